From an optimization exercise on the open Yosys and OpenROAD flow, aimed at small area and a short achievable clock period; shortcuts taken in it are not production practice.
RTL that was checked went through simulation tests only; none was proved equivalent to the original.
Runs are listed by start time; runs that overlapped did not see each other's results, and the first one shown may already differ from the original design.
Not every run is shown, and edits may drop behaviour that the tests do not exercise.
Only the layout flow was run in runs 11, 12, 14 and 15; the RTL was not checked for function there.

==> flow/design.v <==
package sync_fifo_pkg;
    localparam int DEF_WIDTH = 32;
    localparam int DEF_DEPTH = 64;
    localparam int PTR_ADDR_W = 32;
    typedef struct packed {
        logic                  wrap;
        logic [PTR_ADDR_W-1:0] addr;
    } fifo_ptr_t;
    function automatic int clog2(input int unsigned n);
        int r;
        r = 0;
        for (int i = 0; i < 32; i++) begin
            if (((n - 32'd1) >> i) != 32'd0) begin
                r = i + 1;
            end
        end
        clog2 = r;
    endfunction
    function automatic fifo_ptr_t ptr_inc(input fifo_ptr_t p, input int unsigned depth);
        fifo_ptr_t n;
        n = p;
        if (p.addr == (depth - 32'd1)) begin
            n.addr = '0;
            n.wrap = ~p.wrap;
        end else begin
            n.addr = p.addr + 32'd1;
        end
        ptr_inc = n;
    endfunction
endpackage
module sync_fifo_ram #(
    parameter int WIDTH = 32,
    parameter int DEPTH = 64,
    parameter int AW    = 6
) (
    input  logic             clk_i,
    input  logic             rst_i,
    input  logic             we_i,
    input  logic [AW-1:0]    waddr_i,
    input  logic [WIDTH-1:0] wdata_i,
    input  logic             re_i,
    input  logic [AW-1:0]    raddr_i,
    output logic [WIDTH-1:0] rdata_o
);
    logic [WIDTH-1:0] mem_q [DEPTH];
    always_ff @(posedge clk_i) begin
        if (we_i) begin
            mem_q[waddr_i] <= wdata_i;
        end
    end
    logic [WIDTH-1:0] rdata_q;
    always_ff @(posedge clk_i or posedge rst_i) begin
        if (rst_i) begin
            rdata_q <= '0;
        end else if (re_i) begin
            rdata_q <= mem_q[raddr_i];
        end
    end
    assign rdata_o = rdata_q;
endmodule
module sync_fifo #(
    parameter int WIDTH     = sync_fifo_pkg::DEF_WIDTH,
    parameter int DEPTH     = sync_fifo_pkg::DEF_DEPTH,
    parameter int AFULL_TH  = DEPTH - 4,
    parameter int AEMPTY_TH = 4
) (
    input  logic                       clk,
    input  logic                       m_rst,
    input  logic                       w_valid,
    input  logic [WIDTH-1:0]           w_data,
    output logic                       w_ready,
    input  logic                       r_valid,
    output logic [WIDTH-1:0]           r_data,
    output logic                       r_data_valid,
    output logic                       full,
    output logic                       empty,
    output logic                       almost_full,
    output logic                       almost_empty,
    output logic [sync_fifo_pkg::clog2(DEPTH):0]      level,
    output logic                       overflow,
    output logic                       underflow
);
    localparam int AW = sync_fifo_pkg::clog2(DEPTH);
    localparam logic [AW:0] AFULL_LVL  = (AW + 1)'(AFULL_TH);
    localparam logic [AW:0] AEMPTY_LVL = (AW + 1)'(AEMPTY_TH);
    sync_fifo_pkg::fifo_ptr_t wr_ptr_q;
    sync_fifo_pkg::fifo_ptr_t wr_ptr_d;
    sync_fifo_pkg::fifo_ptr_t rd_ptr_q;
    sync_fifo_pkg::fifo_ptr_t rd_ptr_d;
    logic        full_w;
    logic        empty_w;
    logic        wr_acc;
    logic        rd_acc;
    logic [AW:0] level_w;
    logic        overflow_q;
    logic        underflow_q;
    logic [WIDTH-1:0] ram_rdata;
    assign empty_w = (wr_ptr_q == rd_ptr_q);
    assign full_w  = (wr_ptr_q.wrap != rd_ptr_q.wrap) && (wr_ptr_q.addr == rd_ptr_q.addr);
    assign level_w = {wr_ptr_q.wrap, wr_ptr_q.addr[AW-1:0]}
                   - {rd_ptr_q.wrap, rd_ptr_q.addr[AW-1:0]};
    assign wr_acc = w_valid && !full_w;
    assign rd_acc = r_valid && !empty_w;
    always_comb begin
        wr_ptr_d = wr_ptr_q;
        rd_ptr_d = rd_ptr_q;
        if (wr_acc) begin
            wr_ptr_d = sync_fifo_pkg::ptr_inc(wr_ptr_q, DEPTH);
        end
        if (rd_acc) begin
            rd_ptr_d = sync_fifo_pkg::ptr_inc(rd_ptr_q, DEPTH);
        end
    end
    always_ff @(posedge clk or posedge m_rst) begin
        if (m_rst) begin
            wr_ptr_q <= '0;
            rd_ptr_q <= '0;
        end else begin
            wr_ptr_q <= wr_ptr_d;
            rd_ptr_q <= rd_ptr_d;
        end
    end
    always_ff @(posedge clk or posedge m_rst) begin
        if (m_rst) begin
            overflow_q  <= 1'b0;
            underflow_q <= 1'b0;
        end else begin
            overflow_q  <= w_valid && full_w;
            underflow_q <= r_valid && empty_w;
        end
    end
    sync_fifo_ram #(
        .WIDTH (WIDTH),
        .DEPTH (DEPTH),
        .AW    (AW)
    ) u_ram (
        .clk_i   (clk),
        .rst_i   (m_rst),
        .we_i    (wr_acc),
        .waddr_i (wr_ptr_q.addr[AW-1:0]),
        .wdata_i (w_data),
        .re_i    (rd_acc),
        .raddr_i (rd_ptr_q.addr[AW-1:0]),
        .rdata_o (ram_rdata)
    );
    logic r_data_valid_q;
    always_ff @(posedge clk or posedge m_rst) begin
        if (m_rst) begin
            r_data_valid_q <= 1'b0;
        end else begin
            r_data_valid_q <= rd_acc;
        end
    end
    assign r_data_valid = r_data_valid_q;
    assign r_data       = ram_rdata;
    assign w_ready      = !full_w;
    assign full         = full_w;
    assign empty        = empty_w;
    assign level        = level_w;
    assign almost_full  = (level_w >= AFULL_LVL);
    assign almost_empty = (level_w <= AEMPTY_LVL);
    assign overflow     = overflow_q;
    assign underflow    = underflow_q;
endmodule
==> flow/run.sh <==
#!/bin/bash
# synth_recipe.tcl (not shown) runs the flow's synth.tcl, then flattens the netlist and writes it again
# the make line also repeats each setting of config.mk as NAME=value (left out here)
make -C /OpenROAD-flow-scripts/flow DESIGN_CONFIG=/design/flow/config.mk WORK_HOME=/design/flow/orfs CLKGATE_MAP_FILE= SYNTH_SCRIPT=/design/flow/synth_recipe.tcl finish
==> flow/config.mk <==
export PLATFORM = sky130hd
export DESIGN_NAME = sync_fifo
export DESIGN_NICKNAME = sync_fifo
export VERILOG_FILES = /design/flow/design.v
export SDC_FILE = /design/flow/constraint.sdc
export NUM_CORES = 4
export LEC_CHECK = 0
export CAP_MARGIN = 20
export CORE_MARGIN = 2
export CORE_UTILIZATION = 40
export SLEW_MARGIN = 20
==> flow/constraint.sdc <==
create_clock -name core_clock -period 4.5 [get_ports {clk}]
set_input_delay 0.9000 -clock core_clock [delete_from_list [all_inputs] [get_ports {clk}]]
set_output_delay 0.9000 -clock core_clock [all_outputs]
set_load 0.01 [all_outputs]
==> results of run 1 <==
## layout make-up
type / instances / area [µm²] / area share
inverters: 17 / 70.1 / 0.000732
diodes: 4 / 10.0 / 0.000105
multi-input cells: 2197 / 19300 / 0.202
well taps: 2805 / 3510 / 0.0367
repair buffers: 256 / 2130 / 0.0222
flip-flops and latches: 2149 / 64000 / 0.669
clock buffers: 293 / 5710 / 0.0597
clock inverters: 94 / 943 / 0.00986
## critical path, stage by stage (launching register included)
cell and delay [ps]:
sky130_fd_sc_hd__dfrtp_4 470, sky130_fd_sc_hd__inv_2 100, sky130_fd_sc_hd__ha_1 280, sky130_fd_sc_hd__nor2b_1 150
sky130_fd_sc_hd__o21ai_1 180, sky130_fd_sc_hd__a21boi_1 110, sky130_fd_sc_hd__or2_2 300, sky130_fd_sc_hd__o311ai_1 260
sky130_fd_sc_hd__buf_4 200, sky130_fd_sc_hd__clkdlybuf4s50_1 530
## worst max path at each step
stage | end | slack [ps] | cells after the start
floorplan | u_ram.mem_q[60][0] | -250 | 12
global placement | u_ram.mem_q[37][30] | 420 | 6
detailed placement | u_ram.mem_q[37][30] | 400 | 6
CTS | almost_full | 3 | 10
global route | level[6] | 60 | 9
finish | level[6] | 150 | 9
## per-layer routing
metal,routed length [µm],part of all wire
met4,3700,0.017
met5,0,0
met2,102000,0.48
met1,91400,0.43
met3,15400,0.072
## sequential cells by signal, indices dropped and copies added (netlist names)
name            flops
overflow_q          1
r_data_valid_q      1
rd_ptr_q           33
u_ram.mem_q      2048
u_ram.rdata_q      32
underflow_q         1
wr_ptr_q           33
## Yosys cell counts (all sizes together) (32+ instances only)
master	instances
mux4	192
a211oi	64
nor2b	70
a31oi	33
dfrtp	101
o22ai	32
o211ai	34
nand4	67
nand2b	35
clkbuf	147
mux2i	576
or3	38
xnor2	54
buf	136
nor2	121
edfxtp	2048
a21oi	139
nand2	227
nand3	123
a41o	33
a22oi	192
## cell families (layout without fill, tap and decap cells)
family          count (synthesis)  after routing  share of synthesized area
buf+inv                       300            660                     0.0163
other cells                     0              4                          0
mux                           770            770                      0.120
fa+ha+maj                       9              9                    0.00143
flops                        2149           2149                      0.761
simple gates                  778            778                     0.0462
xor+xnor                       77             77                    0.00820
compound gates                563            563                     0.0461
## timing repair
item | CTS | global route
setup endpoints to repair | 3 | 1
pin swaps | 0 | 2
hold endpoints to repair | 0 | 0
cloned | 0 | 0
gates resized for setup | 6 | 5
hold buffers | 0 | 0
## metrics by stage
step	worst slack, ps	cells	utilization	cell area (µm²)	TNS (ps)
after floorplan	-252	4646	-	84100	-41510
after global placement	423	7423	0.425	89000	0
after detailed placement	403	7424	0.425	89000	0
after CTS	2.74	7811	0.457	95700	0
after global routing	57.5	7812	0.457	95700	0
final	153	7815	0.457	95700	0
==> results.py, run 1 <==
metrics = {
    "synth": {
        "number_of_synthesized_flops_with_an_enable_pin": 2048,
        "yosysTopAreaCellShare": 0.731,
        "synth_cells": 4646,
        "synth_top_flop_cell": "sky130_fd_sc_hd__edfxtp_1",
        "synthDominantAreaCellType": "sky130_fd_sc_hd__edfxtp_1",
        "yosys.cell_types.count": 62,
        "synth.area.top_cells": "sky130_fd_sc_hd__edfxtp_1 (73%), sky130_fd_sc_hd__mux2i_1 (6.9%), sky130_fd_sc_hd__mux4_2 (5.1%), sky130_fd_sc_hd__dfrtp_1 (3.0%), sky130_fd_sc_hd__a22oi_1 (1.7%)",
        "ys_warn_count": 2,
        "synth-seq-cells": 2149,
        "ys_async_sr_fraction": 0.0470,
        "mappedNetlistNets": 4691,
        "synth.avg_cell_area_um2": 18.1,
        "synth_seq_area_share": 0.761,
        "synth.cell_area_um2": 84100,
    },
    "timing": {
        "min_period_ps": 4350,
        "grt_setup_unrepaired": "no",
        "worst_pin_slew_ps": 1160,
        "setup_viol": 0,
        "final.setup_skew_ps": 52.5,
        "slew-limit-headroom": 0.225,
        "min_period_over_period": 0.966,
        "timing.final.max_slew_violations": 0,
        "holdWs_ps": 346,
        "final-hold-violation-count": 0,
        "fmax_ghz": 0.230,
    },
    "die": {
        "fp-row-count": 168,
        "floorplan.die.height_um": 462,
        "dieWidth_um": 462,
        "floorplan.initialDensity": 0.402,
        "design.core.area_um2": 209000,
        "die_area_um2": 214000,
        "design.portCount": 83,
    },
    "global_route": {
        "global_route.overflow_total": 0,
        "grt_max_degree": 140,
        "grt_pass1_vias": 43073,
        "global_route.usage.total": 0.195,
        "grt_util_met3": 0.0373,
        "grt_pass1_wl_um": 306000,
        "grt-busiest-layer": "met2",
        "antenna_violations_before_repair": 12,
        "use_met1": 0.276,
        "global_route.usage.met2": 0.314,
    },
    "detailed_routing": {
        "vias": 43711,
        "detail_route.first_pass.iterations": 5,
        "route.final.wire_length_um": 213000,
        "wl_per_cell_um": 27.2,
        "route.antenna.remaining_nets": 0,
        "detail_route.drc_violations": 0,
        "via_per_inst": 5.59,
        "drt_iter0_drc": 4690,
    },
    "final_layout": {
        "final_cell_mix": "sky130_fd_sc_hd__edfxtp_1 (2048), sky130_fd_sc_hd__mux2i_1 (576), sky130_fd_sc_hd__nand2_1 (226)",
        "nNetsFinal": 4878,
        "drive_gt1_frac": 0.157,
        "layout_commonest_cell": "sky130_fd_sc_hd__edfxtp_1",
        "final.fill_count": 17818,
        "flow.area_growth_from_synthesis_pct": 13.8,
    },
    "min_path": {
        "min_delay_path_depth": 1,
        "whs_endpoint": "u_ram.mem_q[54][24]",
        "worstHoldStart": "w_data[24]",
        "min-delay-path-class": "in2reg",
    },
    "clock_tree": {
        "clockBufferDepth": 3,
        "clk-insertion-delay-late_ps": 860,
        "cts_setup_buffers": 0,
        "clk_transition_reported_paths_ps": 60,
        "cts_buffers": 212,
        "cts_htree_levels": 4,
        "cts_tree": "built",
        "buffer_type_at_the_clock_tree_root": "sky130_fd_sc_hd__clkbuf_16",
        "clock-sinks": 2149,
    },
    "setup_path": {
        "startpoint": "rd_ptr_q[2]",
        "cp_endpoint_kind": "primary output",
        "cp.arrival_ps": 3450,
        "path_class": "reg2out",
        "r2r.worst_path.cells": 8,
        "worst_r2r_startpoint": "rd_ptr_q[1]",
        "critical_path_peak_fanout": 4,
        "startpoint_type": "flip-flop",
        "worstReg2RegEnd": "u_ram.rdata_q[13]",
        "crit_required_ps": 3600,
        "rrSetupSlack_ps": 470,
    },
    "placed_design": {
        "place.port_buffers": 82,
        "gpl.final_weighted_congestion": 0.824,
        "hpwlAfterDp_um": 126000,
    },
    "status": {
        "run_status": "timing/DRC/antenna clean",
    },
    "run": {
        "drv.max_cap_violation_count": 0,
    },
}
Power of run 1 is not shown: the default activity estimate is doubtful for this run.
==> inputs of run 2 (changes only) <==
==> flow/design.v (replaced) <==
package sync_fifo_pkg;
    localparam int DEF_WIDTH = 32;
    localparam int DEF_DEPTH = 64;
    localparam int PTR_ADDR_W = 32;
    typedef struct packed {
        logic                  wrap;
        logic [PTR_ADDR_W-1:0] addr;
    } fifo_ptr_t;
    function automatic int clog2(input int unsigned n);
        int r;
        r = 0;
        for (int i = 0; i < 32; i++) begin
            if (((n - 32'd1) >> i) != 32'd0) begin
                r = i + 1;
            end
        end
        clog2 = r;
    endfunction
    function automatic fifo_ptr_t ptr_inc(input fifo_ptr_t p, input int unsigned depth);
        fifo_ptr_t n;
        n = p;
        if (p.addr == (depth - 32'd1)) begin
            n.addr = '0;
            n.wrap = ~p.wrap;
        end else begin
            n.addr = p.addr + 32'd1;
        end
        ptr_inc = n;
    endfunction
endpackage
module sync_fifo_ram #(
    parameter int WIDTH = 32,
    parameter int DEPTH = 64,
    parameter int AW    = 6
) (
    input  logic             clk_i,
    input  logic             rst_i,
    input  logic             we_i,
    input  logic [AW-1:0]    waddr_i,
    input  logic [WIDTH-1:0] wdata_i,
    input  logic             re_i,
    input  logic [AW-1:0]    raddr_i,
    output logic [WIDTH-1:0] rdata_o
);
    logic [WIDTH-1:0] mem_q [DEPTH];
    logic [DEPTH-1:0] wsel;
    logic [DEPTH-1:0] rsel;
    logic [WIDTH-1:0] rmux;
    logic [WIDTH-1:0] rdata_q;
    always_comb begin
        for (int i = 0; i < DEPTH; i++) begin
            wsel[i] = (waddr_i == AW'(i));
            rsel[i] = (raddr_i == AW'(i));
        end
    end
    for (genvar i = 0; i < DEPTH; i++) begin : g_word
        always_ff @(posedge clk_i) begin
            if (we_i && wsel[i]) begin
                mem_q[i] <= wdata_i;
            end
        end
    end
    always_comb begin
        rmux = '0;
        for (int i = 0; i < DEPTH; i++) begin
            rmux = rmux | (mem_q[i] & {WIDTH{rsel[i]}});
        end
    end
    always_ff @(posedge clk_i or posedge rst_i) begin
        if (rst_i) begin
            rdata_q <= '0;
        end else if (re_i) begin
            rdata_q <= rmux;
        end
    end
    assign rdata_o = rdata_q;
endmodule
module sync_fifo #(
    parameter int WIDTH     = sync_fifo_pkg::DEF_WIDTH,
    parameter int DEPTH     = sync_fifo_pkg::DEF_DEPTH,
    parameter int AFULL_TH  = DEPTH - 4,
    parameter int AEMPTY_TH = 4
) (
    input  logic                       clk,
    input  logic                       m_rst,
    input  logic                       w_valid,
    input  logic [WIDTH-1:0]           w_data,
    output logic                       w_ready,
    input  logic                       r_valid,
    output logic [WIDTH-1:0]           r_data,
    output logic                       r_data_valid,
    output logic                       full,
    output logic                       empty,
    output logic                       almost_full,
    output logic                       almost_empty,
    output logic [sync_fifo_pkg::clog2(DEPTH):0]      level,
    output logic                       overflow,
    output logic                       underflow
);
    localparam int AW = sync_fifo_pkg::clog2(DEPTH);
    logic [AW-1:0] wr_addr_q;
    logic [AW-1:0] rd_addr_q;
    logic [AW:0]   level_q;
    logic          full_q;
    logic          wready_q;
    logic          empty_q;
    logic          afull_q;
    logic          aempty_q;
    logic          overflow_q;
    logic          underflow_q;
    logic          rvalid_q;
    logic          wr_acc;
    logic          rd_acc;
    logic          inc;
    logic          dec;
    logic [AW:0]   level_p1;
    logic [AW:0]   level_m1;
    assign wr_acc = w_valid && !full_q;
    assign rd_acc = r_valid && !empty_q;
    assign inc    = wr_acc && !rd_acc;
    assign dec    = rd_acc && !wr_acc;
    assign level_p1 = level_q + 1'b1;
    assign level_m1 = level_q - 1'b1;
    always_ff @(posedge clk or posedge m_rst) begin
        if (m_rst) begin
            wr_addr_q   <= '0;
            rd_addr_q   <= '0;
            level_q     <= '0;
            full_q      <= 1'b0;
            wready_q    <= 1'b1;
            empty_q     <= 1'b1;
            afull_q     <= 1'b0;
            aempty_q    <= 1'b1;
            overflow_q  <= 1'b0;
            underflow_q <= 1'b0;
            rvalid_q    <= 1'b0;
        end else begin
            if (wr_acc) wr_addr_q <= wr_addr_q + 1'b1;
            if (rd_acc) rd_addr_q <= rd_addr_q + 1'b1;
            if (inc) begin
                level_q  <= level_p1;
                full_q   <= (level_p1 == (AW + 1)'(DEPTH));
                wready_q <= (level_p1 != (AW + 1)'(DEPTH));
                empty_q  <= 1'b0;
                afull_q  <= (level_p1 >= (AW + 1)'(AFULL_TH));
                aempty_q <= (level_p1 <= (AW + 1)'(AEMPTY_TH));
            end else if (dec) begin
                level_q  <= level_m1;
                full_q   <= 1'b0;
                wready_q <= 1'b1;
                empty_q  <= (level_m1 == '0);
                afull_q  <= (level_m1 >= (AW + 1)'(AFULL_TH));
                aempty_q <= (level_m1 <= (AW + 1)'(AEMPTY_TH));
            end
            overflow_q  <= w_valid && full_q;
            underflow_q <= r_valid && empty_q;
            rvalid_q    <= rd_acc;
        end
    end
    sync_fifo_ram #(
        .WIDTH (WIDTH),
        .DEPTH (DEPTH),
        .AW    (AW)
    ) u_ram (
        .clk_i   (clk),
        .rst_i   (m_rst),
        .we_i    (wr_acc),
        .waddr_i (wr_addr_q),
        .wdata_i (w_data),
        .re_i    (rd_acc),
        .raddr_i (rd_addr_q),
        .rdata_o (r_data)
    );
    assign w_ready      = wready_q;
    assign full         = full_q;
    assign empty        = empty_q;
    assign level        = level_q;
    assign almost_full  = afull_q;
    assign almost_empty = aempty_q;
    assign overflow     = overflow_q;
    assign underflow    = underflow_q;
    assign r_data_valid = rvalid_q;
endmodule
==> results.py, run 2 <==
metrics = {
    "final_layout": {
        "final.fill_count": 15889,
        "layout_commonest_cell": "sky130_fd_sc_hd__edfxtp_1",
        "post_layout_nonfiller_instances": 7452,
        "register_area_um2": 63000,
        "largest_register": "u_ram.mem_q",
        "nNetsFinal": 4785,
        "drive_gt1_frac": 0.176,
        "flow.area_growth_from_synthesis_pct": 17.5,
        "largest_register_ffs": 2048,
        "area_occupied_by_multi_input_gates_um2": 14400,
        "final_cell_mix": "sky130_fd_sc_hd__edfxtp_1 (2048), sky130_fd_sc_hd__a22oi_1 (817), sky130_fd_sc_hd__buf_4 (275)",
        "reg.largest.list": "u_ram.mem_q (2048), u_ram.rdata_q (32), level_q (7)",
    },
    "synth": {
        "synthSimpleGateAreaFrac": 0.0618,
        "synth.avg_cell_area_um2": 17.8,
        "ys_async_sr_fraction": 0.0280,
        "synth.cell_area_um2": 77800,
        "share_of_the_synthesized_area_in_compound_gates_ao_oa_aoi_oai": 0.102,
        "synthDominantAreaCellType": "sky130_fd_sc_hd__edfxtp_1",
        "number_of_synthesized_flops_with_an_enable_pin": 2048,
        "synthMostInstantiatedCell": "sky130_fd_sc_hd__edfxtp_1",
        "synth-seq-cells": 2107,
        "synth_seq_area_share": 0.810,
        "synth_top_flop_cell": "sky130_fd_sc_hd__edfxtp_1",
        "synth_commonest_cells": "sky130_fd_sc_hd__edfxtp_1 (2048), sky130_fd_sc_hd__a22oi_1 (817), sky130_fd_sc_hd__nand2_1 (188)",
        "synth_comb_area_leader": "compound AO/OA/AOI/OAI gates",
        "post_synth_mux_area_share": 0.00534,
        "ys_warn_count": 3,
        "synthAdderAreaFrac": 0.00193,
        "mappedNetlistNets": 4407,
        "synth_cells": 4359,
        "synth.area.top_cells": "sky130_fd_sc_hd__edfxtp_1 (79%), sky130_fd_sc_hd__a22oi_1 (7.9%), sky130_fd_sc_hd__dfrtp_1 (1.8%), sky130_fd_sc_hd__and3_1 (1.0%), sky130_fd_sc_hd__nand4_1 (1.0%)",
        "yosys.cell_types.count": 76,
        "yosysTopAreaCellShare": 0.791,
        "xor_xnor_share_of_the_synthesized_area": 0.00225,
    },
    "die": {
        "floorplan.initialDensity": 0.403,
        "fp-row-count": 161,
        "design.core.area_um2": 193000,
        "floorplan.die.height_um": 445,
        "dieWidth_um": 445,
        "design.portCount": 83,
        "die_area_um2": 198000,
    },
    "timing": {
        "min_period_ps": 4000,
        "slew-limit-headroom": 0.141,
        "timing.final.max_slew_violations": 0,
        "fmax_ghz": 0.250,
        "setup_viol": 0,
        "min_period_over_period": 0.888,
        "grt_setup_unrepaired": "no",
        "final-hold-violation-count": 0,
        "final.setup_skew_ps": 39.8,
        "setup_tns_ps": 0,
        "worst_pin_slew_ps": 1280,
    },
    "setup_path": {
        "worstPathCellList": "buf_4 > nand2b_1 > nor2_4 > buf_12 > a2111oi_0 > nand3_1 > nor4_1 > a31oi_1",
        "cp_endpoint_kind": "flip-flop",
        "path_class": "reg2reg",
        "critical_path_peak_fanout": 18,
        "worst_r2r_startpoint": "rd_addr_q[3]",
        "crit_required_ps": 5190,
        "crit_buf_inv": 2,
        "cp.arrival_ps": 4680,
        "startpoint": "rd_addr_q[3]",
        "cpPeakStageDelay_ps": 710,
        "rrSetupSlack_ps": 500,
        "startpoint_type": "flip-flop",
        "critical_path_top_delay_cell": "sky130_fd_sc_hd__nor4_1",
        "critPathTopFamily": "simple AND/OR/NAND/NOR gates",
    },
    "clock_tree": {
        "buffer_type_at_the_clock_tree_root": "sky130_fd_sc_hd__clkbuf_16",
        "cts_htree_levels": 4,
        "clockBufferDepth": 3,
        "clock-sinks": 2107,
        "clk_transition_reported_paths_ps": 70,
        "cts_hold_repair.buffers": 0,
        "cts.repair.resized": 0,
        "clk-insertion-delay-late_ps": 860,
        "cts_tree": "built",
        "cts_buffers": 207,
        "cts_setup_buffers": 0,
    },
    "detailed_routing": {
        "route.antenna.remaining_nets": 0,
        "via_per_inst": 7.09,
        "wl_per_cell_um": 47.0,
        "drt_iter0_drc": 12690,
        "detail_route.drc_violations": 0,
        "route.final.wire_length_um": 350000,
        "detail_route.first_pass.iterations": 8,
        "vias": 52863,
    },
    "placed_design": {
        "gpl.final_weighted_congestion": 0.954,
        "place.port_buffers": 82,
        "hpwlAfterDp_um": 201000,
        "placedCellCount": 7050,
    },
    "global_route": {
        "grt_pass1_vias": 47551,
        "global_route.overflow_total": 0,
        "grt_pass1_wl_um": 452000,
        "grt_max_degree": 65,
        "global_route.usage.total": 0.346,
        "antenna_violations_before_repair": 30,
    },
    "min_path": {
        "min-delay-path-class": "in2reg",
        "worstHoldStart": "w_data[10]",
    },
    "run": {
        "drv.max_cap_violation_count": 0,
    },
    "status": {
        "run_status": "timing/DRC/antenna clean",
    },
}
==> run 2: changes by cell type after synthesis, moves of 37 or more <==
cell	change
sky130_fd_sc_hd__a211oi_1	-59
sky130_fd_sc_hd__a21oi_1	-103
sky130_fd_sc_hd__a22oi_1	+625
sky130_fd_sc_hd__and3_1	+114
sky130_fd_sc_hd__clkbuf_1	-62
sky130_fd_sc_hd__dfrtp_1	-45
sky130_fd_sc_hd__mux2i_1	-548
sky130_fd_sc_hd__mux4_2	-192
sky130_fd_sc_hd__nand2_1	-38
sky130_fd_sc_hd__nand3_1	-48
sky130_fd_sc_hd__nand4_1	+61
sky130_fd_sc_hd__nor2b_1	-54
sky130_fd_sc_hd__or3_1	-38
sky130_fd_sc_hd__xnor2_1	-37
==> run 2: worst paths after layout <==
kind	depth (start not counted)	to
worst max register to register	8	u_ram.rdata_q[8]
max in group asynchronous	3	u_ram.rdata_q[26]
worst min register to register	2	wready_q
worst min-delay path	1	u_ram.mem_q[20][10]
min in group asynchronous	2	rvalid_q
worst max-delay path	8	u_ram.rdata_q[8]
==> run 2: per-stage QoR <==
step	instance area, µm²	hold WS (ps)	setup WS [ps]	utilization
2_1_floorplan	77800	467	53.3	-
3_3_place_gp	84400	465	119	0.438
3_5_place_dp	84500	465	744	0.438
4_1_cts	91200	322	791	0.473
5_1_grt	91400	352	474	0.474
6_report	91400	352	504	0.474
==> run 2: worst register-to-register path, cell delays in order (launching register included) <==
cell and delay (ps):
sky130_fd_sc_hd__dfrtp_2 670, sky130_fd_sc_hd__buf_4 320, sky130_fd_sc_hd__nand2b_1 390, sky130_fd_sc_hd__nor2_4 290, sky130_fd_sc_hd__buf_12 290, sky130_fd_sc_hd__a2111oi_0 740
sky130_fd_sc_hd__nand3_1 230, sky130_fd_sc_hd__nor4_1 720, sky130_fd_sc_hd__a31oi_1 170
==> run 2: cell families (layout without fill, tap and decap cells) <==
kind of cell / after synthesis / after routing
buffers and inverters: 259 / 809
DFF: 2107 / 2107
AOI/OAI and AO/OA: 1037 / 1037
and+or+nand+nor: 884 / 884
muxes: 40 / 40
adders and majority gates: 12 / 12
xor gates and xnor gates: 20 / 20
other: 0 / 17
==> run 2: layer usage <==
layer,share of wire,vias to the layer above,routed length (µm),track usage
met5,0.00080,-,280,0
met4,0.083,24,29100,0.235
met3,0.17,1405,58900,0.117
met2,0.42,6003,146000,0.490
met1,0.33,26602,116000,0.450
li1,-,18829,-,-
==> run 2: final cells by class <==
cell class                      instances  area share
Tap cell                             2526      0.0346
Timing Repair Buffer                  415      0.0440
Multi-Input combinational cell       1993       0.157
Sequential cell                      2107       0.689
Clock buffer                          269      0.0619
Antenna cell                           17    0.000466
Inverter                               13    0.000575
Clock inverter                        112      0.0122
Power of run 2 is not shown: the default activity estimate is doubtful for this run.
==> inputs of run 3 (changes only) <==
--- a/flow/design.v
+++ b/flow/design.v
@@ -31,31 +31,25 @@
 module sync_fifo_ram #(
     parameter int WIDTH = 32,
     parameter int DEPTH = 64,
-    parameter int AW    = 6
+    parameter int LO    = 8,
+    parameter int HI    = 8
 ) (
     input  logic             clk_i,
     input  logic             rst_i,
     input  logic             we_i,
-    input  logic [AW-1:0]    waddr_i,
+    input  logic [HI-1:0]    whi_i,
+    input  logic [LO-1:0]    wlo_i,
     input  logic [WIDTH-1:0] wdata_i,
     input  logic             re_i,
-    input  logic [AW-1:0]    raddr_i,
+    input  logic [DEPTH-1:0] rsel_i,
     output logic [WIDTH-1:0] rdata_o
 );
     logic [WIDTH-1:0] mem_q [DEPTH];
-    logic [DEPTH-1:0] wsel;
-    logic [DEPTH-1:0] rsel;
     logic [WIDTH-1:0] rmux;
     logic [WIDTH-1:0] rdata_q;
-    always_comb begin
-        for (int i = 0; i < DEPTH; i++) begin
-            wsel[i] = (waddr_i == AW'(i));
-            rsel[i] = (raddr_i == AW'(i));
-        end
-    end
     for (genvar i = 0; i < DEPTH; i++) begin : g_word
         always_ff @(posedge clk_i) begin
-            if (we_i && wsel[i]) begin
+            if (we_i && whi_i[i / LO] && wlo_i[i % LO]) begin
                 mem_q[i] <= wdata_i;
             end
         end
@@ -63,7 +57,7 @@
     always_comb begin
         rmux = '0;
         for (int i = 0; i < DEPTH; i++) begin
-            rmux = rmux | (mem_q[i] & {WIDTH{rsel[i]}});
+            rmux = rmux | (mem_q[i] & {WIDTH{rsel_i[i]}});
         end
     end
     always_ff @(posedge clk_i or posedge rst_i) begin
@@ -98,8 +92,14 @@
     output logic                       underflow
 );
     localparam int AW = sync_fifo_pkg::clog2(DEPTH);
-    logic [AW-1:0] wr_addr_q;
-    logic [AW-1:0] rd_addr_q;
+    localparam int LO = 1 << (AW / 2);
+    localparam int HI = DEPTH / LO;
+    logic [LO-1:0] wr_lo_q;
+    logic [HI-1:0] wr_hi_q;
+    logic [HI-1:0] wr_hi_ok_q;
+    logic [HI-1:0] wr_hi_d;
+    logic          full_d;
+    logic [DEPTH-1:0] rd_sel_q;
     logic [AW:0]   level_q;
     logic          full_q;
     logic          wready_q;
@@ -121,10 +121,14 @@
     assign dec    = rd_acc && !wr_acc;
     assign level_p1 = level_q + 1'b1;
     assign level_m1 = level_q - 1'b1;
+    assign wr_hi_d = (wr_acc && wr_lo_q[LO-1]) ? {wr_hi_q[HI-2:0], wr_hi_q[HI-1]} : wr_hi_q;
+    assign full_d  = inc ? (level_p1 == (AW + 1)'(DEPTH)) : (dec ? 1'b0 : full_q);
     always_ff @(posedge clk or posedge m_rst) begin
         if (m_rst) begin
-            wr_addr_q   <= '0;
-            rd_addr_q   <= '0;
+            wr_lo_q     <= LO'(1);
+            wr_hi_q     <= HI'(1);
+            wr_hi_ok_q  <= HI'(1);
+            rd_sel_q    <= DEPTH'(1);
             level_q     <= '0;
             full_q      <= 1'b0;
             wready_q    <= 1'b1;
@@ -135,18 +139,19 @@
             underflow_q <= 1'b0;
             rvalid_q    <= 1'b0;
         end else begin
-            if (wr_acc) wr_addr_q <= wr_addr_q + 1'b1;
-            if (rd_acc) rd_addr_q <= rd_addr_q + 1'b1;
+            if (wr_acc) wr_lo_q <= {wr_lo_q[LO-2:0], wr_lo_q[LO-1]};
+            wr_hi_q    <= wr_hi_d;
+            wr_hi_ok_q <= full_d ? '0 : wr_hi_d;
+            full_q     <= full_d;
+            if (rd_acc) rd_sel_q <= {rd_sel_q[DEPTH-2:0], rd_sel_q[DEPTH-1]};
             if (inc) begin
                 level_q  <= level_p1;
-                full_q   <= (level_p1 == (AW + 1)'(DEPTH));
                 wready_q <= (level_p1 != (AW + 1)'(DEPTH));
                 empty_q  <= 1'b0;
                 afull_q  <= (level_p1 >= (AW + 1)'(AFULL_TH));
                 aempty_q <= (level_p1 <= (AW + 1)'(AEMPTY_TH));
             end else if (dec) begin
                 level_q  <= level_m1;
-                full_q   <= 1'b0;
                 wready_q <= 1'b1;
                 empty_q  <= (level_m1 == '0);
                 afull_q  <= (level_m1 >= (AW + 1)'(AFULL_TH));
@@ -160,15 +165,17 @@
     sync_fifo_ram #(
         .WIDTH (WIDTH),
         .DEPTH (DEPTH),
-        .AW    (AW)
+        .LO    (LO),
+        .HI    (HI)
     ) u_ram (
         .clk_i   (clk),
         .rst_i   (m_rst),
-        .we_i    (wr_acc),
-        .waddr_i (wr_addr_q),
+        .we_i    (w_valid),
+        .whi_i   (wr_hi_ok_q),
+        .wlo_i   (wr_lo_q),
         .wdata_i (w_data),
         .re_i    (rd_acc),
-        .raddr_i (rd_addr_q),
+        .rsel_i  (rd_sel_q),
         .rdata_o (r_data)
     );
     assign w_ready      = wready_q;
--- a/flow/config.mk
+++ b/flow/config.mk
@@ -7,5 +7,9 @@
 export LEC_CHECK = 0
 export CAP_MARGIN = 20
 export CORE_MARGIN = 2
-export CORE_UTILIZATION = 40
+export CORE_UTILIZATION = 45
+export CTS_CLUSTER_DIAMETER = 60
+export CTS_CLUSTER_SIZE = 25
+export SETUP_SLACK_MARGIN = 2.5
 export SLEW_MARGIN = 20
+export TNS_END_PERCENT = 10
==> results.py, run 3 <==
metrics = {
    "status": {
        "run_status": "timing/DRC/antenna clean",
    },
    "final_layout": {
        "area_occupied_by_multi_input_gates_um2": 13200,
        "drive_gt1_frac": 0.239,
        "final_cell_mix": "sky130_fd_sc_hd__edfxtp_1 (2048), sky130_fd_sc_hd__a22oi_1 (721), sky130_fd_sc_hd__buf_4 (282)",
        "reg.largest.list": "u_ram.mem_q (2048), rd_sel_q (64), u_ram.rdata_q (32)",
        "postLayoutCoreUtil": 0.535,
        "largest_register_ffs": 2048,
        "flow.area_growth_from_synthesis_pct": 17.9,
        "largest_register": "u_ram.mem_q",
        "register_area_um2": 65200,
        "nNetsFinal": 4720,
        "layout_commonest_cell": "sky130_fd_sc_hd__edfxtp_1",
        "final.fill_count": 13500,
    },
    "clock_tree": {
        "clockBufferDepth": 3,
        "cts_tree": "built",
        "clk-insertion-delay-late_ps": 840,
        "cts_hold_repair.buffers": 0,
        "cts_buffers": 140,
        "clock-sinks": 2183,
        "cts_htree_levels": 4,
        "clk_transition_reported_paths_ps": 90,
        "buffer_type_at_the_clock_tree_root": "sky130_fd_sc_hd__clkbuf_16",
    },
    "setup_path": {
        "critical_path_peak_fanout": 2,
        "worstPathCellList": "buf_6",
        "worstReg2RegEnd": "u_ram.rdata_q[2]",
        "crit_required_ps": 3600,
        "startpoint_type": "flip-flop",
        "path_class": "reg2out",
        "r2r.worst_path.cells": 5,
        "critPathTopFamily": "flip-flops",
        "rrSetupSlack_ps": 2020,
        "worst_r2r_startpoint": "rd_sel_q[44]",
        "critical_path_top_delay_cell": "sky130_fd_sc_hd__dfrtp_2",
        "endpoint": "r_data[23]",
        "startpoint": "u_ram.rdata_q[23]",
        "cpPeakStageDelay_ps": 610,
        "critical_path_depth": 1,
        "crit_buf_inv": 1,
        "cp_endpoint_kind": "primary output",
        "cp.arrival_ps": 1600,
    },
    "detailed_routing": {
        "wl_per_cell_um": 49.0,
        "drt_iter0_drc": 12290,
        "vias": 53130,
        "route.final.wire_length_um": 350000,
        "via_per_inst": 7.43,
        "detail_route.drc_violations": 0,
        "route.antenna.remaining_nets": 0,
        "detail_route.first_pass.iterations": 6,
    },
    "min_path": {
        "min-delay-path-class": "in2reg",
    },
    "timing": {
        "worst_pin_slew_ps": 1290,
        "grt_setup_unrepaired": "yes",
        "fmax_ghz": 0.400,
        "final-hold-violation-count": 0,
        "timing.final.max_slew_violations": 0,
        "min_period_over_period": 0.555,
        "final.setup_skew_ps": 39.6,
        "holdWs_ps": 491,
        "setup_viol": 0,
        "min_period_ps": 2500,
        "setup_tns_ps": 0,
        "slew-limit-headroom": 0.140,
    },
    "run": {
        "drv.max_cap_violation_count": 0,
    },
    "placed_design": {
        "gpl.final_weighted_congestion": 0.872,
        "place.port_buffers": 82,
        "hpwlAfterDp_um": 176000,
    },
    "global_route": {
        "antenna_violations_before_repair": 26,
        "global_route.overflow_total": 0,
        "global_route.usage.total": 0.383,
        "grt_pass1_vias": 47904,
        "grt_pass1_wl_um": 452000,
        "grt_max_degree": 70,
    },
    "synth": {
        "synth_top_flop_cell": "sky130_fd_sc_hd__edfxtp_1",
        "number_of_synthesized_flops_with_an_enable_pin": 2048,
        "synth.avg_cell_area_um2": 18.6,
        "synth.area.top_cells": "sky130_fd_sc_hd__edfxtp_1 (78%), sky130_fd_sc_hd__a22oi_1 (7.3%), sky130_fd_sc_hd__dfrtp_1 (4.1%), sky130_fd_sc_hd__nand4_1 (1.5%), sky130_fd_sc_hd__a22o_1 (1.1%)",
        "mappedNetlistNets": 4294,
        "synthDominantAreaCellType": "sky130_fd_sc_hd__edfxtp_1",
        "ys_async_sr_fraction": 0.0618,
        "synth_seq_area_share": 0.821,
        "synth_commonest_cells": "sky130_fd_sc_hd__edfxtp_1 (2048), sky130_fd_sc_hd__a22oi_1 (769), sky130_fd_sc_hd__nand2_1 (222)",
        "synth-seq-cells": 2183,
        "synth.cell_area_um2": 79000,
        "synthMostInstantiatedCell": "sky130_fd_sc_hd__edfxtp_1",
        "ys_warn_count": 3,
        "yosys.cell_types.count": 46,
        "yosysTopAreaCellShare": 0.778,
        "synth_cells": 4253,
    },
    "die": {
        "die_area_um2": 179000,
        "floorplan.die.height_um": 423,
        "design.portCount": 83,
        "floorplan.initialDensity": 0.454,
        "dieWidth_um": 423,
        "design.core.area_um2": 174000,
        "fp-row-count": 153,
    },
}
==> run 3: cell types whose count changed after synthesis, moves of 48 or more <==
| cell | delta |
|---|---|
| sky130_fd_sc_hd__and3_1 | -65 |
| sky130_fd_sc_hd__buf_6 | +61 |
| sky130_fd_sc_hd__a221oi_1 | +58 |
| sky130_fd_sc_hd__dfrtp_1 | +72 |
| sky130_fd_sc_hd__nand4_1 | +65 |
| sky130_fd_sc_hd__nor2_1 | -112 |
| sky130_fd_sc_hd__a22o_1 | +70 |
| sky130_fd_sc_hd__a22oi_1 | -48 |
==> run 3: cells by family after synthesis <==
logic type | after synthesis | synth area share
multiplexers | 10 | 0.00141
buffers and inverters | 304 | 0.0234
XOR/XNOR | 13 | 0.00144
AND/OR/NAND/NOR | 656 | 0.0430
AO/OA/AOI/OAI | 1082 | 0.109
adder cells (fa/ha/maj) | 5 | 0.000791
flip-flops | 2183 | 0.821
==> run 3: worst min-delay path by stage <==
stage,from,end,slack (ps),depth (start not counted)
2_1_floorplan,wr_lo_q[0],wr_lo_q[0],470,2
3_3_place_gp,wr_hi_q[4],wr_hi_q[4],500,1
3_5_place_dp,wr_hi_q[6],wr_hi_q[6],510,1
4_1_cts,wr_hi_q[5],wr_hi_q[6],530,1
5_1_grt,w_data[30],u_ram.mem_q[55][30],470,1
6_report,w_data[12],u_ram.mem_q[14][12],490,1
==> run 3: worst reg2reg max path: cells and delay by family, from the launching register on <==
kind,cells,cell delay [ps]
AO/OA/AOI/OAI,2,980
flip-flops,1,530
AND/OR/NAND/NOR,1,510
buffers and inverters,2,350
==> run 3: final cells by class <==
class | count | share of cell area
Tap cell | 2325 | 0.0312
Timing Repair Buffer | 572 | 0.0727
Antenna cell | 25 | 0.000671
Inverter | 9 | 0.000456
Clock inverter | 99 | 0.0137
Multi-Input combinational cell | 1773 | 0.142
Clock buffer | 160 | 0.0405
Sequential cell | 2183 | 0.699
==> run 3: repair_timing <==
item | in CTS | in global routing
resized for setup | 618 | 44
endpoints found under the setup margin | 1867 | 1162
pin swaps | 91 | 42
setup buffers | 276 | 20
cloned | 12 | 4
==> run 3: routing by layer <==
metal / global-route usage / share of wire
met3: 0.150 / 0.18
met4: 0.248 / 0.084
met2: 0.536 / 0.41
met1: 0.498 / 0.32
met5: 0 / 0.00027
==> run 3: through the flow <==
| step | worst slack (ps) | area [µm²] | std cells |
|---|---|---|---|
| finish | 2000 | 93200 | 7146 |
| global route | 2020 | 93200 | 7126 |
| CTS | 2010 | 92600 | 7093 |
| detailed placement | 947 | 83000 | 6546 |
| global placement | 970 | 83000 | 6546 |
| floorplan | 1930 | 79200 | 4253 |
Power of run 3 is not shown: the default activity estimate is doubtful for this run.
==> inputs of run 4 (changes only) <==
==> flow/flow/run.sh (new file) <==
#!/bin/bash
# Standard layout, with one extra step before detailed placement (flow/move.tcl):
# each register that drives an output port is moved next to that port's output
# buffer, then detailed placement legalises it as usual.
set -euo pipefail
W=$(pwd)
bash standard.sh PRE_DETAIL_PLACE_TCL="$W/flow/move.tcl" finish > "$W/standard_flow.log" 2>&1
==> flow/flow/move.tcl (new file) <==
# Runs inside ORFS detail_place.tcl (PRE_DETAIL_PLACE_TCL hook), design loaded.
# Move each flip-flop that drives an output port (directly or through buffers)
# onto its output buffer's location; detailed placement then legalises it.
proc driver_inst {net} {
  foreach it [$net getITerms] {
    if {[$it isOutputSignal]} { return [$it getInst] }
  }
  return ""
}
proc input_net {inst} {
  foreach it [$inst getITerms] {
    if {[$it isInputSignal] && [$it getNet] ne "NULL"} { return [$it getNet] }
  }
  return ""
}
set block [ord::get_db_block]
set moved 0
foreach bterm [$block getBTerms] {
  if {[$bterm getIoType] ne "OUTPUT"} { continue }
  set net [$bterm getNet]
  set obuf [driver_inst $net]
  if {$obuf eq ""} { continue }
  lassign [$obuf getLocation] x y
  set inst $obuf
  for {set k 0} {$k < 4} {incr k} {
    set n [input_net $inst]
    if {$n eq ""} { break }
    set d [driver_inst $n]
    if {$d eq ""} { break }
    set mname [[$d getMaster] getName]
    if {[string match "*__df*" $mname]} {
      $d setLocation $x $y
      incr moved
      puts "move: [$d getName] ($mname) -> $x $y for [$bterm getName]"
      break
    }
    if {![string match "*buf*" $mname]} { break }
    set inst $d
  }
}
puts "move: moved $moved output flip-flops"
==> flow/standard.sh (new file) <==
#!/bin/bash
# synth_recipe.tcl (not shown) runs the flow's synth.tcl, then flattens the netlist and writes it again
# the make line also repeats each setting of config.mk as NAME=value (left out here)
make -C /OpenROAD-flow-scripts/flow DESIGN_CONFIG=/design/flow/config.mk WORK_HOME=/design/flow/orfs CLKGATE_MAP_FILE= SYNTH_SCRIPT=/design/flow/synth_recipe.tcl "${@:-finish}"
removed: flow/run.sh
==> results.py, run 4 <==
metrics = {
    "status": {
        "run_status": "timing/DRC/antenna clean",
    },
    "die": {
        "fp-row-count": 153,
        "design.portCount": 83,
        "die_area_um2": 179000,
        "dieWidth_um": 423,
        "floorplan.die.height_um": 423,
        "floorplan.initialDensity": 0.454,
        "design.core.area_um2": 174000,
    },
    "timing": {
        "worst_pin_slew_ps": 1280,
        "fmax_ghz": 0.398,
        "min_period_over_period": 0.558,
        "min_period_ps": 2510,
        "setup_tns_ps": 0,
        "final.setup_skew_ps": 54.0,
        "grt_setup_unrepaired": "yes",
        "slew-limit-headroom": 0.144,
        "timing.final.max_slew_violations": 0,
        "final-hold-violation-count": 0,
        "setup_viol": 0,
    },
    "detailed_routing": {
        "route.final.wire_length_um": 355000,
        "via_per_inst": 7.44,
        "vias": 53432,
        "wl_per_cell_um": 49.4,
        "drt_iter0_drc": 12330,
        "detail_route.drc_violations": 0,
        "detail_route.first_pass.iterations": 7,
        "route.antenna.remaining_nets": 0,
    },
    "setup_path": {
        "r2r.worst_path.cells": 7,
        "cp_endpoint_kind": "flip-flop",
        "worst_r2r_startpoint": "rd_sel_q[50]",
        "cp.arrival_ps": 3210,
        "rrSetupSlack_ps": 1990,
        "startpoint": "rd_sel_q[50]",
        "startpoint_type": "flip-flop",
        "worstReg2RegEnd": "u_ram.rdata_q[14]",
        "crit_path_frequent_cell": "sky130_fd_sc_hd__buf_12",
        "crit_required_ps": 5200,
        "critical_path_peak_fanout": 5,
        "worstPathCellList": "buf_12 > buf_12 > a22o_4 > a221oi_4 > nand3_2 > or4_1 > o32a_1",
        "cpPeakStageDelay_ps": 570,
        "path_class": "reg2reg",
        "critical_path_top_delay_cell": "sky130_fd_sc_hd__dfrtp_4",
        "endpoint": "u_ram.rdata_q[14]",
    },
    "run": {
        "drv.max_cap_violation_count": 0,
    },
    "synth": {
        "yosysTopAreaCellShare": 0.778,
        "mappedNetlistNets": 4294,
        "share_of_the_synthesized_area_in_compound_gates_ao_oa_aoi_oai": 0.109,
        "synth_comb_area_leader": "compound AO/OA/AOI/OAI gates",
        "ys_warn_count": 3,
        "synth_commonest_cells": "sky130_fd_sc_hd__edfxtp_1 (2048), sky130_fd_sc_hd__a22oi_1 (769), sky130_fd_sc_hd__nand2_1 (222)",
        "synth_seq_area_share": 0.821,
        "synth_cells": 4253,
        "synthAdderAreaFrac": 0.000791,
        "number_of_synthesized_flops_with_an_enable_pin": 2048,
        "synth.cell_area_um2": 79000,
        "synth_top_flop_cell": "sky130_fd_sc_hd__edfxtp_1",
        "yosys.cell_types.count": 46,
        "synthSimpleGateAreaFrac": 0.0430,
        "synth-seq-cells": 2183,
        "synth.area.top_cells": "sky130_fd_sc_hd__edfxtp_1 (78%), sky130_fd_sc_hd__a22oi_1 (7.3%), sky130_fd_sc_hd__dfrtp_1 (4.1%), sky130_fd_sc_hd__nand4_1 (1.5%), sky130_fd_sc_hd__a22o_1 (1.1%)",
        "synthDominantAreaCellType": "sky130_fd_sc_hd__edfxtp_1",
        "xor_xnor_share_of_the_synthesized_area": 0.00144,
        "post_synth_mux_area_share": 0.00141,
        "synth.avg_cell_area_um2": 18.6,
        "ys_async_sr_fraction": 0.0618,
        "synthMostInstantiatedCell": "sky130_fd_sc_hd__edfxtp_1",
    },
    "clock_tree": {
        "cts_buffers": 132,
        "clock-sinks": 2183,
        "clk-insertion-delay-late_ps": 850,
        "buffer_type_at_the_clock_tree_root": "sky130_fd_sc_hd__clkbuf_16",
        "clk_transition_reported_paths_ps": 110,
        "clockBufferDepth": 3,
        "cts_htree_levels": 4,
        "cts_tree": "built",
        "cts_hold_repair.buffers": 0,
    },
    "global_route": {
        "grt_pass1_vias": 47731,
        "global_route.usage.total": 0.388,
        "global_route.overflow_total": 0,
        "grt_pass1_wl_um": 455000,
        "antenna_violations_before_repair": 44,
        "grt_max_degree": 98,
    },
    "final_layout": {
        "drive_gt1_frac": 0.249,
        "flow.area_growth_from_synthesis_pct": 18.5,
        "final.fill_count": 13417,
        "layout_commonest_cell": "sky130_fd_sc_hd__edfxtp_1",
        "largest_register_ffs": 2048,
        "reg.largest.list": "u_ram.mem_q (2048), rd_sel_q (64), u_ram.rdata_q (32)",
        "final_cell_mix": "sky130_fd_sc_hd__edfxtp_1 (2048), sky130_fd_sc_hd__a22oi_1 (702), sky130_fd_sc_hd__buf_4 (315)",
        "nNetsFinal": 4753,
        "largest_register": "u_ram.mem_q",
    },
    "placed_design": {
        "place.port_buffers": 82,
        "hpwlAfterDp_um": 181000,
        "gpl.final_weighted_congestion": 0.872,
    },
    "min_path": {
        "min-delay-path-class": "in2reg",
        "worstHoldStart": "w_data[2]",
    },
}
-- run 4: cell counts after synthesis --
Identical to the previous run, type by type.
-- run 4: worst max-delay path, delay by kind of cell, from the launching register on --
family                 cells  cell delay, ps
DFF                        1             570
and+or+nand+nor            2             570
buffers and inverters      2             300
AOI/OAI and AO/OA          3             910
-- run 4: layer usage --
metal  track usage  up-vias  share of wire
met3         0.153     1453           0.18
met5             0        -        0.00043
met2         0.541     6183           0.41
met1         0.503    27104           0.32
met4         0.252       22          0.083
li1              -    18670              -
-- run 4: worst min-delay path by stage --
stage | end | slack, ps | depth (start not counted)
2_1_floorplan | wr_lo_q[0] | 470 | 2
3_3_place_gp | wr_hi_q[4] | 500 | 1
3_5_place_dp | wr_hi_q[1] | 510 | 1
4_1_cts | wr_hi_q[1] | 530 | 1
5_1_grt | u_ram.mem_q[63][2] | 450 | 1
6_report | u_ram.mem_q[63][2] | 440 | 1
-- run 4: kinds of logic (layout without fill, tap and decap cells) --
logic type / after synthesis / after routing
multiplexers: 10 / 10
AND/OR/NAND/NOR: 656 / 658
flip-flops: 2183 / 2183
adder cells (fa/ha/maj): 5 / 5
AO/OA/AOI/OAI: 1082 / 1083
XOR/XNOR: 13 / 13
buffers and inverters: 304 / 870
other: 0 / 35
-- run 4: per-stage QoR --
stage / area (µm²) / setup slack [ps] / hold slack, ps / cells / util
4_1_cts: 92500 / 2010 / 533 / 7109 / 0.531
5_1_grt: 93600 / 2040 / 449 / 7155 / 0.537
6_report: 93600 / 1990 / 445 / 7182 / 0.538
3_3_place_gp: 83000 / 970 / 499 / 6546 / 0.476
2_1_floorplan: 79200 / 1930 / 474 / 4253 / -
3_5_place_dp: 83000 / 725 / 510 / 6546 / 0.476
-- run 4: area by class of cell --
type | count | area (µm²) | share of cell area
flip-flops and latches | 2183 | 65200 | 0.696
multi-input cells | 1769 | 13400 | 0.143
repair buffers | 617 | 7280 | 0.0778
clock buffers | 156 | 3610 | 0.0386
well taps | 2325 | 2910 | 0.0311
clock inverters | 88 | 1120 | 0.0120
diodes | 35 | 87.6 | 0.000935
inverters | 9 | 42.5 | 0.000454
-- run 4: what timing repair did --
item | CTS | global route
gates cloned | 11 | 2
endpoints found under the setup margin | 1805 | 1098
pin swaps | 106 | 88
resized for setup | 597 | 123
setup buffers | 308 | 31
Power of run 4 is not shown: the default activity estimate is doubtful for this run.
==> inputs of run 5 (changes only) <==
==> flow/run.sh (new file) <==
#!/bin/bash
# synth_recipe.tcl (not shown) runs the flow's synth.tcl, then flattens the netlist and writes it again
# the make line also repeats each setting of config.mk as NAME=value (left out here)
make -C /OpenROAD-flow-scripts/flow DESIGN_CONFIG=/design/flow/config.mk WORK_HOME=/design/flow/orfs CLKGATE_MAP_FILE= SYNTH_SCRIPT=/design/flow/synth_recipe.tcl finish
--- a/flow/config.mk
+++ b/flow/config.mk
@@ -7,7 +7,7 @@
 export LEC_CHECK = 0
 export CAP_MARGIN = 20
 export CORE_MARGIN = 2
-export CORE_UTILIZATION = 45
+export CORE_UTILIZATION = 55
 export CTS_CLUSTER_DIAMETER = 60
 export CTS_CLUSTER_SIZE = 25
 export SETUP_SLACK_MARGIN = 2.5
removed: flow/flow/run.sh
removed: flow/flow/move.tcl
removed: flow/standard.sh
==> results.py, run 5 <==
metrics = {
    "final_layout": {
        "largest_register_ffs": 2048,
        "final_cell_mix": "sky130_fd_sc_hd__edfxtp_1 (2048), sky130_fd_sc_hd__a22oi_1 (740), sky130_fd_sc_hd__buf_4 (312)",
        "largest_register": "u_ram.mem_q",
        "nNetsFinal": 4652,
        "layout_commonest_cell": "sky130_fd_sc_hd__edfxtp_1",
        "final.fill_count": 9934,
        "reg.largest.list": "u_ram.mem_q (2048), rd_sel_q (64), u_ram.rdata_q (32)",
        "drive_gt1_frac": 0.217,
        "flow.area_growth_from_synthesis_pct": 15.0,
    },
    "detailed_routing": {
        "detail_route.first_pass.iterations": 9,
        "route.antenna.remaining_nets": 0,
        "via_per_inst": 7.88,
        "wl_per_cell_um": 52.1,
        "vias": 52454,
        "route.final.wire_length_um": 347000,
        "drt_iter0_drc": 11946,
        "detail_route.drc_violations": 0,
    },
    "synth": {
        "synth-seq-cells": 2183,
        "yosys.cell_types.count": 46,
        "synth_commonest_cells": "sky130_fd_sc_hd__edfxtp_1 (2048), sky130_fd_sc_hd__a22oi_1 (769), sky130_fd_sc_hd__nand2_1 (222)",
        "ys_warn_count": 3,
        "synthDominantAreaCellType": "sky130_fd_sc_hd__edfxtp_1",
        "synth_seq_area_share": 0.821,
        "synth.avg_cell_area_um2": 18.6,
        "number_of_synthesized_flops_with_an_enable_pin": 2048,
        "mappedNetlistNets": 4294,
        "synth.area.top_cells": "sky130_fd_sc_hd__edfxtp_1 (78%), sky130_fd_sc_hd__a22oi_1 (7.3%), sky130_fd_sc_hd__dfrtp_1 (4.1%), sky130_fd_sc_hd__nand4_1 (1.5%), sky130_fd_sc_hd__a22o_1 (1.1%)",
        "synth_top_flop_cell": "sky130_fd_sc_hd__edfxtp_1",
        "yosysTopAreaCellShare": 0.778,
        "synth.cell_area_um2": 79000,
        "ys_async_sr_fraction": 0.0618,
        "synthMostInstantiatedCell": "sky130_fd_sc_hd__edfxtp_1",
        "synth_cells": 4253,
    },
    "global_route": {
        "antenna_violations_before_repair": 20,
        "global_route.overflow_total": 0,
        "grt_max_degree": 98,
        "grt_pass1_vias": 47335,
        "global_route.usage.total": 0.469,
        "grt_pass1_wl_um": 446000,
    },
    "setup_path": {
        "critical_path_top_delay_cell": "sky130_fd_sc_hd__dfrtp_2",
        "cpPeakStageDelay_ps": 610,
        "path_class": "reg2out",
        "cp.arrival_ps": 1590,
        "critical_path_peak_fanout": 2,
        "startpoint_type": "flip-flop",
        "worstReg2RegEnd": "u_ram.rdata_q[3]",
        "cp_endpoint_kind": "primary output",
        "critPathTopFamily": "flip-flops",
        "rrSetupSlack_ps": 2070,
        "r2r.worst_path.cells": 5,
        "crit_buf_inv": 1,
        "worst_r2r_startpoint": "rd_sel_q[22]",
        "worstPathCellList": "buf_6",
        "crit_required_ps": 3600,
    },
    "die": {
        "fp-row-count": 139,
        "dieWidth_um": 383,
        "design.portCount": 83,
        "floorplan.initialDensity": 0.552,
        "die_area_um2": 147000,
        "design.core.area_um2": 143000,
        "floorplan.die.height_um": 383,
    },
    "timing": {
        "slew-limit-headroom": 0.180,
        "min_period_ps": 2490,
        "setup_tns_ps": 0,
        "timing.final.max_slew_violations": 0,
        "final.setup_skew_ps": 40.7,
        "worst_pin_slew_ps": 1230,
        "fmax_ghz": 0.401,
        "final-hold-violation-count": 0,
        "min_period_over_period": 0.554,
        "setup_viol": 0,
        "grt_setup_unrepaired": "yes",
    },
    "clock_tree": {
        "cts_hold_repair.buffers": 0,
        "cts_htree_levels": 4,
        "clk_transition_reported_paths_ps": 80,
        "clk-insertion-delay-late_ps": 840,
        "cts_tree": "built",
        "buffer_type_at_the_clock_tree_root": "sky130_fd_sc_hd__clkbuf_16",
        "clockBufferDepth": 3,
        "clock-sinks": 2183,
        "cts_buffers": 139,
    },
    "run": {
        "drv.max_cap_violation_count": 0,
    },
    "status": {
        "run_status": "timing/DRC/antenna clean",
    },
    "min_path": {
        "whs_endpoint": "u_ram.mem_q[35][25]",
        "worstHoldStart": "w_data[25]",
        "min_delay_path_depth": 1,
        "min-delay-path-class": "in2reg",
    },
    "placed_design": {
        "gpl.final_weighted_congestion": 0.896,
        "place.port_buffers": 82,
        "hpwlAfterDp_um": 186000,
    },
}
## run 5: cell count changes in the layout (fill, tap and decap cells not counted), moves of 10 or more
cell                      change
sky130_fd_sc_hd__a22oi_1     +38
sky130_fd_sc_hd__a22oi_2     -38
sky130_fd_sc_hd__buf_12      -52
sky130_fd_sc_hd__buf_16      -16
sky130_fd_sc_hd__buf_6       -29
sky130_fd_sc_hd__diode_2     -10
sky130_fd_sc_hd__o32a_1      +11
sky130_fd_sc_hd__or4_1       +14
sky130_fd_sc_hd__or4_4       -14
## run 5: worst max-delay path by stage
stage	start	to	slack (ps)	cells past startpoint
floorplan	m_rst	afull_q	1930	1
CTS	u_ram.rdata_q[12]	r_data[12]	2020	1
global route	empty_q	empty	2020	1
global placement	r_valid	u_ram.rdata_q[12]	1140	7
detailed placement	r_valid	u_ram.rdata_q[3]	1080	7
finish	u_ram.rdata_q[26]	r_data[26]	2010	1
## run 5: area by class of cell
cell class	count	area, µm²	area share
diodes	25	62.6	0.000688
flip-flops and latches	2183	65200	0.717
multi-input cells	1773	13000	0.143
well taps	1903	2380	0.0262
repair buffers	505	5310	0.0584
inverters	9	40.0	0.000440
clock inverters	98	1190	0.0130
clock buffers	161	3760	0.0414
## run 5: metrics by stage
step / util / setup WS, ps / area, µm² / std cells / hold slack, ps
after floorplan: - / 1930 / 79200 / 4253 / 474
after global placement: 0.577 / 1140 / 82500 / 6146 / 501
after detailed placement: 0.577 / 1080 / 82600 / 6150 / 503
after CTS: 0.633 / 2020 / 90600 / 6621 / 427
after global routing: 0.635 / 2020 / 90900 / 6638 / 459
final: 0.635 / 2010 / 90900 / 6657 / 466
## run 5: cell families (layout without fill, tap and decap cells)
logic type,count (synthesis),in the layout,share of synthesized area
buf+inv,304,773,0.0234
other cells,0,25,0
fa+ha+maj,5,5,0.000791
flops,2183,2183,0.821
xor+xnor,13,13,0.00144
mux,10,10,0.00141
simple gates,656,662,0.0430
compound gates,1082,1083,0.109
## run 5: layer usage
metal,share of wire,routed length (µm),global-route usage
met5,0.00053,185,0.000331
met4,0.085,29600,0.321
met3,0.17,59000,0.169
met2,0.42,146000,0.658
met1,0.32,112000,0.613
## run 5: timing repair
item	4_1_cts	5_1_grt
gates cloned	5	6
setup buffers	207	4
pin swaps	30	4
gates resized for setup	482	17
setup endpoints to repair	1585	948
Power of run 5 is not shown: the default activity estimate is doubtful for this run.
==> inputs of run 6 (changes only) <==
==> flow/flow/run.sh (new file) <==
#!/bin/bash
# Standard layout, with one extra step before detailed placement (flow/move.tcl):
# each register that drives an output port is moved next to that port's output
# buffer, then detailed placement legalises it as usual.
set -euo pipefail
W=$(pwd)
bash standard.sh PRE_DETAIL_PLACE_TCL="$W/flow/move.tcl" finish > "$W/standard_flow.log" 2>&1
==> flow/flow/move.tcl (new file) <==
# Runs inside ORFS detail_place.tcl (PRE_DETAIL_PLACE_TCL hook), design loaded.
# Move each flip-flop that drives an output port (directly or through buffers)
# onto its output buffer's location; detailed placement then legalises it.
proc driver_inst {net} {
  foreach it [$net getITerms] {
    if {[$it isOutputSignal]} { return [$it getInst] }
  }
  return ""
}
proc input_net {inst} {
  foreach it [$inst getITerms] {
    if {[$it isInputSignal] && [$it getNet] ne "NULL"} { return [$it getNet] }
  }
  return ""
}
set block [ord::get_db_block]
set moved 0
foreach bterm [$block getBTerms] {
  if {[$bterm getIoType] ne "OUTPUT"} { continue }
  set net [$bterm getNet]
  set obuf [driver_inst $net]
  if {$obuf eq ""} { continue }
  lassign [$obuf getLocation] x y
  set inst $obuf
  for {set k 0} {$k < 4} {incr k} {
    set n [input_net $inst]
    if {$n eq ""} { break }
    set d [driver_inst $n]
    if {$d eq ""} { break }
    set mname [[$d getMaster] getName]
    if {[string match "*__df*" $mname]} {
      $d setLocation $x $y
      incr moved
      puts "move: [$d getName] ($mname) -> $x $y for [$bterm getName]"
      break
    }
    if {![string match "*buf*" $mname]} { break }
    set inst $d
  }
}
puts "move: moved $moved output flip-flops"
==> flow/standard.sh (new file) <==
#!/bin/bash
# synth_recipe.tcl (not shown) runs the flow's synth.tcl, then flattens the netlist and writes it again
# the make line also repeats each setting of config.mk as NAME=value (left out here)
make -C /OpenROAD-flow-scripts/flow DESIGN_CONFIG=/design/flow/config.mk WORK_HOME=/design/flow/orfs CLKGATE_MAP_FILE= SYNTH_SCRIPT=/design/flow/synth_recipe.tcl "${@:-finish}"
--- a/flow/config.mk
+++ b/flow/config.mk
@@ -12,4 +12,4 @@
 export CTS_CLUSTER_SIZE = 25
 export SETUP_SLACK_MARGIN = 2.5
 export SLEW_MARGIN = 20
-export TNS_END_PERCENT = 10
+export TNS_END_PERCENT = 100
removed: flow/run.sh
==> results.py, run 6 <==
metrics = {
    "status": {
        "run_status": "timing/DRC/antenna clean",
    },
    "synth": {
        "yosys.cell_types.count": 46,
        "xor_xnor_share_of_the_synthesized_area": 0.00144,
        "post_synth_mux_area_share": 0.00141,
        "yosysTopAreaCellShare": 0.778,
        "synth.avg_cell_area_um2": 18.6,
        "synthAdderAreaFrac": 0.000791,
        "synthSimpleGateAreaFrac": 0.0430,
        "share_of_the_synthesized_area_in_compound_gates_ao_oa_aoi_oai": 0.109,
        "synthDominantAreaCellType": "sky130_fd_sc_hd__edfxtp_1",
        "synth_top_flop_cell": "sky130_fd_sc_hd__edfxtp_1",
        "synthMostInstantiatedCell": "sky130_fd_sc_hd__edfxtp_1",
        "synth_comb_area_leader": "compound AO/OA/AOI/OAI gates",
        "number_of_synthesized_flops_with_an_enable_pin": 2048,
        "synth.area.top_cells": "sky130_fd_sc_hd__edfxtp_1 (78%), sky130_fd_sc_hd__a22oi_1 (7.3%), sky130_fd_sc_hd__dfrtp_1 (4.1%), sky130_fd_sc_hd__nand4_1 (1.5%), sky130_fd_sc_hd__a22o_1 (1.1%)",
        "synth-seq-cells": 2183,
        "ys_async_sr_fraction": 0.0618,
        "ys_warn_count": 3,
        "synth.cell_area_um2": 79000,
        "synth_commonest_cells": "sky130_fd_sc_hd__edfxtp_1 (2048), sky130_fd_sc_hd__a22oi_1 (769), sky130_fd_sc_hd__nand2_1 (222)",
        "mappedNetlistNets": 4294,
        "synth_seq_area_share": 0.821,
        "synth_cells": 4253,
    },
    "die": {
        "fp-row-count": 139,
        "design.core.area_um2": 143000,
        "floorplan.die.height_um": 383,
        "design.portCount": 83,
        "die_area_um2": 147000,
        "floorplan.initialDensity": 0.552,
        "dieWidth_um": 383,
    },
    "global_route": {
        "global_route.overflow_total": 0,
        "antenna_violations_before_repair": 47,
        "grt_pass1_wl_um": 483000,
        "global_route.usage.total": 0.515,
        "grt_pass1_vias": 48860,
        "grt_max_degree": 98,
    },
    "detailed_routing": {
        "wl_per_cell_um": 55.2,
        "detail_route.first_pass.iterations": 9,
        "vias": 56341,
        "route.antenna.remaining_nets": 0,
        "detail_route.drc_violations": 0,
        "route.final.wire_length_um": 380000,
        "drt_iter0_drc": 14313,
        "via_per_inst": 8.18,
    },
    "timing": {
        "final.setup_skew_ps": 45.5,
        "worst_pin_slew_ps": 1060,
        "slew-limit-headroom": 0.293,
        "min_period_ps": 2460,
        "fmax_ghz": 0.407,
        "setup_slack_ps": 2040,
        "setup_viol": 0,
        "grt_setup_unrepaired": "yes",
        "final-hold-violation-count": 0,
        "timing.final.max_slew_violations": 0,
        "setup_tns_ps": 0,
        "min_period_over_period": 0.546,
    },
    "min_path": {
        "min-delay-path-class": "in2async",
    },
    "clock_tree": {
        "clock-sinks": 2183,
        "cts_buffers": 140,
        "clk_transition_reported_paths_ps": 100,
        "cts_tree": "built",
        "buffer_type_at_the_clock_tree_root": "sky130_fd_sc_hd__clkbuf_16",
        "clockBufferDepth": 3,
        "cts_htree_levels": 4,
        "clk-insertion-delay-late_ps": 840,
    },
    "setup_path": {
        "worstPathCellList": "buf_8 > buf_8 > a22oi_2 > nand4_1 > or4_4 > o32a_4",
        "cp.arrival_ps": 3140,
        "critical_path_top_delay_cell": "sky130_fd_sc_hd__or4_4",
        "cpPeakStageDelay_ps": 560,
        "cp_endpoint_kind": "flip-flop",
        "r2r.worst_path.cells": 6,
        "startpoint_type": "flip-flop",
        "crit_path_frequent_cell": "sky130_fd_sc_hd__buf_8",
        "crit_required_ps": 5180,
        "path_class": "reg2reg",
        "rrSetupSlack_ps": 2040,
        "critical_path_peak_fanout": 11,
    },
    "placed_design": {
        "hpwlAfterDp_um": 177000,
        "dp_worst_setup_slack_ps": 1110,
        "place.port_buffers": 82,
        "gpl.final_weighted_congestion": 0.860,
        "placement.cell_area_um2": 82400,
    },
    "final_layout": {
        "largest_register": "u_ram.mem_q",
        "reg.largest.list": "u_ram.mem_q (2048), rd_sel_q (64), u_ram.rdata_q (32)",
        "post-route-cell-area_um2": 94500,
        "largest_register_ffs": 2048,
        "register_area_um2": 65200,
        "final_cell_mix": "sky130_fd_sc_hd__edfxtp_1 (2048), sky130_fd_sc_hd__a22oi_1 (686), sky130_fd_sc_hd__buf_4 (356)",
        "drive_gt1_frac": 0.272,
        "flow.area_growth_from_synthesis_pct": 19.6,
        "final.fill_count": 9558,
        "layout_commonest_cell": "sky130_fd_sc_hd__edfxtp_1",
        "area_occupied_by_multi_input_gates_um2": 14000,
        "nNetsFinal": 4865,
    },
    "run": {
        "drv.max_cap_violation_count": 0,
    },
}
==> run 6: layer usage <==
metal  wire (µm)  vias up  GRT usage
met5         562        -     0.0317
met4       36200       26      0.372
met3       74900     1917      0.271
met2      150000     7127      0.677
met1      119000    28252      0.644
li1            -    19019          -
==> run 6: final cells by class <==
class                      instances  area share
clock inverter                    96      0.0113
clock buffer                     155      0.0389
multi-input combinational       1811       0.148
sequential                      2183       0.689
timing repair buffer             679      0.0852
tap                             1903      0.0252
inverter                           9    0.000424
antenna                           51     0.00135
==> run 6: timing repair <==
| item | CTS | global route |
|---|---|---|
| cloned | 53 | 1 |
| hold buffers | 0 | 0 |
| setup buffers | 395 | 31 |
| pin swaps | 138 | 74 |
| resized for setup | 635 | 99 |
| endpoints found under the setup margin | 1819 | 433 |
==> run 6: cell families after synthesis <==
kind of cell,count (synthesis)
DFF,2183
adders and majority gates,5
AOI/OAI and AO/OA,1082
and+or+nand+nor,656
xor gates and xnor gates,13
muxes,10
buffers and inverters,304
==> run 6: metrics by stage <==
step,hold WS [ps],instances,utilization
3_3_place_gp,504,6103,0.575
2_1_floorplan,486,4253,-
4_1_cts,470,6804,0.654
5_1_grt,501,6849,0.660
6_report,500,6887,0.660
3_5_place_dp,509,6105,0.575
==> run 6: path summary, 6_finish.rpt <==
check	to	from
setup / recovery	u_ram.rdata_q[26]	rd_sel_q[44]
hold / removal	u_ram.rdata_q[12]	m_rst
setup reg to reg	u_ram.rdata_q[26]	rd_sel_q[44]
hold reg to reg	wr_hi_q[5]	wr_hi_q[4]
max in group asynchronous	rd_sel_q[40]	m_rst
min in group core_clock	underflow_q	r_valid
==> run 6: critical path, delay by kind of cell, from the launching register on <==
kind | cells | cell delay, ps
AO/OA/AOI/OAI | 2 | 690
buffers and inverters | 2 | 370
flip-flops | 1 | 520
AND/OR/NAND/NOR | 2 | 700
Power of run 6 is not shown: the default activity estimate is doubtful for this run.
==> inputs of run 7 (changes only) <==
==> flow/flow/run.sh (replaced) <==
#!/bin/bash
# Standard layout with two changes:
#  - flow/move.tcl runs before detailed placement: each register that drives an
#    output port is moved next to that port's output buffer, then detailed
#    placement legalises it as usual.
#  - clock tree synthesis clusters up to 25 sinks within 100 um per leaf buffer
#    and inserts no dummy loads.
set -euo pipefail
W=$(pwd)
bash standard.sh \
  PRE_DETAIL_PLACE_TCL="$W/flow/move.tcl" \
  "CTS_ARGS=-sink_clustering_enable -repair_clock_nets -sink_clustering_size 25 -sink_clustering_max_diameter 100 -dont_use_dummy_load" \
  finish > "$W/standard_flow.log" 2>&1
--- a/flow/config.mk
+++ b/flow/config.mk
@@ -8,8 +8,6 @@
 export CAP_MARGIN = 20
 export CORE_MARGIN = 2
 export CORE_UTILIZATION = 55
-export CTS_CLUSTER_DIAMETER = 60
-export CTS_CLUSTER_SIZE = 25
 export SETUP_SLACK_MARGIN = 2.5
 export SLEW_MARGIN = 20
-export TNS_END_PERCENT = 100
+export TNS_END_PERCENT = 10
==> results.py, run 7 <==
metrics = {
    "synth": {
        "synthDominantAreaCellType": "sky130_fd_sc_hd__edfxtp_1",
        "mappedNetlistNets": 4294,
        "yosysTopAreaCellShare": 0.778,
        "number_of_synthesized_flops_with_an_enable_pin": 2048,
        "synth_seq_area_share": 0.821,
        "synth.area.top_cells": "sky130_fd_sc_hd__edfxtp_1 (78%), sky130_fd_sc_hd__a22oi_1 (7.3%), sky130_fd_sc_hd__dfrtp_1 (4.1%), sky130_fd_sc_hd__nand4_1 (1.5%), sky130_fd_sc_hd__a22o_1 (1.1%)",
        "ys_warn_count": 3,
        "synth_commonest_cells": "sky130_fd_sc_hd__edfxtp_1 (2048), sky130_fd_sc_hd__a22oi_1 (769), sky130_fd_sc_hd__nand2_1 (222)",
        "synthMostInstantiatedCell": "sky130_fd_sc_hd__edfxtp_1",
        "synth-seq-cells": 2183,
        "post_synth_mux_area_share": 0.00141,
        "synthSimpleGateAreaFrac": 0.0430,
        "share_of_the_synthesized_area_in_compound_gates_ao_oa_aoi_oai": 0.109,
        "xor_xnor_share_of_the_synthesized_area": 0.00144,
        "synth.cell_area_um2": 79000,
        "synth_comb_area_leader": "compound AO/OA/AOI/OAI gates",
        "yosys.cell_types.count": 46,
        "synthAdderAreaFrac": 0.000791,
        "ys_async_sr_fraction": 0.0618,
        "synth.avg_cell_area_um2": 18.6,
        "synth_cells": 4253,
        "synth_top_flop_cell": "sky130_fd_sc_hd__edfxtp_1",
    },
    "setup_path": {
        "rrSetupSlack_ps": 1740,
        "cpPeakStageDelay_ps": 610,
        "crit_buf_inv": 1,
        "startpoint_type": "flip-flop",
        "critical_path_depth": 5,
        "startpoint": "rd_sel_q[36]",
        "r2r.worst_path.cells": 5,
        "path_class": "reg2reg",
        "critical_path_top_delay_cell": "sky130_fd_sc_hd__or4_4",
        "cp.arrival_ps": 3380,
        "worstPathCellList": "buf_6 > a22oi_2 > nand4_1 > or4_4 > o32a_4",
        "worst_r2r_startpoint": "rd_sel_q[36]",
        "crit_required_ps": 5110,
        "critPathTopFamily": "simple AND/OR/NAND/NOR gates",
        "endpoint": "u_ram.rdata_q[7]",
        "cp_endpoint_kind": "flip-flop",
        "worstReg2RegEnd": "u_ram.rdata_q[7]",
        "critical_path_peak_fanout": 15,
    },
    "detailed_routing": {
        "wl_per_cell_um": 54.1,
        "route.final.wire_length_um": 357000,
        "detail_route.drc_violations": 0,
        "route.met3.wl_um": 63900,
        "topRoutingLayerUsed": "met5",
        "vias": 53255,
        "via_per_inst": 8.07,
        "met1Wirelength_um": 115000,
        "drt_iter0_drc": 12803,
        "met2_length_um": 146000,
        "detail_route.first_pass.iterations": 7,
        "route.antenna.remaining_nets": 0,
    },
    "global_route": {
        "global_route.overflow_total": 0,
        "global_route.usage.total": 0.477,
        "grt_pass1_wl_um": 453000,
        "grt_pass1_vias": 47415,
        "grt_max_degree": 98,
        "antenna_violations_before_repair": 34,
    },
    "timing": {
        "min_period_over_period": 0.614,
        "final.setup_skew_ps": 60.6,
        "timing.final.max_slew_violations": 0,
        "setup_tns_ps": 0,
        "setup_viol": 0,
        "grt_setup_unrepaired": "yes",
        "setup_slack_ps": 1740,
        "worst_pin_slew_ps": 1240,
        "fmax_ghz": 0.362,
        "min_period_ps": 2760,
        "final-hold-violation-count": 0,
        "slew-limit-headroom": 0.176,
    },
    "clock_tree": {
        "cts_buffers": 97,
        "buffer_type_at_the_clock_tree_root": "sky130_fd_sc_hd__clkbuf_16",
        "clock-sinks": 2183,
        "cts_hold_repair.buffers": 0,
        "clockBufferDepth": 3,
        "clk_transition_reported_paths_ps": 110,
        "cts_htree_levels": 3,
        "cts_tree": "built",
        "clk-insertion-delay-late_ps": 780,
    },
    "die": {
        "floorplan.initialDensity": 0.552,
        "dieWidth_um": 383,
        "fp-row-count": 139,
        "die_area_um2": 147000,
        "design.portCount": 83,
        "design.core.area_um2": 143000,
        "floorplan.die.height_um": 383,
    },
    "status": {
        "run_status": "timing/DRC/antenna clean",
    },
    "final_layout": {
        "largest_register": "u_ram.mem_q",
        "postLayoutCoreUtil": 0.627,
        "reg.largest.list": "u_ram.mem_q (2048), rd_sel_q (64), u_ram.rdata_q (32)",
        "drive_gt1_frac": 0.220,
        "final_cell_mix": "sky130_fd_sc_hd__edfxtp_1 (2048), sky130_fd_sc_hd__a22oi_1 (728), sky130_fd_sc_hd__buf_4 (368)",
        "final.fill_count": 9993,
        "flow.area_growth_from_synthesis_pct": 13.6,
        "layout_commonest_cell": "sky130_fd_sc_hd__edfxtp_1",
        "nNetsFinal": 4705,
        "largest_register_ffs": 2048,
    },
    "placed_design": {
        "hpwlAfterDp_um": 190000,
        "dp_worst_setup_slack_ps": 834,
        "gpl.final_weighted_congestion": 0.896,
        "place.port_buffers": 82,
    },
    "min_path": {
        "min-delay-path-class": "in2reg",
    },
    "run": {
        "drv.max_cap_violation_count": 0,
    },
}
-- run 7: repair_timing --
action,4_1_cts,5_1_grt
cloned,9,6
pin swaps,52,40
hold endpoints to repair,0,0
setup endpoints to repair,1792,1004
resized for setup,524,85
setup buffers,269,34
-- run 7: layout make-up --
cell class,count,area (µm²),share of cell area
repair buffers,597,6310,0.0703
well taps,1903,2380,0.0265
clock buffers,97,2430,0.0270
diodes,37,92.6,0.00103
inverters,9,40.0,0.000446
flip-flops and latches,2183,65200,0.726
multi-input cells,1776,13400,0.149
-- run 7: per-layer routing --
| layer | up-vias | track usage |
|---|---|---|
| met4 | 26 | 0.328 |
| met1 | 26955 | 0.626 |
| met2 | 6356 | 0.659 |
| met5 | - | 0.000661 |
| li1 | 18440 | - |
| met3 | 1478 | 0.185 |
-- run 7: cells by family after synthesis --
family                   after synthesis
multiplexers                          10
flip-flops                          2183
adder cells (fa/ha/maj)                5
XOR/XNOR                              13
buffers and inverters                304
AO/OA/AOI/OAI                       1082
AND/OR/NAND/NOR                      656
-- run 7: how the worst min path moves through the flow --
stage          startpoint                  end  depth (start not counted)
3_3_place_gp   wr_hi_q[5]           wr_hi_q[5]                          1
4_1_cts        w_data[25]   u_ram.mem_q[6][25]                          1
5_1_grt        w_data[25]  u_ram.mem_q[51][25]                          1
3_5_place_dp   wr_hi_q[5]           wr_hi_q[5]                          1
2_1_floorplan  wr_lo_q[0]           wr_lo_q[0]                          2
6_report       w_data[25]  u_ram.mem_q[35][25]                          1
-- run 7: metrics by stage --
step	hold WS, ps	std cells	cell area (µm²)
after CTS	492	6525	88800
after detailed placement	508	6150	82600
final	513	6602	89800
after floorplan	474	4253	79200
after global placement	501	6146	82500
after global routing	527	6581	89700
Power of run 7 is not shown: the default activity estimate is doubtful for this run.
==> inputs of run 8 (changes only) <==
--- a/flow/design.v
+++ b/flow/design.v
@@ -54,11 +54,26 @@
             end
         end
     end
-    always_comb begin
-        rmux = '0;
-        for (int i = 0; i < DEPTH; i++) begin
-            rmux = rmux | (mem_q[i] & {WIDTH{rsel_i[i]}});
-        end
+    localparam int GW = 8;
+    localparam int NG = DEPTH / GW;
+    logic [WIDTH-1:0] grp [NG];
+    for (genvar g = 0; g < NG; g++) begin : g_rgrp
+        logic [GW*WIDTH-1:0] words;
+        for (genvar k = 0; k < GW; k++) begin : g_w
+            assign words[k*WIDTH +: WIDTH] = mem_q[g*GW + k];
+        end
+        sync_fifo_rgrp #(
+            .WIDTH (WIDTH),
+            .N     (GW)
+        ) u_rgrp (
+            .sel_i   (rsel_i[g*GW +: GW]),
+            .words_i (words),
+            .or_o    (grp[g])
+        );
+    end
+    logic [NG*WIDTH-1:0] grp_flat;
+    for (genvar g = 0; g < NG; g++) begin : g_flat
+        assign grp_flat[g*WIDTH +: WIDTH] = grp[g];
     end
     always_ff @(posedge clk_i or posedge rst_i) begin
         if (rst_i) begin
@@ -67,7 +82,45 @@
             rdata_q <= rmux;
         end
     end
+    sync_fifo_ror #(
+        .WIDTH (WIDTH),
+        .N     (NG)
+    ) u_ror (
+        .grp_i (grp_flat),
+        .or_o  (rmux)
+    );
     assign rdata_o = rdata_q;
+endmodule
+module sync_fifo_rgrp #(
+    parameter int WIDTH = 32,
+    parameter int N     = 8
+) (
+    input  logic [N-1:0]       sel_i,
+    input  logic [N*WIDTH-1:0] words_i,
+    output logic [WIDTH-1:0]   or_o
+);
+    for (genvar b = 0; b < WIDTH; b++) begin : g_bit
+        logic [N-1:0] col;
+        for (genvar k = 0; k < N; k++) begin : g_k
+            assign col[k] = words_i[k*WIDTH + b];
+        end
+        assign or_o[b] = |(col & sel_i);
+    end
+endmodule
+module sync_fifo_ror #(
+    parameter int WIDTH = 32,
+    parameter int N     = 8
+) (
+    input  logic [N*WIDTH-1:0] grp_i,
+    output logic [WIDTH-1:0]   or_o
+);
+    for (genvar b = 0; b < WIDTH; b++) begin : g_bit
+        logic [N-1:0] col;
+        for (genvar k = 0; k < N; k++) begin : g_k
+            assign col[k] = grp_i[k*WIDTH + b];
+        end
+        assign or_o[b] = |col;
+    end
 endmodule
 module sync_fifo #(
     parameter int WIDTH     = sync_fifo_pkg::DEF_WIDTH,
@@ -102,10 +155,9 @@
     logic [DEPTH-1:0] rd_sel_q;
     logic [AW:0]   level_q;
     logic          full_q;
-    logic          wready_q;
-    logic          empty_q;
+    logic          nempty_q;
     logic          afull_q;
-    logic          aempty_q;
+    logic          naempty_q;
     logic          overflow_q;
     logic          underflow_q;
     logic          rvalid_q;
@@ -116,7 +168,7 @@
     logic [AW:0]   level_p1;
     logic [AW:0]   level_m1;
     assign wr_acc = w_valid && !full_q;
-    assign rd_acc = r_valid && !empty_q;
+    assign rd_acc = r_valid && nempty_q;
     assign inc    = wr_acc && !rd_acc;
     assign dec    = rd_acc && !wr_acc;
     assign level_p1 = level_q + 1'b1;
@@ -131,10 +183,9 @@
             rd_sel_q    <= DEPTH'(1);
             level_q     <= '0;
             full_q      <= 1'b0;
-            wready_q    <= 1'b1;
-            empty_q     <= 1'b1;
+            nempty_q    <= 1'b0;
             afull_q     <= 1'b0;
-            aempty_q    <= 1'b1;
+            naempty_q   <= 1'b0;
             overflow_q  <= 1'b0;
             underflow_q <= 1'b0;
             rvalid_q    <= 1'b0;
@@ -146,19 +197,17 @@
             if (rd_acc) rd_sel_q <= {rd_sel_q[DEPTH-2:0], rd_sel_q[DEPTH-1]};
             if (inc) begin
                 level_q  <= level_p1;
-                wready_q <= (level_p1 != (AW + 1)'(DEPTH));
-                empty_q  <= 1'b0;
+                nempty_q <= 1'b1;
                 afull_q  <= (level_p1 >= (AW + 1)'(AFULL_TH));
-                aempty_q <= (level_p1 <= (AW + 1)'(AEMPTY_TH));
+                naempty_q <= !(level_p1 <= (AW + 1)'(AEMPTY_TH));
             end else if (dec) begin
                 level_q  <= level_m1;
-                wready_q <= 1'b1;
-                empty_q  <= (level_m1 == '0);
+                nempty_q <= (level_m1 != '0);
                 afull_q  <= (level_m1 >= (AW + 1)'(AFULL_TH));
-                aempty_q <= (level_m1 <= (AW + 1)'(AEMPTY_TH));
+                naempty_q <= !(level_m1 <= (AW + 1)'(AEMPTY_TH));
             end
             overflow_q  <= w_valid && full_q;
-            underflow_q <= r_valid && empty_q;
+            underflow_q <= r_valid && !nempty_q;
             rvalid_q    <= rd_acc;
         end
     end
@@ -178,12 +227,12 @@
         .rsel_i  (rd_sel_q),
         .rdata_o (r_data)
     );
-    assign w_ready      = wready_q;
+    assign w_ready      = !full_q;
     assign full         = full_q;
-    assign empty        = empty_q;
+    assign empty        = !nempty_q;
     assign level        = level_q;
     assign almost_full  = afull_q;
-    assign almost_empty = aempty_q;
+    assign almost_empty = !naempty_q;
     assign overflow     = overflow_q;
     assign underflow    = underflow_q;
     assign r_data_valid = rvalid_q;
==> flow/run.sh (new file) <==
#!/bin/bash
# synth_recipe.tcl (not shown) runs the flow's synth.tcl, then flattens the netlist and writes it again
# the make line also repeats each setting of config.mk as NAME=value (left out here)
make -C /OpenROAD-flow-scripts/flow DESIGN_CONFIG=/design/flow/config.mk WORK_HOME=/design/flow/orfs CLKGATE_MAP_FILE= SYNTH_SCRIPT=/design/flow/synth_recipe.tcl finish
--- a/flow/config.mk
+++ b/flow/config.mk
@@ -8,6 +8,10 @@
 export CAP_MARGIN = 20
 export CORE_MARGIN = 2
 export CORE_UTILIZATION = 55
+export CTS_CLUSTER_DIAMETER = 60
+export CTS_CLUSTER_SIZE = 25
 export SETUP_SLACK_MARGIN = 2.5
 export SLEW_MARGIN = 20
+export SYNTH_HIERARCHICAL = 1
+export SYNTH_MINIMUM_KEEP_SIZE = 0
 export TNS_END_PERCENT = 10
removed: flow/flow/run.sh
removed: flow/flow/move.tcl
removed: flow/standard.sh
==> results.py, run 8 <==
metrics = {
    "timing": {
        "min_period_ps": 2490,
        "fmax_ghz": 0.402,
        "setup_tns_ps": 0,
        "worst_pin_slew_ps": 1170,
        "min_period_over_period": 0.553,
        "timing.final.max_slew_violations": 0,
        "grt_setup_unrepaired": "yes",
        "setup_viol": 0,
        "final.setup_skew_ps": 26.9,
        "final-hold-violation-count": 0,
        "slew-limit-headroom": 0.221,
    },
    "synth": {
        "synth_commonest_cells": "sky130_fd_sc_hd__edfxtp_1 (2048), sky130_fd_sc_hd__a22oi_1 (1026), sky130_fd_sc_hd__nand4_1 (256)",
        "ys_async_sr_fraction": 0.0614,
        "synth_seq_area_share": 0.825,
        "synth_cells": 4072,
        "synthMostInstantiatedCell": "sky130_fd_sc_hd__edfxtp_1",
        "number_of_synthesized_flops_with_an_enable_pin": 2048,
        "yosysTopAreaCellShare": 0.782,
        "synth.avg_cell_area_um2": 19.3,
        "mappedNetlistNets": 4113,
        "synth_top_flop_cell": "sky130_fd_sc_hd__edfxtp_1",
        "ys_warn_count": 11,
        "synth-seq-cells": 2182,
        "synthDominantAreaCellType": "sky130_fd_sc_hd__edfxtp_1",
        "synth.area.top_cells": "sky130_fd_sc_hd__edfxtp_1 (78%), sky130_fd_sc_hd__a22oi_1 (9.8%), sky130_fd_sc_hd__dfrtp_1 (4.1%), sky130_fd_sc_hd__nand4_1 (2.0%), sky130_fd_sc_hd__mux2_2 (1.1%)",
        "yosys.cell_types.count": 54,
        "synth.cell_area_um2": 78600,
    },
    "clock_tree": {
        "cts_buffers": 139,
        "cts_tree": "built",
        "buffer_type_at_the_clock_tree_root": "sky130_fd_sc_hd__clkbuf_16",
        "clk_transition_reported_paths_ps": 90,
        "clock-sinks": 2182,
        "cts_htree_levels": 4,
        "cts_hold_repair.buffers": 0,
        "clk-insertion-delay-late_ps": 790,
        "clockBufferDepth": 3,
    },
    "setup_path": {
        "critical_path_depth": 7,
        "r2r.worst_path.cells": 7,
        "critical_path_peak_fanout": 12,
        "crit_required_ps": 5180,
        "cp_endpoint_kind": "flip-flop",
        "startpoint_type": "flip-flop",
        "cpPeakStageDelay_ps": 530,
        "rrSetupSlack_ps": 2010,
        "crit_buf_inv": 2,
        "critPathTopFamily": "simple AND/OR/NAND/NOR gates",
        "path_class": "reg2reg",
        "cp.arrival_ps": 3160,
        "critical_path_top_delay_cell": "sky130_fd_sc_hd__nand4_1",
        "worstPathCellList": "buf_6 > a22oi_1 > nand4_1 > nor4_2 > buf_4 > nand2_1 > mux2_4",
    },
    "die": {
        "die_area_um2": 146000,
        "floorplan.initialDensity": 0.555,
        "floorplan.die.height_um": 382,
        "design.portCount": 83,
        "fp-row-count": 138,
        "dieWidth_um": 382,
        "design.core.area_um2": 142000,
    },
    "final_layout": {
        "reg.largest.list": "u_ram.mem_q (2048), rd_sel_q (64), u_ram.rdata_q (32)",
        "nNetsFinal": 4364,
        "layout_commonest_cell": "sky130_fd_sc_hd__edfxtp_1",
        "flow.area_growth_from_synthesis_pct": 12.9,
        "drive_gt1_frac": 0.214,
        "postLayoutCoreUtil": 0.626,
        "largest_register_ffs": 2048,
        "largest_register": "u_ram.mem_q",
        "final_cell_mix": "sky130_fd_sc_hd__edfxtp_1 (2048), sky130_fd_sc_hd__a22oi_1 (949), sky130_fd_sc_hd__nand4_1 (256)",
    },
    "global_route": {
        "global_route.usage.total": 0.303,
        "grt_max_degree": 65,
        "global_route.overflow_total": 0,
        "grt_pass1_wl_um": 309000,
        "grt_pass1_vias": 40207,
        "antenna_violations_before_repair": 16,
    },
    "detailed_routing": {
        "via_per_inst": 6.73,
        "wl_per_cell_um": 35.4,
        "detail_route.first_pass.iterations": 5,
        "detail_route.drc_violations": 0,
        "route.antenna.remaining_nets": 0,
        "drt_iter0_drc": 5466,
        "route.final.wire_length_um": 224000,
        "vias": 42570,
    },
    "placed_design": {
        "hpwlAfterDp_um": 134000,
        "place.port_buffers": 82,
        "gpl.final_weighted_congestion": 0.864,
    },
    "run": {
        "drv.max_cap_violation_count": 0,
    },
    "min_path": {
        "min-delay-path-class": "reg2reg",
        "min_delay_path_depth": 1,
    },
    "status": {
        "run_status": "timing/DRC/antenna clean",
    },
}
## run 8: per-stage QoR
step	instances	hold WS (ps)	setup WS, ps	cell area [µm²]
2_1_floorplan	4072	475	2200	78800
3_3_place_gp	5958	490	1330	81400
3_5_place_dp	5959	496	1320	81400
4_1_cts	6303	524	2060	88100
5_1_grt	6323	536	1980	88800
6_report	6328	527	2010	88800
## run 8: metal layers
metal / up-vias / global-route usage / routed length [µm]
met5: - / 0 / 32
met4: 6 / 0.116 / 9780
met3: 354 / 0.0484 / 18000
met2: 1955 / 0.485 / 107000
met1: 22519 / 0.424 / 88800
li1: 17736 / - / -
## run 8: timing repair
| action | 4_1_cts | 5_1_grt |
|---|---|---|
| pin swaps | 94 | 66 |
| setup endpoints to repair | 2185 | 1188 |
| setup buffers | 87 | 16 |
| hold endpoints to repair | 0 | 0 |
| gates resized for setup | 490 | 95 |
| gates cloned | 6 | 4 |
## run 8: worst reg2reg max path, stage by stage (launching register included)
cell and delay [ps]:
sky130_fd_sc_hd__dfrtp_2 520, sky130_fd_sc_hd__buf_6 200, sky130_fd_sc_hd__a22oi_1 190, sky130_fd_sc_hd__nand4_1 530, sky130_fd_sc_hd__nor4_2 340, sky130_fd_sc_hd__buf_4 230, sky130_fd_sc_hd__nand2_1 100, sky130_fd_sc_hd__mux2_4 270
## run 8: path summary, 6_finish.rpt
path,startpoint,to
max,rd_sel_q[25],u_ram.rdata_q[15]
min,wr_hi_q[6],wr_hi_q[7]
max reg2reg,rd_sel_q[25],u_ram.rdata_q[15]
min reg2reg,wr_hi_q[6],wr_hi_q[7]
max in group asynchronous,m_rst,level_q[0]
min in group asynchronous,m_rst,rd_sel_q[37]
## run 8: cell families after synthesis
logic type	Yosys count	share of synthesized area
fa+ha+maj	5	0.000796
flops	2182	0.825
simple gates	492	0.0374
buf+inv	228	0.0189
mux	105	0.0165
compound gates	1048	0.100
xor+xnor	12	0.00134
## run 8: area by class of cell
cell class | count | area (µm²)
Inverter | 11 | 53.8
Clock buffer | 158 | 3750
Sequential cell | 2182 | 65000
Tap cell | 1890 | 2360
Timing Repair Buffer | 327 | 3240
Clock inverter | 93 | 1100
Fill cell | 9965 | 53000
Antenna cell | 5 | 12.5
Multi-Input combinational cell | 1662 | 13300
Power of run 8 is not shown: the default activity estimate is doubtful for this run.
==> inputs of run 9 (changes only) <==
==> flow/flow/run.sh (new file) <==
#!/bin/bash
# Standard layout (standard.sh) with two changes:
#  - flow/move.tcl runs before detailed placement: each port buffer is resized
#    to a stronger buffer, and each register that drives an output port (with
#    any inverter between them) is moved next to that port's output buffer;
#    detailed placement then legalises them as usual.
#  - clock tree synthesis clusters up to 25 sinks within 100 um per leaf buffer
#    and inserts no dummy loads.
set -euo pipefail
W=$(pwd)
bash standard.sh \
  PRE_DETAIL_PLACE_TCL="$W/flow/move.tcl" \
  "CTS_ARGS=-sink_clustering_enable -repair_clock_nets -sink_clustering_size 25 -sink_clustering_max_diameter 100 -dont_use_dummy_load" \
  finish > "$W/standard_flow.log" 2>&1
==> flow/flow/move.tcl (new file) <==
# Runs inside ORFS detail_place.tcl (PRE_DETAIL_PLACE_TCL hook), design loaded.
# 1. Resize every port buffer (input and output) to a stronger buffer.
# 2. Move each flip-flop that drives an output port (directly or through
#    buffers/inverters) and the cells between them onto the output buffer's
#    location; detailed placement then legalises them.
proc driver_inst {net} {
  foreach it [$net getITerms] {
    if {[$it isOutputSignal]} { return [$it getInst] }
  }
  return ""
}
proc input_net {inst} {
  foreach it [$inst getITerms] {
    if {[$it isInputSignal] && [$it getNet] ne "NULL"} { return [$it getNet] }
  }
  return ""
}
set db [ord::get_db]
set block [ord::get_db_block]
set in_buf [$db findMaster sky130_fd_sc_hd__buf_8]
set out_buf [$db findMaster sky130_fd_sc_hd__buf_6]
set moved 0
set sized 0
foreach bterm [$block getBTerms] {
  set net [$bterm getNet]
  if {$net eq "NULL"} { continue }
  if {[$net getSigType] eq "CLOCK"} { continue }
  if {[$bterm getIoType] eq "INPUT"} {
    set loads {}
    foreach it [$net getITerms] { lappend loads [$it getInst] }
    if {[llength $loads] == 1} {
      set b [lindex $loads 0]
      if {[string match "*__buf_*" [[$b getMaster] getName]] || [string match "*dlybuf*" [[$b getMaster] getName]] || [string match "*dlygate*" [[$b getMaster] getName]]} {
        $b swapMaster $in_buf
        incr sized
      }
    }
    continue
  }
  if {[$bterm getIoType] ne "OUTPUT"} { continue }
  set obuf [driver_inst $net]
  if {$obuf eq ""} { continue }
  set oname [[$obuf getMaster] getName]
  if {[string match "*__buf_*" $oname] || [string match "*dlybuf*" $oname] || [string match "*dlygate*" $oname]} {
    $obuf swapMaster $out_buf
    incr sized
  }
  lassign [$obuf getLocation] x y
  set inst $obuf
  set chain {}
  for {set k 0} {$k < 4} {incr k} {
    set n [input_net $inst]
    if {$n eq ""} { break }
    set d [driver_inst $n]
    if {$d eq ""} { break }
    set mname [[$d getMaster] getName]
    if {[string match "*__df*" $mname]} {
      foreach c $chain { $c setLocation $x $y }
      $d setLocation $x $y
      incr moved
      puts "move: [$d getName] ($mname) -> $x $y for [$bterm getName] via [llength $chain] cells"
      break
    }
    if {![string match "*buf*" $mname] && ![string match "*inv*" $mname]} { break }
    lappend chain $d
    set inst $d
  }
}
puts "move: resized $sized port buffers, moved $moved output flip-flops"
==> flow/standard.sh (new file) <==
#!/bin/bash
# synth_recipe.tcl (not shown) runs the flow's synth.tcl, then flattens the netlist and writes it again
# the make line also repeats each setting of config.mk as NAME=value (left out here)
make -C /OpenROAD-flow-scripts/flow DESIGN_CONFIG=/design/flow/config.mk WORK_HOME=/design/flow/orfs CLKGATE_MAP_FILE= SYNTH_SCRIPT=/design/flow/synth_recipe.tcl "${@:-finish}"
--- a/flow/config.mk
+++ b/flow/config.mk
@@ -8,8 +8,6 @@
 export CAP_MARGIN = 20
 export CORE_MARGIN = 2
 export CORE_UTILIZATION = 55
-export CTS_CLUSTER_DIAMETER = 60
-export CTS_CLUSTER_SIZE = 25
 export SETUP_SLACK_MARGIN = 2.5
 export SLEW_MARGIN = 20
 export SYNTH_HIERARCHICAL = 1
removed: flow/run.sh
==> results.py, run 9 <==
metrics = {
    "setup_path": {
        "cp_endpoint_kind": "flip-flop",
        "worstPathCellList": "buf_12 > a22oi_2 > nand4_1 > nor4_2 > buf_4 > nand2_2 > mux2_4",
        "startpoint_type": "flip-flop",
        "cp.arrival_ps": 3140,
        "cpPeakStageDelay_ps": 530,
        "critical_path_peak_fanout": 7,
        "rrSetupSlack_ps": 1990,
        "path_class": "reg2reg",
        "critical_path_top_delay_cell": "sky130_fd_sc_hd__dfrtp_2",
        "worst_r2r_startpoint": "rd_sel_q[25]",
        "startpoint": "rd_sel_q[25]",
        "crit_required_ps": 5140,
        "worstReg2RegEnd": "u_ram.rdata_q[25]",
        "r2r.worst_path.cells": 7,
        "endpoint": "u_ram.rdata_q[25]",
    },
    "timing": {
        "final-hold-violation-count": 0,
        "min_period_ps": 2510,
        "setup_tns_ps": 0,
        "fmax_ghz": 0.399,
        "grt_setup_unrepaired": "yes",
        "slew-limit-headroom": 0.332,
        "timing.final.max_slew_violations": 0,
        "min_period_over_period": 0.557,
        "setup_slack_ps": 1990,
        "final.setup_skew_ps": 37.2,
        "setup_viol": 0,
        "worst_pin_slew_ps": 1000,
    },
    "placed_design": {
        "dp_worst_setup_slack_ps": 1420,
        "place.port_buffers": 82,
        "placedCellCount": 5959,
        "gpl.final_weighted_congestion": 0.864,
        "hpwlAfterDp_um": 137000,
    },
    "synth": {
        "synth.avg_cell_area_um2": 19.3,
        "synth_cells": 4072,
        "yosysTopAreaCellShare": 0.782,
        "ys_async_sr_fraction": 0.0614,
        "number_of_synthesized_flops_with_an_enable_pin": 2048,
        "synthMostInstantiatedCell": "sky130_fd_sc_hd__edfxtp_1",
        "synthDominantAreaCellType": "sky130_fd_sc_hd__edfxtp_1",
        "synth.area.top_cells": "sky130_fd_sc_hd__edfxtp_1 (78%), sky130_fd_sc_hd__a22oi_1 (9.8%), sky130_fd_sc_hd__dfrtp_1 (4.1%), sky130_fd_sc_hd__nand4_1 (2.0%), sky130_fd_sc_hd__mux2_2 (1.1%)",
        "synth-seq-cells": 2182,
        "synth_top_flop_cell": "sky130_fd_sc_hd__edfxtp_1",
        "yosys.cell_types.count": 54,
        "synth.cell_area_um2": 78600,
        "synth_commonest_cells": "sky130_fd_sc_hd__edfxtp_1 (2048), sky130_fd_sc_hd__a22oi_1 (1026), sky130_fd_sc_hd__nand4_1 (256)",
        "ys_warn_count": 11,
        "synth_seq_area_share": 0.825,
        "mappedNetlistNets": 4113,
    },
    "clock_tree": {
        "clock-sinks": 2182,
        "cts_htree_levels": 3,
        "buffer_type_at_the_clock_tree_root": "sky130_fd_sc_hd__clkbuf_16",
        "clockBufferDepth": 3,
        "cts_tree": "built",
        "cts_hold_repair.buffers": 0,
        "clk-insertion-delay-late_ps": 750,
        "cts_buffers": 97,
        "clk_transition_reported_paths_ps": 110,
    },
    "final_layout": {
        "nNetsFinal": 4292,
        "largest_register": "u_ram.mem_q",
        "largest_register_ffs": 2048,
        "drive_gt1_frac": 0.182,
        "flow.area_growth_from_synthesis_pct": 10.2,
        "post_layout_nonfiller_instances": 6145,
        "reg.largest.list": "u_ram.mem_q (2048), rd_sel_q (64), u_ram.rdata_q (32)",
        "layout_commonest_cell": "sky130_fd_sc_hd__edfxtp_1",
        "final_cell_mix": "sky130_fd_sc_hd__edfxtp_1 (2048), sky130_fd_sc_hd__a22oi_1 (935), sky130_fd_sc_hd__nand4_1 (256)",
    },
    "die": {
        "floorplan.die.height_um": 382,
        "die_area_um2": 146000,
        "dieWidth_um": 382,
        "floorplan.initialDensity": 0.555,
        "design.portCount": 83,
        "fp-row-count": 138,
        "design.core.area_um2": 142000,
    },
    "global_route": {
        "antenna_violations_before_repair": 22,
        "grt_pass1_wl_um": 311000,
        "grt_pass1_vias": 39710,
        "global_route.usage.total": 0.306,
        "grt_max_degree": 65,
        "global_route.overflow_total": 0,
    },
    "detailed_routing": {
        "via_per_inst": 6.84,
        "wl_per_cell_um": 36.6,
        "detail_route.drc_violations": 0,
        "drt_iter0_drc": 5668,
        "vias": 42041,
        "route.antenna.remaining_nets": 0,
        "detail_route.first_pass.iterations": 8,
        "route.final.wire_length_um": 225000,
    },
    "status": {
        "run_status": "timing/DRC/antenna clean",
    },
    "min_path": {
        "min-delay-path-class": "in2async",
    },
    "run": {
        "drv.max_cap_violation_count": 0,
    },
}
## run 9: worst max-delay path, delay by kind of cell, from the launching register on
family / cells / cell delay (ps)
AO/OA/AOI/OAI: 1 / 110
flip-flops: 1 / 530
buffers and inverters: 2 / 440
AND/OR/NAND/NOR: 3 / 1050
multiplexers: 1 / 260
## run 9: routing by layer
metal | track usage | vias up | part of all wire
met5 | 0 | - | 0.00025
met4 | 0.105 | 8 | 0.043
met3 | 0.0446 | 316 | 0.080
met2 | 0.493 | 1983 | 0.48
met1 | 0.433 | 22301 | 0.40
li1 | - | 17433 | -
## run 9: cell type report
type                            instances  area, µm²
Timing Repair Buffer                  297       3400
Fill cell                           10094      55200
Multi-Input combinational cell       1662      13400
Sequential cell                      2182      64900
Antenna cell                            6       15.0
Clock buffer                           97       2430
Tap cell                             1890       2360
Inverter                               11       52.6
## run 9: logic make-up after synthesis
| kind of cell | share of synthesized area |
|---|---|
| compound gates | 0.100 |
| xor+xnor | 0.00134 |
| fa+ha+maj | 0.000796 |
| buf+inv | 0.0189 |
| flops | 0.825 |
| mux | 0.0165 |
| simple gates | 0.0374 |
## run 9: repair_timing
item                        CTS  global route
setup endpoints to repair  2185          1347
setup buffers                73             2
gates cloned                  8             0
pin swaps                   135            30
gates resized for setup     326            35
## run 9: how the worst min path moves through the flow
stage / end / start / slack [ps] / depth (start not counted)
final: rd_sel_q[38] / m_rst / 190 / 2
after global routing: rd_sel_q[61] / m_rst / 180 / 2
after CTS: rd_sel_q[61] / m_rst / 160 / 2
after detailed placement: rd_sel_q[27] / rd_sel_q[26] / 500 / 1
after global placement: rd_sel_q[27] / rd_sel_q[26] / 490 / 1
after floorplan: wr_lo_q[0] / wr_lo_q[0] / 480 / 2
## run 9: per-stage QoR
step | util | hold slack (ps) | area [µm²]
4_1_cts | 0.610 | 162 | 86400
2_1_floorplan | - | 475 | 78800
3_5_place_dp | 0.577 | 497 | 81800
6_report | 0.611 | 193 | 86600
3_3_place_gp | 0.574 | 490 | 81400
5_1_grt | 0.611 | 184 | 86600
Power of run 9 is not shown: the default activity estimate is doubtful for this run.
==> inputs of run 10 (changes only) <==
--- a/flow/flow/move.tcl
+++ b/flow/flow/move.tcl
@@ -57,6 +57,23 @@
     if {[string match "*__df*" $mname]} {
       foreach c $chain { $c setLocation $x $y }
       $d setLocation $x $y
+      # Also move the hold logic that drives D from this flip-flop's own Q.
+      set qnet ""
+      foreach it [$d getITerms] { if {[$it isOutputSignal]} { set qnet [$it getNet] } }
+      set dnet ""
+      foreach it [$d getITerms] { if {[[$it getMTerm] getName] eq "D"} { set dnet [$it getNet] } }
+      if {$qnet ne "" && $qnet ne "NULL" && $dnet ne "" && $dnet ne "NULL"} {
+        set h [driver_inst $dnet]
+        if {$h ne ""} {
+          foreach it [$h getITerms] {
+            if {[$it isInputSignal] && [$it getNet] eq $qnet} {
+              $h setLocation $x $y
+              puts "move: hold cell [$h getName] ([[$h getMaster] getName])"
+              break
+            }
+          }
+        }
+      }
       incr moved
       puts "move: [$d getName] ($mname) -> $x $y for [$bterm getName] via [llength $chain] cells"
       break
--- a/flow/config.mk
+++ b/flow/config.mk
@@ -7,7 +7,7 @@
 export LEC_CHECK = 0
 export CAP_MARGIN = 20
 export CORE_MARGIN = 2
-export CORE_UTILIZATION = 55
+export CORE_UTILIZATION = 65
 export SETUP_SLACK_MARGIN = 2.5
 export SLEW_MARGIN = 20
 export SYNTH_HIERARCHICAL = 1
==> results.py, run 10 <==
metrics = {
    "status": {
        "run_status": "timing/DRC/antenna clean",
    },
    "die": {
        "dieWidth_um": 352,
        "floorplan.die.height_um": 352,
        "fp-row-count": 127,
        "design.core.area_um2": 120000,
        "floorplan.initialDensity": 0.655,
        "die_area_um2": 124000,
        "design.portCount": 83,
    },
    "global_route": {
        "grt_pass1_vias": 41203,
        "global_route.usage.total": 0.363,
        "global_route.overflow_total": 0,
        "grt_max_degree": 71,
        "grt_pass1_wl_um": 309000,
        "global_route.usage.met2": 0.580,
        "use_met1": 0.494,
        "antenna_violations_before_repair": 6,
        "grt-busiest-layer": "met2",
        "grt_util_met3": 0.0523,
    },
    "detailed_routing": {
        "route.final.wire_length_um": 226000,
        "detail_route.first_pass.iterations": 7,
        "drt_iter0_drc": 6501,
        "via_per_inst": 7.25,
        "vias": 43503,
        "wl_per_cell_um": 37.7,
        "route.antenna.remaining_nets": 0,
        "detail_route.drc_violations": 0,
    },
    "synth": {
        "yosysTopAreaCellShare": 0.782,
        "ys_async_sr_fraction": 0.0614,
        "synth_cells": 4072,
        "mappedNetlistNets": 4113,
        "ys_warn_count": 11,
        "synth_top_flop_cell": "sky130_fd_sc_hd__edfxtp_1",
        "synth.cell_area_um2": 78600,
        "synth.area.top_cells": "sky130_fd_sc_hd__edfxtp_1 (78%), sky130_fd_sc_hd__a22oi_1 (9.8%), sky130_fd_sc_hd__dfrtp_1 (4.1%), sky130_fd_sc_hd__nand4_1 (2.0%), sky130_fd_sc_hd__mux2_2 (1.1%)",
        "synthMostInstantiatedCell": "sky130_fd_sc_hd__edfxtp_1",
        "yosys.cell_types.count": 54,
        "synth_commonest_cells": "sky130_fd_sc_hd__edfxtp_1 (2048), sky130_fd_sc_hd__a22oi_1 (1026), sky130_fd_sc_hd__nand4_1 (256)",
        "synthDominantAreaCellType": "sky130_fd_sc_hd__edfxtp_1",
        "synth-seq-cells": 2182,
        "number_of_synthesized_flops_with_an_enable_pin": 2048,
        "synth_seq_area_share": 0.825,
        "synth.avg_cell_area_um2": 19.3,
    },
    "setup_path": {
        "critPathTopFamily": "simple AND/OR/NAND/NOR gates",
        "critical_path_top_delay_cell": "sky130_fd_sc_hd__nor4_4",
        "worstPathCellList": "buf_12 > buf_8 > a22oi_2 > nand4_1 > nor4_4 > nand2_1 > mux2_4",
        "cp_endpoint_kind": "flip-flop",
        "crit_required_ps": 5110,
        "crit_buf_inv": 2,
        "critical_path_peak_fanout": 5,
        "path_class": "reg2reg",
        "startpoint_type": "flip-flop",
        "cp.arrival_ps": 3230,
        "rrSetupSlack_ps": 1880,
        "cpPeakStageDelay_ps": 710,
    },
    "final_layout": {
        "nNetsFinal": 4429,
        "largest_register_ffs": 2048,
        "reg.largest.list": "u_ram.mem_q (2048), rd_sel_q (64), u_ram.rdata_q (32)",
        "flow.area_growth_from_synthesis_pct": 12.4,
        "largest_register": "u_ram.mem_q",
        "drive_gt1_frac": 0.228,
        "layout_commonest_cell": "sky130_fd_sc_hd__edfxtp_1",
        "final_cell_mix": "sky130_fd_sc_hd__edfxtp_1 (2048), sky130_fd_sc_hd__a22oi_1 (907), sky130_fd_sc_hd__nand4_1 (256)",
    },
    "clock_tree": {
        "clockBufferDepth": 3,
        "cts_buffers": 97,
        "buffer_type_at_the_clock_tree_root": "sky130_fd_sc_hd__clkbuf_16",
        "cts_hold_repair.buffers": 0,
        "clk-insertion-delay-late_ps": 730,
        "clock-sinks": 2182,
        "cts_htree_levels": 3,
        "cts_tree": "built",
        "clk_transition_reported_paths_ps": 90,
    },
    "placed_design": {
        "place.port_buffers": 82,
        "gpl.final_weighted_congestion": 0.918,
        "dp_worst_setup_slack_ps": 1090,
        "hpwlAfterDp_um": 127000,
    },
    "timing": {
        "final-hold-violation-count": 0,
        "setup_viol": 0,
        "final.setup_skew_ps": 43.2,
        "fmax_ghz": 0.381,
        "min_period_over_period": 0.583,
        "holdWs_ps": 295,
        "slew-limit-headroom": 0.320,
        "worst_pin_slew_ps": 1020,
        "setup_slack_ps": 1880,
        "setup_tns_ps": 0,
        "timing.final.max_slew_violations": 0,
        "min_period_ps": 2620,
        "grt_setup_unrepaired": "yes",
    },
    "min_path": {
        "min-delay-path-class": "in2async",
    },
    "run": {
        "drv.max_cap_violation_count": 0,
    },
}
## run 10: cell type report
| type | count | area (µm²) |
|---|---|---|
| Multi-Input combinational cell | 1664 | 14000 |
| Antenna cell | 2 | 5.00 |
| Inverter | 11 | 56.3 |
| Sequential cell | 2182 | 65000 |
| Timing Repair Buffer | 432 | 4870 |
| Clock buffer | 97 | 2430 |
| Tap cell | 1612 | 2020 |
| Fill cell | 6835 | 31600 |
## run 10: cells by family after synthesis
group	after synthesis	share of synthesized area
AOI/OAI and AO/OA	1048	0.100
xor gates and xnor gates	12	0.00134
adders and majority gates	5	0.000796
buffers and inverters	228	0.0189
DFF	2182	0.825
muxes	105	0.0165
and+or+nand+nor	492	0.0374
## run 10: layer usage
metal  part of all wire  routed length (µm)  vias up
li1                   -                   -    17712
met1               0.36               81100    22565
met2               0.48              108000     2752
met3              0.099               22400      472
met4              0.065               14600        2
met5           0.000053                  12        -
## run 10: what timing repair did
action	CTS	global route
setup endpoints to repair	1924	1598
endpoints found under the hold margin	0	0
cloned	8	3
resized for setup	333	149
pin swaps	120	123
setup buffers	166	55
## run 10: through the flow
stage	std cells	utilization	instance area [µm²]
2_1_floorplan	4072	-	78800
3_3_place_gp	5668	0.675	81000
3_5_place_dp	5669	0.679	81400
4_1_cts	5940	0.726	87100
5_1_grt	5998	0.737	88400
6_report	6000	0.737	88400
## run 10: worst reg2reg max path: cells and delay by family, from the launching register on
family | cells | cell delay (ps)
buffers and inverters | 2 | 280
muxes | 1 | 310
and+or+nand+nor | 3 | 1220
DFF | 1 | 550
AOI/OAI and AO/OA | 1 | 180
## run 10: path summary, 6_finish.rpt
path | from | end | cells after the start
worst max register to register | rd_sel_q[6] | u_ram.rdata_q[26] | 7
min in group core_clock | w_data[27] | u_ram.mem_q[18][27] | 1
worst min-delay path | m_rst | u_ram.rdata_q[13] | 3
max in group asynchronous | m_rst | level_q[0] | 3
worst min register to register | wr_hi_q[4] | wr_hi_q[4] | 1
worst max-delay path | rd_sel_q[6] | u_ram.rdata_q[26] | 7
Power of run 10 is not shown: the default activity estimate is doubtful for this run.
==> inputs of run 11 (changes only) <==
--- a/flow/design.v
+++ b/flow/design.v
@@ -41,12 +41,16 @@
     input  logic [LO-1:0]    wlo_i,
     input  logic [WIDTH-1:0] wdata_i,
     input  logic             re_i,
+    input  logic             hload_i,
     input  logic [DEPTH-1:0] rsel_i,
     output logic [WIDTH-1:0] rdata_o
 );
     logic [WIDTH-1:0] mem_q [DEPTH];
     logic [WIDTH-1:0] rmux;
     logic [WIDTH-1:0] rdata_q;
+    logic [WIDTH-1:0] head_q;
+    logic [DEPTH-1:0] nsel;
+    assign nsel = {rsel_i[DEPTH-2:0], rsel_i[DEPTH-1]};
     for (genvar i = 0; i < DEPTH; i++) begin : g_word
         always_ff @(posedge clk_i) begin
             if (we_i && whi_i[i / LO] && wlo_i[i % LO]) begin
@@ -66,7 +70,7 @@
             .WIDTH (WIDTH),
             .N     (GW)
         ) u_rgrp (
-            .sel_i   (rsel_i[g*GW +: GW]),
+            .sel_i   (nsel[g*GW +: GW]),
             .words_i (words),
             .or_o    (grp[g])
         );
@@ -74,12 +78,19 @@
     logic [NG*WIDTH-1:0] grp_flat;
     for (genvar g = 0; g < NG; g++) begin : g_flat
         assign grp_flat[g*WIDTH +: WIDTH] = grp[g];
+    end
+    always_ff @(posedge clk_i) begin
+        if (hload_i) begin
+            head_q <= wdata_i;
+        end else if (re_i) begin
+            head_q <= rmux;
+        end
     end
     always_ff @(posedge clk_i or posedge rst_i) begin
         if (rst_i) begin
             rdata_q <= '0;
         end else if (re_i) begin
-            rdata_q <= rmux;
+            rdata_q <= head_q;
         end
     end
     sync_fifo_ror #(
@@ -167,10 +178,12 @@
     logic          dec;
     logic [AW:0]   level_p1;
     logic [AW:0]   level_m1;
+    logic          hload;
     assign wr_acc = w_valid && !full_q;
     assign rd_acc = r_valid && nempty_q;
     assign inc    = wr_acc && !rd_acc;
     assign dec    = rd_acc && !wr_acc;
+    assign hload = wr_acc && (rd_acc ? (level_q == (AW + 1)'(1)) : !nempty_q);
     assign level_p1 = level_q + 1'b1;
     assign level_m1 = level_q - 1'b1;
     assign wr_hi_d = (wr_acc && wr_lo_q[LO-1]) ? {wr_hi_q[HI-2:0], wr_hi_q[HI-1]} : wr_hi_q;
@@ -224,6 +237,7 @@
         .wlo_i   (wr_lo_q),
         .wdata_i (w_data),
         .re_i    (rd_acc),
+        .hload_i (hload),
         .rsel_i  (rd_sel_q),
         .rdata_o (r_data)
     );
--- a/flow/config.mk
+++ b/flow/config.mk
@@ -7,7 +7,7 @@
 export LEC_CHECK = 0
 export CAP_MARGIN = 20
 export CORE_MARGIN = 2
-export CORE_UTILIZATION = 65
+export CORE_UTILIZATION = 55
 export SETUP_SLACK_MARGIN = 2.5
 export SLEW_MARGIN = 20
 export SYNTH_HIERARCHICAL = 1
==> results.py, run 11 <==
metrics = {
    "setup_path": {
        "critical_path_peak_fanout": 6,
        "crit_required_ps": 4990,
        "critical_path_top_delay_cell": "sky130_fd_sc_hd__dfrtp_4",
        "rrSetupSlack_ps": 1930,
        "path_class": "reg2reg",
        "crit_path_frequent_cell": "sky130_fd_sc_hd__buf_4",
        "r2r.worst_path.cells": 8,
        "cp.arrival_ps": 3060,
        "cpPeakStageDelay_ps": 540,
        "cp_endpoint_kind": "flip-flop",
        "worstReg2RegEnd": "u_ram.head_q[24]",
        "worstPathCellList": "buf_12 > buf_4 > a22oi_1 > nand4_1 > nor4_2 > buf_4 > nand2_2 > mux2_4",
        "startpoint_type": "flip-flop",
        "worst_r2r_startpoint": "rd_sel_q[53]",
    },
    "detailed_routing": {
        "drt_iter0_drc": 5492,
        "wl_per_cell_um": 36.0,
        "route.antenna.remaining_nets": 0,
        "vias": 43210,
        "detail_route.drc_violations": 0,
        "via_per_inst": 6.78,
        "route.final.wire_length_um": 229000,
        "detail_route.first_pass.iterations": 6,
    },
    "synth": {
        "synthMostInstantiatedCell": "sky130_fd_sc_hd__edfxtp_1",
        "yosys.cell_types.count": 49,
        "mappedNetlistNets": 4194,
        "synth.cell_area_um2": 80100,
        "ys_warn_count": 11,
        "synth-seq-cells": 2214,
        "synth_cells": 4152,
        "synth.area.top_cells": "sky130_fd_sc_hd__edfxtp_1 (78%), sky130_fd_sc_hd__a22oi_1 (9.6%), sky130_fd_sc_hd__dfrtp_1 (4.1%), sky130_fd_sc_hd__nand4_1 (2.0%), sky130_fd_sc_hd__mux2_2 (1.1%)",
        "synth_seq_area_share": 0.821,
        "number_of_synthesized_flops_with_an_enable_pin": 2080,
        "synth_top_flop_cell": "sky130_fd_sc_hd__edfxtp_1",
        "synth.avg_cell_area_um2": 19.3,
        "synthDominantAreaCellType": "sky130_fd_sc_hd__edfxtp_1",
        "ys_async_sr_fraction": 0.0605,
        "synth_commonest_cells": "sky130_fd_sc_hd__edfxtp_1 (2080), sky130_fd_sc_hd__a22oi_1 (1025), sky130_fd_sc_hd__nand4_1 (259)",
        "yosysTopAreaCellShare": 0.780,
    },
    "global_route": {
        "global_route.usage.total": 0.306,
        "antenna_violations_before_repair": 5,
        "grt_pass1_vias": 40992,
        "global_route.overflow_total": 0,
        "grt_max_degree": 73,
        "grt_pass1_wl_um": 317000,
    },
    "timing": {
        "setup_tns_ps": 0,
        "final.setup_skew_ps": 40.8,
        "timing.final.max_slew_violations": 0,
        "worst_pin_slew_ps": 1030,
        "final-hold-violation-count": 0,
        "grt_setup_unrepaired": "yes",
        "slew-limit-headroom": 0.312,
        "setup_viol": 0,
        "min_period_over_period": 0.571,
        "fmax_ghz": 0.389,
        "min_period_ps": 2570,
    },
    "final_layout": {
        "layout_commonest_cell": "sky130_fd_sc_hd__edfxtp_1",
        "drive_gt1_frac": 0.219,
        "nNetsFinal": 4496,
        "final_cell_mix": "sky130_fd_sc_hd__edfxtp_1 (2080), sky130_fd_sc_hd__a22oi_1 (925), sky130_fd_sc_hd__nand4_1 (259)",
        "largest_register_ffs": 2048,
        "largest_register": "u_ram.mem_q",
        "flow.area_growth_from_synthesis_pct": 11.7,
        "reg.largest.list": "u_ram.mem_q (2048), rd_sel_q (64)",
    },
    "clock_tree": {
        "clk_transition_reported_paths_ps": 100,
        "clk-insertion-delay-late_ps": 750,
        "clock-sinks": 2214,
        "cts_buffers": 98,
        "clockBufferDepth": 3,
        "buffer_type_at_the_clock_tree_root": "sky130_fd_sc_hd__clkbuf_16",
        "cts_htree_levels": 3,
        "cts_tree": "built",
    },
    "die": {
        "design.portCount": 83,
        "design.core.area_um2": 145000,
        "dieWidth_um": 386,
        "fp-row-count": 140,
        "floorplan.initialDensity": 0.552,
        "die_area_um2": 149000,
        "floorplan.die.height_um": 386,
    },
    "run": {
        "drv.max_cap_violation_count": 0,
    },
    "placed_design": {
        "place.port_buffers": 82,
        "gpl.final_weighted_congestion": 0.837,
        "hpwlAfterDp_um": 134000,
    },
    "min_path": {
        "min-delay-path-class": "in2async",
    },
    "status": {
        "run_status": "timing/DRC/antenna clean",
    },
}
[run 11: cell types whose count changed after synthesis, moves of 4 or more]
cell / previous run / this run
sky130_fd_sc_hd__edfxtp_1: 2048 / 2080
sky130_fd_sc_hd__mux2_4: 30 / 58
sky130_fd_sc_hd__nand2_1: 60 / 67
sky130_fd_sc_hd__clkbuf_2: 7 / 1
sky130_fd_sc_hd__nand2b_1: 2 / 8
sky130_fd_sc_hd__nor2b_2: 5 / 0
sky130_fd_sc_hd__mux2_2: 74 / 78
[run 11: kinds of logic after synthesis]
kind of cell,count (synthesis),synth area share
AOI/OAI and AO/OA,1049,0.0981
xor gates and xnor gates,10,0.00109
adders and majority gates,6,0.000937
buffers and inverters,232,0.0196
DFF,2214,0.821
muxes,137,0.0220
and+or+nand+nor,504,0.0369
[run 11: metrics by stage]
step | worst slack (ps) | utilization | hold WS [ps] | cells | area (µm²)
after floorplan | 2220 | - | 454 | 4152 | 80200
after global placement | 1070 | 0.571 | 459 | 6076 | 82900
after detailed placement | 1110 | 0.574 | 509 | 6077 | 83300
after CTS | 2020 | 0.611 | 160 | 6334 | 88700
after global routing | 1960 | 0.616 | 166 | 6369 | 89500
final | 1930 | 0.616 | 184 | 6371 | 89500
[run 11: worst max-delay path, delay by kind of cell, from the launching register on]
kind | cells | cell delay [ps]
and+or+nand+nor | 3 | 800
DFF | 1 | 540
buffers and inverters | 3 | 530
muxes | 1 | 260
AOI/OAI and AO/OA | 1 | 170
[run 11: layout make-up]
class | count | area (µm²)
well taps | 1917 | 2400
repair buffers | 424 | 4550
clock buffers | 98 | 2450
flip-flops and latches | 2214 | 66000
fillers | 10246 | 55700
inverters | 9 | 46.3
diodes | 2 | 5.00
multi-input cells | 1707 | 14000
[run 11: worst max-delay path by stage]
| stage | startpoint | to | slack (ps) | cells past startpoint |
|---|---|---|---|---|
| 2_1_floorplan | w_valid | u_ram.mem_q[3][0] | 2220 | 2 |
| 3_3_place_gp | r_valid | u_ram.head_q[30] | 1070 | 5 |
| 3_5_place_dp | rd_sel_q[36] | u_ram.head_q[16] | 1110 | 6 |
| 4_1_cts | rd_sel_q[37] | u_ram.head_q[16] | 2020 | 6 |
| 5_1_grt | rd_sel_q[51] | u_ram.head_q[8] | 1960 | 8 |
| 6_report | rd_sel_q[53] | u_ram.head_q[24] | 1930 | 8 |
[run 11: what timing repair did]
| item | 4_1_cts | 5_1_grt |
|---|---|---|
| setup endpoints to repair | 2259 | 1975 |
| setup buffers | 152 | 33 |
| gates resized for setup | 336 | 97 |
| hold buffers | 0 | 0 |
| cloned | 7 | 2 |
| pin swaps | 111 | 69 |
[run 11: routing by layer]
| layer | part of all wire | global-route usage | up-vias |
|---|---|---|---|
| met5 | 0 | 0 | - |
| met4 | 0.045 | 0.120 | 0 |
| met3 | 0.076 | 0.0434 | 300 |
| met2 | 0.48 | 0.492 | 1970 |
| met1 | 0.40 | 0.428 | 22955 |
| li1 | - | - | 17985 |
Power of run 11 is not shown: the default activity estimate is doubtful for this run.
==> inputs of run 12 (changes only) <==
--- a/flow/config.mk
+++ b/flow/config.mk
@@ -12,4 +12,4 @@
 export SLEW_MARGIN = 20
 export SYNTH_HIERARCHICAL = 1
 export SYNTH_MINIMUM_KEEP_SIZE = 0
-export TNS_END_PERCENT = 10
+export TNS_END_PERCENT = 30
==> results.py, run 12 <==
metrics = {
    "timing": {
        "min_period_over_period": 0.563,
        "slew-limit-headroom": 0.274,
        "final-hold-violation-count": 0,
        "final.setup_skew_ps": 45.7,
        "setup_viol": 0,
        "setup_slack_ps": 1970,
        "worst_pin_slew_ps": 1090,
        "grt_setup_unrepaired": "yes",
        "fmax_ghz": 0.395,
        "setup_tns_ps": 0,
        "min_period_ps": 2530,
        "timing.final.max_slew_violations": 0,
    },
    "setup_path": {
        "worstPathCellList": "buf_4 > clkbuf_16 > buf_4 > a22oi_2 > nand4_1 > nor4_4 > nand2_1 > mux2_4",
        "cp.arrival_ps": 3030,
        "startpoint_type": "flip-flop",
        "path_class": "reg2reg",
        "critical_path_top_delay_cell": "sky130_fd_sc_hd__dfrtp_2",
        "cp_endpoint_kind": "flip-flop",
        "crit_required_ps": 5000,
        "crit_path_frequent_cell": "sky130_fd_sc_hd__buf_4",
        "critical_path_peak_fanout": 7,
        "cpPeakStageDelay_ps": 510,
    },
    "synth": {
        "yosysTopAreaCellShare": 0.780,
        "mappedNetlistNets": 4194,
        "synth_commonest_cells": "sky130_fd_sc_hd__edfxtp_1 (2080), sky130_fd_sc_hd__a22oi_1 (1025), sky130_fd_sc_hd__nand4_1 (259)",
        "xor_xnor_share_of_the_synthesized_area": 0.00109,
        "synthMostInstantiatedCell": "sky130_fd_sc_hd__edfxtp_1",
        "yosys.cell_types.count": 49,
        "synth.area.top_cells": "sky130_fd_sc_hd__edfxtp_1 (78%), sky130_fd_sc_hd__a22oi_1 (9.6%), sky130_fd_sc_hd__dfrtp_1 (4.1%), sky130_fd_sc_hd__nand4_1 (2.0%), sky130_fd_sc_hd__mux2_2 (1.1%)",
        "synth-seq-cells": 2214,
        "ys_async_sr_fraction": 0.0605,
        "share_of_the_synthesized_area_in_compound_gates_ao_oa_aoi_oai": 0.0981,
        "synth_top_flop_cell": "sky130_fd_sc_hd__edfxtp_1",
        "synthAdderAreaFrac": 0.000937,
        "synthSimpleGateAreaFrac": 0.0369,
        "synth_seq_area_share": 0.821,
        "synth.avg_cell_area_um2": 19.3,
        "post_synth_mux_area_share": 0.0220,
        "synth_cells": 4152,
        "ys_warn_count": 11,
        "number_of_synthesized_flops_with_an_enable_pin": 2080,
        "synth_comb_area_leader": "compound AO/OA/AOI/OAI gates",
        "synth.cell_area_um2": 80100,
        "synthDominantAreaCellType": "sky130_fd_sc_hd__edfxtp_1",
    },
    "clock_tree": {
        "clk_transition_reported_paths_ps": 110,
        "clk-insertion-delay-late_ps": 750,
        "cts_htree_levels": 3,
        "clock-sinks": 2214,
        "cts_tree": "built",
        "buffer_type_at_the_clock_tree_root": "sky130_fd_sc_hd__clkbuf_16",
        "cts_hold_repair.buffers": 0,
        "cts_buffers": 98,
        "clockBufferDepth": 3,
    },
    "final_layout": {
        "final_cell_mix": "sky130_fd_sc_hd__edfxtp_1 (2080), sky130_fd_sc_hd__a22oi_1 (890), sky130_fd_sc_hd__nand4_1 (259)",
        "flow.area_growth_from_synthesis_pct": 12.8,
        "reg.largest.list": "u_ram.mem_q (2048), rd_sel_q (64)",
        "final.fill_count": 10072,
        "largest_register_ffs": 2048,
        "nNetsFinal": 4517,
        "largest_register": "u_ram.mem_q",
        "layout_commonest_cell": "sky130_fd_sc_hd__edfxtp_1",
        "drive_gt1_frac": 0.231,
        "post_layout_nonfiller_instances": 6393,
    },
    "die": {
        "design.portCount": 83,
        "floorplan.initialDensity": 0.552,
        "dieWidth_um": 386,
        "die_area_um2": 149000,
        "design.core.area_um2": 145000,
        "floorplan.die.height_um": 386,
        "fp-row-count": 140,
    },
    "status": {
        "run_status": "timing/DRC/antenna clean",
    },
    "detailed_routing": {
        "detail_route.drc_violations": 0,
        "wl_per_cell_um": 37.2,
        "detail_route.first_pass.iterations": 7,
        "route.final.wire_length_um": 238000,
        "route.met3.wl_um": 19600,
        "drt_iter0_drc": 6007,
        "topRoutingLayerUsed": "met5",
        "route.antenna.remaining_nets": 0,
        "met2_length_um": 114000,
        "met1Wirelength_um": 94200,
        "vias": 44041,
        "via_per_inst": 6.89,
    },
    "global_route": {
        "grt_pass1_wl_um": 324000,
        "grt_pass1_vias": 41052,
        "global_route.usage.total": 0.314,
        "antenna_violations_before_repair": 20,
        "global_route.overflow_total": 0,
        "grt_max_degree": 67,
    },
    "placed_design": {
        "hpwlAfterDp_um": 138000,
        "placedCellCount": 6077,
        "gpl.final_weighted_congestion": 0.863,
        "dp_worst_setup_slack_ps": 1330,
        "place.port_buffers": 82,
    },
    "run": {
        "drv.max_cap_violation_count": 0,
    },
    "min_path": {
        "min-delay-path-class": "in2async",
    },
}
-- run 12: what timing repair did --
| item | in CTS | in global routing |
|---|---|---|
| setup buffers | 142 | 53 |
| gates cloned | 11 | 8 |
| setup endpoints to repair | 2237 | 1500 |
| resized for setup | 392 | 145 |
| pin swaps | 140 | 124 |
-- run 12: final cells by class --
type,count,area (µm²),share of cell area
Inverter,9,42.5,0.000471
Sequential cell,2214,66000,0.730
Clock buffer,98,2450,0.0271
Timing Repair Buffer,444,5050,0.0559
Tap cell,1917,2400,0.0265
Multi-Input combinational cell,1708,14400,0.160
Antenna cell,3,7.51,0.0000831
-- run 12: final timing paths --
check / from / endpoint / slack [ps] / cells after the start
setup / recovery: rd_sel_q[39] / u_ram.head_q[18] / 1970 / 8
hold / removal: m_rst / u_ram.rdata_q[19] / 250 / 2
setup reg to reg: rd_sel_q[39] / u_ram.head_q[18] / 1970 / 8
hold reg to reg: nempty_q / underflow_q / 460 / 1
max in group asynchronous: m_rst / nempty_q / 3200 / 3
min in group core_clock: r_valid / underflow_q / 440 / 2
-- run 12: layer usage --
layer  up-vias  GRT usage
met5         -          0
met4        10      0.105
met3       356     0.0408
met2      2199      0.506
met1     23437      0.449
li1      18039          -
-- run 12: cells by family after synthesis --
kind of cell,count (synthesis)
AOI/OAI and AO/OA,1049
and+or+nand+nor,504
xor gates and xnor gates,10
buffers and inverters,232
adders and majority gates,6
DFF,2214
muxes,137
-- run 12: worst max-delay path: cells and delay by family (launching register included) --
| kind | cells | cell delay (ps) |
|---|---|---|
| AO/OA/AOI/OAI | 1 | 170 |
| flip-flops | 1 | 510 |
| buffers and inverters | 3 | 490 |
| AND/OR/NAND/NOR | 3 | 850 |
| multiplexers | 1 | 270 |
-- run 12: through the flow --
step	hold WS (ps)	util	area (µm²)
final	254	0.622	90400
after global routing	225	0.622	90400
after CTS	361	0.613	89000
after detailed placement	505	0.574	83300
after global placement	458	0.571	82900
after floorplan	454	-	80200
Power of run 12 is not shown: the default activity estimate is doubtful for this run.
==> inputs of run 13 (changes only) <==
--- a/flow/design.v
+++ b/flow/design.v
@@ -41,16 +41,12 @@
     input  logic [LO-1:0]    wlo_i,
     input  logic [WIDTH-1:0] wdata_i,
     input  logic             re_i,
-    input  logic             hload_i,
     input  logic [DEPTH-1:0] rsel_i,
     output logic [WIDTH-1:0] rdata_o
 );
     logic [WIDTH-1:0] mem_q [DEPTH];
     logic [WIDTH-1:0] rmux;
     logic [WIDTH-1:0] rdata_q;
-    logic [WIDTH-1:0] head_q;
-    logic [DEPTH-1:0] nsel;
-    assign nsel = {rsel_i[DEPTH-2:0], rsel_i[DEPTH-1]};
     for (genvar i = 0; i < DEPTH; i++) begin : g_word
         always_ff @(posedge clk_i) begin
             if (we_i && whi_i[i / LO] && wlo_i[i % LO]) begin
@@ -70,7 +66,7 @@
             .WIDTH (WIDTH),
             .N     (GW)
         ) u_rgrp (
-            .sel_i   (nsel[g*GW +: GW]),
+            .sel_i   (rsel_i[g*GW +: GW]),
             .words_i (words),
             .or_o    (grp[g])
         );
@@ -78,19 +74,12 @@
     logic [NG*WIDTH-1:0] grp_flat;
     for (genvar g = 0; g < NG; g++) begin : g_flat
         assign grp_flat[g*WIDTH +: WIDTH] = grp[g];
-    end
-    always_ff @(posedge clk_i) begin
-        if (hload_i) begin
-            head_q <= wdata_i;
-        end else if (re_i) begin
-            head_q <= rmux;
-        end
     end
     always_ff @(posedge clk_i or posedge rst_i) begin
         if (rst_i) begin
             rdata_q <= '0;
         end else if (re_i) begin
-            rdata_q <= head_q;
+            rdata_q <= rmux;
         end
     end
     sync_fifo_ror #(
@@ -178,12 +167,10 @@
     logic          dec;
     logic [AW:0]   level_p1;
     logic [AW:0]   level_m1;
-    logic          hload;
     assign wr_acc = w_valid && !full_q;
     assign rd_acc = r_valid && nempty_q;
     assign inc    = wr_acc && !rd_acc;
     assign dec    = rd_acc && !wr_acc;
-    assign hload = wr_acc && (rd_acc ? (level_q == (AW + 1)'(1)) : !nempty_q);
     assign level_p1 = level_q + 1'b1;
     assign level_m1 = level_q - 1'b1;
     assign wr_hi_d = (wr_acc && wr_lo_q[LO-1]) ? {wr_hi_q[HI-2:0], wr_hi_q[HI-1]} : wr_hi_q;
@@ -237,7 +224,6 @@
         .wlo_i   (wr_lo_q),
         .wdata_i (w_data),
         .re_i    (rd_acc),
-        .hload_i (hload),
         .rsel_i  (rd_sel_q),
         .rdata_o (r_data)
     );
--- a/flow/flow/move.tcl
+++ b/flow/flow/move.tcl
@@ -57,23 +57,6 @@
     if {[string match "*__df*" $mname]} {
       foreach c $chain { $c setLocation $x $y }
       $d setLocation $x $y
-      # Also move the hold logic that drives D from this flip-flop's own Q.
-      set qnet ""
-      foreach it [$d getITerms] { if {[$it isOutputSignal]} { set qnet [$it getNet] } }
-      set dnet ""
-      foreach it [$d getITerms] { if {[[$it getMTerm] getName] eq "D"} { set dnet [$it getNet] } }
-      if {$qnet ne "" && $qnet ne "NULL" && $dnet ne "" && $dnet ne "NULL"} {
-        set h [driver_inst $dnet]
-        if {$h ne ""} {
-          foreach it [$h getITerms] {
-            if {[$it isInputSignal] && [$it getNet] eq $qnet} {
-              $h setLocation $x $y
-              puts "move: hold cell [$h getName] ([[$h getMaster] getName])"
-              break
-            }
-          }
-        }
-      }
       incr moved
       puts "move: [$d getName] ($mname) -> $x $y for [$bterm getName] via [llength $chain] cells"
       break
--- a/flow/config.mk
+++ b/flow/config.mk
@@ -9,7 +9,7 @@
 export CORE_MARGIN = 2
 export CORE_UTILIZATION = 55
 export SETUP_SLACK_MARGIN = 2.5
-export SLEW_MARGIN = 20
+export SLEW_MARGIN = 60
 export SYNTH_HIERARCHICAL = 1
 export SYNTH_MINIMUM_KEEP_SIZE = 0
-export TNS_END_PERCENT = 30
+export TNS_END_PERCENT = 10
==> results.py, run 13 <==
metrics = {
    "status": {
        "run_status": "timing/DRC/antenna clean",
    },
    "synth": {
        "synthMostInstantiatedCell": "sky130_fd_sc_hd__edfxtp_1",
        "synth_cells": 4072,
        "synthAdderAreaFrac": 0.000796,
        "yosysTopAreaCellShare": 0.782,
        "synth_seq_area_share": 0.825,
        "synth.cell_area_um2": 78600,
        "ys_async_sr_fraction": 0.0614,
        "synth_comb_area_leader": "compound AO/OA/AOI/OAI gates",
        "synth_commonest_cells": "sky130_fd_sc_hd__edfxtp_1 (2048), sky130_fd_sc_hd__a22oi_1 (1026), sky130_fd_sc_hd__nand4_1 (256)",
        "mappedNetlistNets": 4113,
        "synth_top_flop_cell": "sky130_fd_sc_hd__edfxtp_1",
        "share_of_the_synthesized_area_in_compound_gates_ao_oa_aoi_oai": 0.100,
        "synthDominantAreaCellType": "sky130_fd_sc_hd__edfxtp_1",
        "number_of_synthesized_flops_with_an_enable_pin": 2048,
        "xor_xnor_share_of_the_synthesized_area": 0.00134,
        "synth-seq-cells": 2182,
        "post_synth_mux_area_share": 0.0165,
        "synth.avg_cell_area_um2": 19.3,
        "yosys.cell_types.count": 54,
        "synth.area.top_cells": "sky130_fd_sc_hd__edfxtp_1 (78%), sky130_fd_sc_hd__a22oi_1 (9.8%), sky130_fd_sc_hd__dfrtp_1 (4.1%), sky130_fd_sc_hd__nand4_1 (2.0%), sky130_fd_sc_hd__mux2_2 (1.1%)",
        "synthSimpleGateAreaFrac": 0.0374,
        "ys_warn_count": 11,
    },
    "timing": {
        "final.setup_skew_ps": 41.7,
        "timing.final.max_slew_violations": 0,
        "fmax_ghz": 0.399,
        "slew-limit-headroom": 0.578,
        "setup_tns_ps": 0,
        "final-hold-violation-count": 0,
        "worst_pin_slew_ps": 631,
        "min_period_over_period": 0.557,
        "min_period_ps": 2510,
        "grt_setup_unrepaired": "yes",
        "setup_viol": 0,
    },
    "clock_tree": {
        "cts_htree_levels": 3,
        "clk_transition_reported_paths_ps": 100,
        "cts_tree": "built",
        "cts_buffers": 97,
        "clk-insertion-delay-late_ps": 740,
        "clockBufferDepth": 3,
        "clock-sinks": 2182,
        "buffer_type_at_the_clock_tree_root": "sky130_fd_sc_hd__clkbuf_16",
    },
    "setup_path": {
        "startpoint_type": "flip-flop",
        "cp_endpoint_kind": "flip-flop",
        "critical_path_peak_fanout": 7,
        "crit_required_ps": 5140,
        "path_class": "reg2reg",
        "cp.arrival_ps": 3150,
    },
    "final_layout": {
        "layout_commonest_cell": "sky130_fd_sc_hd__edfxtp_1",
        "nNetsFinal": 4280,
        "final.fill_count": 10153,
        "largest_register_ffs": 2048,
        "drive_gt1_frac": 0.166,
        "final_cell_mix": "sky130_fd_sc_hd__edfxtp_1 (2048), sky130_fd_sc_hd__a22oi_1 (978), sky130_fd_sc_hd__nand4_1 (256)",
        "largest_register": "u_ram.mem_q",
        "postLayoutCoreUtil": 0.608,
        "flow.area_growth_from_synthesis_pct": 9.61,
        "reg.largest.list": "u_ram.mem_q (2048), rd_sel_q (64), u_ram.rdata_q (32)",
    },
    "global_route": {
        "grt_pass1_wl_um": 308000,
        "global_route.usage.total": 0.301,
        "grt_max_degree": 65,
        "global_route.overflow_total": 0,
        "antenna_violations_before_repair": 12,
        "grt_pass1_vias": 39564,
    },
    "detailed_routing": {
        "vias": 41681,
        "via_per_inst": 6.80,
        "detail_route.first_pass.iterations": 5,
        "wl_per_cell_um": 36.3,
        "drt_iter0_drc": 5446,
        "route.antenna.remaining_nets": 0,
        "route.final.wire_length_um": 223000,
        "detail_route.drc_violations": 0,
    },
    "die": {
        "floorplan.die.height_um": 382,
        "design.portCount": 83,
        "fp-row-count": 138,
        "floorplan.initialDensity": 0.555,
        "design.core.area_um2": 142000,
        "die_area_um2": 146000,
        "dieWidth_um": 382,
    },
    "run": {
        "drv.max_cap_violation_count": 0,
    },
    "min_path": {
        "min-delay-path-class": "in2async",
    },
    "placed_design": {
        "place.port_buffers": 82,
        "gpl.final_weighted_congestion": 0.864,
        "hpwlAfterDp_um": 137000,
    },
}
run 13: critical path, stage by stage, from the launching register on:
cell and delay [ps]:
sky130_fd_sc_hd__dfrtp_2 530, sky130_fd_sc_hd__buf_4 190, sky130_fd_sc_hd__clkbuf_16 150, sky130_fd_sc_hd__a22oi_1 150
sky130_fd_sc_hd__nand4_1 420, sky130_fd_sc_hd__nor4_1 380, sky130_fd_sc_hd__buf_4 230, sky130_fd_sc_hd__nand2_1 70
sky130_fd_sc_hd__mux2_4 260
run 13: cell families after synthesis:
family,Yosys count
AND/OR/NAND/NOR,492
multiplexers,105
XOR/XNOR,12
buffers and inverters,228
adder cells (fa/ha/maj),5
AO/OA/AOI/OAI,1048
flip-flops,2182
run 13: final timing paths:
check                             startpoint           endpoint  slack, ps  cells past startpoint
worst max-delay path            rd_sel_q[25]  u_ram.rdata_q[11]       1990                      8
worst min-delay path                   m_rst       rd_sel_q[38]         90                      2
worst max register to register  rd_sel_q[25]  u_ram.rdata_q[11]       1990                      8
worst min register to register    wr_hi_q[3]         wr_hi_q[3]        530                      1
max in group asynchronous              m_rst         wr_lo_q[6]       3440                      4
min in group core_clock              r_valid        underflow_q        460                      2
run 13: stage by stage:
step | setup slack, ps | instance area [µm²] | std cells | hold WS, ps
2_1_floorplan | 2200 | 78800 | 4072 | 475
3_3_place_gp | 1330 | 81400 | 5958 | 490
3_5_place_dp | 1690 | 82200 | 5965 | 499
4_1_cts | 2040 | 85300 | 6083 | 48.6
5_1_grt | 1960 | 86200 | 6127 | 69.1
6_report | 1990 | 86200 | 6131 | 87.8
run 13: metal layers:
metal / part of all wire / up-vias / GRT usage
met1: 0.40 / 22111 / 0.426
li1: - / 17411 / -
met4: 0.040 / 0 / 0.100
met2: 0.48 / 1869 / 0.485
met5: 0 / - / 0
met3: 0.082 / 290 / 0.0458
run 13: area by class of cell:
type                       count  area (µm²)  area share
timing repair buffer         285        3190      0.0370
antenna                        4        10.0    0.000116
sequential                  2182       64900       0.754
inverter                      11        56.3    0.000653
tap                         1890        2360      0.0274
multi-input combinational   1662       13200       0.153
clock buffer                  97        2430      0.0282
run 13: what timing repair did:
item                       4_1_cts  5_1_grt
setup endpoints to repair      115      134
cloned                           1        2
pin swaps                       56       50
setup buffers                   20       32
hold buffers                     0        0
resized for setup              117       77
Power of run 13 is not shown: the default activity estimate is doubtful for this run.
==> inputs of run 14 (changes only) <==
--- a/flow/design.v
+++ b/flow/design.v
@@ -41,7 +41,8 @@
     input  logic [LO-1:0]    wlo_i,
     input  logic [WIDTH-1:0] wdata_i,
     input  logic             re_i,
-    input  logic [DEPTH-1:0] rsel_i,
+    input  logic [DEPTH-1:0] rsel_lo_i,
+    input  logic [DEPTH-1:0] rsel_hi_i,
     output logic [WIDTH-1:0] rdata_o
 );
     logic [WIDTH-1:0] mem_q [DEPTH];
@@ -57,18 +58,29 @@
     localparam int GW = 8;
     localparam int NG = DEPTH / GW;
     logic [WIDTH-1:0] grp [NG];
+    localparam int HW = WIDTH / 2;
     for (genvar g = 0; g < NG; g++) begin : g_rgrp
-        logic [GW*WIDTH-1:0] words;
+        logic [GW*HW-1:0]           words_lo;
+        logic [GW*(WIDTH-HW)-1:0]   words_hi;
         for (genvar k = 0; k < GW; k++) begin : g_w
-            assign words[k*WIDTH +: WIDTH] = mem_q[g*GW + k];
+            assign words_lo[k*HW +: HW]                 = mem_q[g*GW + k][HW-1:0];
+            assign words_hi[k*(WIDTH-HW) +: WIDTH-HW]   = mem_q[g*GW + k][WIDTH-1:HW];
         end
         sync_fifo_rgrp #(
-            .WIDTH (WIDTH),
+            .WIDTH (HW),
             .N     (GW)
-        ) u_rgrp (
-            .sel_i   (rsel_i[g*GW +: GW]),
-            .words_i (words),
-            .or_o    (grp[g])
+        ) u_rgrp_lo (
+            .sel_i   (rsel_lo_i[g*GW +: GW]),
+            .words_i (words_lo),
+            .or_o    (grp[g][HW-1:0])
+        );
+        sync_fifo_rgrp #(
+            .WIDTH (WIDTH - HW),
+            .N     (GW)
+        ) u_rgrp_hi (
+            .sel_i   (rsel_hi_i[g*GW +: GW]),
+            .words_i (words_hi),
+            .or_o    (grp[g][WIDTH-1:HW])
         );
     end
     logic [NG*WIDTH-1:0] grp_flat;
@@ -152,7 +164,8 @@
     logic [HI-1:0] wr_hi_ok_q;
     logic [HI-1:0] wr_hi_d;
     logic          full_d;
-    logic [DEPTH-1:0] rd_sel_q;
+    logic [DEPTH-1:0] rd_sel_lo;
+    logic [DEPTH-1:0] rd_sel_hi;
     logic [AW:0]   level_q;
     logic          full_q;
     logic          nempty_q;
@@ -180,7 +193,6 @@
             wr_lo_q     <= LO'(1);
             wr_hi_q     <= HI'(1);
             wr_hi_ok_q  <= HI'(1);
-            rd_sel_q    <= DEPTH'(1);
             level_q     <= '0;
             full_q      <= 1'b0;
             nempty_q    <= 1'b0;
@@ -194,7 +206,6 @@
             wr_hi_q    <= wr_hi_d;
             wr_hi_ok_q <= full_d ? '0 : wr_hi_d;
             full_q     <= full_d;
-            if (rd_acc) rd_sel_q <= {rd_sel_q[DEPTH-2:0], rd_sel_q[DEPTH-1]};
             if (inc) begin
                 level_q  <= level_p1;
                 nempty_q <= 1'b1;
@@ -211,6 +222,18 @@
             rvalid_q    <= rd_acc;
         end
     end
+    sync_fifo_rptr #(.DEPTH(DEPTH)) u_rptr_lo (
+        .clk_i (clk),
+        .rst_i (m_rst),
+        .adv_i (rd_acc),
+        .sel_o (rd_sel_lo)
+    );
+    sync_fifo_rptr #(.DEPTH(DEPTH)) u_rptr_hi (
+        .clk_i (clk),
+        .rst_i (m_rst),
+        .adv_i (rd_acc),
+        .sel_o (rd_sel_hi)
+    );
     sync_fifo_ram #(
         .WIDTH (WIDTH),
         .DEPTH (DEPTH),
@@ -224,7 +247,8 @@
         .wlo_i   (wr_lo_q),
         .wdata_i (w_data),
         .re_i    (rd_acc),
-        .rsel_i  (rd_sel_q),
+        .rsel_lo_i (rd_sel_lo),
+        .rsel_hi_i (rd_sel_hi),
         .rdata_o (r_data)
     );
     assign w_ready      = !full_q;
@@ -237,3 +261,21 @@
     assign underflow    = underflow_q;
     assign r_data_valid = rvalid_q;
 endmodule
+module sync_fifo_rptr #(
+    parameter int DEPTH = 64
+) (
+    input  logic             clk_i,
+    input  logic             rst_i,
+    input  logic             adv_i,
+    output logic [DEPTH-1:0] sel_o
+);
+    logic [DEPTH-1:0] sel_q;
+    always_ff @(posedge clk_i or posedge rst_i) begin
+        if (rst_i) begin
+            sel_q <= DEPTH'(1);
+        end else if (adv_i) begin
+            sel_q <= {sel_q[DEPTH-2:0], sel_q[DEPTH-1]};
+        end
+    end
+    assign sel_o = sel_q;
+endmodule
--- a/flow/config.mk
+++ b/flow/config.mk
@@ -9,7 +9,7 @@
 export CORE_MARGIN = 2
 export CORE_UTILIZATION = 55
 export SETUP_SLACK_MARGIN = 2.5
-export SLEW_MARGIN = 60
+export SLEW_MARGIN = 20
 export SYNTH_HIERARCHICAL = 1
 export SYNTH_MINIMUM_KEEP_SIZE = 0
 export TNS_END_PERCENT = 10
==> results.py, run 14 <==
metrics = {
    "status": {
        "run_status": "timing/DRC/antenna clean",
    },
    "synth": {
        "ys_warn_count": 12,
        "synth_commonest_cells": "sky130_fd_sc_hd__edfxtp_1 (2048), sky130_fd_sc_hd__a22oi_1 (1025), sky130_fd_sc_hd__nand4_1 (257)",
        "synth.avg_cell_area_um2": 19.4,
        "yosysTopAreaCellShare": 0.739,
        "synth-seq-cells": 2246,
        "synth.cell_area_um2": 83200,
        "synth.area.top_cells": "sky130_fd_sc_hd__edfxtp_1 (74%), sky130_fd_sc_hd__a22oi_1 (9.2%), sky130_fd_sc_hd__dfrtp_1 (5.8%), sky130_fd_sc_hd__buf_6 (3.1%), sky130_fd_sc_hd__mux2_4 (2.7%)",
        "synth_seq_area_share": 0.799,
        "synth_top_flop_cell": "sky130_fd_sc_hd__edfxtp_1",
        "number_of_synthesized_flops_with_an_enable_pin": 2048,
        "yosys.cell_types.count": 49,
        "synthMostInstantiatedCell": "sky130_fd_sc_hd__edfxtp_1",
        "synth_cells": 4280,
        "mappedNetlistNets": 4321,
        "ys_async_sr_fraction": 0.0882,
        "synthDominantAreaCellType": "sky130_fd_sc_hd__edfxtp_1",
    },
    "setup_path": {
        "critical_path_peak_fanout": 9,
        "path_class": "reg2reg",
        "worstReg2RegEnd": "u_ram.rdata_q[7]",
        "crit_required_ps": 5110,
        "cp.arrival_ps": 2990,
        "rrSetupSlack_ps": 2120,
        "endpoint": "u_ram.rdata_q[7]",
        "startpoint_type": "flip-flop",
        "r2r.worst_path.cells": 5,
        "startpoint": "u_rptr_lo.sel_q[18]",
        "cp_endpoint_kind": "flip-flop",
        "worst_r2r_startpoint": "u_rptr_lo.sel_q[18]",
    },
    "die": {
        "floorplan.die.height_um": 393,
        "die_area_um2": 154000,
        "fp-row-count": 142,
        "design.core.area_um2": 150000,
        "dieWidth_um": 393,
        "floorplan.initialDensity": 0.555,
        "design.portCount": 83,
    },
    "clock_tree": {
        "clock-sinks": 2246,
        "clk_transition_reported_paths_ps": 100,
        "buffer_type_at_the_clock_tree_root": "sky130_fd_sc_hd__clkbuf_16",
        "cts_hold_repair.buffers": 0,
        "cts_tree": "built",
        "clk-insertion-delay-late_ps": 750,
        "cts_htree_levels": 3,
        "cts_buffers": 99,
        "clockBufferDepth": 3,
    },
    "timing": {
        "final-hold-violation-count": 0,
        "timing.final.max_slew_violations": 0,
        "min_period_ps": 2380,
        "setup_viol": 0,
        "slew-limit-headroom": 0.345,
        "worst_pin_slew_ps": 983,
        "min_period_over_period": 0.529,
        "final.setup_skew_ps": 48.1,
        "setup_tns_ps": 0,
        "fmax_ghz": 0.420,
        "grt_setup_unrepaired": "yes",
    },
    "global_route": {
        "grt_max_degree": 81,
        "global_route.overflow_total": 0,
        "antenna_violations_before_repair": 7,
        "grt_pass1_vias": 40042,
        "global_route.usage.total": 0.270,
        "grt_pass1_wl_um": 296000,
    },
    "placed_design": {
        "hpwlAfterDp_um": 133000,
        "gpl.final_weighted_congestion": 0.843,
        "place.port_buffers": 82,
    },
    "detailed_routing": {
        "detail_route.drc_violations": 0,
        "detail_route.first_pass.iterations": 5,
        "wl_per_cell_um": 32.5,
        "route.antenna.remaining_nets": 0,
        "via_per_inst": 6.59,
        "route.final.wire_length_um": 211000,
        "vias": 42765,
        "drt_iter0_drc": 5423,
    },
    "final_layout": {
        "reg.largest.list": "u_ram.mem_q (2048), u_rptr_hi.sel_q (64), u_rptr_lo.sel_q (64)",
        "largest_register_ffs": 2048,
        "antenna_cells_inserted": 0,
        "nNetsFinal": 4517,
        "flow.area_growth_from_synthesis_pct": 8.81,
        "largest_register": "u_ram.mem_q",
        "layout_commonest_cell": "sky130_fd_sc_hd__edfxtp_1",
        "drive_gt1_frac": 0.238,
        "final_cell_mix": "sky130_fd_sc_hd__edfxtp_1 (2048), sky130_fd_sc_hd__a22oi_1 (901), sky130_fd_sc_hd__nand4_1 (257)",
    },
    "min_path": {
        "min-delay-path-class": "in2async",
    },
    "run": {
        "drv.max_cap_violation_count": 0,
    },
}
-- run 14: cell families after synthesis --
kind of cell	count (synthesis)	synth area share
AO/OA/AOI/OAI	1048	0.0947
XOR/XNOR	13	0.00137
adder cells (fa/ha/maj)	5	0.000752
buffers and inverters	308	0.0400
flip-flops	2246	0.799
multiplexers	170	0.0298
AND/OR/NAND/NOR	490	0.0347
-- run 14: final cells by class --
| type | instances | area [µm²] |
|---|---|---|
| multi-input cells | 1726 | 15000 |
| flip-flops and latches | 2246 | 66700 |
| fillers | 10894 | 59400 |
| well taps | 2016 | 2520 |
| inverters | 16 | 109 |
| clock buffers | 99 | 2480 |
| repair buffers | 387 | 3780 |
-- run 14: worst min path at each step --
stage,endpoint,cells after the start,start
3_5_place_dp,underflow_q,1,nempty_q
6_report,u_rptr_hi.sel_q[12],2,m_rst
4_1_cts,wr_hi_ok_q[4],3,m_rst
3_3_place_gp,underflow_q,1,nempty_q
5_1_grt,u_rptr_hi.sel_q[13],2,m_rst
2_1_floorplan,underflow_q,1,nempty_q
-- run 14: through the flow --
step / util / cells / hold WS (ps) / setup WS (ps) / instance area, µm²
floorplan: - / 4280 / 424 / 2040 / 83300
global placement: 0.559 / 6149 / 472 / 1170 / 83800
detailed placement: 0.562 / 6149 / 466 / 1580 / 84200
CTS: 0.596 / 6423 / 253 / 2200 / 89400
global route: 0.604 / 6490 / 185 / 2120 / 90500
finish: 0.604 / 6490 / 219 / 2120 / 90500
-- run 14: timing repair --
| action | in CTS | in global routing |
|---|---|---|
| setup buffers | 175 | 64 |
| pin swaps | 102 | 74 |
| endpoints found under the setup margin | 1128 | 1979 |
| gates cloned | 0 | 1 |
| resized for setup | 330 | 114 |
-- run 14: per-layer routing --
layer | wire, µm | vias to the layer above | share of wire | global-route usage
met5 | 21 | - | 0.00010 | 0
met4 | 3220 | 4 | 0.015 | 0.0449
met3 | 17100 | 180 | 0.081 | 0.0369
met2 | 95500 | 1730 | 0.45 | 0.401
met1 | 95200 | 22786 | 0.45 | 0.435
li1 | - | 18065 | - | -
-- run 14: worst max-delay path, cell delays in order, from the launching register on --
cell and delay [ps]:
sky130_fd_sc_hd__dfrtp_2 510, sky130_fd_sc_hd__a22oi_2 230, sky130_fd_sc_hd__nand4_1 350, sky130_fd_sc_hd__nor4_4 700, sky130_fd_sc_hd__nand2_1 170, sky130_fd_sc_hd__mux2_4 300
Power of run 14 is not shown: the default activity estimate is doubtful for this run.
==> inputs of run 15 (changes only) <==
--- a/flow/design.v
+++ b/flow/design.v
@@ -127,12 +127,32 @@
     output logic [WIDTH-1:0]   or_o
 );
     for (genvar b = 0; b < WIDTH; b++) begin : g_bit
-        logic [N-1:0] col;
-        for (genvar k = 0; k < N; k++) begin : g_k
-            assign col[k] = grp_i[k*WIDTH + b];
-        end
-        assign or_o[b] = |col;
-    end
+        logic [N/2-1:0] pair_n;
+        for (genvar k = 0; k < N / 2; k++) begin : g_pair
+            sync_fifo_nor2 u_nor (
+                .a_i (grp_i[(2*k)*WIDTH + b]),
+                .b_i (grp_i[(2*k+1)*WIDTH + b]),
+                .y_o (pair_n[k])
+            );
+        end
+        sync_fifo_nand4 u_nand (
+            .a_i (pair_n),
+            .y_o (or_o[b])
+        );
+    end
+endmodule
+module sync_fifo_nor2 (
+    input  logic a_i,
+    input  logic b_i,
+    output logic y_o
+);
+    assign y_o = ~(a_i | b_i);
+endmodule
+module sync_fifo_nand4 (
+    input  logic [3:0] a_i,
+    output logic       y_o
+);
+    assign y_o = ~(&a_i);
 endmodule
 module sync_fifo #(
     parameter int WIDTH     = sync_fifo_pkg::DEF_WIDTH,
==> results.py, run 15 <==
metrics = {
    "status": {
        "run_status": "timing/DRC/antenna clean",
    },
    "clock_tree": {
        "cts_tree": "built",
        "cts_buffers": 100,
        "cts_htree_levels": 3,
        "clock-sinks": 2246,
        "cts_hold_repair.buffers": 0,
        "clk_transition_reported_paths_ps": 100,
        "clk-insertion-delay-late_ps": 770,
        "clockBufferDepth": 3,
        "buffer_type_at_the_clock_tree_root": "sky130_fd_sc_hd__clkbuf_16",
    },
    "detailed_routing": {
        "route.antenna.remaining_nets": 0,
        "vias": 42668,
        "drt_iter0_drc": 5378,
        "detail_route.drc_violations": 0,
        "detail_route.first_pass.iterations": 6,
        "wl_per_cell_um": 35.6,
        "via_per_inst": 6.68,
        "route.final.wire_length_um": 227000,
    },
    "setup_path": {
        "worstReg2RegEnd": "u_ram.rdata_q[28]",
        "critPathTopFamily": "simple AND/OR/NAND/NOR gates",
        "critical_path_peak_fanout": 18,
        "cpPeakStageDelay_ps": 600,
        "worstPathCellList": "a22oi_2 > nand4_1 > nor2_4 > nand4_1 > mux2_4",
        "crit_buf_inv": 0,
        "critical_path_top_delay_cell": "sky130_fd_sc_hd__dfrtp_4",
        "rrSetupSlack_ps": 2090,
        "startpoint_type": "flip-flop",
        "r2r.worst_path.cells": 5,
        "startpoint": "u_rptr_hi.sel_q[32]",
        "crit_path_frequent_cell": "sky130_fd_sc_hd__nand4_1",
        "critical_path_depth": 5,
        "worst_r2r_startpoint": "u_rptr_hi.sel_q[32]",
        "endpoint": "u_ram.rdata_q[28]",
        "path_class": "reg2reg",
        "cp.arrival_ps": 3040,
        "crit_required_ps": 5130,
        "cp_endpoint_kind": "flip-flop",
    },
    "die": {
        "dieWidth_um": 393,
        "fp-row-count": 142,
        "floorplan.initialDensity": 0.555,
        "floorplan.die.height_um": 393,
        "design.core.area_um2": 150000,
        "design.portCount": 83,
        "die_area_um2": 155000,
    },
    "global_route": {
        "grt_pass1_wl_um": 312000,
        "global_route.overflow_total": 0,
        "global_route.usage.total": 0.287,
        "antenna_violations_before_repair": 15,
        "grt_pass1_vias": 40254,
        "grt_max_degree": 65,
    },
    "timing": {
        "setup_viol": 0,
        "min_period_ps": 2410,
        "worst_pin_slew_ps": 987,
        "grt_setup_unrepaired": "yes",
        "timing.final.max_slew_violations": 0,
        "min_period_over_period": 0.537,
        "final.setup_skew_ps": 85.5,
        "fmax_ghz": 0.414,
        "slew-limit-headroom": 0.342,
        "final-hold-violation-count": 0,
        "setup_tns_ps": 0,
    },
    "placed_design": {
        "gpl.final_weighted_congestion": 0.885,
        "place.port_buffers": 82,
        "hpwlAfterDp_um": 138000,
        "placedCellCount": 6185,
    },
    "synth": {
        "synth.area.top_cells": "sky130_fd_sc_hd__edfxtp_1 (74%), sky130_fd_sc_hd__a22oi_1 (9.2%), sky130_fd_sc_hd__dfrtp_1 (5.8%), sky130_fd_sc_hd__buf_6 (3.1%), sky130_fd_sc_hd__mux2_4 (2.7%)",
        "synthDominantAreaCellType": "sky130_fd_sc_hd__edfxtp_1",
        "synth_top_flop_cell": "sky130_fd_sc_hd__edfxtp_1",
        "yosys.cell_types.count": 49,
        "synth.cell_area_um2": 83400,
        "synth_cells": 4344,
        "number_of_synthesized_flops_with_an_enable_pin": 2048,
        "synth-seq-cells": 2246,
        "yosysTopAreaCellShare": 0.738,
        "synth.avg_cell_area_um2": 19.2,
        "synthMostInstantiatedCell": "sky130_fd_sc_hd__edfxtp_1",
        "ys_async_sr_fraction": 0.0882,
        "mappedNetlistNets": 4385,
        "synth_seq_area_share": 0.797,
        "ys_warn_count": 12,
        "synth_commonest_cells": "sky130_fd_sc_hd__edfxtp_1 (2048), sky130_fd_sc_hd__a22oi_1 (1025), sky130_fd_sc_hd__nand4_1 (289)",
    },
    "final_layout": {
        "drive_gt1_frac": 0.197,
        "layout_commonest_cell": "sky130_fd_sc_hd__edfxtp_1",
        "final_cell_mix": "sky130_fd_sc_hd__edfxtp_1 (2048), sky130_fd_sc_hd__a22oi_1 (937), sky130_fd_sc_hd__nand4_1 (289)",
        "postLayoutCoreUtil": 0.592,
        "nNetsFinal": 4398,
        "largest_register": "u_ram.mem_q",
        "post_layout_nonfiller_instances": 6383,
        "reg.largest.list": "u_ram.mem_q (2048), u_rptr_hi.sel_q (64), u_rptr_lo.sel_q (64)",
        "register_area_um2": 66700,
        "largest_register_ffs": 2048,
        "final.fill_count": 10939,
        "area_occupied_by_multi_input_gates_um2": 14900,
        "flow.area_growth_from_synthesis_pct": 6.59,
    },
    "run": {
        "drv.max_cap_violation_count": 0,
    },
    "min_path": {
        "min-delay-path-class": "in2async",
    },
}
[run 15: repair_timing]
item / CTS / global route
resized for setup: 359 / 63
setup buffers: 51 / 28
setup endpoints to repair: 1860 / 1665
cloned: 0 / 6
pin swaps: 95 / 42
[run 15: logic make-up (layout without fill, tap and decap cells)]
group           after synthesis  count (layout)  synth area share
flops                      2246            2246             0.797
mux                         170             170            0.0297
other cells                   0              12                 0
compound gates             1048            1049            0.0945
xor+xnor                     13              13           0.00137
buf+inv                     308             314            0.0399
simple gates                554             558            0.0366
fa+ha+maj                     5               5          0.000750
[run 15: cell type report]
class | count | share of cell area
flip-flops and latches | 2246 | 0.750
inverters | 16 | 0.00134
repair inverters | 1 | 0.0000986
repair buffers | 197 | 0.0241
clock buffers | 100 | 0.0282
diodes | 12 | 0.000338
multi-input cells | 1795 | 0.168
well taps | 2016 | 0.0284
[run 15: metrics by stage]
stage / setup slack (ps) / hold WS, ps / cell area, µm²
6_report: 2090 / 153 / 88900
5_1_grt: 2130 / 133 / 88800
4_1_cts: 2190 / 110 / 88300
3_5_place_dp: 1570 / 446 / 84200
3_3_place_gp: 1110 / 473 / 83900
2_1_floorplan: 2040 / 424 / 83500
[run 15: per-layer routing]
| layer | global-route usage | wire, µm |
|---|---|---|
| met5 | 0 | 13 |
| met4 | 0.0837 | 7740 |
| met3 | 0.0402 | 18800 |
| met2 | 0.470 | 112000 |
| met1 | 0.404 | 89200 |
[run 15: worst min path at each step]
stage,start,end,slack (ps),cells after the start
2_1_floorplan,nempty_q,underflow_q,420,1
3_3_place_gp,nempty_q,underflow_q,470,1
3_5_place_dp,nempty_q,underflow_q,450,1
4_1_cts,m_rst,u_rptr_hi.sel_q[48],110,2
5_1_grt,m_rst,u_rptr_hi.sel_q[35],130,2
6_report,m_rst,u_rptr_hi.sel_q[35],150,2
[run 15: worst register-to-register path: cells and delay by family (launching register included)]
kind / cells / cell delay [ps]
DFF: 1 / 600
and+or+nand+nor: 3 / 1090
muxes: 1 / 330
AOI/OAI and AO/OA: 1 / 270
[run 15: modules after synthesis (local to each module, per instance), a selection]
module	cell area [µm²]	flops+latches	copies in the design	cells inside
sync_fifo_nand4	6.26	0	32	1
sync_fifo	1900	38	1	188
sync_fifo_nor2	3.75	0	128	1
Power of run 15 is not shown: the default activity estimate is doubtful for this run.
==> inputs of run 16 (changes only) <==
--- a/flow/design.v
+++ b/flow/design.v
@@ -41,8 +41,7 @@
     input  logic [LO-1:0]    wlo_i,
     input  logic [WIDTH-1:0] wdata_i,
     input  logic             re_i,
-    input  logic [DEPTH-1:0] rsel_lo_i,
-    input  logic [DEPTH-1:0] rsel_hi_i,
+    input  logic [DEPTH-1:0] rsel_i,
     output logic [WIDTH-1:0] rdata_o
 );
     logic [WIDTH-1:0] mem_q [DEPTH];
@@ -58,29 +57,18 @@
     localparam int GW = 8;
     localparam int NG = DEPTH / GW;
     logic [WIDTH-1:0] grp [NG];
-    localparam int HW = WIDTH / 2;
     for (genvar g = 0; g < NG; g++) begin : g_rgrp
-        logic [GW*HW-1:0]           words_lo;
-        logic [GW*(WIDTH-HW)-1:0]   words_hi;
+        logic [GW*WIDTH-1:0] words;
         for (genvar k = 0; k < GW; k++) begin : g_w
-            assign words_lo[k*HW +: HW]                 = mem_q[g*GW + k][HW-1:0];
-            assign words_hi[k*(WIDTH-HW) +: WIDTH-HW]   = mem_q[g*GW + k][WIDTH-1:HW];
+            assign words[k*WIDTH +: WIDTH] = mem_q[g*GW + k];
         end
         sync_fifo_rgrp #(
-            .WIDTH (HW),
+            .WIDTH (WIDTH),
             .N     (GW)
-        ) u_rgrp_lo (
-            .sel_i   (rsel_lo_i[g*GW +: GW]),
-            .words_i (words_lo),
-            .or_o    (grp[g][HW-1:0])
-        );
-        sync_fifo_rgrp #(
-            .WIDTH (WIDTH - HW),
-            .N     (GW)
-        ) u_rgrp_hi (
-            .sel_i   (rsel_hi_i[g*GW +: GW]),
-            .words_i (words_hi),
-            .or_o    (grp[g][WIDTH-1:HW])
+        ) u_rgrp (
+            .sel_i   (rsel_i[g*GW +: GW]),
+            .words_i (words),
+            .or_o    (grp[g])
         );
     end
     logic [NG*WIDTH-1:0] grp_flat;
@@ -184,8 +172,7 @@
     logic [HI-1:0] wr_hi_ok_q;
     logic [HI-1:0] wr_hi_d;
     logic          full_d;
-    logic [DEPTH-1:0] rd_sel_lo;
-    logic [DEPTH-1:0] rd_sel_hi;
+    logic [DEPTH-1:0] rd_sel_q;
     logic [AW:0]   level_q;
     logic          full_q;
     logic          nempty_q;
@@ -213,6 +200,7 @@
             wr_lo_q     <= LO'(1);
             wr_hi_q     <= HI'(1);
             wr_hi_ok_q  <= HI'(1);
+            rd_sel_q    <= DEPTH'(1);
             level_q     <= '0;
             full_q      <= 1'b0;
             nempty_q    <= 1'b0;
@@ -226,6 +214,7 @@
             wr_hi_q    <= wr_hi_d;
             wr_hi_ok_q <= full_d ? '0 : wr_hi_d;
             full_q     <= full_d;
+            if (rd_acc) rd_sel_q <= {rd_sel_q[DEPTH-2:0], rd_sel_q[DEPTH-1]};
             if (inc) begin
                 level_q  <= level_p1;
                 nempty_q <= 1'b1;
@@ -242,18 +231,6 @@
             rvalid_q    <= rd_acc;
         end
     end
-    sync_fifo_rptr #(.DEPTH(DEPTH)) u_rptr_lo (
-        .clk_i (clk),
-        .rst_i (m_rst),
-        .adv_i (rd_acc),
-        .sel_o (rd_sel_lo)
-    );
-    sync_fifo_rptr #(.DEPTH(DEPTH)) u_rptr_hi (
-        .clk_i (clk),
-        .rst_i (m_rst),
-        .adv_i (rd_acc),
-        .sel_o (rd_sel_hi)
-    );
     sync_fifo_ram #(
         .WIDTH (WIDTH),
         .DEPTH (DEPTH),
@@ -267,8 +244,7 @@
         .wlo_i   (wr_lo_q),
         .wdata_i (w_data),
         .re_i    (rd_acc),
-        .rsel_lo_i (rd_sel_lo),
-        .rsel_hi_i (rd_sel_hi),
+        .rsel_i  (rd_sel_q),
         .rdata_o (r_data)
     );
     assign w_ready      = !full_q;
@@ -281,21 +257,3 @@
     assign underflow    = underflow_q;
     assign r_data_valid = rvalid_q;
 endmodule
-module sync_fifo_rptr #(
-    parameter int DEPTH = 64
-) (
-    input  logic             clk_i,
-    input  logic             rst_i,
-    input  logic             adv_i,
-    output logic [DEPTH-1:0] sel_o
-);
-    logic [DEPTH-1:0] sel_q;
-    always_ff @(posedge clk_i or posedge rst_i) begin
-        if (rst_i) begin
-            sel_q <= DEPTH'(1);
-        end else if (adv_i) begin
-            sel_q <= {sel_q[DEPTH-2:0], sel_q[DEPTH-1]};
-        end
-    end
-    assign sel_o = sel_q;
-endmodule
==> results.py, run 16 <==
metrics = {
    "global_route": {
        "antenna_violations_before_repair": 13,
        "grt_pass1_wl_um": 309000,
        "global_route.usage.total": 0.300,
        "grt_max_degree": 67,
        "grt_pass1_vias": 40253,
        "global_route.overflow_total": 0,
    },
    "synth": {
        "synth.area.top_cells": "sky130_fd_sc_hd__edfxtp_1 (78%), sky130_fd_sc_hd__a22oi_1 (9.8%), sky130_fd_sc_hd__dfrtp_1 (4.1%), sky130_fd_sc_hd__nand4_1 (2.3%), sky130_fd_sc_hd__mux2_2 (1.1%)",
        "synthDominantAreaCellType": "sky130_fd_sc_hd__edfxtp_1",
        "synth_commonest_cells": "sky130_fd_sc_hd__edfxtp_1 (2048), sky130_fd_sc_hd__a22oi_1 (1026), sky130_fd_sc_hd__nand4_1 (288)",
        "ys_warn_count": 11,
        "synth.avg_cell_area_um2": 19.0,
        "number_of_synthesized_flops_with_an_enable_pin": 2048,
        "synthMostInstantiatedCell": "sky130_fd_sc_hd__edfxtp_1",
        "synth-seq-cells": 2182,
        "synth_top_flop_cell": "sky130_fd_sc_hd__edfxtp_1",
        "mappedNetlistNets": 4177,
        "ys_async_sr_fraction": 0.0614,
        "synth.cell_area_um2": 78800,
        "synth_cells": 4136,
        "yosys.cell_types.count": 54,
        "yosysTopAreaCellShare": 0.781,
        "synth_seq_area_share": 0.823,
    },
    "status": {
        "run_status": "timing/DRC/antenna clean",
    },
    "clock_tree": {
        "cts_hold_repair.buffers": 0,
        "clockBufferDepth": 3,
        "clk-insertion-delay-late_ps": 760,
        "cts_tree": "built",
        "buffer_type_at_the_clock_tree_root": "sky130_fd_sc_hd__clkbuf_16",
        "cts_htree_levels": 3,
        "clock-sinks": 2182,
        "cts_buffers": 97,
        "clk_transition_reported_paths_ps": 100,
    },
    "timing": {
        "setup_viol": 0,
        "timing.final.max_slew_violations": 0,
        "slew-limit-headroom": 0.265,
        "setup_tns_ps": 0,
        "worst_pin_slew_ps": 1100,
        "min_period_ps": 2310,
        "min_period_over_period": 0.513,
        "final-hold-violation-count": 0,
        "final.setup_skew_ps": 43.7,
        "fmax_ghz": 0.433,
        "grt_setup_unrepaired": "yes",
    },
    "setup_path": {
        "startpoint_type": "flip-flop",
        "cp.arrival_ps": 2920,
        "critical_path_peak_fanout": 7,
        "path_class": "reg2reg",
        "crit_required_ps": 5110,
        "rrSetupSlack_ps": 2190,
        "cp_endpoint_kind": "flip-flop",
    },
    "die": {
        "die_area_um2": 146000,
        "dieWidth_um": 382,
        "floorplan.die.height_um": 382,
        "design.core.area_um2": 142000,
        "design.portCount": 83,
        "floorplan.initialDensity": 0.555,
        "fp-row-count": 138,
    },
    "detailed_routing": {
        "vias": 42342,
        "route.antenna.remaining_nets": 0,
        "route.final.wire_length_um": 222000,
        "detail_route.first_pass.iterations": 7,
        "via_per_inst": 6.79,
        "detail_route.drc_violations": 0,
        "wl_per_cell_um": 35.6,
        "drt_iter0_drc": 5662,
    },
    "final_layout": {
        "largest_register": "u_ram.mem_q",
        "area_occupied_by_multi_input_gates_um2": 14300,
        "flow.area_growth_from_synthesis_pct": 11.4,
        "reg.largest.list": "u_ram.mem_q (2048), rd_sel_q (64), u_ram.rdata_q (32)",
        "largest_register_ffs": 2048,
        "nNetsFinal": 4383,
        "final_cell_mix": "sky130_fd_sc_hd__edfxtp_1 (2048), sky130_fd_sc_hd__a22oi_1 (876), sky130_fd_sc_hd__nand4_1 (288)",
        "final.fill_count": 10031,
        "drive_gt1_frac": 0.217,
        "layout_commonest_cell": "sky130_fd_sc_hd__edfxtp_1",
        "register_area_um2": 65000,
    },
    "placed_design": {
        "place.port_buffers": 82,
        "hpwlAfterDp_um": 134000,
        "gpl.final_weighted_congestion": 0.889,
    },
    "run": {
        "drv.max_cap_violation_count": 0,
    },
    "min_path": {
        "min-delay-path-class": "in2async",
    },
}
## run 16: cell count changes after synthesis, sizes merged, moves of 3 or more
cell,previous run,this run
inv,15,11
buf,277,207
dfrtp,193,130
a2bb2oi,3,0
nand2,35,31
nor3,6,2
clkbuf,15,10
xnor2,7,4
mux2,169,104
a31oi,3,0
## run 16: cell families (layout without fill, tap and decap cells)
kind of cell	after synthesis	after routing	share of synthesized area
adders and majority gates	5	5	0.000794
xor gates and xnor gates	12	12	0.00133
AOI/OAI and AO/OA	1048	1049	0.0999
and+or+nand+nor	556	557	0.0394
DFF	2182	2182	0.823
other	0	5	0
muxes	105	105	0.0164
buffers and inverters	228	430	0.0189
## run 16: Yosys stat by module, one instance, submodules excluded, a selection
module / flops+latches / cells
sync_fifo: 102 / 316
sync_fifo_nand4: 0 / 1
sync_fifo_nor2: 0 / 1
## run 16: final cells by class
type                       count  area share
multi-input combinational   1728       0.163
inverter                      11    0.000613
sequential                  2182       0.740
timing repair buffer         322      0.0417
clock buffer                  97      0.0277
tap                         1890      0.0269
antenna                        5    0.000143
## run 16: path summary, 6_finish.rpt
check / from / to / depth (start not counted)
setup reg to reg: rd_sel_q[60] / u_ram.rdata_q[15] / 6
setup / recovery: rd_sel_q[60] / u_ram.rdata_q[15] / 6
min in group core_clock: r_valid / underflow_q / 2
hold reg to reg: rd_sel_q[48] / rd_sel_q[48] / 1
hold / removal: m_rst / rvalid_q / 2
max in group asynchronous: m_rst / rd_sel_q[1] / 3
## run 16: through the flow
step	setup WS [ps]	std cells	cell area, µm²	hold WS (ps)	util
6_report	2190	6235	87800	302	0.619
3_3_place_gp	1380	5998	81300	490	0.573
3_5_place_dp	1740	5998	81700	495	0.576
2_1_floorplan	2200	4136	78900	475	-
5_1_grt	2210	6230	87800	332	0.618
4_1_cts	2220	6198	87300	278	0.615
## run 16: timing repair
action,CTS,global route
setup buffers,90,30
cloned,13,2
endpoints found under the setup margin,2153,1159
gates resized for setup,535,53
pin swaps,191,49
## run 16: worst max-delay path, stage by stage (launching register included)
cell                      delay [ps]
sky130_fd_sc_hd__dfrtp_4         590
sky130_fd_sc_hd__buf_12          170
sky130_fd_sc_hd__a22oi_2         150
sky130_fd_sc_hd__nand4_1         390
sky130_fd_sc_hd__nor2_4          340
sky130_fd_sc_hd__nand4_1         200
sky130_fd_sc_hd__mux2_4          310
## run 16: metal layers
layer / vias to the layer above / GRT usage / wire [µm]
li1: 17604 / - / -
met1: 22575 / 0.440 / 92000
met2: 1882 / 0.481 / 107000
met3: 273 / 0.0407 / 16800
met4: 8 / 0.0797 / 6260
met5: - / 0 / 53
Power of run 16 is not shown: the default activity estimate is doubtful for this run.
==> inputs of run 17 (changes only) <==
--- a/flow/flow/run.sh
+++ b/flow/flow/run.sh
@@ -1,6 +1,7 @@
 #!/bin/bash
 # Standard layout (standard.sh) with two changes:
 #  - flow/move.tcl runs before detailed placement: each port buffer is resized
+#    (and every NAND4 gate is upsized to the 2x drive),
 #    to a stronger buffer, and each register that drives an output port (with
 #    any inverter between them) is moved next to that port's output buffer;
 #    detailed placement then legalises them as usual.
--- a/flow/flow/move.tcl
+++ b/flow/flow/move.tcl
@@ -67,3 +67,15 @@
   }
 }
 puts "move: resized $sized port buffers, moved $moved output flip-flops"
+
+# 3. The read port's NAND4 gates drive the longest wires of the read path
+#    (from each group of words to the bit's final OR): use the 2x drive size.
+set n4 [$db findMaster sky130_fd_sc_hd__nand4_2]
+set up 0
+foreach inst [$block getInsts] {
+  if {[[$inst getMaster] getName] eq "sky130_fd_sc_hd__nand4_1"} {
+    $inst swapMaster $n4
+    incr up
+  }
+}
+puts "move: upsized $up NAND4 gates"
==> results.py, run 17 <==
metrics = {
    "clock_tree": {
        "cts_buffers": 97,
        "cts_htree_levels": 3,
        "clock-sinks": 2182,
        "clk-insertion-delay-late_ps": 740,
        "buffer_type_at_the_clock_tree_root": "sky130_fd_sc_hd__clkbuf_16",
        "cts_hold_repair.buffers": 0,
        "clockBufferDepth": 3,
        "cts_tree": "built",
        "clk_transition_reported_paths_ps": 100,
    },
    "die": {
        "floorplan.initialDensity": 0.555,
        "design.core.area_um2": 142000,
        "die_area_um2": 146000,
        "dieWidth_um": 382,
        "design.portCount": 83,
        "floorplan.die.height_um": 382,
        "fp-row-count": 138,
    },
    "synth": {
        "synth_cells": 4136,
        "synth_top_flop_cell": "sky130_fd_sc_hd__edfxtp_1",
        "synth_seq_area_share": 0.823,
        "synthSimpleGateAreaFrac": 0.0394,
        "ys_warn_count": 11,
        "synthAdderAreaFrac": 0.000794,
        "yosysTopAreaCellShare": 0.781,
        "share_of_the_synthesized_area_in_compound_gates_ao_oa_aoi_oai": 0.0999,
        "yosys.cell_types.count": 54,
        "synthMostInstantiatedCell": "sky130_fd_sc_hd__edfxtp_1",
        "synth-seq-cells": 2182,
        "xor_xnor_share_of_the_synthesized_area": 0.00133,
        "post_synth_mux_area_share": 0.0164,
        "number_of_synthesized_flops_with_an_enable_pin": 2048,
        "mappedNetlistNets": 4177,
        "synth.cell_area_um2": 78800,
        "synth.area.top_cells": "sky130_fd_sc_hd__edfxtp_1 (78%), sky130_fd_sc_hd__a22oi_1 (9.8%), sky130_fd_sc_hd__dfrtp_1 (4.1%), sky130_fd_sc_hd__nand4_1 (2.3%), sky130_fd_sc_hd__mux2_2 (1.1%)",
        "ys_async_sr_fraction": 0.0614,
        "synth_commonest_cells": "sky130_fd_sc_hd__edfxtp_1 (2048), sky130_fd_sc_hd__a22oi_1 (1026), sky130_fd_sc_hd__nand4_1 (288)",
        "synthDominantAreaCellType": "sky130_fd_sc_hd__edfxtp_1",
        "synth_comb_area_leader": "compound AO/OA/AOI/OAI gates",
        "synth.avg_cell_area_um2": 19.0,
    },
    "detailed_routing": {
        "route.final.wire_length_um": 221000,
        "drt_iter0_drc": 5334,
        "wl_per_cell_um": 35.6,
        "vias": 42163,
        "route.antenna.remaining_nets": 0,
        "via_per_inst": 6.79,
        "detail_route.first_pass.iterations": 6,
        "detail_route.drc_violations": 0,
    },
    "final_layout": {
        "largest_register_ffs": 2048,
        "final_cell_mix": "sky130_fd_sc_hd__edfxtp_1 (2048), sky130_fd_sc_hd__a22oi_1 (848), sky130_fd_sc_hd__nand4_2 (272)",
        "reg.largest.list": "u_ram.mem_q (2048), rd_sel_q (64), u_ram.rdata_q (32)",
        "flow.area_growth_from_synthesis_pct": 13.4,
        "drive_gt1_frac": 0.288,
        "postLayoutCoreUtil": 0.629,
        "final.fill_count": 9897,
        "nNetsFinal": 4360,
        "largest_register": "u_ram.mem_q",
        "layout_commonest_cell": "sky130_fd_sc_hd__edfxtp_1",
        "post-route-cell-area_um2": 89300,
    },
    "timing": {
        "setup_tns_ps": 0,
        "slew-limit-headroom": 0.279,
        "setup_viol": 0,
        "min_period_over_period": 0.500,
        "fmax_ghz": 0.444,
        "worst_pin_slew_ps": 1080,
        "final-hold-violation-count": 0,
        "timing.final.max_slew_violations": 0,
        "min_period_ps": 2250,
        "final.setup_skew_ps": 45.2,
        "grt_setup_unrepaired": "yes",
    },
    "min_path": {
        "min-delay-path-class": "in2async",
    },
    "setup_path": {
        "crit_required_ps": 3600,
        "path_class": "reg2out",
        "cp.arrival_ps": 1350,
        "startpoint_type": "flip-flop",
        "critical_path_peak_fanout": 3,
        "cp_endpoint_kind": "primary output",
    },
    "placed_design": {
        "placement.cell_area_um2": 83500,
        "hpwlAfterDp_um": 134000,
        "place.port_buffers": 82,
        "gpl.final_weighted_congestion": 0.889,
    },
    "global_route": {
        "antenna_violations_before_repair": 14,
        "global_route.overflow_total": 0,
        "global_route.usage.total": 0.299,
        "grt_pass1_vias": 40205,
        "grt_pass1_wl_um": 309000,
        "grt_max_degree": 67,
    },
    "run": {
        "drv.max_cap_violation_count": 0,
    },
    "status": {
        "run_status": "timing/DRC/antenna clean",
    },
}
-- run 17: changes by cell type in the layout (fill, tap and decap cells not counted), sizes merged --
cell	previous run	this run
buf	320	300
bufbuf	2	0
diode	5	1
a32o	2	1
-- run 17: layout make-up --
cell class | count | area [µm²] | share of cell area
Inverter | 11 | 61.3 | 0.000686
Sequential cell | 2182 | 65000 | 0.727
Antenna cell | 1 | 2.50 | 0.0000280
Tap cell | 1890 | 2360 | 0.0265
Timing Repair Buffer | 300 | 3030 | 0.0339
Multi-Input combinational cell | 1727 | 16500 | 0.184
Clock buffer | 97 | 2430 | 0.0272
-- run 17: repair_timing --
action,in CTS,in global routing
cloned,1,1
setup endpoints to repair,2185,1415
pin swaps,115,20
gates resized for setup,572,32
setup buffers,74,36
-- run 17: modules after synthesis (local to each module, per instance), excerpt --
module	flip-flops and latches	cells
sync_fifo	102	316
sync_fifo_nand4	0	1
sync_fifo_nor2	0	1
-- run 17: path summary, 6_finish.rpt --
path | start | endpoint | slack (ps) | cells after the start
max in group asynchronous | m_rst | rd_sel_q[1] | 3060 | 3
max | full_q | w_ready | 2250 | 2
min reg2reg | rd_sel_q[26] | rd_sel_q[26] | 520 | 1
min | m_rst | u_ram.rdata_q[3] | 280 | 3
min in group core_clock | r_valid | underflow_q | 460 | 2
max reg2reg | wr_lo_q[4] | u_ram.mem_q[4][24] | 2290 | 1
-- run 17: cells by family after synthesis --
kind of cell / Yosys count
simple gates: 556
buf+inv: 228
flops: 2182
xor+xnor: 12
compound gates: 1048
mux: 105
fa+ha+maj: 5
-- run 17: through the flow --
stage	std cells	setup slack (ps)	hold WS, ps
final	6208	2250	284
after global routing	6207	2230	325
after CTS	6170	2220	269
after detailed placement	5998	1760	495
after global placement	5998	1380	490
after floorplan	4136	2200	475
-- run 17: worst max-delay path, stage by stage (launching register included) --
cell	delay, ps
sky130_fd_sc_hd__dfrtp_2	460
sky130_fd_sc_hd__inv_4	70
sky130_fd_sc_hd__buf_6	90
-- run 17: routing by layer --
metal	vias up	wire, µm	GRT usage
met5	-	80	0
met4	12	6190	0.0796
met3	297	17800	0.0462
met2	1890	107000	0.479
met1	22411	90000	0.434
li1	17553	-	-
Power of run 17 is not shown: the default activity estimate is doubtful for this run.
==> inputs of run 18 (changes only) <==
==> flow/flow/run.sh (replaced) <==
#!/bin/bash
# Standard layout (standard.sh) with two changes:
#  - flow/move.tcl runs before detailed placement: each port buffer is resized
#    to a stronger buffer, each register that drives an output port (with any
#    inverter between them) is moved next to that port's output buffer, and
#    every NAND4 gate is upsized to the 2x drive;
#    detailed placement then legalises them as usual.
#  - clock tree synthesis clusters up to 25 sinks within 100 um per leaf buffer
#    and inserts no dummy loads.
set -euo pipefail
W=$(pwd)
bash standard.sh \
  PRE_DETAIL_PLACE_TCL="$W/flow/move.tcl" \
  "CTS_ARGS=-sink_clustering_enable -repair_clock_nets -sink_clustering_size 25 -sink_clustering_max_diameter 100 -dont_use_dummy_load" \
  finish > "$W/standard_flow.log" 2>&1
--- a/flow/flow/move.tcl
+++ b/flow/flow/move.tcl
@@ -3,6 +3,7 @@
 # 2. Move each flip-flop that drives an output port (directly or through
 #    buffers/inverters) and the cells between them onto the output buffer's
 #    location; detailed placement then legalises them.
+# 3. Upsize NAND4 gates (see below).
 proc driver_inst {net} {
   foreach it [$net getITerms] {
     if {[$it isOutputSignal]} { return [$it getInst] }
==> results.py, run 18 <==
metrics = {
    "final_layout": {
        "postLayoutCoreUtil": 0.629,
        "largest_register": "u_ram.mem_q",
        "final.fill_count": 9897,
        "flow.area_growth_from_synthesis_pct": 13.4,
        "drive_gt1_frac": 0.288,
        "final_cell_mix": "sky130_fd_sc_hd__edfxtp_1 (2048), sky130_fd_sc_hd__a22oi_1 (848), sky130_fd_sc_hd__nand4_2 (272)",
        "largest_register_ffs": 2048,
        "reg.largest.list": "u_ram.mem_q (2048), rd_sel_q (64), u_ram.rdata_q (32)",
        "post-route-cell-area_um2": 89300,
        "layout_commonest_cell": "sky130_fd_sc_hd__edfxtp_1",
        "nNetsFinal": 4360,
    },
    "run": {
        "drv.max_cap_violation_count": 0,
    },
    "global_route": {
        "global_route.overflow_total": 0,
        "antenna_violations_before_repair": 14,
        "grt_max_degree": 67,
        "grt_pass1_vias": 40205,
        "global_route.usage.total": 0.299,
        "grt_pass1_wl_um": 309000,
    },
    "clock_tree": {
        "cts_buffers": 97,
        "buffer_type_at_the_clock_tree_root": "sky130_fd_sc_hd__clkbuf_16",
        "clk_transition_reported_paths_ps": 100,
        "cts_hold_repair.buffers": 0,
        "cts_tree": "built",
        "clk-insertion-delay-late_ps": 740,
        "cts_htree_levels": 3,
        "clock-sinks": 2182,
        "clockBufferDepth": 3,
    },
    "detailed_routing": {
        "wl_per_cell_um": 35.6,
        "via_per_inst": 6.79,
        "route.antenna.remaining_nets": 0,
        "detail_route.first_pass.iterations": 6,
        "drt_iter0_drc": 5334,
        "vias": 42163,
        "detail_route.drc_violations": 0,
        "route.final.wire_length_um": 221000,
    },
    "placed_design": {
        "placement.cell_area_um2": 83500,
        "place.port_buffers": 82,
        "gpl.final_weighted_congestion": 0.889,
        "hpwlAfterDp_um": 134000,
    },
    "synth": {
        "synth.cell_area_um2": 78800,
        "post_synth_mux_area_share": 0.0164,
        "synth_seq_area_share": 0.823,
        "yosys.cell_types.count": 54,
        "synth_commonest_cells": "sky130_fd_sc_hd__edfxtp_1 (2048), sky130_fd_sc_hd__a22oi_1 (1026), sky130_fd_sc_hd__nand4_1 (288)",
        "mappedNetlistNets": 4177,
        "synth_comb_area_leader": "compound AO/OA/AOI/OAI gates",
        "synth_top_flop_cell": "sky130_fd_sc_hd__edfxtp_1",
        "synth-seq-cells": 2182,
        "number_of_synthesized_flops_with_an_enable_pin": 2048,
        "synthSimpleGateAreaFrac": 0.0394,
        "synthDominantAreaCellType": "sky130_fd_sc_hd__edfxtp_1",
        "ys_warn_count": 11,
        "synth_cells": 4136,
        "xor_xnor_share_of_the_synthesized_area": 0.00133,
        "synthAdderAreaFrac": 0.000794,
        "yosysTopAreaCellShare": 0.781,
        "synth.area.top_cells": "sky130_fd_sc_hd__edfxtp_1 (78%), sky130_fd_sc_hd__a22oi_1 (9.8%), sky130_fd_sc_hd__dfrtp_1 (4.1%), sky130_fd_sc_hd__nand4_1 (2.3%), sky130_fd_sc_hd__mux2_2 (1.1%)",
        "share_of_the_synthesized_area_in_compound_gates_ao_oa_aoi_oai": 0.0999,
        "ys_async_sr_fraction": 0.0614,
        "synth.avg_cell_area_um2": 19.0,
        "synthMostInstantiatedCell": "sky130_fd_sc_hd__edfxtp_1",
    },
    "setup_path": {
        "cpPeakStageDelay_ps": 460,
        "worst_r2r_startpoint": "wr_lo_q[4]",
        "worstReg2RegEnd": "u_ram.mem_q[4][24]",
        "crit_buf_inv": 2,
        "r2r.worst_path.cells": 1,
        "rrSetupSlack_ps": 2290,
        "cp_endpoint_kind": "primary output",
        "startpoint_type": "flip-flop",
        "cp.arrival_ps": 1350,
        "worstPathCellList": "inv_4 > buf_6",
        "critPathTopFamily": "flip-flops",
        "critical_path_peak_fanout": 3,
        "crit_required_ps": 3600,
        "critical_path_top_delay_cell": "sky130_fd_sc_hd__dfrtp_2",
        "path_class": "reg2out",
    },
    "timing": {
        "final.setup_skew_ps": 45.2,
        "grt_setup_unrepaired": "yes",
        "min_period_over_period": 0.500,
        "setup_viol": 0,
        "timing.final.max_slew_violations": 0,
        "slew-limit-headroom": 0.279,
        "fmax_ghz": 0.444,
        "holdWs_ps": 284,
        "setup_tns_ps": 0,
        "worst_pin_slew_ps": 1080,
        "min_period_ps": 2250,
        "final-hold-violation-count": 0,
    },
    "die": {
        "dieWidth_um": 382,
        "design.portCount": 83,
        "floorplan.die.height_um": 382,
        "die_area_um2": 146000,
        "fp-row-count": 138,
        "design.core.area_um2": 142000,
        "floorplan.initialDensity": 0.555,
    },
    "min_path": {
        "min-delay-path-class": "in2async",
    },
    "status": {
        "run_status": "timing/DRC/antenna clean",
    },
}
[run 18: cell families after synthesis]
family,after synthesis
and+or+nand+nor,556
adders and majority gates,5
DFF,2182
buffers and inverters,228
AOI/OAI and AO/OA,1048
muxes,105
xor gates and xnor gates,12
[run 18: cell type report]
class | count | area, µm² | share of cell area
antenna | 1 | 2.50 | 0.0000280
clock buffer | 97 | 2430 | 0.0272
inverter | 11 | 61.3 | 0.000686
multi-input combinational | 1727 | 16500 | 0.184
sequential | 2182 | 65000 | 0.727
tap | 1890 | 2360 | 0.0265
timing repair buffer | 300 | 3030 | 0.0339
[run 18: worst max-delay path by stage]
stage,start,endpoint,depth (start not counted)
floorplan,w_valid,u_ram.mem_q[13][0],2
global placement,r_valid,naempty_q,7
detailed placement,rd_sel_q[1],u_ram.rdata_q[13],6
CTS,full_q,w_ready,2
global route,full_q,w_ready,2
finish,full_q,w_ready,2
[run 18: metrics by stage]
step	instances	setup slack, ps
6_report	6208	2250
5_1_grt	6207	2230
4_1_cts	6170	2220
3_5_place_dp	5998	1760
3_3_place_gp	5998	1380
2_1_floorplan	4136	2200
[run 18: per-module statistics from Yosys, one instance, submodules excluded, excerpt]
| module | flops+latches | times used | cells inside | area [µm²] |
|---|---|---|---|---|
| sync_fifo | 102 | 1 | 316 | 4260 |
| sync_fifo_nand4 | 0 | 32 | 1 | 6.26 |
| sync_fifo_nor2 | 0 | 128 | 1 | 3.75 |
[run 18: per-layer routing]
metal,GRT usage,share of wire,up-vias
met1,0.434,0.41,22411
met2,0.479,0.48,1890
met4,0.0796,0.028,12
met3,0.0462,0.080,297
li1,-,-,17553
met5,0,0.00036,-
[run 18: what timing repair did]
action / 4_1_cts / 5_1_grt
gates cloned: 1 / 1
endpoints found under the setup margin: 2185 / 1415
setup buffers: 74 / 36
resized for setup: 572 / 32
pin swaps: 115 / 20
Power of run 18 is not shown: the default activity estimate is doubtful for this run.
==> inputs of run 19 (changes only) <==
--- a/flow/config.mk
+++ b/flow/config.mk
@@ -8,7 +8,7 @@
 export CAP_MARGIN = 20
 export CORE_MARGIN = 2
 export CORE_UTILIZATION = 55
-export SETUP_SLACK_MARGIN = 2.5
+export SETUP_SLACK_MARGIN = 2.35
 export SLEW_MARGIN = 20
 export SYNTH_HIERARCHICAL = 1
 export SYNTH_MINIMUM_KEEP_SIZE = 0
==> results.py, run 19 <==
metrics = {
    "status": {
        "run_status": "timing/DRC/antenna clean",
    },
    "detailed_routing": {
        "wl_per_cell_um": 35.6,
        "route.final.wire_length_um": 218000,
        "detail_route.drc_violations": 0,
        "drt_iter0_drc": 5742,
        "route.antenna.remaining_nets": 0,
        "detail_route.first_pass.iterations": 8,
        "via_per_inst": 6.82,
        "vias": 41651,
    },
    "synth": {
        "ys_warn_count": 11,
        "synth_seq_area_share": 0.823,
        "synth.area.top_cells": "sky130_fd_sc_hd__edfxtp_1 (78%), sky130_fd_sc_hd__a22oi_1 (9.8%), sky130_fd_sc_hd__dfrtp_1 (4.1%), sky130_fd_sc_hd__nand4_1 (2.3%), sky130_fd_sc_hd__mux2_2 (1.1%)",
        "synth_commonest_cells": "sky130_fd_sc_hd__edfxtp_1 (2048), sky130_fd_sc_hd__a22oi_1 (1026), sky130_fd_sc_hd__nand4_1 (288)",
        "yosys.cell_types.count": 54,
        "synth_top_flop_cell": "sky130_fd_sc_hd__edfxtp_1",
        "synth-seq-cells": 2182,
        "synth_cells": 4136,
        "number_of_synthesized_flops_with_an_enable_pin": 2048,
        "ys_async_sr_fraction": 0.0614,
        "synthDominantAreaCellType": "sky130_fd_sc_hd__edfxtp_1",
        "synthMostInstantiatedCell": "sky130_fd_sc_hd__edfxtp_1",
        "synth.avg_cell_area_um2": 19.0,
        "mappedNetlistNets": 4177,
        "synth.cell_area_um2": 78800,
        "yosysTopAreaCellShare": 0.781,
    },
    "final_layout": {
        "layout_commonest_cell": "sky130_fd_sc_hd__edfxtp_1",
        "reg.largest.list": "u_ram.mem_q (2048), rd_sel_q (64), u_ram.rdata_q (32)",
        "drive_gt1_frac": 0.230,
        "flow.area_growth_from_synthesis_pct": 10.3,
        "nNetsFinal": 4258,
        "largest_register_ffs": 2048,
        "final_cell_mix": "sky130_fd_sc_hd__edfxtp_1 (2048), sky130_fd_sc_hd__a22oi_1 (982), sky130_fd_sc_hd__nand4_2 (288)",
        "largest_register": "u_ram.mem_q",
    },
    "die": {
        "floorplan.die.height_um": 382,
        "dieWidth_um": 382,
        "fp-row-count": 138,
        "floorplan.initialDensity": 0.555,
        "design.portCount": 83,
        "design.core.area_um2": 142000,
        "die_area_um2": 146000,
    },
    "timing": {
        "worst_pin_slew_ps": 1080,
        "setup_viol": 0,
        "fmax_ghz": 0.412,
        "setup_tns_ps": 0,
        "min_period_over_period": 0.539,
        "slew-limit-headroom": 0.282,
        "min_period_ps": 2430,
        "grt_setup_unrepaired": "yes",
        "final-hold-violation-count": 0,
        "timing.final.max_slew_violations": 0,
        "final.setup_skew_ps": 61.0,
    },
    "min_path": {
        "min-delay-path-class": "in2async",
    },
    "global_route": {
        "grt_pass1_vias": 39299,
        "global_route.overflow_total": 0,
        "global_route.usage.met2": 0.444,
        "use_met1": 0.449,
        "grt_pass1_wl_um": 303000,
        "grt_util_met3": 0.0565,
        "grt-busiest-layer": "met1",
        "antenna_violations_before_repair": 9,
        "grt_max_degree": 65,
        "global_route.usage.total": 0.296,
    },
    "clock_tree": {
        "cts_tree": "built",
        "clockBufferDepth": 3,
        "cts_buffers": 97,
        "cts_htree_levels": 3,
        "clk_transition_reported_paths_ps": 100,
        "clk-insertion-delay-late_ps": 750,
        "clock-sinks": 2182,
        "buffer_type_at_the_clock_tree_root": "sky130_fd_sc_hd__clkbuf_16",
    },
    "placed_design": {
        "hpwlAfterDp_um": 139000,
        "place.port_buffers": 82,
        "gpl.final_weighted_congestion": 0.938,
    },
    "setup_path": {
        "cp_endpoint_kind": "flip-flop",
        "path_class": "reg2reg",
        "cp.arrival_ps": 3030,
        "startpoint_type": "flip-flop",
        "critical_path_peak_fanout": 25,
        "crit_required_ps": 5100,
    },
    "run": {
        "drv.max_cap_violation_count": 0,
    },
}
-- run 19: cell counts after synthesis --
Identical to the previous run, type by type.
-- run 19: cells by family (layout without fill, tap and decap cells) --
family | count (synthesis) | in the layout | synth area share
adder cells (fa/ha/maj) | 5 | 5 | 0.000794
other | 0 | 4 | 0
buffers and inverters | 228 | 307 | 0.0189
flip-flops | 2182 | 2182 | 0.823
AND/OR/NAND/NOR | 556 | 556 | 0.0394
multiplexers | 105 | 105 | 0.0164
AO/OA/AOI/OAI | 1048 | 1048 | 0.0999
XOR/XNOR | 12 | 12 | 0.00133
-- run 19: critical path, stage by stage (launching register included) --
cell                      delay, ps
sky130_fd_sc_hd__dfrtp_1        510
sky130_fd_sc_hd__buf_4          300
sky130_fd_sc_hd__a22oi_1        370
sky130_fd_sc_hd__nand4_2        330
sky130_fd_sc_hd__nor2_1         320
sky130_fd_sc_hd__nand4_2        130
sky130_fd_sc_hd__mux2_4         340
-- run 19: Yosys stat by module, one instance, submodules excluded, excerpt --
| module | cells inside | times used | flops+latches | area [µm²] |
|---|---|---|---|---|
| sync_fifo_nor2 | 1 | 128 | 0 | 3.75 |
| sync_fifo_nand4 | 1 | 32 | 0 | 6.26 |
| sync_fifo | 316 | 1 | 102 | 4260 |
-- run 19: per-layer routing --
metal / vias up / wire (µm)
li1: 17358 / -
met1: 22022 / 90800
met2: 2034 / 99100
met3: 235 / 21000
met4: 2 / 6650
met5: - / 11
-- run 19: final cells by class --
type	instances	area, µm²
timing repair buffer	199	2040
inverter	11	55.1
sequential	2182	64900
fill	10033	55000
antenna	4	10.0
multi-input combinational	1726	15100
tap	1890	2360
clock buffer	97	2430
-- run 19: stage by stage --
stage,util,std cells,worst slack [ps],hold WS [ps],area [µm²]
CTS,0.612,6104,2090,250,86900
global route,0.612,6106,2090,268,86900
floorplan,-,4136,2040,476,78900
finish,0.612,6109,2070,271,86900
global placement,0.573,5987,1320,489,81300
detailed placement,0.588,5989,1750,495,83500
-- run 19: path summary, 6_finish.rpt --
check | from | end | slack [ps] | cells after the start
hold reg to reg | rd_sel_q[44] | rd_sel_q[44] | 510 | 1
min in group core_clock | r_valid | underflow_q | 420 | 2
max in group asynchronous | m_rst | level_q[0] | 3290 | 3
hold / removal | m_rst | rd_sel_q[48] | 270 | 2
setup / recovery | rd_sel_q[15] | u_ram.rdata_q[19] | 2070 | 6
setup reg to reg | rd_sel_q[15] | u_ram.rdata_q[19] | 2070 | 6
-- run 19: what timing repair did --
action / 4_1_cts / 5_1_grt
setup endpoints to repair: 2078 / 1755
gates resized for setup: 245 / 5
pin swaps: 10 / 0
setup buffers: 18 / 1
hold buffers: 0 / 0
Power of run 19 is not shown: the default activity estimate is doubtful for this run.
==> inputs of run 20 (changes only) <==
--- a/flow/config.mk
+++ b/flow/config.mk
@@ -8,7 +8,7 @@
 export CAP_MARGIN = 20
 export CORE_MARGIN = 2
 export CORE_UTILIZATION = 55
-export SETUP_SLACK_MARGIN = 2.35
+export SETUP_SLACK_MARGIN = 2.8
 export SLEW_MARGIN = 20
 export SYNTH_HIERARCHICAL = 1
 export SYNTH_MINIMUM_KEEP_SIZE = 0
==> results.py, run 20 <==
metrics = {
    "synth": {
        "synthSimpleGateAreaFrac": 0.0394,
        "yosys.cell_types.count": 54,
        "synth.cell_area_um2": 78800,
        "number_of_synthesized_flops_with_an_enable_pin": 2048,
        "synthMostInstantiatedCell": "sky130_fd_sc_hd__edfxtp_1",
        "share_of_the_synthesized_area_in_compound_gates_ao_oa_aoi_oai": 0.0999,
        "synth_comb_area_leader": "compound AO/OA/AOI/OAI gates",
        "ys_warn_count": 11,
        "mappedNetlistNets": 4177,
        "synth_seq_area_share": 0.823,
        "synth_commonest_cells": "sky130_fd_sc_hd__edfxtp_1 (2048), sky130_fd_sc_hd__a22oi_1 (1026), sky130_fd_sc_hd__nand4_1 (288)",
        "yosysTopAreaCellShare": 0.781,
        "synth_cells": 4136,
        "synth_top_flop_cell": "sky130_fd_sc_hd__edfxtp_1",
        "synth.area.top_cells": "sky130_fd_sc_hd__edfxtp_1 (78%), sky130_fd_sc_hd__a22oi_1 (9.8%), sky130_fd_sc_hd__dfrtp_1 (4.1%), sky130_fd_sc_hd__nand4_1 (2.3%), sky130_fd_sc_hd__mux2_2 (1.1%)",
        "synthDominantAreaCellType": "sky130_fd_sc_hd__edfxtp_1",
        "synth.avg_cell_area_um2": 19.0,
        "synth-seq-cells": 2182,
        "synthAdderAreaFrac": 0.000794,
        "post_synth_mux_area_share": 0.0164,
        "ys_async_sr_fraction": 0.0614,
        "xor_xnor_share_of_the_synthesized_area": 0.00133,
    },
    "setup_path": {
        "critical_path_peak_fanout": 4,
        "startpoint_type": "flip-flop",
        "critical_path_top_delay_cell": "sky130_fd_sc_hd__dfrtp_2",
        "cp.arrival_ps": 1400,
        "r2r.worst_path.cells": 6,
        "worstPathCellList": "inv_4 > buf_6",
        "cpPeakStageDelay_ps": 460,
        "worstReg2RegEnd": "u_ram.rdata_q[22]",
        "path_class": "reg2out",
        "crit_required_ps": 3600,
        "cp_endpoint_kind": "primary output",
        "rrSetupSlack_ps": 2250,
        "worst_r2r_startpoint": "rd_sel_q[47]",
    },
    "detailed_routing": {
        "vias": 42474,
        "drt_iter0_drc": 5305,
        "detail_route.drc_violations": 0,
        "route.antenna.remaining_nets": 0,
        "route.final.wire_length_um": 223000,
        "detail_route.first_pass.iterations": 6,
        "wl_per_cell_um": 35.6,
        "via_per_inst": 6.80,
    },
    "die": {
        "floorplan.die.height_um": 382,
        "floorplan.initialDensity": 0.555,
        "design.core.area_um2": 142000,
        "dieWidth_um": 382,
        "design.portCount": 83,
        "fp-row-count": 138,
        "die_area_um2": 146000,
    },
    "final_layout": {
        "final_cell_mix": "sky130_fd_sc_hd__edfxtp_1 (2048), sky130_fd_sc_hd__a22oi_1 (777), sky130_fd_sc_hd__a22oi_2 (249)",
        "largest_register": "u_ram.mem_q",
        "largest_register_ffs": 2048,
        "reg.largest.list": "u_ram.mem_q (2048), rd_sel_q (64), u_ram.rdata_q (32)",
        "nNetsFinal": 4393,
        "final.fill_count": 9621,
        "flow.area_growth_from_synthesis_pct": 15.0,
        "layout_commonest_cell": "sky130_fd_sc_hd__edfxtp_1",
        "drive_gt1_frac": 0.314,
    },
    "clock_tree": {
        "clock-sinks": 2182,
        "clk_transition_reported_paths_ps": 100,
        "clk-insertion-delay-late_ps": 760,
        "cts_htree_levels": 3,
        "cts_tree": "built",
        "clockBufferDepth": 3,
        "buffer_type_at_the_clock_tree_root": "sky130_fd_sc_hd__clkbuf_16",
        "cts_buffers": 97,
    },
    "global_route": {
        "grt_pass1_vias": 40163,
        "grt_pass1_wl_um": 308000,
        "global_route.usage.total": 0.300,
        "antenna_violations_before_repair": 18,
        "grt_max_degree": 65,
        "global_route.overflow_total": 0,
    },
    "timing": {
        "setup_tns_ps": 0,
        "fmax_ghz": 0.434,
        "min_period_over_period": 0.512,
        "min_period_ps": 2300,
        "final-hold-violation-count": 0,
        "holdWs_ps": 285,
        "setup_viol": 0,
        "worst_pin_slew_ps": 947,
        "timing.final.max_slew_violations": 0,
        "grt_setup_unrepaired": "yes",
        "slew-limit-headroom": 0.369,
        "final.setup_skew_ps": 64.3,
    },
    "status": {
        "run_status": "timing/DRC/antenna clean",
    },
    "placed_design": {
        "gpl.final_weighted_congestion": 0.906,
        "place.port_buffers": 82,
        "hpwlAfterDp_um": 133000,
    },
    "run": {
        "drv.max_cap_violation_count": 0,
    },
    "min_path": {
        "min-delay-path-class": "in2async",
    },
}
[run 20: cell counts after synthesis]
Identical to the previous run, type by type.
[run 20: critical path, delay by kind of cell, from the launching register on]
| kind | cells | cell delay, ps |
|---|---|---|
| buffers and inverters | 2 | 180 |
| DFF | 1 | 460 |
[run 20: cell families after synthesis]
family | Yosys count
flops | 2182
compound gates | 1048
simple gates | 556
buf+inv | 228
mux | 105
xor+xnor | 12
fa+ha+maj | 5
[run 20: metrics by stage]
stage / instances / area [µm²] / setup slack [ps] / util
floorplan: 4136 / 79000 / 2270 / -
global placement: 5992 / 81300 / 1240 / 0.573
detailed placement: 5992 / 83500 / 1460 / 0.588
CTS: 6198 / 90100 / 2170 / 0.635
global route: 6240 / 90600 / 2130 / 0.638
finish: 6249 / 90600 / 2200 / 0.638
[run 20: per-module statistics from Yosys (local to each module, per instance), excerpt]
module           area, µm²  cells  flops+latches  times used
sync_fifo             4260    316            102           1
sync_fifo_nand4       6.26      1              0          32
sync_fifo_nor2        3.75      1              0         128
[run 20: what timing repair did]
action	in CTS	in global routing
pin swaps	218	13
hold buffers	0	0
cloned	17	7
setup buffers	92	35
resized for setup	718	39
endpoints found under the setup margin	2183	1926
[run 20: worst max-delay path by stage]
stage | slack, ps | end | start | cells after the start
5_1_grt | 2130 | w_ready | full_q | 2
4_1_cts | 2170 | w_ready | full_q | 2
3_3_place_gp | 1240 | nempty_q | r_valid | 7
3_5_place_dp | 1460 | u_ram.rdata_q[22] | rd_sel_q[42] | 6
6_report | 2200 | w_ready | full_q | 2
2_1_floorplan | 2270 | nempty_q | r_valid | 6
[run 20: layer usage]
layer / GRT usage / wire [µm] / share of wire / up-vias
met5: 0 / 41 / 0.00018 / -
met4: 0.0679 / 5600 / 0.025 / 6
met3: 0.0582 / 20300 / 0.091 / 280
met2: 0.476 / 106000 / 0.48 / 1898
met1: 0.435 / 90700 / 0.41 / 22615
li1: - / - / - / 17675
[run 20: layout make-up]
| type | instances | area [µm²] | share of cell area |
|---|---|---|---|
| Multi-Input combinational cell | 1740 | 17300 | 0.191 |
| Antenna cell | 9 | 22.5 | 0.000249 |
| Tap cell | 1890 | 2360 | 0.0261 |
| Clock buffer | 97 | 2430 | 0.0268 |
| Inverter | 11 | 57.6 | 0.000635 |
| Timing Repair Buffer | 320 | 3460 | 0.0382 |
| Sequential cell | 2182 | 65000 | 0.717 |
Power of run 20 is not shown: the default activity estimate is doubtful for this run.
==> inputs of run 21 (changes only) <==
--- a/flow/flow/run.sh
+++ b/flow/flow/run.sh
@@ -3,7 +3,7 @@
 #  - flow/move.tcl runs before detailed placement: each port buffer is resized
 #    to a stronger buffer, each register that drives an output port (with any
 #    inverter between them) is moved next to that port's output buffer, and
-#    every NAND4 gate is upsized to the 2x drive;
+#    every NAND4 gate that drives a long net is upsized;
 #    detailed placement then legalises them as usual.
 #  - clock tree synthesis clusters up to 25 sinks within 100 um per leaf buffer
 #    and inserts no dummy loads.
--- a/flow/flow/move.tcl
+++ b/flow/flow/move.tcl
@@ -3,7 +3,7 @@
 # 2. Move each flip-flop that drives an output port (directly or through
 #    buffers/inverters) and the cells between them onto the output buffer's
 #    location; detailed placement then legalises them.
-# 3. Upsize NAND4 gates (see below).
+# 3. Upsize NAND4 gates that drive long nets (see below).
 proc driver_inst {net} {
   foreach it [$net getITerms] {
     if {[$it isOutputSignal]} { return [$it getInst] }
@@ -70,13 +70,35 @@
 puts "move: resized $sized port buffers, moved $moved output flip-flops"
 
 # 3. The read port's NAND4 gates drive the longest wires of the read path
-#    (from each group of words to the bit's final OR): use the 2x drive size.
-set n4 [$db findMaster sky130_fd_sc_hd__nand4_2]
-set up 0
+#    (from each group of words to the bit's final OR): size each NAND4 by the
+#    span of the net it drives in the global placement (half-perimeter of the
+#    pins' bounding box): 2x drive above 40 um, 4x drive above 120 um.
+set n4_2 [$db findMaster sky130_fd_sc_hd__nand4_2]
+set n4_4 [$db findMaster sky130_fd_sc_hd__nand4_4]
+set up2 0
+set up4 0
 foreach inst [$block getInsts] {
-  if {[[$inst getMaster] getName] eq "sky130_fd_sc_hd__nand4_1"} {
-    $inst swapMaster $n4
-    incr up
+  if {[[$inst getMaster] getName] ne "sky130_fd_sc_hd__nand4_1"} { continue }
+  set onet ""
+  foreach it [$inst getITerms] { if {[$it isOutputSignal]} { set onet [$it getNet] } }
+  if {$onet eq "" || $onet eq "NULL"} { continue }
+  lassign [$inst getLocation] x0 y0
+  set x1 $x0
+  set y1 $y0
+  foreach it [$onet getITerms] {
+    lassign [[$it getInst] getLocation] x y
+    if {$x < $x0} { set x0 $x }
+    if {$x > $x1} { set x1 $x }
+    if {$y < $y0} { set y0 $y }
+    if {$y > $y1} { set y1 $y }
+  }
+  set hpwl [expr {($x1 - $x0 + $y1 - $y0) / double([$block getDbUnitsPerMicron])}]
+  if {$hpwl > 120} {
+    $inst swapMaster $n4_4
+    incr up4
+  } elseif {$hpwl > 40} {
+    $inst swapMaster $n4_2
+    incr up2
   }
 }
-puts "move: upsized $up NAND4 gates"
+puts "move: upsized NAND4 gates: $up2 to 2x, $up4 to 4x"
--- a/flow/config.mk
+++ b/flow/config.mk
@@ -8,7 +8,7 @@
 export CAP_MARGIN = 20
 export CORE_MARGIN = 2
 export CORE_UTILIZATION = 55
-export SETUP_SLACK_MARGIN = 2.8
+export SETUP_SLACK_MARGIN = 2.5
 export SLEW_MARGIN = 20
 export SYNTH_HIERARCHICAL = 1
 export SYNTH_MINIMUM_KEEP_SIZE = 0
==> results.py, run 21 <==
metrics = {
    "status": {
        "run_status": "timing/DRC/antenna clean",
    },
    "synth": {
        "synth_commonest_cells": "sky130_fd_sc_hd__edfxtp_1 (2048), sky130_fd_sc_hd__a22oi_1 (1026), sky130_fd_sc_hd__nand4_1 (288)",
        "number_of_synthesized_flops_with_an_enable_pin": 2048,
        "ys_async_sr_fraction": 0.0614,
        "share_of_the_synthesized_area_in_compound_gates_ao_oa_aoi_oai": 0.0999,
        "synth_top_flop_cell": "sky130_fd_sc_hd__edfxtp_1",
        "synth.avg_cell_area_um2": 19.0,
        "synth_cells": 4136,
        "post_synth_mux_area_share": 0.0164,
        "ys_warn_count": 11,
        "synthSimpleGateAreaFrac": 0.0394,
        "synth_seq_area_share": 0.823,
        "mappedNetlistNets": 4177,
        "yosysTopAreaCellShare": 0.781,
        "synth_comb_area_leader": "compound AO/OA/AOI/OAI gates",
        "yosys.cell_types.count": 54,
        "xor_xnor_share_of_the_synthesized_area": 0.00133,
        "synth.area.top_cells": "sky130_fd_sc_hd__edfxtp_1 (78%), sky130_fd_sc_hd__a22oi_1 (9.8%), sky130_fd_sc_hd__dfrtp_1 (4.1%), sky130_fd_sc_hd__nand4_1 (2.3%), sky130_fd_sc_hd__mux2_2 (1.1%)",
        "synth-seq-cells": 2182,
        "synthMostInstantiatedCell": "sky130_fd_sc_hd__edfxtp_1",
        "synth.cell_area_um2": 78800,
        "synthAdderAreaFrac": 0.000794,
        "synthDominantAreaCellType": "sky130_fd_sc_hd__edfxtp_1",
    },
    "timing": {
        "final.setup_skew_ps": 46.2,
        "setup_viol": 0,
        "slew-limit-headroom": 0.291,
        "min_period_over_period": 0.500,
        "grt_setup_unrepaired": "yes",
        "min_period_ps": 2250,
        "setup_tns_ps": 0,
        "final-hold-violation-count": 0,
        "setup_slack_ps": 2250,
        "fmax_ghz": 0.444,
        "timing.final.max_slew_violations": 0,
        "worst_pin_slew_ps": 1060,
    },
    "detailed_routing": {
        "drt_iter0_drc": 5594,
        "route.final.wire_length_um": 221000,
        "route.antenna.remaining_nets": 0,
        "detail_route.drc_violations": 0,
        "detail_route.first_pass.iterations": 5,
        "wl_per_cell_um": 35.5,
        "vias": 42095,
        "via_per_inst": 6.77,
    },
    "die": {
        "design.core.area_um2": 142000,
        "floorplan.die.height_um": 382,
        "die_area_um2": 146000,
        "dieWidth_um": 382,
        "floorplan.initialDensity": 0.555,
        "design.portCount": 83,
        "fp-row-count": 138,
    },
    "clock_tree": {
        "clk_transition_reported_paths_ps": 100,
        "cts_buffers": 97,
        "clockBufferDepth": 3,
        "buffer_type_at_the_clock_tree_root": "sky130_fd_sc_hd__clkbuf_16",
        "cts_tree": "built",
        "cts_htree_levels": 3,
        "clk-insertion-delay-late_ps": 750,
        "clock-sinks": 2182,
    },
    "final_layout": {
        "largest_register_ffs": 2048,
        "largest_register": "u_ram.mem_q",
        "layout_commonest_cell": "sky130_fd_sc_hd__edfxtp_1",
        "drive_gt1_frac": 0.255,
        "flow.area_growth_from_synthesis_pct": 12.6,
        "nNetsFinal": 4368,
        "final_cell_mix": "sky130_fd_sc_hd__edfxtp_1 (2048), sky130_fd_sc_hd__a22oi_1 (820), sky130_fd_sc_hd__a22oi_2 (206)",
        "reg.largest.list": "u_ram.mem_q (2048), rd_sel_q (64), u_ram.rdata_q (32)",
        "final.fill_count": 9874,
    },
    "placed_design": {
        "gpl.final_weighted_congestion": 0.889,
        "dp_worst_setup_slack_ps": 1780,
        "hpwlAfterDp_um": 134000,
        "place.port_buffers": 82,
    },
    "setup_path": {
        "cpPeakStageDelay_ps": 460,
        "path_class": "reg2out",
        "startpoint_type": "flip-flop",
        "r2r.worst_path.cells": 6,
        "worstReg2RegEnd": "u_ram.rdata_q[31]",
        "critical_path_peak_fanout": 3,
        "cp_endpoint_kind": "primary output",
        "critPathTopFamily": "flip-flops",
        "rrSetupSlack_ps": 2290,
        "worst_r2r_startpoint": "rd_sel_q[18]",
        "crit_required_ps": 3600,
        "worstPathCellList": "inv_4 > buf_6",
        "critical_path_top_delay_cell": "sky130_fd_sc_hd__dfrtp_2",
        "crit_buf_inv": 2,
        "cp.arrival_ps": 1350,
    },
    "run": {
        "drv.max_cap_violation_count": 0,
    },
    "global_route": {
        "grt_pass1_wl_um": 308000,
        "antenna_violations_before_repair": 13,
        "grt_max_degree": 67,
        "grt_pass1_vias": 39992,
        "global_route.usage.total": 0.299,
        "global_route.overflow_total": 0,
    },
    "min_path": {
        "min-delay-path-class": "in2async",
    },
}
run 21: layout make-up:
cell class	instances	area (µm²)	area share
antenna	3	7.51	0.0000847
clock buffer	97	2430	0.0274
inverter	11	53.8	0.000607
multi-input combinational	1728	15700	0.177
sequential	2182	65000	0.733
tap	1890	2360	0.0267
timing repair buffer	307	3170	0.0358
run 21: modules after synthesis, one instance, submodules excluded, excerpt:
module / flops+latches / cells
sync_fifo: 102 / 316
sync_fifo_nor2: 0 / 1
sync_fifo_nand4: 0 / 1
run 21: how the worst max path moves through the flow:
stage                           start            endpoint  slack (ps)  cells after the start
after floorplan               w_valid  u_ram.mem_q[13][0]        2200                      2
after global placement        r_valid           naempty_q        1380                      7
after detailed placement  rd_sel_q[1]   u_ram.rdata_q[13]        1780                      6
after CTS                      full_q             w_ready        2220                      2
after global routing           full_q             w_ready        2210                      2
final                          full_q             w_ready        2250                      2
run 21: worst min-delay path, stage by stage:
cell and delay (ps):
sky130_fd_sc_hd__buf_8 100, sky130_fd_sc_hd__clkinv_1 40, sky130_fd_sc_hd__buf_4 460
run 21: what timing repair did:
item                                    in CTS  in global routing
endpoints found under the setup margin    2152                903
hold buffers                                 0                  0
gates cloned                                 3                  2
pin swaps                                  140                 15
gates resized for setup                    596                 35
setup buffers                               85                 30
run 21: through the flow:
step / area, µm² / hold WS (ps) / cells / util
detailed placement: 82600 / 495 / 5998 / 0.582
global placement: 81300 / 490 / 5998 / 0.573
global route: 88700 / 338 / 6215 / 0.625
floorplan: 78900 / 475 / 4136 / -
finish: 88700 / 310 / 6218 / 0.625
CTS: 88300 / 266 / 6183 / 0.622
run 21: layer usage:
metal	up-vias	wire (µm)	GRT usage
met5	-	43	0
met4	6	6290	0.0787
met3	271	17300	0.0395
met2	1878	107000	0.480
met1	22366	90200	0.437
li1	17574	-	-
run 21: logic make-up after synthesis:
group                      count (synthesis)
muxes                                    105
and+or+nand+nor                          556
AOI/OAI and AO/OA                       1048
adders and majority gates                  5
buffers and inverters                    228
xor gates and xnor gates                  12
DFF                                     2182
Power of run 21 is not shown: the default activity estimate is doubtful for this run.
==> inputs of run 22 (changes only) <==
--- a/flow/config.mk
+++ b/flow/config.mk
@@ -7,7 +7,7 @@
 export LEC_CHECK = 0
 export CAP_MARGIN = 20
 export CORE_MARGIN = 2
-export CORE_UTILIZATION = 55
+export CORE_UTILIZATION = 60
 export SETUP_SLACK_MARGIN = 2.5
 export SLEW_MARGIN = 20
 export SYNTH_HIERARCHICAL = 1
==> results.py, run 22 <==
metrics = {
    "detailed_routing": {
        "detail_route.first_pass.iterations": 6,
        "wl_per_cell_um": 36.0,
        "via_per_inst": 6.98,
        "vias": 41886,
        "drt_iter0_drc": 5911,
        "route.antenna.remaining_nets": 0,
        "detail_route.drc_violations": 0,
        "route.final.wire_length_um": 216000,
    },
    "global_route": {
        "grt_pass1_vias": 39206,
        "grt_max_degree": 65,
        "antenna_violations_before_repair": 16,
        "global_route.overflow_total": 0,
        "grt_pass1_wl_um": 303000,
        "global_route.usage.total": 0.321,
    },
    "die": {
        "dieWidth_um": 366,
        "die_area_um2": 134000,
        "floorplan.die.height_um": 366,
        "design.portCount": 83,
        "fp-row-count": 132,
        "design.core.area_um2": 130000,
        "floorplan.initialDensity": 0.606,
    },
    "synth": {
        "synth.cell_area_um2": 78800,
        "synth-seq-cells": 2182,
        "synth.avg_cell_area_um2": 19.0,
        "synthMostInstantiatedCell": "sky130_fd_sc_hd__edfxtp_1",
        "ys_async_sr_fraction": 0.0614,
        "ys_warn_count": 11,
        "synth_commonest_cells": "sky130_fd_sc_hd__edfxtp_1 (2048), sky130_fd_sc_hd__a22oi_1 (1026), sky130_fd_sc_hd__nand4_1 (288)",
        "synth_top_flop_cell": "sky130_fd_sc_hd__edfxtp_1",
        "synth.area.top_cells": "sky130_fd_sc_hd__edfxtp_1 (78%), sky130_fd_sc_hd__a22oi_1 (9.8%), sky130_fd_sc_hd__dfrtp_1 (4.1%), sky130_fd_sc_hd__nand4_1 (2.3%), sky130_fd_sc_hd__mux2_2 (1.1%)",
        "number_of_synthesized_flops_with_an_enable_pin": 2048,
        "synthDominantAreaCellType": "sky130_fd_sc_hd__edfxtp_1",
        "synth_cells": 4136,
        "yosysTopAreaCellShare": 0.781,
        "yosys.cell_types.count": 54,
        "mappedNetlistNets": 4177,
        "synth_seq_area_share": 0.823,
    },
    "clock_tree": {
        "cts_htree_levels": 3,
        "clk_transition_reported_paths_ps": 90,
        "buffer_type_at_the_clock_tree_root": "sky130_fd_sc_hd__clkbuf_16",
        "clock-sinks": 2182,
        "cts_buffers": 97,
        "clockBufferDepth": 3,
        "clk-insertion-delay-late_ps": 720,
        "cts_tree": "built",
    },
    "final_layout": {
        "drive_gt1_frac": 0.228,
        "postLayoutCoreUtil": 0.673,
        "area_occupied_by_multi_input_gates_um2": 15400,
        "flow.area_growth_from_synthesis_pct": 11.0,
        "largest_register": "u_ram.mem_q",
        "nNetsFinal": 4296,
        "final_cell_mix": "sky130_fd_sc_hd__edfxtp_1 (2048), sky130_fd_sc_hd__a22oi_1 (891), sky130_fd_sc_hd__nand4_1 (161)",
        "register_area_um2": 65000,
        "reg.largest.list": "u_ram.mem_q (2048), rd_sel_q (64), u_ram.rdata_q (32)",
        "final.fill_count": 8497,
        "largest_register_ffs": 2048,
        "layout_commonest_cell": "sky130_fd_sc_hd__edfxtp_1",
    },
    "setup_path": {
        "r2r.worst_path.cells": 1,
        "crit_required_ps": 4870,
        "path_class": "reg2reg",
        "startpoint_type": "flip-flop",
        "worstReg2RegEnd": "u_ram.mem_q[2][6]",
        "cp_endpoint_kind": "flip-flop",
        "rrSetupSlack_ps": 2130,
        "worstPathCellList": "and3_2",
        "critical_path_peak_fanout": 32,
        "worst_r2r_startpoint": "wr_lo_q[2]",
        "critPathTopFamily": "flip-flops",
        "crit_buf_inv": 0,
        "critical_path_top_delay_cell": "sky130_fd_sc_hd__dfrtp_1",
        "cpPeakStageDelay_ps": 1100,
        "cp.arrival_ps": 2740,
    },
    "timing": {
        "setup_tns_ps": 0,
        "slew-limit-headroom": 0.243,
        "setup_slack_ps": 2130,
        "worst_pin_slew_ps": 1130,
        "final.setup_skew_ps": 43.7,
        "setup_viol": 0,
        "final-hold-violation-count": 0,
        "holdWs_ps": 343,
        "fmax_ghz": 0.421,
        "grt_setup_unrepaired": "yes",
        "min_period_ps": 2370,
        "timing.final.max_slew_violations": 0,
        "min_period_over_period": 0.527,
    },
    "min_path": {
        "min-delay-path-class": "in2async",
    },
    "placed_design": {
        "gpl.final_weighted_congestion": 0.896,
        "place.port_buffers": 82,
        "hpwlAfterDp_um": 134000,
        "dp_worst_setup_slack_ps": 1680,
    },
    "run": {
        "drv.max_cap_violation_count": 0,
    },
    "status": {
        "run_status": "timing/DRC/antenna clean",
    },
}
[run 22: cell counts after synthesis]
No cell type changed its count.
[run 22: cells by family after synthesis]
family / Yosys count / share of synthesized area
compound gates: 1048 / 0.0999
xor+xnor: 12 / 0.00133
fa+ha+maj: 5 / 0.000794
buf+inv: 228 / 0.0189
flops: 2182 / 0.823
mux: 105 / 0.0164
simple gates: 556 / 0.0394
[run 22: metal layers]
| metal | vias to the layer above | share of wire | track usage | wire, µm |
|---|---|---|---|---|
| met1 | 22172 | 0.41 | 0.493 | 89000 |
| met2 | 2021 | 0.46 | 0.487 | 99800 |
| li1 | 17437 | - | - | - |
| met5 | - | 0.00012 | 0 | 25 |
| met3 | 252 | 0.096 | 0.0515 | 20700 |
| met4 | 4 | 0.029 | 0.0813 | 6210 |
[run 22: area by class of cell]
type                            instances  share of cell area
Multi-Input combinational cell       1726               0.176
Clock buffer                           97              0.0278
Tap cell                             1742              0.0249
Antenna cell                            4            0.000114
Inverter                               11            0.000615
Timing Repair Buffer                  237              0.0275
Sequential cell                      2182               0.743
[run 22: metrics by stage]
step	area [µm²]	instances
floorplan	78900	4136
global placement	81100	5841
detailed placement	82800	5841
CTS	87400	5992
global route	87500	5995
finish	87500	5999
[run 22: worst max path at each step]
stage	start	to	slack, ps	cells after the start
6_report	wr_lo_q[2]	u_ram.mem_q[2][6]	2130	1
3_5_place_dp	r_valid	nempty_q	1680	7
3_3_place_gp	r_valid	naempty_q	1320	7
4_1_cts	u_ram.rdata_q[31]	r_data[31]	2150	1
5_1_grt	wr_lo_q[6]	u_ram.mem_q[30][20]	2150	1
2_1_floorplan	w_valid	u_ram.mem_q[13][0]	2200	2
[run 22: timing repair]
| item | CTS | global route |
|---|---|---|
| gates resized for setup | 472 | 12 |
| setup buffers | 54 | 3 |
| hold buffers | 0 | 0 |
| cloned | 0 | 0 |
| pin swaps | 53 | 0 |
| endpoints found under the setup margin | 2137 | 1397 |
| endpoints found under the hold margin | 0 | 0 |
[run 22: per-module statistics from Yosys, one instance, submodules excluded, a selection]
module	cells	flops+latches	cell area [µm²]	copies in the design
sync_fifo_nand4	1	0	6.26	32
sync_fifo	316	102	4260	1
sync_fifo_nor2	1	0	3.75	128
Power of run 22 is not shown: the default activity estimate is doubtful for this run.
==> inputs of run 23 (changes only) <==
==> flow/flow/run.sh (replaced) <==
#!/bin/bash
# Standard layout (standard.sh) with two changes:
#  - flow/move.tcl runs before detailed placement: each port buffer is resized,
#    each register that drives an output port (with any inverter between
#    them) is moved next to that port's output buffer at its 4x drive, and
#    every NAND4 gate that drives a long net is upsized;
#    detailed placement then legalises them as usual.
#  - clock tree synthesis clusters up to 25 sinks within 100 um per leaf buffer
#    and inserts no dummy loads.
set -euo pipefail
W=$(pwd)
bash standard.sh \
  PRE_DETAIL_PLACE_TCL="$W/flow/move.tcl" \
  "CTS_ARGS=-sink_clustering_enable -repair_clock_nets -sink_clustering_size 25 -sink_clustering_max_diameter 100 -dont_use_dummy_load" \
  finish > "$W/standard_flow.log" 2>&1
--- a/flow/flow/move.tcl
+++ b/flow/flow/move.tcl
@@ -1,8 +1,9 @@
 # Runs inside ORFS detail_place.tcl (PRE_DETAIL_PLACE_TCL hook), design loaded.
-# 1. Resize every port buffer (input and output) to a stronger buffer.
+# 1. Resize every port buffer (input and output): a stronger buffer for the
+#    control inputs and the outputs, a 4x buffer for the w_data inputs.
 # 2. Move each flip-flop that drives an output port (directly or through
 #    buffers/inverters) and the cells between them onto the output buffer's
-#    location; detailed placement then legalises them.
+#    location, at its strongest drive; detailed placement then legalises them.
 # 3. Upsize NAND4 gates that drive long nets (see below).
 proc driver_inst {net} {
   foreach it [$net getITerms] {
@@ -20,6 +21,7 @@
 set block [ord::get_db_block]
 set in_buf [$db findMaster sky130_fd_sc_hd__buf_8]
 set out_buf [$db findMaster sky130_fd_sc_hd__buf_6]
+set data_buf [$db findMaster sky130_fd_sc_hd__buf_4]
 set moved 0
 set sized 0
 foreach bterm [$block getBTerms] {
@@ -32,7 +34,12 @@
     if {[llength $loads] == 1} {
       set b [lindex $loads 0]
       if {[string match "*__buf_*" [[$b getMaster] getName]] || [string match "*dlybuf*" [[$b getMaster] getName]] || [string match "*dlygate*" [[$b getMaster] getName]]} {
-        $b swapMaster $in_buf
+        # Data inputs feed only register D pins and have slack: a smaller buffer.
+        if {[string match "w_data*" [$bterm getName]]} {
+          $b swapMaster $data_buf
+        } else {
+          $b swapMaster $in_buf
+        }
         incr sized
       }
     }
@@ -58,6 +65,11 @@
     if {[string match "*__df*" $mname]} {
       foreach c $chain { $c setLocation $x $y }
       $d setLocation $x $y
+      # Strongest drive of the same register type.
+      if {[regexp {^(sky130_fd_sc_hd__df[a-z]+)_[12]$} $mname -> base]} {
+        set m4 [$db findMaster ${base}_4]
+        if {$m4 ne "NULL" && $m4 ne ""} { $d swapMaster $m4 }
+      }
       incr moved
       puts "move: [$d getName] ($mname) -> $x $y for [$bterm getName] via [llength $chain] cells"
       break
--- a/flow/config.mk
+++ b/flow/config.mk
@@ -7,7 +7,7 @@
 export LEC_CHECK = 0
 export CAP_MARGIN = 20
 export CORE_MARGIN = 2
-export CORE_UTILIZATION = 60
+export CORE_UTILIZATION = 55
 export SETUP_SLACK_MARGIN = 2.5
 export SLEW_MARGIN = 20
 export SYNTH_HIERARCHICAL = 1
==> results.py, run 23 <==
metrics = {
    "timing": {
        "setup_viol": 0,
        "worst_pin_slew_ps": 1070,
        "setup_slack_ps": 2140,
        "min_period_ps": 2360,
        "final-hold-violation-count": 0,
        "timing.final.max_slew_violations": 0,
        "grt_setup_unrepaired": "yes",
        "setup_tns_ps": 0,
        "slew-limit-headroom": 0.289,
        "final.setup_skew_ps": 37.0,
        "holdWs_ps": 302,
        "min_period_over_period": 0.524,
        "fmax_ghz": 0.424,
    },
    "setup_path": {
        "critical_path_top_delay_cell": "sky130_fd_sc_hd__dfrtp_1",
        "cp.arrival_ps": 2700,
        "path_class": "reg2reg",
        "crit_required_ps": 4840,
        "worstReg2RegEnd": "u_ram.mem_q[51][0]",
        "startpoint_type": "flip-flop",
        "worst_r2r_startpoint": "wr_lo_q[3]",
        "crit_buf_inv": 0,
        "critPathTopFamily": "flip-flops",
        "startpoint": "wr_lo_q[3]",
        "rrSetupSlack_ps": 2140,
        "cpPeakStageDelay_ps": 970,
        "r2r.worst_path.cells": 1,
        "critical_path_peak_fanout": 32,
        "worstPathCellList": "and3_2",
        "cp_endpoint_kind": "flip-flop",
    },
    "synth": {
        "synthDominantAreaCellType": "sky130_fd_sc_hd__edfxtp_1",
        "yosysTopAreaCellShare": 0.781,
        "yosys.cell_types.count": 54,
        "synth.avg_cell_area_um2": 19.0,
        "synth-seq-cells": 2182,
        "ys_warn_count": 11,
        "synthMostInstantiatedCell": "sky130_fd_sc_hd__edfxtp_1",
        "mappedNetlistNets": 4177,
        "synth_cells": 4136,
        "synth_top_flop_cell": "sky130_fd_sc_hd__edfxtp_1",
        "synth.cell_area_um2": 78800,
        "ys_async_sr_fraction": 0.0614,
        "number_of_synthesized_flops_with_an_enable_pin": 2048,
        "synth_commonest_cells": "sky130_fd_sc_hd__edfxtp_1 (2048), sky130_fd_sc_hd__a22oi_1 (1026), sky130_fd_sc_hd__nand4_1 (288)",
        "synth_seq_area_share": 0.823,
        "synth.area.top_cells": "sky130_fd_sc_hd__edfxtp_1 (78%), sky130_fd_sc_hd__a22oi_1 (9.8%), sky130_fd_sc_hd__dfrtp_1 (4.1%), sky130_fd_sc_hd__nand4_1 (2.3%), sky130_fd_sc_hd__mux2_2 (1.1%)",
    },
    "min_path": {
        "min-delay-path-class": "in2async",
    },
    "final_layout": {
        "flow.area_growth_from_synthesis_pct": 11.8,
        "drive_gt1_frac": 0.255,
        "layout_commonest_cell": "sky130_fd_sc_hd__edfxtp_1",
        "reg.largest.list": "u_ram.mem_q (2048), rd_sel_q (64), u_ram.rdata_q (32)",
        "largest_register_ffs": 2048,
        "final_cell_mix": "sky130_fd_sc_hd__edfxtp_1 (2048), sky130_fd_sc_hd__a22oi_1 (838), sky130_fd_sc_hd__a22oi_2 (188), sky130_fd_sc_hd__buf_4 (188), sky130_fd_sc_hd__nand4_1 (170)",
        "largest_register": "u_ram.mem_q",
        "nNetsFinal": 4349,
    },
    "die": {
        "design.portCount": 83,
        "floorplan.die.height_um": 382,
        "floorplan.initialDensity": 0.555,
        "design.core.area_um2": 142000,
        "dieWidth_um": 382,
        "die_area_um2": 146000,
        "fp-row-count": 138,
    },
    "status": {
        "run_status": "timing/DRC/antenna clean",
    },
    "clock_tree": {
        "clk_transition_reported_paths_ps": 100,
        "clockBufferDepth": 3,
        "clk-insertion-delay-late_ps": 750,
        "cts_buffers": 97,
        "cts_hold_repair.buffers": 0,
        "buffer_type_at_the_clock_tree_root": "sky130_fd_sc_hd__clkbuf_16",
        "cts_htree_levels": 3,
        "clock-sinks": 2182,
        "cts_tree": "built",
    },
    "detailed_routing": {
        "wl_per_cell_um": 35.6,
        "route.antenna.remaining_nets": 0,
        "vias": 42012,
        "detail_route.first_pass.iterations": 6,
        "detail_route.drc_violations": 0,
        "route.final.wire_length_um": 221000,
        "drt_iter0_drc": 5686,
        "via_per_inst": 6.78,
    },
    "global_route": {
        "grt_max_degree": 67,
        "grt_pass1_vias": 40301,
        "global_route.usage.total": 0.299,
        "global_route.overflow_total": 0,
        "grt_pass1_wl_um": 308000,
        "antenna_violations_before_repair": 14,
    },
    "placed_design": {
        "hpwlAfterDp_um": 134000,
        "dp_worst_setup_slack_ps": 1790,
        "gpl.final_weighted_congestion": 0.889,
        "place.port_buffers": 82,
    },
    "run": {
        "drv.max_cap_violation_count": 0,
    },
}
## run 23: final cells by class
class,count,area [µm²]
Sequential cell,2182,65100
Fill cell,9943,53800
Multi-Input combinational cell,1727,15400
Timing Repair Buffer,289,2690
Clock buffer,97,2430
Tap cell,1890,2360
Inverter,11,55.1
Antenna cell,1,2.50
## run 23: cell families after synthesis
group           count (synthesis)  synth area share
flops                        2182             0.823
mux                           105            0.0164
fa+ha+maj                       5          0.000794
compound gates               1048            0.0999
xor+xnor                       12           0.00133
buf+inv                       228            0.0189
simple gates                  556            0.0394
## run 23: worst max-delay path by stage
stage,cells after the start,endpoint,slack (ps)
finish,1,u_ram.mem_q[51][0],2140
CTS,2,w_ready,2140
detailed placement,6,u_ram.rdata_q[13],1790
global route,2,w_ready,2150
global placement,7,naempty_q,1380
floorplan,2,u_ram.mem_q[13][0],2200
## run 23: through the flow
stage	std cells	utilization	cell area (µm²)
after floorplan	4136	-	78900
final	6197	0.621	88100
after CTS	6182	0.619	87900
after global placement	5998	0.573	81300
after detailed placement	5998	0.582	82600
after global routing	6196	0.621	88100
## run 23: per-layer routing
layer  global-route usage  wire length [µm]
met1                0.435             89700
met2                0.477            106000
met3               0.0420             18000
met4               0.0883              7000
met5                    0                34
## run 23: repair_timing
| item | CTS | global route |
|---|---|---|
| gates resized for setup | 534 | 30 |
| setup buffers | 86 | 13 |
| setup endpoints to repair | 2141 | 1267 |
| cloned | 1 | 1 |
| pin swaps | 126 | 6 |
## run 23: modules after synthesis, one instance, submodules excluded, excerpt
module,cells inside,copies in the design,flip-flops and latches,cell area (µm²)
sync_fifo,316,1,102,4260
sync_fifo_nor2,1,128,0,3.75
sync_fifo_nand4,1,32,0,6.26
Power of run 23 is not shown: the default activity estimate is doubtful for this run.

-- separate check: timing with driven ports --
The results above use ideal ports. As a check the final layouts listed here were re-extracted and re-timed, cells and wires unchanged.
Step 1: set_driving_cell puts a clkbuf_16 on clk and a buf_2 on each other input, an assumption about the parent block.
Step 2 moves the port delays by t, midway between the first and last clock arrival at a register: inputs arrive t later, outputs are due t later. That takes back most of the time a late clock gives input paths.
a / b / c = no drivers / after step 1 / after step 2; a / b = the first two.
| run | shift t [ns] | setup WS [ns] | hold slack, ns | worst register clock-pin slew, ns | cell pins on the clock port's net |
|---|---|---|---|---|---|
| run 1 | 0.919 | 0.153 / 0.067 / 0.414 | 0.346 / 0.285 / 0.517 | 0.06 / 0.06 | 1 |
| run 2 | 0.941 | 0.504 / 0.504 / 0.504 | 0.352 / 0.333 / 0.469 | 0.07 / 0.07 | 1 |
| run 3 | 0.903 | 2.001 / 1.910 / 1.280 | 0.491 / 0.427 / 0.535 | 0.10 / 0.10 | 1 |
| run 4 | 0.915 | 1.989 / 1.989 / 1.149 | 0.445 / 0.376 / 0.533 | 0.11 / 0.11 | 1 |
| run 5 | 0.909 | 2.007 / 1.918 / 1.351 | 0.466 / 0.396 / 0.523 | 0.10 / 0.10 | 1 |
| run 6 | 0.899 | 2.041 / 2.041 / 1.533 | 0.500 / 0.434 / 0.525 | 0.10 / 0.10 | 1 |
| run 7 | 0.845 | 1.737 / 1.737 / 1.255 | 0.513 / 0.439 / 0.529 | 0.11 / 0.11 | 1 |
| run 8 | 0.863 | 2.013 / 2.000 / 1.333 | 0.527 / 0.489 / 0.527 | 0.09 / 0.09 | 1 |
| run 9 | 0.806 | 1.993 / 1.993 / 1.682 | 0.193 / 0.159 / 0.523 | 0.11 / 0.11 | 1 |
| run 10 | 0.788 | 1.877 / 1.877 / 1.688 | 0.295 / 0.256 / 0.532 | 0.10 / 0.10 | 1 |
| run 11 | 0.824 | 1.929 / 1.929 / 1.455 | 0.184 / 0.147 / 0.513 | 0.10 / 0.10 | 1 |
| run 12 | 0.811 | 1.968 / 1.968 / 1.654 | 0.254 / 0.218 / 0.464 | 0.11 / 0.11 | 1 |
| run 13 | 0.807 | 1.992 / 1.974 / 1.731 | 0.088 / 0.053 / 0.530 | 0.11 / 0.11 | 1 |
| run 14 | 0.812 | 2.118 / 2.118 / 1.863 | 0.219 / 0.177 / 0.529 | 0.10 / 0.10 | 1 |
| run 15 | 0.816 | 2.085 / 2.085 / 1.766 | 0.153 / 0.107 / 0.523 | 0.10 / 0.10 | 1 |
| run 16 | 0.815 | 2.191 / 2.164 / 1.678 | 0.302 / 0.271 / 0.518 | 0.11 / 0.11 | 1 |
| run 17 | 0.808 | 2.250 / 2.164 / 1.774 | 0.284 / 0.250 / 0.518 | 0.11 / 0.11 | 1 |
| run 18 | 0.808 | 2.250 / 2.164 / 1.774 | 0.284 / 0.250 / 0.518 | 0.11 / 0.11 | 1 |
| run 19 | 0.802 | 2.075 / 2.051 / 1.717 | 0.271 / 0.230 / 0.514 | 0.10 / 0.10 | 1 |
| run 20 | 0.810 | 2.198 / 2.119 / 1.657 | 0.285 / 0.252 / 0.512 | 0.10 / 0.10 | 1 |
| run 21 | 0.814 | 2.250 / 2.162 / 1.674 | 0.310 / 0.272 / 0.522 | 0.10 / 0.10 | 1 |
| run 22 | 0.795 | 2.127 / 2.073 / 1.673 | 0.343 / 0.296 / 0.526 | 0.10 / 0.10 | 1 |
| run 23 | 0.812 | 2.140 / 2.084 / 1.790 | 0.302 / 0.260 / 0.525 | 0.10 / 0.10 | 1 |
After both steps every run listed still meets setup and hold. The setup slack of run 4, which loses most, moves by 0.000 ns with the drivers and by -0.840 ns with both steps.
